From an optimization exercise on the open Yosys and OpenROAD flow, aimed at small area; shortcuts taken in it are not production practice.
In this exercise RTL edits were held to simulation tests only and were not proved equivalent to the original.
Order is by start time. A run may have started before the one above it ended, and the first run may already hold edits.
Not every run is shown, and edits may drop behaviour that the tests do not exercise.
Power is estimated from default activity; no workload was simulated.

--- flow/config.mk ---
export PLATFORM = sky130hd
export DESIGN_NAME = rf_top
export DESIGN_NICKNAME = rf_top
export VERILOG_FILES = /design/flow/design.v
export SDC_FILE = /design/flow/constraint.sdc
export NUM_CORES = 4
export LEC_CHECK = 0
export CAP_MARGIN = 20
export CORE_MARGIN = 2
export CORE_UTILIZATION = 40
export SLEW_MARGIN = 20
--- flow/run.sh ---
#!/bin/bash
# synth_recipe.tcl (not shown) runs the flow's synth.tcl, then flattens the netlist and writes it again
# the make line also repeats each setting of config.mk as NAME=value (left out here)
make -C /OpenROAD-flow-scripts/flow DESIGN_CONFIG=/design/flow/config.mk WORK_HOME=/design/flow/orfs CLKGATE_MAP_FILE= SYNTH_SCRIPT=/design/flow/synth_recipe.tcl finish
--- flow/design.v ---
package rf_pkg;
   localparam int RF_WORD_W = 32;                  
   localparam int RF_ADD_W  = 5;                   
   localparam int RF_BIT_W  = 5;                   
   localparam int RF_CNT_W  = 16;                  
   localparam int RF_REGS   = 32;                  
   typedef logic [RF_WORD_W-1:0] rf_word;
   typedef logic [RF_ADD_W-1:0]  rf_add;
   typedef logic [RF_BIT_W-1:0]  rf_bit;
   typedef logic [RF_CNT_W-1:0]  rf_cnt;
   localparam rf_add RF_ZERO = rf_add'(0);         
endpackage
module see_insert
#(
   parameter bit CNT_EN = 1'b1                     
) (
   input  logic   s_clk_i,                         
   input  logic   arst_n_i,                        
   input  logic   inj_i,                           
   input  rf_pkg::rf_add  inj_add_i,                       
   input  rf_pkg::rf_bit  inj_bit_i,                       
   output logic [rf_pkg::RF_REGS-1:0][rf_pkg::RF_WORD_W-1:0] upset_mask_o,    
   output rf_pkg::rf_cnt  upset_cnt_o                      
);
   logic   inj_hit;                                
   rf_pkg::rf_word flip_bit;                               
   assign inj_hit  = inj_i && (inj_add_i != rf_pkg::RF_ZERO);
   assign flip_bit = rf_pkg::rf_word'(1) << inj_bit_i;     
   assign upset_mask_o[0] = '0;                    
   for (genvar i = 1; i < rf_pkg::RF_REGS; i++) begin : g_mask
      assign upset_mask_o[i] =
         (inj_hit && (inj_add_i == rf_pkg::rf_add'(i))) ? flip_bit : '0;    
   end
   if (CNT_EN) begin : g_cnt
      rf_pkg::rf_cnt cnt_q;                                
      always_ff @(posedge s_clk_i or negedge arst_n_i) begin
         if (!arst_n_i) begin
            cnt_q <= '0;
         end else if (inj_hit) begin
            cnt_q <= cnt_q + rf_pkg::rf_cnt'(1);           
         end
      end
      assign upset_cnt_o = cnt_q;
   end else begin : g_no_cnt
      assign upset_cnt_o = '0;                     
   end
endmodule
module register_file
(
   input  logic   s_clk_i,                         
   input  logic   arst_n_i,                        
   input  logic   wb_we_i,                         
   input  rf_pkg::rf_add  wb_add_i,                        
   input  rf_pkg::rf_word wb_val_i,                        
   input  logic [rf_pkg::RF_REGS-1:0][rf_pkg::RF_WORD_W-1:0] upset_mask_i,    
   input  rf_pkg::rf_add  p1_add_i,                        
   output rf_pkg::rf_word p1_val_o,                        
   input  rf_pkg::rf_add  p2_add_i,                        
   output rf_pkg::rf_word p2_val_o                         
);
   logic [rf_pkg::RF_REGS-1:1][rf_pkg::RF_WORD_W-1:0] regs_q;      
   logic [rf_pkg::RF_REGS-1:0][rf_pkg::RF_WORD_W-1:0] rd_view;     
   always_ff @(posedge s_clk_i or negedge arst_n_i) begin
      if (!arst_n_i) begin
         for (int i = 1; i < rf_pkg::RF_REGS; i++) begin
            regs_q[i] <= '0;                       
         end
      end else begin
         for (int i = 1; i < rf_pkg::RF_REGS; i++) begin
            if (wb_we_i && (wb_add_i == rf_pkg::rf_add'(i))) begin
               regs_q[i] <= wb_val_i ^ upset_mask_i[i];    
            end else begin
               regs_q[i] <= regs_q[i] ^ upset_mask_i[i];   
            end
         end
      end
   end
   assign rd_view[0] = '0;                         
   for (genvar i = 1; i < rf_pkg::RF_REGS; i++) begin : g_view
      assign rd_view[i] = regs_q[i];
   end
   assign p1_val_o = rd_view[p1_add_i];
   assign p2_val_o = rd_view[p2_add_i];
endmodule
module rf_top
#(
   parameter bit CNT_EN = 1'b1                     
) (
   input  logic   s_clk_i,                         
   input  logic   arst_n_i,                        
   input  logic   wb_we_i,                         
   input  rf_pkg::rf_add  wb_add_i,                        
   input  rf_pkg::rf_word wb_val_i,                        
   input  rf_pkg::rf_add  p1_add_i,                        
   output rf_pkg::rf_word p1_val_o,                        
   input  rf_pkg::rf_add  p2_add_i,                        
   output rf_pkg::rf_word p2_val_o,                        
   input  logic   inj_i,                           
   input  rf_pkg::rf_add  inj_add_i,                       
   input  rf_pkg::rf_bit  inj_bit_i,                       
   output rf_pkg::rf_cnt  upset_cnt_o                      
);
   logic [rf_pkg::RF_REGS-1:0][rf_pkg::RF_WORD_W-1:0] upset_mask;  
   see_insert #(
      .CNT_EN       (CNT_EN)
   ) see_i (
      .s_clk_i      (s_clk_i),
      .arst_n_i     (arst_n_i),
      .inj_i        (inj_i),
      .inj_add_i    (inj_add_i),
      .inj_bit_i    (inj_bit_i),
      .upset_mask_o (upset_mask),
      .upset_cnt_o  (upset_cnt_o)
   );
   register_file rf_i (
      .s_clk_i      (s_clk_i),
      .arst_n_i     (arst_n_i),
      .wb_we_i      (wb_we_i),
      .wb_add_i     (wb_add_i),
      .wb_val_i     (wb_val_i),
      .upset_mask_i (upset_mask),
      .p1_add_i     (p1_add_i),
      .p1_val_o     (p1_val_o),
      .p2_add_i     (p2_add_i),
      .p2_val_o     (p2_val_o)
   );
endmodule
--- flow/constraint.sdc ---
create_clock -name core_clock -period 5.5 [get_ports {s_clk_i}]
set_input_delay 1.1000 -clock core_clock [delete_from_list [all_inputs] [get_ports {s_clk_i}]]
set_output_delay 1.1000 -clock core_clock [all_outputs]
set_load 0.01 [all_outputs]
==> results of run 1 <==
==> cells in the mapped netlist, types with 65 or more instances <==
| cell type | number |
|---|---|
| mux2_2 | 65 |
| mux4_2 | 384 |
| a22o_1 | 192 |
| dfrtp_1 | 1008 |
| buf_2 | 140 |
| clkbuf_1 | 369 |
| mux2i_1 | 1184 |
| xnor2_1 | 869 |
| and2_1 | 69 |
| xor2_1 | 138 |
| nor2_1 | 922 |
| nand2_1 | 200 |
==> registers in the layout, indices dropped and copies added, names as in the netlist <==
name,flops
see_i.g_cnt.cnt_q,16
rf_i.regs_q,992
==> report_power, final <==
part | total, W | internal, W | switching [W]
Clock | 0.00829 | 0.00482 | 0.00347
Sequential | 0.0103 | 0.00902 | 0.00132
Combinational | 0.00646 | 0.00350 | 0.00296
==> cells by family after synthesis <==
kind of cell	count (synthesis)
mux	1633
simple gates	1275
flops	1008
xor+xnor	1007
buf+inv	593
compound gates	451
fa+ha+maj	1
==> routing by layer <==
metal	GRT usage [%]	share of wire (%)
met2	46.3	44
met3	8.52	10
met5	0	0.070
met4	15.3	5.6
met1	40.6	40
==> path summary, 6_finish.rpt <==
check	startpoint	end	slack (ps)	cells after the start
worst min-delay path	arst_n_i	rf_i.regs_q[589]$_DFF_PN0_	320	1
max in group asynchronous	arst_n_i	rf_i.regs_q[519]$_DFF_PN0_	3860	2
worst min register to register	see_i.g_cnt.cnt_q[15]$_DFFE_PN0P_	see_i.g_cnt.cnt_q[15]$_DFFE_PN0P_	470	1
worst max register to register	see_i.g_cnt.cnt_q[0]$_DFFE_PN0P_	see_i.g_cnt.cnt_q[14]$_DFFE_PN0P_	3900	5
min in group core_clock	see_i.g_cnt.cnt_q[15]$_DFFE_PN0P_	see_i.g_cnt.cnt_q[15]$_DFFE_PN0P_	470	1
worst max-delay path	p2_add_i[0]	p2_val_o[18]	420	7
==> area by class of cell <==
cell class                      instances  area share, %
Antenna cell                            4         0.0133
Clock buffer                          160           4.38
Clock inverter                         47          0.910
Inverter                                4         0.0200
Multi-Input combinational cell       4367           52.1
Sequential cell                      1008           33.6
Tap cell                             2189           3.65
Timing Repair Buffer                  407           5.34
==> worst register-to-register path, stage by stage, from the launching register on <==
cell	delay, ps
dfrtp_1	410
ha_1	190
and3_1	220
o2111ai_1	310
nor2_1	240
xor2_1	160
==> through the flow <==
stage | hold WS, ps | area, µm² | setup slack, ps | std cells
6_report | 323 | 75100 | 417 | 8186
5_1_grt | 372 | 75100 | 412 | 8183
4_1_cts | 323 | 75100 | 498 | 8182
3_5_place_dp | 459 | 71100 | 508 | 7975
3_3_place_gp | 457 | 71200 | 507 | 7974
2_1_floorplan | 504 | 66500 | 1730 | 5968
==> out/qor.txt, run 1 <==
Syn Nets -> 6030
Post-Synthesis Cells -> 5968
clock buffer depth -> 3
Netlist cell types -> 45
crit path max fanout -> 31
Setup-failing EPs final -> 0
final antenna-violating net count -> 0
top cells by area in the synthesized netlist -> dfrtp_1 38%, mux2i_1 18%, mux4_2 13%
static leakage -> 30.4 nW
initial antenna violation count -> 21
ys flop type -> dfrtp_1
Num Clock Sinks -> 1008
Post-CTS Resized -> 0
main combinational cell family by area after synthesis -> multiplexers
Final TNS setup -> 0 ps
fraction of registers with async set/reset -> 100%
Peak Freq -> 197 MHz
max-cap violations -> 0
simple-gate area share of the yosys netlist -> 7.90%
CTS root buf -> clkbuf_16
Post-synth EDFFs -> 0
fill cell count -> 15100
Register Area -> 25200 µm²
Cell Chain, Critical Path -> buf_8, nor2b_4, buf_4, a22o_1, a211oi_1, o31ai_1, clkdlybuf4s50_1
Worst-Skew Late Latency -> 770 ps
Slowest cell on crit path -> o31ai_1
Worst EP arrival -> 3980 ps
DRC viols -> 0
vias post-DR -> 50300
clock skew -> 11.8 ps
HPWL Detailed -> 159000 µm
starting DRC count in detailed routing -> 5926
Syn. warnings -> 2
worst path buffer plus inverter count -> 3
post-synthesis mux area share -> 31.9%
Final period util -> 92.4%
status -> timing/DRC/antenna clean
row cnt -> 149
most common cell after layout, fill and taps aside -> mux2i_1
I/O Buffers -> 140
most frequent cells in the layout -> 1184 x mux2i_1, 1008 x dfrtp_1, 908 x nor2_1
CP Capture Type -> output port
Ports -> 141
gp weighted congestion -> 0.931
Area growth, synth to finish -> 12.8%
H-tree Lvls -> 3
Nets -> 5964
Final Critical Period -> 5080 ps
RSZ-0062 raised after global routing -> no
Die Y -> 412 µm
first-pass GRT wire length -> 377000 µm
adder-cell share of the synthesized area -> 0.0188%
post-layout util -> 45.5%
slowest stage delay, CP -> 730 ps
vias in the first global route -> 50100
Syn Std Cell Area -> 66500 µm²
pwr/cell area -> 334 nW/µm²
Clock transition at path regs -> 60 ps
TritonCTS clock tree -> done
GRT Residual Overflow -> 0
Synth top area share -> 37.9%
sequential share of the synthesized area -> 37.9%
Setup Buffers After CTS -> 0
share of cells above drive strength 1 -> 17.1%
CP Data Required Time -> 4400 ps
Max Slew Vio Count -> 0
overall power -> 0.0251 W
CP startpoint kind -> primary input
mean post-synth cell area -> 11.2 µm²
Peak VDD IR -> 257 µV
Max transition margin -> 20.2%
Initial Util -> 40.3%
CP top delay family -> buffers and inverters
die span in x -> 412 µm
die area -> 170000 µm²
first-pass iteration count of the detailed router -> 5
#FFs+latches synth -> 1008
GR Util All Layers -> 30.7%
Worst Hold Class -> primary input to asynchronous set/reset pin
final hold vios -> 0
compound-gate portion of the synthesized area -> 5.09%
XOR/XNOR Fraction of Synth Area -> 13.3%
multi-input combinational cell area -> 39100 µm²
core box area -> 165000 µm²
vias per inst -> 6.14
cell taking the most area after synthesis -> dfrtp_1
Slew @ Worst Pin -> 1190 ps
routed wire length -> 263000 µm
Crit Path Class -> primary input to output port
pin count of the biggest net entering global routing -> 132
TritonCTS Buffers -> 114
hold_buf cts -> 0
DR WL/cell -> 32.1 µm
==> run 2: changes to the inputs <==
==> flow/design.v (replaced) <==
package rf_pkg;
   localparam int RF_WORD_W = 32;                  
   localparam int RF_ADD_W  = 5;                   
   localparam int RF_BIT_W  = 5;                   
   localparam int RF_CNT_W  = 16;                  
   localparam int RF_REGS   = 32;                  
   typedef logic [RF_WORD_W-1:0] rf_word;
   typedef logic [RF_ADD_W-1:0]  rf_add;
   typedef logic [RF_BIT_W-1:0]  rf_bit;
   typedef logic [RF_CNT_W-1:0]  rf_cnt;
   localparam rf_add RF_ZERO = rf_add'(0);         
endpackage
module see_insert
#(
   parameter bit CNT_EN = 1'b1                     
) (
   input  logic   s_clk_i,                         
   input  logic   arst_n_i,                        
   input  logic   inj_i,                           
   input  rf_pkg::rf_add  inj_add_i,               
   input  rf_pkg::rf_bit  inj_bit_i,               
   output logic [rf_pkg::RF_REGS-1:1] upset_row_o,  
   output rf_pkg::rf_word flip_bit_o,              
   output rf_pkg::rf_cnt  upset_cnt_o              
);
   logic   inj_hit;                                
   assign inj_hit    = inj_i && (inj_add_i != rf_pkg::RF_ZERO);
   assign flip_bit_o = rf_pkg::rf_word'(1) << inj_bit_i;     
   for (genvar i = 1; i < rf_pkg::RF_REGS; i++) begin : g_row
      assign upset_row_o[i] = arst_n_i && inj_i && (inj_add_i == rf_pkg::rf_add'(i));
   end
   if (CNT_EN) begin : g_cnt
      rf_pkg::rf_cnt cnt_q;                        
      always_ff @(posedge s_clk_i or negedge arst_n_i) begin
         if (!arst_n_i) begin
            cnt_q <= '0;
         end else if (inj_hit) begin
            cnt_q <= cnt_q + rf_pkg::rf_cnt'(1);   
         end
      end
      assign upset_cnt_o = cnt_q;
   end else begin : g_no_cnt
      assign upset_cnt_o = '0;                     
   end
endmodule
module register_file
(
   input  logic   s_clk_i,                         
   input  logic   arst_n_i,                        
   input  logic   wb_we_i,                         
   input  rf_pkg::rf_add  wb_add_i,                
   input  rf_pkg::rf_word wb_val_i,                
   input  logic [rf_pkg::RF_REGS-1:1] upset_row_i,  
   input  rf_pkg::rf_word flip_bit_i,              
   input  logic   inj_i,                           
   input  rf_pkg::rf_add  inj_add_i,               
   input  rf_pkg::rf_add  p1_add_i,                
   output rf_pkg::rf_word p1_val_o,                
   input  rf_pkg::rf_add  p2_add_i,                
   output rf_pkg::rf_word p2_val_o                 
);
   logic [rf_pkg::RF_REGS-1:1][rf_pkg::RF_WORD_W-1:0] regs_q;      
   logic [rf_pkg::RF_REGS-1:1] load, hold;         
   logic [rf_pkg::RF_REGS-1:1] sel1, sel2;         
   rf_pkg::rf_word wr_val_n;                       
   logic   same;                                   
   for (genvar i = 1; i < rf_pkg::RF_REGS; i++) begin : g_load
      assign load[i] = !arst_n_i || (wb_we_i && (wb_add_i == rf_pkg::rf_add'(i)));
      assign hold[i] = !load[i];
   end
   assign same     = inj_i && (inj_add_i == wb_add_i);
   assign wr_val_n = ~(arst_n_i ? (wb_val_i ^ (same ? flip_bit_i : '0)) : '0);
   for (genvar i = 1; i < rf_pkg::RF_REGS; i++) begin : g_row
      for (genvar j = 0; j < rf_pkg::RF_WORD_W; j++) begin : g_bit
         rf_cell cell_i (
            .s_clk_i    (s_clk_i),
            .load_i     (load[i]),
            .hold_i     (hold[i]),
            .wr_val_n_i (wr_val_n[j]),
            .flip_i     (upset_row_i[i]),
            .flip_bit_i (flip_bit_i[j]),
            .q_o        (regs_q[i][j])
         );
      end
   end
   for (genvar i = 1; i < rf_pkg::RF_REGS; i++) begin : g_sel
      assign sel1[i] = arst_n_i && (p1_add_i == rf_pkg::rf_add'(i));
      assign sel2[i] = arst_n_i && (p2_add_i == rf_pkg::rf_add'(i));
   end
   for (genvar j = 0; j < rf_pkg::RF_WORD_W; j++) begin : g_rd
      logic [rf_pkg::RF_REGS-1:1] col;             
      for (genvar i = 1; i < rf_pkg::RF_REGS; i++) begin : g_col
         assign col[i] = regs_q[i][j];
      end
      rf_rd_bit rd1_i (.sel_i(sel1), .d_i(col), .y_o(p1_val_o[j]));
      rf_rd_bit rd2_i (.sel_i(sel2), .d_i(col), .y_o(p2_val_o[j]));
   end
endmodule
module rf_cell
(
   input  logic   s_clk_i,                         
   input  logic   load_i,                          
   input  logic   hold_i,                          
   input  logic   wr_val_n_i,                      
   input  logic   flip_i,                          
   input  logic   flip_bit_i,                      
   output logic   q_o                              
);
   logic hold_n;                                   
   logic d;                                        
   rf_flip flip_u (.q_i(q_o), .row_i(flip_i), .col_i(flip_bit_i), .hold_n_o(hold_n));
   rf_oai22 sel_u (.a0_i(hold_i), .a1_i(wr_val_n_i), .b0_i(load_i), .b1_i(hold_n), .y_o(d));
   always_ff @(posedge s_clk_i) begin
      q_o <= d;
   end
endmodule
module rf_flip
(
   input  logic   q_i,
   input  logic   row_i,
   input  logic   col_i,
   output logic   hold_n_o
);
   assign hold_n_o = ~(q_i ^ (row_i & col_i));
endmodule
module rf_oai22
(
   input  logic   a0_i, a1_i, b0_i, b1_i,
   output logic   y_o
);
   assign y_o = ~((a0_i | a1_i) & (b0_i | b1_i));
endmodule
module rf_aoi222
(
   input  logic   a0_i, a1_i, b0_i, b1_i, c0_i, c1_i,
   output logic   y_o
);
   assign y_o = ~((a0_i & a1_i) | (b0_i & b1_i) | (c0_i & c1_i));
endmodule
module rf_rd_bit
(
   input  logic [rf_pkg::RF_REGS-1:1] sel_i,       
   input  logic [rf_pkg::RF_REGS-1:1] d_i,         
   output logic   y_o                              
);
   logic [10:0] t_n;                               
   for (genvar k = 0; k < 10; k++) begin : g_grp
      rf_aoi222 aoi_i (
         .a0_i (sel_i[3*k+1]), .a1_i (d_i[3*k+1]),
         .b0_i (sel_i[3*k+2]), .b1_i (d_i[3*k+2]),
         .c0_i (sel_i[3*k+3]), .c1_i (d_i[3*k+3]),
         .y_o  (t_n[k])
      );
   end
   assign t_n[10] = ~(sel_i[31] & d_i[31]);
   assign y_o = ~&t_n;
endmodule
module rf_top
#(
   parameter bit CNT_EN = 1'b1                     
) (
   input  logic   s_clk_i,                         
   input  logic   arst_n_i,                        
   input  logic   wb_we_i,                         
   input  rf_pkg::rf_add  wb_add_i,                
   input  rf_pkg::rf_word wb_val_i,                
   input  rf_pkg::rf_add  p1_add_i,                
   output rf_pkg::rf_word p1_val_o,                
   input  rf_pkg::rf_add  p2_add_i,                
   output rf_pkg::rf_word p2_val_o,                
   input  logic   inj_i,                           
   input  rf_pkg::rf_add  inj_add_i,               
   input  rf_pkg::rf_bit  inj_bit_i,               
   output rf_pkg::rf_cnt  upset_cnt_o              
);
   logic [rf_pkg::RF_REGS-1:1] upset_row;          
   rf_pkg::rf_word             flip_bit;           
   see_insert #(
      .CNT_EN       (CNT_EN)
   ) see_i (
      .s_clk_i      (s_clk_i),
      .arst_n_i     (arst_n_i),
      .inj_i        (inj_i),
      .inj_add_i    (inj_add_i),
      .inj_bit_i    (inj_bit_i),
      .upset_row_o  (upset_row),
      .flip_bit_o   (flip_bit),
      .upset_cnt_o  (upset_cnt_o)
   );
   register_file rf_i (
      .s_clk_i      (s_clk_i),
      .arst_n_i     (arst_n_i),
      .wb_we_i      (wb_we_i),
      .wb_add_i     (wb_add_i),
      .wb_val_i     (wb_val_i),
      .upset_row_i  (upset_row),
      .flip_bit_i   (flip_bit),
      .inj_i        (inj_i),
      .inj_add_i    (inj_add_i),
      .p1_add_i     (p1_add_i),
      .p1_val_o     (p1_val_o),
      .p2_add_i     (p2_add_i),
      .p2_val_o     (p2_val_o)
   );
endmodule
--- a/flow/config.mk
+++ b/flow/config.mk
@@ -7,5 +7,8 @@
 export LEC_CHECK = 0
 export CAP_MARGIN = 20
+export CELL_PAD_IN_SITES_DETAIL_PLACEMENT = 1
+export CELL_PAD_IN_SITES_GLOBAL_PLACEMENT = 1
 export CORE_MARGIN = 2
-export CORE_UTILIZATION = 40
+export CORE_UTILIZATION = 35
 export SLEW_MARGIN = 20
+export SYNTH_HIERARCHICAL = 1
==> out/qor.txt, run 2 <==
status -> complete, but fails checks
layout violations -> negative setup slack
fraction of registers with async set/reset -> 1.59% (-98 points)
Final Critical Period -> 5590 ps (+504 ps)
Syn. warnings -> 8 (+6)
ys flop type -> dfxtp_1
Worst EP arrival -> 4490 ps (+510 ps)
vias post-DR -> 57800 (+15%)
cell taking the most area after synthesis -> dfxtp_1
Final period util -> 102% (+9.2 points)
Slew @ Worst Pin -> 1310 ps (+115 ps)
#FFs+latches synth -> 1008 (unchanged)
routing usage on met2 -> 58.5% (+12 points)
static leakage -> 21.6 nW (-29%)
Post-synth EDFFs -> 0 (unchanged)
mean post-synth cell area -> 9.26 µm² (-17%)
GRT Residual Overflow -> 0 (unchanged)
Netlist cell types -> 41 (-8.9%)
Nets -> 6128 (+2.7%)
top flop regs -> rf_i.g_row.g_bit.cell_i.q_o: 992 flops, see_i.g_cnt.cnt_q: 16 flops
Peak VDD IR -> 270 µV (+4.7%)
H-tree Lvls -> 3 (unchanged)
top cells by area in the synthesized netlist -> dfxtp_1 40%, xor2_1 18%, a222oi_1 13%
Post-Synthesis Cells -> 5366 (-10%)
DR WL/cell -> 38.9 µm (+21%)
Setup-failing EPs final -> 17 (+17)
final hold vios -> 0 (unchanged)
top post-synthesis cells by count -> 1083 x nand2_1, 1001 x xor2_1, 992 x dfxtp_1, 992 x o22ai_1, 640 x a222oi_1
Crit Path Class -> primary input to output port
fill cell count -> 16100 (+6.3%)
Initial Util -> 35.2% (-5.1 points)
Synth top area share -> 40.0% (+2.1 points)
RSZ-0062 raised after global routing -> yes
DRC viols -> 0 (unchanged)
Ports -> 141 (unchanged)
Worst Setup EP -> p1_val_o[24]
pwr/cell area -> 314 nW/µm² (-6.0%)
Max Slew Vio Count -> 0 (unchanged)
CP Capture Type -> output port
first-pass iteration count of the detailed router -> 15 (+10)
CP startpoint kind -> primary input
die area -> 145000 µm² (-15%)
hold_buf cts -> 0 (unchanged)
crit path max fanout -> 13 (-58%)
most frequent cells in the layout -> 1082 x nand2_1, 1001 x xor2_1, 992 x o22ai_1, 992 x dfxtp_1, 640 x a222oi_1
Peak Freq -> 179 MHz (-9.0%)
final antenna-violating net count -> 0 (unchanged)
Syn Std Cell Area -> 49700 µm² (-25%)
setup ws final -> -86.8 ps (-504 ps)
Die Y -> 381 µm (-7.6%)
top-count cell post-synth -> nand2_1
Worst-Skew Late Latency -> 760 ps (about the same)
fin area -> 62800 µm² (-16%)
hold_ws -> 477 ps (+155 ps)
Worst R2R End -> see_i.g_cnt.cnt_q[12]$_DFFE_PN0P_
share of cells above drive strength 1 -> 14.3% (-2.8 points)
row cnt -> 138 (-7.4%)
busiest grt layer -> met2
worst flop-to-flop path startpoint -> see_i.g_cnt.cnt_q[0]$_DFFE_PN0P_
I/O Buffers -> 140 (unchanged)
DP Worst Slack -> -275 ps (-783 ps)
R2R cell count -> 4 (-1)
sequential share of the synthesized area -> 40.8% (+2.9 points)
vias per inst -> 7.16 (+17%)
Clock transition at path regs -> 60 ps (about the same)
first-pass GRT wire length -> 435000 µm (+15%)
die span in x -> 381 µm (-7.6%)
TritonCTS clock tree -> done
max-cap violations -> 0 (unchanged)
Num Clock Sinks -> 1008 (unchanged)
Cells after DPL -> 7772 (-2.5%)
multi-input combinational cell area -> 30400 µm² (-22%)
crit path launch -> p1_add_i[3]
HPWL Detailed -> 191000 µm (+21%)
gp weighted congestion -> 0.955 (+2.6%)
overall power -> 0.0197 W (-21%)
starting DRC count in detailed routing -> 11600 (+97%)
initial antenna violation count -> 12 (-43%)
TritonCTS Buffers -> 117 (+2.6%)
Most flops, register -> rf_i.g_row.g_bit.cell_i.q_o
most common cell after layout, fill and taps aside -> nand2_1
CTS root buf -> clkbuf_16
pin count of the biggest net entering global routing -> 51 (-61%)
Register Area -> 20300 µm² (-20%)
hold_sp -> see_i.g_cnt.cnt_q[15]$_DFFE_PN0P_
core box area -> 141000 µm² (-14%)
vias in the first global route -> 56200 (+12%)
Area growth, synth to finish -> 26.5%
Syn Nets -> 5428 (-10%)
Max transition margin -> 12.8% (-7.5 points)
GR Util All Layers -> 41.1% (+10 points)
Placed Area -> 58000 µm² (-18%)
clock skew -> 6.07 ps (-5.74 ps)
grt met1 use -> 53.7% (+13 points)
clock buffer depth -> 3 (unchanged)
CP Data Required Time -> 4400 ps (about the same)
routed wire length -> 314000 µm (+19%)
met3 Track Usage GR -> 11.8% (+3.3 points)
Worst Hold Class -> flop to flop
Post-Layout Cell Count -> 8062 (-1.5%)
max reg flops -> 992 (unchanged)
reg2reg setup slack -> 3970 ps (+70 ps)
run 2: cell types whose count changed after synthesis, sizes merged, moves of 795 or more:
cell | previous run | this run
dfrtp | 1008 | 16
dfxtp | 0 | 992
mux2i | 1184 | 0
nand2 | 200 | 1083
nor2 | 922 | 127
o22ai | 64 | 992
xnor2 | 869 | 11
xor2 | 138 | 1001
run 2: area by class of cell:
| cell class | instances | share of cell area [%] |
|---|---|---|
| repair buffers | 599 | 8.91 |
| clock inverters | 57 | 0.986 |
| flip-flops and latches | 1008 | 32.2 |
| diodes | 5 | 0.0199 |
| inverters | 32 | 0.193 |
| clock buffers | 163 | 5.44 |
| multi-input cells | 4308 | 48.5 |
| well taps | 1890 | 3.76 |
run 2: how the worst min path moves through the flow:
| stage | end | slack (ps) | cells past startpoint |
|---|---|---|---|
| after floorplan | see_i.g_cnt.cnt_q[15]$_DFFE_PN0P_ | 500 | 1 |
| after global placement | see_i.g_cnt.cnt_q[15]$_DFFE_PN0P_ | 470 | 1 |
| after detailed placement | see_i.g_cnt.cnt_q[15]$_DFFE_PN0P_ | 470 | 1 |
| after CTS | see_i.g_cnt.cnt_q[15]$_DFFE_PN0P_ | 480 | 1 |
| after global routing | see_i.g_cnt.cnt_q[15]$_DFFE_PN0P_ | 510 | 1 |
| final | see_i.g_cnt.cnt_q[15]$_DFFE_PN0P_ | 480 | 1 |
run 2: per-layer routing:
metal	wire length [µm]	up-vias
li1	-	23000
met1	122000	29000
met2	128000	4629
met3	40000	1158
met4	23800	15
met5	115	-
run 2: per-stage QoR:
step / setup TNS [ps] / util [%]
CTS: -491 / 44.2
global route: -42.4 / 44.5
global placement: -7000 / 40.9
detailed placement: -2870 / 41.1
floorplan: 0 / -
finish: -717 / 44.5
run 2: Yosys stat by module, one instance, submodules excluded, excerpt:
module,copies in the design,cells,cell area (µm²),flops+latches
register_file,1,332,1790,0
rf_rd_bit,64,4,27.5,0
rf_oai22,992,1,6.26,0
rf_cell,992,1,20.0,1
rf_aoi222,640,1,10.0,0
rf_flip,992,2,12.5,0
run 2: where the power goes:
group          switching [W]  leakage (nW)  internal, W  total (W)
registers           0.000736          8.44      0.00795    0.00869
logic                0.00166          11.2     0.000982    0.00264
clock network        0.00364          2.01      0.00477    0.00840
run 2: cell families after synthesis:
logic type | after synthesis | synth area share (%)
AOI/OAI and AO/OA | 1794 | 28.2
and+or+nand+nor | 1485 | 12.5
xor gates and xnor gates | 1012 | 17.9
DFF | 1008 | 40.8
buffers and inverters | 66 | 0.527
adders and majority gates | 1 | 0.0252
run 2: timing repair:
item,CTS,global route
setup endpoints to repair,41,61
gates cloned,13,3
pin swaps,32,24
resized for setup,18,23
setup buffers,32,16
run 2: critical path: stages:
cell and delay, ps:
clkdlybuf4s50_1 520, buf_4 150, nand3_1 140, buf_12 220, nor2_2 1010, a222oi_1 180
nand4_1 290, a2111o_1 280, clkdlybuf4s50_1 590
==> run 3: changes to the inputs <==
==> flow/flow/run.sh (new file) <==
#!/bin/bash
# Own flow: the standard layout, with the port buffers made of plain buffers
# (sky130_fd_sc_hd__buf_2) in place of the delay cell buffer_ports would pick.
set -euo pipefail
cd "$(dirname "${BASH_SOURCE[0]}")/.."
echo 'export BUFFER_PORTS_ARGS = -buffer_cell sky130_fd_sc_hd__buf_2' >> config.mk
bash standard.sh > standard.log 2>&1
==> flow/standard.sh (new file) <==
#!/bin/bash
# synth_recipe.tcl (not shown) runs the flow's synth.tcl, then flattens the netlist and writes it again
# the make line also repeats each setting of config.mk as NAME=value (left out here)
make -C /OpenROAD-flow-scripts/flow DESIGN_CONFIG=/design/flow/config.mk WORK_HOME=/design/flow/orfs CLKGATE_MAP_FILE= SYNTH_SCRIPT=/design/flow/synth_recipe.tcl "${@:-finish}"
--- a/flow/config.mk
+++ b/flow/config.mk
@@ -11,4 +11,8 @@
 export CORE_MARGIN = 2
 export CORE_UTILIZATION = 35
+export CTS_CLUSTER_DIAMETER = 80
+export CTS_CLUSTER_SIZE = 24
+export SETUP_SLACK_MARGIN = 0.2
 export SLEW_MARGIN = 20
 export SYNTH_HIERARCHICAL = 1
+export BUFFER_PORTS_ARGS = -buffer_cell sky130_fd_sc_hd__buf_2
removed: flow/run.sh
==> out/qor.txt, run 3 <==
status -> timing/DRC/antenna clean
top-count cell post-synth -> nand2_1
initial antenna violation count -> 13 (+1)
routed wire length -> 302000 µm (-3.8%)
R2R cell count -> 4 (unchanged)
Die Y -> 381 µm (unchanged)
most common cell after layout, fill and taps aside -> nand2_1
Num Clock Sinks -> 1008 (unchanged)
pwr/cell area -> 294 nW/µm² (-6.3%)
ys flop type -> dfxtp_1
routing usage on met2 -> 57.2% (-1.3 points)
hold_sp -> see_i.g_cnt.cnt_q[15]$_DFFE_PN0P_
Worst R2R End -> see_i.g_cnt.cnt_q[15]$_DFFE_PN0P_
CP Data Required Time -> 4400 ps (about the same)
Initial Util -> 35.2% (unchanged)
first-pass GRT wire length -> 418000 µm (-3.8%)
CP startpoint kind -> primary input
static leakage -> 19.6 nW (-9.4%)
HPWL Detailed -> 188000 µm (-1.5%)
met3 Track Usage GR -> 9.50% (-2.3 points)
clock skew -> 8.39 ps (+2.32 ps)
Hold EP -> see_i.g_cnt.cnt_q[15]$_DFFE_PN0P_
Syn. warnings -> 8 (unchanged)
Worst EP arrival -> 4170 ps (-320 ps)
DRC viols -> 0 (unchanged)
GRT Residual Overflow -> 0 (unchanged)
post-layout util -> 41.3% (-3.2 points)
share of cells above drive strength 1 -> 12.1% (-2.1 points)
Post-CTS Resized -> 0 (-18)
core box area -> 141000 µm² (unchanged)
Syn Std Cell Area -> 49700 µm² (unchanged)
clock buffer depth -> 3 (unchanged)
multi-input combinational cell area -> 30300 µm² (-0.50%)
top cells by area in the synthesized netlist -> dfxtp_1 40%, xor2_1 18%, a222oi_1 13%
vias per inst -> 7.22 (+0.71%)
Hold Crit Depth -> 1 (unchanged)
#FFs+latches synth -> 1008 (unchanged)
final antenna-violating net count -> 0 (unchanged)
sequential share of the synthesized area -> 40.8% (unchanged)
cell taking the most area after synthesis -> dfxtp_1
Area growth, synth to finish -> 17.5%
Final period util -> 95.9% (-5.7 points)
Nets -> 5854 (-4.5%)
Final TNS setup -> 0 ps (+717 ps)
Post-synth EDFFs -> 0 (unchanged)
reg2reg setup slack -> 3860 ps (-110 ps)
final hold vios -> 0 (unchanged)
Setup Buffers After CTS -> 0 (-100%)
TritonCTS Buffers -> 68 (-42%)
CP Capture Type -> output port
hold_buf cts -> 0 (unchanged)
Ports -> 141 (unchanged)
fill cell count -> 16300 (+1.6%)
top post-synthesis cells by count -> 1083 x nand2_1, 1001 x xor2_1, 992 x dfxtp_1, 992 x o22ai_1, 640 x a222oi_1
Slew @ Worst Pin -> 1300 ps (-10.6 ps)
vias post-DR -> 55900 (-3.3%)
RSZ-0062 raised after global routing -> no
grt met1 use -> 52.8% (-0.89 points)
vias in the first global route -> 53900 (-4.1%)
row cnt -> 138 (unchanged)
H-tree Lvls -> 3 (unchanged)
worst flop-to-flop path startpoint -> see_i.g_cnt.cnt_q[2]$_DFFE_PN0P_
Max Slew Vio Count -> 0 (unchanged)
Netlist cell types -> 41 (unchanged)
top flop regs -> rf_i.g_row.g_bit.cell_i.q_o: 992 flops, see_i.g_cnt.cnt_q: 16 flops
gp weighted congestion -> 0.940 (-1.6%)
max-cap violations -> 0 (unchanged)
most frequent cells in the layout -> 1083 x nand2_1, 1001 x xor2_1, 992 x o22ai_1, 992 x dfxtp_1, 640 x a222oi_1
Peak VDD IR -> 264 µV (-1.9%)
Worst-Skew Late Latency -> 700 ps (-60 ps)
Syn Nets -> 5428 (unchanged)
max reg flops -> 992 (unchanged)
Crit Path Class -> primary input to output port
busiest grt layer -> met2
starting DRC count in detailed routing -> 11700 (+0.16%)
Most flops, register -> rf_i.g_row.g_bit.cell_i.q_o
fraction of registers with async set/reset -> 1.59% (unchanged)
Synth top area share -> 40.0% (unchanged)
Peak Freq -> 190 MHz (+5.9%)
pin count of the biggest net entering global routing -> 44 (-14%)
die span in x -> 381 µm (unchanged)
Register Area -> 20300 µm² (unchanged)
first-pass iteration count of the detailed router -> 12 (-3)
DR WL/cell -> 39.0 µm (+0.13%)
TritonCTS clock tree -> done
mean post-synth cell area -> 9.26 µm² (unchanged)
I/O Buffers -> 140 (unchanged)
GR Util All Layers -> 39.5% (-1.6 points)
Max transition margin -> 13.3% (+0.60 points)
Clock transition at path regs -> 80 ps (+20 ps)
Worst Hold Class -> flop to flop
Setup-failing EPs final -> 0 (-17)
Final Critical Period -> 5270 ps (-314 ps)
die area -> 145000 µm² (unchanged)
CTS root buf -> clkbuf_16
Post-Synthesis Cells -> 5366 (unchanged)
crit path max fanout -> 26 (+13)
## run 3: cell types whose count changed in the layout (fill, tap and decap cells not counted), sizes merged, moves of 2 or more
cell | previous run | this run
buf | 461 | 390
bufinv | 9 | 6
clkbuf | 164 | 75
clkdlybuf4s50 | 121 | 0
clkinv | 53 | 29
clkinvlp | 5 | 1
diode | 5 | 7
dlygate4sd2 | 6 | 0
dlymetal6s2s | 9 | 0
inv | 22 | 45
nor2 | 143 | 127
## run 3: power by group
part / leakage [nW] / total (W) / internal, W / switching, W
combinational: 9.97 / 0.00245 / 0.000841 / 0.00161
clock: 1.19 / 0.00607 / 0.00279 / 0.00328
sequential: 8.44 / 0.00865 / 0.00795 / 0.000700
## run 3: routing by layer
metal	part of all wire, %	wire length (µm)
met2	41	124000
met3	12	35800
met1	40	120000
met5	0.053	161
met4	7.2	21600
## run 3: per-stage QoR
step                total power [W]  cell area [µm²]  setup slack, ps  hold WS (ps)  std cells
global route                 0.0176            58400              289           518       7737
finish                       0.0172            58400              227           476       7743
floorplan                   0.00988            49700              857           504       5366
detailed placement           0.0111            55800              410           479       7606
global placement             0.0110            55700              325           458       7604
CTS                          0.0170            58200              402           491       7730
## run 3: cell type report
type | instances | share of cell area (%)
Sequential cell | 1008 | 34.7
Clock buffer | 75 | 3.05
Antenna cell | 7 | 0.0300
Multi-Input combinational cell | 4292 | 51.9
Clock inverter | 49 | 1.12
Timing Repair Buffer | 390 | 4.93
Tap cell | 1890 | 4.05
Inverter | 32 | 0.210
## run 3: worst max-delay path by stage
stage | start | endpoint | slack, ps | depth (start not counted)
2_1_floorplan | wb_we_i | rf_i.g_row[14].g_bit[0].cell_i.q_o$_DFF_P_ | 860 | 5
3_3_place_gp | p1_add_i[0] | p1_val_o[17] | 330 | 7
5_1_grt | arst_n_i | p2_val_o[16] | 290 | 8
4_1_cts | p1_add_i[1] | p1_val_o[17] | 400 | 7
6_report | p1_add_i[0] | p1_val_o[27] | 230 | 7
3_5_place_dp | p1_add_i[1] | p1_val_o[17] | 410 | 7
## run 3: logic make-up (layout without fill, tap and decap cells)
kind of cell / Yosys count / after routing / synth area share (%)
XOR/XNOR: 1012 / 1012 / 17.9
AO/OA/AOI/OAI: 1794 / 1794 / 28.2
flip-flops: 1008 / 1008 / 40.8
other: 0 / 7 / 0
buffers and inverters: 66 / 546 / 0.527
AND/OR/NAND/NOR: 1485 / 1485 / 12.5
adder cells (fa/ha/maj): 1 / 1 / 0.0252
## run 3: per-module statistics from Yosys, one instance, submodules excluded, excerpt
module	cell area (µm²)	copies in the design	flops+latches
rf_cell	20.0	992	1
register_file	1790	1	0
rf_flip	12.5	992	0
rf_aoi222	10.0	640	0
rf_oai22	6.26	992	0
rf_rd_bit	27.5	64	0
## run 3: critical path: stages
cell and delay, ps:
buf_2 120, nand2_1 460, nor2_4 370, a222oi_1 790
nand4_1 600, a2111o_1 510, buf_2 180
==> run 4: changes to the inputs <==
==> flow/flow/run.sh (replaced) <==
#!/bin/bash
# Own flow: the standard layout (bash standard.sh) with two changes to how it is made:
#  - the port buffers are plain buffers (sky130_fd_sc_hd__buf_2) in place of the delay
#    cell that buffer_ports picks by itself;
#  - clock tree synthesis clusters up to 30 flip-flops within 60 um per leaf buffer and
#    inserts no dummy loads.
# ORFS writes each step's full log under orfs/logs/; standard.sh's own output goes to
# standard.log here.
set -euo pipefail
cd "$(dirname "${BASH_SOURCE[0]}")/.."
cat >> config.mk <<'EOC'
export BUFFER_PORTS_ARGS = -buffer_cell sky130_fd_sc_hd__buf_2
export CTS_ARGS = -sink_clustering_enable -repair_clock_nets -sink_clustering_size 30 -sink_clustering_max_diameter 60 -dont_use_dummy_load
EOC
bash standard.sh > standard.log 2>&1
--- a/flow/config.mk
+++ b/flow/config.mk
@@ -11,8 +11,7 @@
 export CORE_MARGIN = 2
 export CORE_UTILIZATION = 35
-export CTS_CLUSTER_DIAMETER = 80
-export CTS_CLUSTER_SIZE = 24
-export SETUP_SLACK_MARGIN = 0.2
+export SETUP_SLACK_MARGIN = 0.1
 export SLEW_MARGIN = 20
 export SYNTH_HIERARCHICAL = 1
 export BUFFER_PORTS_ARGS = -buffer_cell sky130_fd_sc_hd__buf_2
+export CTS_ARGS = -sink_clustering_enable -repair_clock_nets -sink_clustering_size 30 -sink_clustering_max_diameter 60 -dont_use_dummy_load
==> out/qor.txt, run 4 <==
status -> timing/DRC/antenna clean
Cell Chain, Critical Path -> buf_2, nand2_1, nor2_4, a222oi_1, nand4_1, a2111o_1, buf_2
crit path launch -> p1_add_i[0]
pwr/cell area -> 302 nW/µm² (+2.5%)
ys flop type -> dfxtp_1
HPWL Detailed -> 188000 µm (unchanged)
Area growth, synth to finish -> 18.2%
sequential share of the synthesized area -> 40.8% (unchanged)
Setup Buffers After CTS -> 0 (unchanged)
crit path max fanout -> 26 (unchanged)
Post-CTS Resized -> 0 (unchanged)
vias in the first global route -> 54400 (+0.91%)
slowest stage delay, CP -> 730 ps (-60 ps)
vias post-DR -> 55800 (-0.043%)
DR WL/cell -> 39.1 µm (+0.26%)
die span in x -> 381 µm (unchanged)
max reg flops -> 992 (unchanged)
initial antenna violation count -> 13 (unchanged)
Max transition margin -> 12.3% (-1.1 points)
Clock transition at path regs -> 60 ps (-20 ps)
Syn Std Cell Area -> 49700 µm² (unchanged)
final antenna-violating net count -> 0 (unchanged)
reg2reg setup slack -> 3860 ps (about the same)
R2R cell count -> 4 (unchanged)
vias per inst -> 7.22 (+0.11%)
CP Capture Type -> output port
Ports -> 141 (unchanged)
row cnt -> 138 (unchanged)
Crit. path cell count -> 7 (unchanged)
Worst EP arrival -> 4260 ps (+90 ps)
Worst-Skew Late Latency -> 700 ps (about the same)
top flop regs -> rf_i.g_row.g_bit.cell_i.q_o: 992 flops, see_i.g_cnt.cnt_q: 16 flops
fraction of registers with async set/reset -> 1.59% (unchanged)
most frequent cells in the layout -> 1083 x nand2_1, 1001 x xor2_1, 992 x o22ai_1, 992 x dfxtp_1, 640 x a222oi_1
share of cells above drive strength 1 -> 12.0% (-0.16 points)
Worst Hold Class -> flop to flop
Post-Synthesis Cells -> 5366 (unchanged)
die area -> 145000 µm² (unchanged)
Netlist cell types -> 41 (unchanged)
Most common cell on crit path -> buf_2
Num Clock Sinks -> 1008 (unchanged)
Cells after DPL -> 7606 (unchanged)
Max Slew Vio Count -> 0 (unchanged)
overall power -> 0.0177 W (+3.1%)
Die Y -> 381 µm (unchanged)
most common cell after layout, fill and taps aside -> nand2_1
Slowest cell on crit path -> a222oi_1
Final TNS setup -> 0 ps (unchanged)
Crit Path Class -> primary input to output port
worst flop-to-flop path startpoint -> see_i.g_cnt.cnt_q[2]$_DFFE_PN0P_
hold_buf cts -> 0 (unchanged)
Final period util -> 97.4% (+1.5 points)
clock skew -> 8.44 ps (+0.0531 ps)
gp weighted congestion -> 0.940 (unchanged)
Peak VDD IR -> 237 µV (-11%)
Slew @ Worst Pin -> 1310 ps (+16.2 ps)
top-count cell post-synth -> nand2_1
Post-synth EDFFs -> 0 (unchanged)
static leakage -> 19.8 nW (+0.84%)
starting DRC count in detailed routing -> 11100 (-4.8%)
TritonCTS Buffers -> 111 (+63%)
GRT Residual Overflow -> 0 (unchanged)
top cells by area in the synthesized netlist -> dfxtp_1 40%, xor2_1 18%, a222oi_1 13%
CP Data Required Time -> 4400 ps (about the same)
CP top delay family -> simple AND/OR/NAND/NOR gates
worst path buffer plus inverter count -> 2 (unchanged)
clock buffer depth -> 3 (unchanged)
Most flops, register -> rf_i.g_row.g_bit.cell_i.q_o
I/O Buffers -> 140 (unchanged)
mean post-synth cell area -> 9.26 µm² (unchanged)
final hold vios -> 0 (unchanged)
Synth top area share -> 40.0% (unchanged)
top post-synthesis cells by count -> 1083 x nand2_1, 1001 x xor2_1, 992 x dfxtp_1, 992 x o22ai_1, 640 x a222oi_1
TritonCTS clock tree -> done
Setup-failing EPs final -> 0 (unchanged)
routed wire length -> 302000 µm (+0.10%)
Worst Setup EP -> p1_val_o[17]
RSZ-0062 raised after global routing -> no
Nets -> 5896 (+0.72%)
H-tree Lvls -> 3 (unchanged)
max-cap violations -> 0 (unchanged)
#FFs+latches synth -> 1008 (unchanged)
CTS root buf -> clkbuf_16
first-pass GRT wire length -> 420000 µm (+0.43%)
Post-Layout Cell Count -> 7731 (-0.15%)
Syn. warnings -> 8 (unchanged)
core box area -> 141000 µm² (unchanged)
GR Util All Layers -> 39.7% (+0.15 points)
first-pass iteration count of the detailed router -> 11 (-1)
Syn Nets -> 5428 (unchanged)
Initial Util -> 35.2% (unchanged)
Final Critical Period -> 5360 ps (+84.3 ps)
CP startpoint kind -> primary input
DRC viols -> 0 (unchanged)
Peak Freq -> 187 MHz (-1.6%)
pin count of the biggest net entering global routing -> 44 (unchanged)
cell taking the most area after synthesis -> dfxtp_1
Worst R2R End -> see_i.g_cnt.cnt_q[15]$_DFFE_PN0P_
==> run 4: changes by cell type in the layout (fill, tap and decap cells not counted), moves of 4 or more <==
| cell | delta |
|---|---|
| clkinv_4 | -4 |
| clkbuf_16 | +43 |
| bufinv_16 | -6 |
| clkinv_2 | -4 |
| inv_6 | -15 |
| inv_8 | -5 |
| clkinv_8 | -8 |
| inv_12 | -4 |
==> run 4: cell type report <==
class                   instances  area (µm²)
fillers                     16200       82600
multi-input cells            4292       30300
flip-flops and latches       1008       20300
repair buffers                389        2840
clock buffers                 111        2780
well taps                    1890        2360
inverters                      32         123
diodes                          9        22.5
==> run 4: through the flow <==
stage / hold slack (ps) / cell area [µm²] / utilization [%] / setup slack [ps]
after floorplan: 504 / 49700 / - / 857
after global placement: 458 / 55700 / 39.4 / 325
after detailed placement: 479 / 55800 / 39.5 / 410
after CTS: 486 / 58500 / 41.4 / 407
after global routing: 513 / 58700 / 41.5 / 268
final: 471 / 58700 / 41.5 / 143
==> run 4: per-layer routing <==
metal	vias up	track usage (%)	part of all wire [%]
met5	-	0.231	0.031
li1	22400	-	-
met1	28300	52.6	39
met2	4223	57.3	41
met3	922	9.81	12
met4	14	25.4	7.3
==> run 4: logic make-up (layout without fill, tap and decap cells) <==
| logic type | count (synthesis) | after routing | share of synthesized area (%) |
|---|---|---|---|
| simple gates | 1485 | 1485 | 12.5 |
| fa+ha+maj | 1 | 1 | 0.0252 |
| buf+inv | 66 | 532 | 0.527 |
| other cells | 0 | 9 | 0 |
| flops | 1008 | 1008 | 40.8 |
| xor+xnor | 1012 | 1012 | 17.9 |
| compound gates | 1794 | 1794 | 28.2 |
==> run 4: how the worst min path moves through the flow <==
stage	startpoint	to	slack, ps	depth (start not counted)
2_1_floorplan	see_i.g_cnt.cnt_q[15]$_DFFE_PN0P_	see_i.g_cnt.cnt_q[15]$_DFFE_PN0P_	500	1
3_3_place_gp	see_i.g_cnt.cnt_q[15]$_DFFE_PN0P_	see_i.g_cnt.cnt_q[15]$_DFFE_PN0P_	460	1
3_5_place_dp	see_i.g_cnt.cnt_q[15]$_DFFE_PN0P_	see_i.g_cnt.cnt_q[15]$_DFFE_PN0P_	480	1
4_1_cts	see_i.g_cnt.cnt_q[15]$_DFFE_PN0P_	see_i.g_cnt.cnt_q[15]$_DFFE_PN0P_	490	1
5_1_grt	see_i.g_cnt.cnt_q[11]$_DFFE_PN0P_	see_i.g_cnt.cnt_q[11]$_DFFE_PN0P_	510	1
6_report	see_i.g_cnt.cnt_q[15]$_DFFE_PN0P_	see_i.g_cnt.cnt_q[15]$_DFFE_PN0P_	470	1
==> run 4: modules after synthesis (local to each module, per instance), a selection <==
| module | flip-flops and latches | times used |
|---|---|---|
| rf_cell | 1 | 992 |
| rf_flip | 0 | 992 |
| rf_aoi222 | 0 | 640 |
| rf_oai22 | 0 | 992 |
| rf_rd_bit | 0 | 64 |
| register_file | 0 | 1 |
==> run 4: worst reg2reg max path, stage by stage (launching register included) <==
cell and delay (ps):
dfrtp_1 450, and3_1 180, nand3_1 230, nor4_1 520
xor2_1 120
==> run 4: where the power goes <==
group / switching (W) / internal (W) / total, W / leakage (nW)
combinational: 0.00161 / 0.000842 / 0.00245 / 9.96
clock: 0.00309 / 0.00350 / 0.00659 / 1.37
sequential: 0.000701 / 0.00796 / 0.00866 / 8.44
==> run 5: changes to the inputs <==
==> flow/run.sh (new file) <==
#!/bin/bash
# synth_recipe.tcl (not shown) runs the flow's synth.tcl, then flattens the netlist and writes it again
# the make line also repeats each setting of config.mk as NAME=value (left out here)
make -C /OpenROAD-flow-scripts/flow DESIGN_CONFIG=/design/flow/config.mk WORK_HOME=/design/flow/orfs CLKGATE_MAP_FILE= SYNTH_SCRIPT=/design/flow/synth_recipe.tcl finish
--- a/flow/config.mk
+++ b/flow/config.mk
@@ -11,7 +11,7 @@
 export CORE_MARGIN = 2
 export CORE_UTILIZATION = 35
-export SETUP_SLACK_MARGIN = 0.1
+export CTS_CLUSTER_DIAMETER = 60
+export CTS_CLUSTER_SIZE = 30
+export SETUP_SLACK_MARGIN = 0.2
 export SLEW_MARGIN = 20
 export SYNTH_HIERARCHICAL = 1
-export BUFFER_PORTS_ARGS = -buffer_cell sky130_fd_sc_hd__buf_2
-export CTS_ARGS = -sink_clustering_enable -repair_clock_nets -sink_clustering_size 30 -sink_clustering_max_diameter 60 -dont_use_dummy_load
removed: flow/flow/run.sh
removed: flow/standard.sh
==> out/qor.txt, run 5 <==
clock skew -> 3.42 ps (-5.02 ps)
Final Critical Period -> 5440 ps (+84.2 ps)
Register Area -> 20300 µm² (unchanged)
Max transition margin -> 25.1% (+13 points)
DP Worst Slack -> -275 ps (-685 ps)
Worst EP arrival -> 4340 ps (+80 ps)
switching power -> 0.00641 W (+19%)
fraction of registers with async set/reset -> 1.59% (unchanged)
top-count cell post-synth -> nand2_1
pin count of the biggest net entering global routing -> 51 (+16%)
hold_buf cts -> 0 (unchanged)
max reg flops -> 992 (unchanged)
I/O Buffers -> 140 (unchanged)
mean post-synth cell area -> 9.26 µm² (unchanged)
#FFs+latches synth -> 1008 (unchanged)
max-cap violations -> 0 (unchanged)
fill cell count -> 16000 (-1.5%)
Synth top area share -> 40.0% (unchanged)
share of cells above drive strength 1 -> 15.1% (+3.1 points)
sequential share of the synthesized area -> 40.8% (unchanged)
final hold vios -> 0 (unchanged)
Post-synth EDFFs -> 0 (unchanged)
Netlist cell types -> 41 (unchanged)
worst path buffer plus inverter count -> 6 (+4)
initial antenna violation count -> 9 (-4)
clock share of power -> 44.2% (+7.0 points)
Syn. warnings -> 8 (unchanged)
Die Y -> 381 µm (unchanged)
row cnt -> 138 (unchanged)
multi-input combinational cell area -> 30500 µm² (+0.74%)
HPWL Detailed -> 191000 µm (+1.6%)
die span in x -> 381 µm (unchanged)
die area -> 145000 µm² (unchanged)
Ports -> 141 (unchanged)
most frequent cells in the layout -> 1082 x nand2_1, 1001 x xor2_1, 992 x o22ai_1, 992 x dfxtp_1, 640 x a222oi_1
status -> timing/DRC/antenna clean
Final TNS setup -> 0 ps (unchanged)
CP Data Required Time -> 4400 ps (about the same)
Most flops, register -> rf_i.g_row.g_bit.cell_i.q_o
Syn Std Cell Area -> 49700 µm² (unchanged)
Area growth, synth to finish -> 27.9%
TritonCTS clock tree -> done
Most common cell on crit path -> buf_4
Peak Freq -> 184 MHz (-1.5%)
Worst Hold Class -> flop to flop
CTS root buf -> clkbuf_16
Final period util -> 98.9% (+1.5 points)
Slew @ Worst Pin -> 1120 ps (-191 ps)
sequential share of power -> 42.7% (-6.2 points)
gp weighted congestion -> 0.955 (+1.6%)
Net Sw Frac -> 31.5% (+1.0 points)
Crit Path Class -> primary input to output port
Initial Util -> 35.2% (unchanged)
H-tree Lvls -> 3 (unchanged)
CP startpoint kind -> primary input
TritonCTS Buffers -> 118 (+6.3%)
fin area -> 63500 µm² (+8.2%)
first-pass GRT wire length -> 440000 µm (+4.8%)
Nets -> 6169 (+4.6%)
DR WL/cell -> 39.2 µm (+0.25%)
Post-Layout Cell Count -> 8104 (+4.8%)
ys flop type -> dfxtp_1
Slowest cell on crit path -> nand4_1
hold_ws -> 473 ps (+1.41 ps)
Setup-failing EPs final -> 0 (unchanged)
Syn Nets -> 5428 (unchanged)
core box area -> 141000 µm² (unchanged)
clock buffer depth -> 3 (unchanged)
vias in the first global route -> 56600 (+4.0%)
Clock transition at path regs -> 70 ps (about the same)
most common cell after layout, fill and taps aside -> nand2_1
Post-Synthesis Cells -> 5366 (unchanged)
setup ws final -> 58.4 ps (-84.2 ps)
pwr/cell area -> 320 nW/µm² (+6.2%)
RSZ-0062 raised after global routing -> no
vias post-DR -> 58100 (+4.1%)
top cells by area in the synthesized netlist -> dfxtp_1 40%, xor2_1 18%, a222oi_1 13%
Placed Area -> 58000 µm² (+4.0%)
Cells after DPL -> 7772 (+2.2%)
slowest stage delay, CP -> 540 ps (-190 ps)
static leakage -> 21.9 nW (+11%)
Gate power share -> 13.1% (-0.7 points)
Num Clock Sinks -> 1008 (unchanged)
starting DRC count in detailed routing -> 11800 (+6.1%)
final antenna-violating net count -> 0 (unchanged)
crit path max fanout -> 13 (-50%)
first-pass iteration count of the detailed router -> 14 (+3)
CP top delay family -> buffers and inverters
Cell Chain, Critical Path -> dlygate4sd2_1, buf_4, nor2b_1, nand3_1, buf_6, nor2_4, buf_4, a222oi_1, nand4_1, buf_4, a2111o_1, dlygate4sd2_1
routed wire length -> 318000 µm (+5.1%)
top flop regs -> rf_i.g_row.g_bit.cell_i.q_o: 992 flops, see_i.g_cnt.cnt_q: 16 flops
GRT Residual Overflow -> 0 (unchanged)
vias per inst -> 7.17 (-0.70%)
CP Capture Type -> output port
cell taking the most area after synthesis -> dfxtp_1
Max Slew Vio Count -> 0 (unchanged)
GR Util All Layers -> 41.7% (+2.0 points)
Internal -> 0.0139 W (+13%)
DRC viols -> 0 (unchanged)
Peak VDD IR -> 274 µV (+16%)
top post-synthesis cells by count -> 1083 x nand2_1, 1001 x xor2_1, 992 x dfxtp_1, 992 x o22ai_1, 640 x a222oi_1
Worst-Skew Late Latency -> 760 ps (+60 ps)
==> run 5: cell counts after synthesis <==
Identical to the previous run, type by type.
==> run 5: cells by family after synthesis <==
kind of cell | share of synthesized area [%]
AO/OA/AOI/OAI | 28.2
AND/OR/NAND/NOR | 12.5
XOR/XNOR | 17.9
flip-flops | 40.8
buffers and inverters | 0.527
adder cells (fa/ha/maj) | 0.0252
==> run 5: worst reg2reg max path, cell delays in order, from the launching register on <==
cell and delay (ps):
dfrtp_1 450, and3_1 190, nand3_1 210, nor4_1 450, xor2_1 170
==> run 5: path summary, 6_finish.rpt <==
path,start,endpoint,slack (ps),cells after the start
max in group asynchronous,arst_n_i,see_i.g_cnt.cnt_q[14]$_DFFE_PN0P_,4440,2
min in group asynchronous,arst_n_i,see_i.g_cnt.cnt_q[2]$_DFFE_PN0P_,610,2
setup / recovery,p2_add_i[4],p2_val_o[6],60,12
setup reg to reg,see_i.g_cnt.cnt_q[2]$_DFFE_PN0P_,see_i.g_cnt.cnt_q[15]$_DFFE_PN0P_,3960,4
hold reg to reg,see_i.g_cnt.cnt_q[15]$_DFFE_PN0P_,see_i.g_cnt.cnt_q[15]$_DFFE_PN0P_,470,1
hold / removal,see_i.g_cnt.cnt_q[15]$_DFFE_PN0P_,see_i.g_cnt.cnt_q[15]$_DFFE_PN0P_,470,1
==> run 5: modules after synthesis, one instance, submodules excluded, a selection <==
| module | area, µm² | cells | flip-flops and latches |
|---|---|---|---|
| register_file | 1790 | 332 | 0 |
| rf_aoi222 | 10.0 | 1 | 0 |
| rf_cell | 20.0 | 1 | 1 |
| rf_flip | 12.5 | 2 | 0 |
| rf_oai22 | 6.26 | 1 | 0 |
| rf_rd_bit | 27.5 | 4 | 0 |
==> run 5: final cells by class <==
class,count,share of cell area [%]
clock inverters,91,1.97
multi-input cells,4313,48.0
inverters,32,0.193
repair buffers,634,9.26
clock buffers,133,4.90
well taps,1890,3.72
diodes,3,0.0118
flip-flops and latches,1008,31.9
==> run 5: what timing repair did <==
item	4_1_cts	5_1_grt
pin swaps	59	21
cloned	20	1
resized for setup	46	27
endpoints found under the setup margin	64	48
setup buffers	69	14
==> run 5: per-layer routing <==
metal / GRT usage (%) / share of wire (%) / vias to the layer above
li1: - / - / 23100
met1: 53.9 / 39 / 29300
met2: 58.6 / 41 / 4625
met3: 13.2 / 13 / 1127
met4: 28.7 / 7.7 / 16
met5: 0 / 0.053 / -
==> run 5: through the flow <==
stage          power, W  utilization, %
2_1_floorplan   0.00988               -
3_3_place_gp     0.0112            40.9
3_5_place_dp     0.0113            41.1
4_1_cts          0.0202            44.8
5_1_grt          0.0208            45.0
6_report         0.0203            45.0
==> run 5: power by group through the flow <==
stage | Combinational [W] | Sequential, W | Clock [W]
final | 0.00266 | 0.00869 | 0.00900
after global routing | 0.00272 | 0.00874 | 0.00931
after CTS | 0.00252 | 0.00864 | 0.00901
after detailed placement | 0.00247 | 0.00880 | 0
after global placement | 0.00241 | 0.00878 | 0
after floorplan | 0.00130 | 0.00859 | 0
==> run 6: changes to the inputs <==
==> flow/flow/run.sh (new file) <==
#!/bin/bash
# Own flow: the standard layout (bash standard.sh) with one change to how it is made:
# the port buffers are plain buffers (sky130_fd_sc_hd__buf_2) in place of the delay
# cell that buffer_ports picks by itself. ORFS writes each step's full log under
# orfs/logs/; standard.sh's own output goes to standard.log here.
set -euo pipefail
cd "$(dirname "${BASH_SOURCE[0]}")/.."
echo 'export BUFFER_PORTS_ARGS = -buffer_cell sky130_fd_sc_hd__buf_2' >> config.mk
bash standard.sh > standard.log 2>&1
==> flow/standard.sh (new file) <==
#!/bin/bash
# synth_recipe.tcl (not shown) runs the flow's synth.tcl, then flattens the netlist and writes it again
# the make line also repeats each setting of config.mk as NAME=value (left out here)
make -C /OpenROAD-flow-scripts/flow DESIGN_CONFIG=/design/flow/config.mk WORK_HOME=/design/flow/orfs CLKGATE_MAP_FILE= SYNTH_SCRIPT=/design/flow/synth_recipe.tcl "${@:-finish}"
--- a/flow/config.mk
+++ b/flow/config.mk
@@ -11,7 +11,8 @@
 export CORE_MARGIN = 2
 export CORE_UTILIZATION = 35
-export CTS_CLUSTER_DIAMETER = 60
-export CTS_CLUSTER_SIZE = 30
+export CTS_CLUSTER_DIAMETER = 80
+export CTS_CLUSTER_SIZE = 24
 export SETUP_SLACK_MARGIN = 0.2
 export SLEW_MARGIN = 20
 export SYNTH_HIERARCHICAL = 1
+export BUFFER_PORTS_ARGS = -buffer_cell sky130_fd_sc_hd__buf_2
removed: flow/run.sh
==> out/qor.txt, run 6 <==
initial antenna violation count -> 13 (+4)
I/O Buffers -> 140 (unchanged)
DR WL/cell -> 39.0 µm (-0.50%)
HPWL Detailed -> 188000 µm (-1.5%)
clock buffer depth -> 3 (unchanged)
Synth top area share -> 40.0% (unchanged)
most frequent cells in the layout -> 1083 x nand2_1, 1001 x xor2_1, 992 x o22ai_1, 992 x dfxtp_1, 640 x a222oi_1
Setup Buffers After CTS -> 0 (-100%)
clock skew -> 8.39 ps (+4.97 ps)
Final Critical Period -> 5270 ps (-168 ps)
Worst EP arrival -> 4170 ps (-170 ps)
Syn Nets -> 5428 (unchanged)
CP Data Required Time -> 4400 ps (about the same)
Peak VDD IR -> 264 µV (-3.6%)
H-tree Lvls -> 3 (unchanged)
static leakage -> 19.6 nW (-11%)
Post-Layout Cell Count -> 7743 (-4.5%)
Max Slew Vio Count -> 0 (unchanged)
Post-synth EDFFs -> 0 (unchanged)
die area -> 145000 µm² (unchanged)
hold_sp -> see_i.g_cnt.cnt_q[15]$_DFFE_PN0P_
ys flop type -> dfxtp_1
GRT Residual Overflow -> 0 (unchanged)
most common cell after layout, fill and taps aside -> nand2_1
Peak Freq -> 190 MHz (+3.2%)
vias per inst -> 7.22 (+0.59%)
share of cells above drive strength 1 -> 12.1% (-3.0 points)
final hold vios -> 0 (unchanged)
overall power -> 0.0172 W (-16%)
starting DRC count in detailed routing -> 11700 (-0.98%)
Ports -> 141 (unchanged)
crit path max fanout -> 26 (+13)
#FFs+latches synth -> 1008 (unchanged)
pwr/cell area -> 294 nW/µm² (-8.2%)
Nets -> 5854 (-5.1%)
switching power -> 0.00559 W (-13%)
die span in x -> 381 µm (unchanged)
Syn Std Cell Area -> 49700 µm² (unchanged)
clock share of power -> 35.4% (-8.8 points)
Area growth, synth to finish -> 17.5%
Internal -> 0.0116 W (-17%)
top post-synthesis cells by count -> 1083 x nand2_1, 1001 x xor2_1, 992 x dfxtp_1, 992 x o22ai_1, 640 x a222oi_1
Final period util -> 95.9% (-3.1 points)
crit path launch -> p1_add_i[0]
first-pass iteration count of the detailed router -> 12 (-2)
fraction of registers with async set/reset -> 1.59% (unchanged)
GR Util All Layers -> 39.5% (-2.1 points)
Cells after DPL -> 7606 (-2.1%)
CTS root buf -> clkbuf_16
Max transition margin -> 13.3% (-12 points)
row cnt -> 138 (unchanged)
CP Capture Type -> output port
Syn. warnings -> 8 (unchanged)
first-pass GRT wire length -> 418000 µm (-5.0%)
DRC viols -> 0 (unchanged)
Slew @ Worst Pin -> 1300 ps (+174 ps)
Final TNS setup -> 0 ps (unchanged)
vias in the first global route -> 53900 (-4.8%)
top cells by area in the synthesized netlist -> dfxtp_1 40%, xor2_1 18%, a222oi_1 13%
TritonCTS Buffers -> 68 (-42%)
vias post-DR -> 55900 (-3.9%)
worst flop-to-flop path startpoint -> see_i.g_cnt.cnt_q[2]$_DFFE_PN0P_
max-cap violations -> 0 (unchanged)
Num Clock Sinks -> 1008 (unchanged)
Setup-failing EPs final -> 0 (unchanged)
top flop regs -> rf_i.g_row.g_bit.cell_i.q_o: 992 flops, see_i.g_cnt.cnt_q: 16 flops
max reg flops -> 992 (unchanged)
CP startpoint kind -> primary input
Crit Path Class -> primary input to output port
Initial Util -> 35.2% (unchanged)
routed wire length -> 302000 µm (-4.9%)
pin count of the biggest net entering global routing -> 44 (-14%)
Netlist cell types -> 41 (unchanged)
Post-Synthesis Cells -> 5366 (unchanged)
Gate power share -> 14.3% (+1.2 points)
sequential share of the synthesized area -> 40.8% (unchanged)
TritonCTS clock tree -> done
hold_buf cts -> 0 (unchanged)
status -> timing/DRC/antenna clean
Die Y -> 381 µm (unchanged)
Worst Hold Class -> flop to flop
Post-CTS Resized -> 0 (-100%)
final antenna-violating net count -> 0 (unchanged)
core box area -> 141000 µm² (unchanged)
sequential share of power -> 50.4% (+7.7 points)
Worst-Skew Late Latency -> 700 ps (-60 ps)
RSZ-0062 raised after global routing -> no
top-count cell post-synth -> nand2_1
Most flops, register -> rf_i.g_row.g_bit.cell_i.q_o
Net Sw Frac -> 32.6% (+1.1 points)
gp weighted congestion -> 0.940 (-1.6%)
Clock transition at path regs -> 80 ps (about the same)
cell taking the most area after synthesis -> dfxtp_1
mean post-synth cell area -> 9.26 µm² (unchanged)
run 6: final cells by class:
cell class              count  area, µm²
multi-input cells        4292      30300
well taps                1890       2360
diodes                      7       17.5
inverters                  32        123
repair buffers            390       2880
flip-flops and latches   1008      20300
clock inverters            49        652
fillers                 16300      82900
clock buffers              75       1780
run 6: metrics by stage:
step	utilization, %	cell area [µm²]	hold slack, ps	setup slack [ps]
final	41.3	58400	476	227
after global routing	41.3	58400	518	289
after CTS	41.2	58200	491	402
after detailed placement	39.5	55800	479	410
after global placement	39.4	55700	458	325
after floorplan	-	49700	504	857
run 6: power by group through the flow:
stage / sequential (W) / clock (W) / combinational (W)
detailed placement: 0.00877 / 0 / 0.00232
floorplan: 0.00859 / 0 / 0.00130
finish: 0.00865 / 0.00607 / 0.00245
global placement: 0.00874 / 0 / 0.00226
global route: 0.00871 / 0.00634 / 0.00251
CTS: 0.00861 / 0.00610 / 0.00234
run 6: cell families after synthesis:
| kind of cell | after synthesis | synth area share, % |
|---|---|---|
| xor gates and xnor gates | 1012 | 17.9 |
| buffers and inverters | 66 | 0.527 |
| DFF | 1008 | 40.8 |
| and+or+nand+nor | 1485 | 12.5 |
| adders and majority gates | 1 | 0.0252 |
| AOI/OAI and AO/OA | 1794 | 28.2 |
run 6: worst paths after layout:
path	to	slack [ps]	cells after the start
max	p1_val_o[27]	230	7
min in group asynchronous	see_i.g_cnt.cnt_q[15]$_DFFE_PN0P_	1470	3
max in group asynchronous	see_i.g_cnt.cnt_q[2]$_DFFE_PN0P_	3490	3
min	see_i.g_cnt.cnt_q[15]$_DFFE_PN0P_	480	1
min reg2reg	see_i.g_cnt.cnt_q[15]$_DFFE_PN0P_	480	1
max reg2reg	see_i.g_cnt.cnt_q[15]$_DFFE_PN0P_	3860	4
run 6: layer usage:
metal / up-vias / GRT usage, % / share of wire (%)
met5: - / 0.231 / 0.053
met4: 18 / 24.5 / 7.2
met3: 917 / 9.50 / 12
met2: 4240 / 57.2 / 41
met1: 28300 / 52.8 / 40
li1: 22300 / - / -
run 6: per-module statistics from Yosys (local to each module, per instance), excerpt:
module / cells inside / flops+latches / cell area, µm² / copies in the design
rf_aoi222: 1 / 0 / 10.0 / 640
register_file: 332 / 0 / 1790 / 1
rf_flip: 2 / 0 / 12.5 / 992
rf_cell: 1 / 1 / 20.0 / 992
rf_oai22: 1 / 0 / 6.26 / 992
rf_rd_bit: 4 / 0 / 27.5 / 64
run 6: worst max-delay path: stages:
cell      delay, ps
buf_2           120
nand2_1         460
nor2_4          370
a222oi_1        790
nand4_1         600
a2111o_1        510
buf_2           180
==> run 7: changes to the inputs <==
==> flow/flow/run.sh (replaced) <==
#!/bin/bash
set -euo pipefail
cd "$(dirname "${BASH_SOURCE[0]}")/.."
cat >> config.mk <<'EOC'
export BUFFER_PORTS_ARGS = -buffer_cell sky130_fd_sc_hd__buf_2
export CTS_ARGS = -sink_clustering_enable -repair_clock_nets -sink_clustering_size 16 -sink_clustering_max_diameter 60 -dont_use_dummy_load -buf_list sky130_fd_sc_hd__clkbuf_8
EOC
bash standard.sh > standard.log 2>&1
--- a/flow/config.mk
+++ b/flow/config.mk
@@ -17,2 +17,3 @@
 export SYNTH_HIERARCHICAL = 1
 export BUFFER_PORTS_ARGS = -buffer_cell sky130_fd_sc_hd__buf_2
+export CTS_ARGS = -sink_clustering_enable -repair_clock_nets -sink_clustering_size 16 -sink_clustering_max_diameter 60 -dont_use_dummy_load -buf_list sky130_fd_sc_hd__clkbuf_8
==> out/qor.txt, run 7 <==
GR Util All Layers -> 39.7% (+0.11 points)
Syn Std Cell Area -> 49700 µm² (unchanged)
Slowest cell on crit path -> nor2_4
final antenna-violating net count -> 0 (unchanged)
starting DRC count in detailed routing -> 11600 (-0.72%)
Final period util -> 97.3% (+1.4 points)
row cnt -> 138 (unchanged)
CP Data Required Time -> 4400 ps (about the same)
clock skew -> 15.0 ps (+6.64 ps)
RSZ-0062 raised after global routing -> yes
static leakage -> 19.2 nW (-1.9%)
pwr/cell area -> 274 nW/µm² (-6.9%)
Syn. warnings -> 8 (unchanged)
share of cells above drive strength 1 -> 12.0% (-0.11 points)
die area -> 145000 µm² (unchanged)
TritonCTS Buffers -> 111 (+63%)
slowest stage delay, CP -> 1010 ps (+220 ps)
Peak Freq -> 187 MHz (-1.4%)
sequential share of the synthesized area -> 40.8% (unchanged)
Final TNS setup -> 0 ps (unchanged)
Clock transition at path regs -> 80 ps (about the same)
Num Clock Sinks -> 1008 (unchanged)
Most flops, register -> rf_i.g_row.g_bit.cell_i.q_o
Synth top area share -> 40.0% (unchanged)
Max Slew Vio Count -> 0 (unchanged)
vias post-DR -> 55900 (+0.027%)
first-pass GRT wire length -> 419000 µm (+0.27%)
top-count cell post-synth -> nand2_1
fraction of registers with async set/reset -> 1.59% (unchanged)
Die Y -> 381 µm (unchanged)
final hold vios -> 0 (unchanged)
Max transition margin -> 13.8% (+0.46 points)
Cells after DPL -> 7606 (unchanged)
Setup-failing EPs final -> 0 (unchanged)
HPWL Detailed -> 188000 µm (unchanged)
Crit Path Class -> primary input to output port
hold_buf cts -> 0 (unchanged)
TritonCTS clock tree -> done
Peak VDD IR -> 205 µV (-23%)
H-tree Lvls -> 3 (unchanged)
routed wire length -> 302000 µm (about the same)
Worst EP arrival -> 4250 ps (+80 ps)
top cells by area in the synthesized netlist -> dfxtp_1 40%, xor2_1 18%, a222oi_1 13%
most common cell after layout, fill and taps aside -> nand2_1
CP Capture Type -> output port
Nets -> 5898 (+0.75%)
initial antenna violation count -> 18 (+5)
DRC viols -> 0 (unchanged)
max reg flops -> 992 (unchanged)
most frequent cells in the layout -> 1082 x nand2_1, 1001 x xor2_1, 992 x o22ai_1, 992 x dfxtp_1, 640 x a222oi_1
crit path max fanout -> 32 (+23%)
Netlist cell types -> 41 (unchanged)
#FFs+latches synth -> 1008 (unchanged)
Post-Synthesis Cells -> 5366 (unchanged)
first-pass iteration count of the detailed router -> 13 (+1)
I/O Buffers -> 140 (unchanged)
clock buffer depth -> 3 (unchanged)
max-cap violations -> 0 (unchanged)
CTS root buf -> clkbuf_8
Ports -> 141 (unchanged)
top post-synthesis cells by count -> 1083 x nand2_1, 1001 x xor2_1, 992 x dfxtp_1, 992 x o22ai_1, 640 x a222oi_1
mean post-synth cell area -> 9.26 µm² (unchanged)
status -> timing/DRC/antenna clean
die span in x -> 381 µm (unchanged)
DR WL/cell -> 39.1 µm (+0.22%)
core box area -> 141000 µm² (unchanged)
ys flop type -> dfxtp_1
vias in the first global route -> 54400 (+0.86%)
worst path buffer plus inverter count -> 2 (unchanged)
top flop regs -> rf_i.g_row.g_bit.cell_i.q_o: 992 flops, see_i.g_cnt.cnt_q: 16 flops
gp weighted congestion -> 0.940 (unchanged)
pin count of the biggest net entering global routing -> 44 (unchanged)
Cell Chain, Critical Path -> buf_6, nor2b_1, nand2_1, nor2_4, a222oi_1, nand4_1, a2111o_1, buf_2
Final Critical Period -> 5350 ps (+77.3 ps)
Area growth, synth to finish -> 15.8%
Worst-Skew Late Latency -> 830 ps (+130 ps)
Initial Util -> 35.2% (unchanged)
cell taking the most area after synthesis -> dfxtp_1
GRT Residual Overflow -> 0 (unchanged)
Post-synth EDFFs -> 0 (unchanged)
Slew @ Worst Pin -> 1290 ps (-6.95 ps)
Syn Nets -> 5428 (unchanged)
Worst Hold Class -> flop to flop
CP startpoint kind -> primary input
Post-Layout Cell Count -> 7733 (-0.13%)
CP top delay family -> simple AND/OR/NAND/NOR gates
vias per inst -> 7.23 (+0.16%)
run 7: report_power, final:
| group | leakage, nW | switching (W) | internal [W] |
|---|---|---|---|
| Combinational | 9.98 | 0.00161 | 0.000842 |
| Sequential | 8.44 | 0.000698 | 0.00795 |
| Clock | 0.798 | 0.00286 | 0.00178 |
run 7: kinds of logic after synthesis:
family                     Yosys count  share of synthesized area, %
DFF                               1008                          40.8
xor gates and xnor gates          1012                          17.9
buffers and inverters               66                         0.527
adders and majority gates            1                        0.0252
AOI/OAI and AO/OA                 1794                          28.2
and+or+nand+nor                   1485                          12.5
run 7: worst register-to-register path: stages (launching register included):
cell,delay [ps]
dfrtp_1,450
and3_1,180
nand3_1,230
nor4_1,520
xor2_1,120
run 7: cell type report:
| class | instances | area (µm²) |
|---|---|---|
| Multi-Input combinational cell | 4292 | 30300 |
| Antenna cell | 9 | 22.5 |
| Inverter | 32 | 123 |
| Sequential cell | 1008 | 20300 |
| Timing Repair Buffer | 391 | 2900 |
| Fill cell | 16400 | 83700 |
| Tap cell | 1890 | 2360 |
| Clock buffer | 111 | 1530 |
run 7: stage by stage:
| stage | util, % | power, W | setup WS (ps) | hold WS, ps | cell area (µm²) |
|---|---|---|---|---|---|
| after floorplan | - | 0.00988 | 857 | 504 | 49700 |
| after global placement | 39.4 | 0.0110 | 325 | 458 | 55700 |
| after detailed placement | 39.5 | 0.0111 | 410 | 479 | 55800 |
| after CTS | 40.6 | 0.0156 | 406 | 490 | 57300 |
| after global routing | 40.7 | 0.0161 | 171 | 517 | 57500 |
| final | 40.7 | 0.0157 | 150 | 475 | 57500 |
run 7: worst paths after layout:
| kind | cells after the start | endpoint | slack (ps) | from |
|---|---|---|---|---|
| max in group asynchronous | 3 | see_i.g_cnt.cnt_q[2]$_DFFE_PN0P_ | 3600 | arst_n_i |
| hold reg to reg | 1 | see_i.g_cnt.cnt_q[15]$_DFFE_PN0P_ | 470 | see_i.g_cnt.cnt_q[15]$_DFFE_PN0P_ |
| min in group asynchronous | 3 | see_i.g_cnt.cnt_q[15]$_DFFE_PN0P_ | 1350 | arst_n_i |
| setup / recovery | 8 | p1_val_o[16] | 150 | arst_n_i |
| setup reg to reg | 4 | see_i.g_cnt.cnt_q[15]$_DFFE_PN0P_ | 3890 | see_i.g_cnt.cnt_q[2]$_DFFE_PN0P_ |
| hold / removal | 1 | see_i.g_cnt.cnt_q[15]$_DFFE_PN0P_ | 470 | see_i.g_cnt.cnt_q[15]$_DFFE_PN0P_ |
run 7: metal layers:
| layer | GRT usage [%] | part of all wire (%) | vias to the layer above | routed length [µm] |
|---|---|---|---|---|
| met2 | 57.2 | 41 | 4239 | 125000 |
| met4 | 25.4 | 7.4 | 22 | 22200 |
| met3 | 10.2 | 12 | 958 | 36000 |
| met5 | 0.231 | 0.062 | - | 186 |
| met1 | 52.3 | 39 | 28300 | 119000 |
| li1 | - | - | 22400 | - |
run 7: what timing repair did:
| action | in CTS | in global routing |
|---|---|---|
| endpoints found under the hold margin | 0 | 0 |
| setup endpoints to repair | 0 | 2 |
| setup buffers | 0 | 0 |
| resized for setup | 0 | 1 |
run 7: Yosys stat by module, one instance, submodules excluded, a selection:
module,cells inside,flip-flops and latches,area [µm²],copies in the design
rf_cell,1,1,20.0,992
rf_rd_bit,4,0,27.5,64
rf_aoi222,1,0,10.0,640
rf_oai22,1,0,6.26,992
register_file,332,0,1790,1
rf_flip,2,0,12.5,992
==> run 8: changes to the inputs <==
==> flow/flow/run.sh (replaced) <==
#!/bin/bash
set -euo pipefail
cd "$(dirname "${BASH_SOURCE[0]}")/.."
cat >> config.mk <<'EOC'
export BUFFER_PORTS_ARGS = -buffer_cell sky130_fd_sc_hd__buf_1
export CTS_ARGS = -sink_clustering_enable -repair_clock_nets -sink_clustering_size 16 -sink_clustering_max_diameter 60 -dont_use_dummy_load -buf_list sky130_fd_sc_hd__clkbuf_8
EOC
bash standard.sh > standard.log 2>&1
--- a/flow/config.mk
+++ b/flow/config.mk
@@ -11,9 +11,7 @@
 export CORE_MARGIN = 2
 export CORE_UTILIZATION = 35
-export CTS_CLUSTER_DIAMETER = 80
-export CTS_CLUSTER_SIZE = 24
-export SETUP_SLACK_MARGIN = 0.2
+export SETUP_SLACK_MARGIN = 0
 export SLEW_MARGIN = 20
 export SYNTH_HIERARCHICAL = 1
-export BUFFER_PORTS_ARGS = -buffer_cell sky130_fd_sc_hd__buf_2
+export BUFFER_PORTS_ARGS = -buffer_cell sky130_fd_sc_hd__buf_1
 export CTS_ARGS = -sink_clustering_enable -repair_clock_nets -sink_clustering_size 16 -sink_clustering_max_diameter 60 -dont_use_dummy_load -buf_list sky130_fd_sc_hd__clkbuf_8
==> out/qor.txt, run 8 <==
status -> complete, but fails checks
layout violations -> negative setup slack
max reg flops -> 992 (unchanged)
ys flop type -> dfxtp_1
CP Data Required Time -> 4400 ps (about the same)
wire length on met2 -> 124000 µm (-0.31%)
DR WL/cell -> 38.9 µm (-0.43%)
die span in x -> 381 µm (unchanged)
Most flops, register -> rf_i.g_row.g_bit.cell_i.q_o
Netlist cell types -> 41 (unchanged)
Crit Path Class -> primary input to output port
routed wire length -> 302000 µm (about the same)
Ports -> 141 (unchanged)
Syn. warnings -> 8 (unchanged)
pwr/cell area -> 275 nW/µm² (+0.54%)
overall power -> 0.0158 W (+0.66%)
cell taking the most area after synthesis -> dfxtp_1
Peak Freq -> 178 MHz (-4.7%)
Syn Std Cell Area -> 49700 µm² (unchanged)
multi-input combinational cell area -> 30300 µm² (+0.12%)
clock buffer depth -> 3 (unchanged)
clock skew -> 36.1 ps (+21.0 ps)
I/O Buffers -> 140 (unchanged)
top-count cell post-synth -> nand2_1
initial antenna violation count -> 17 (-1)
RSZ-0062 raised after global routing -> no
#FFs+latches synth -> 1008 (unchanged)
first-pass GRT wire length -> 419000 µm (-0.13%)
Top Layer Used -> met5
vias in the first global route -> 54800 (+0.74%)
core box area -> 141000 µm² (unchanged)
CTS root buf -> clkbuf_8
Clock transition at path regs -> 40 ps (-40 ps)
hold_ws -> 488 ps (+13.1 ps)
H-tree Lvls -> 3 (unchanged)
met3 routed WL -> 36300 µm (+0.89%)
Final period util -> 102% (+4.8 points)
setup ws final -> -116 ps (-265 ps)
vias per inst -> 7.16 (-0.99%)
DRC viols -> 0 (unchanged)
Register Area -> 20300 µm² (unchanged)
Slew @ Worst Pin -> 1330 ps (+43.2 ps)
die area -> 145000 µm² (unchanged)
vias post-DR -> 55600 (-0.59%)
most common cell after layout, fill and taps aside -> nand2_1
pin count of the biggest net entering global routing -> 84 (+91%)
top flop regs -> rf_i.g_row.g_bit.cell_i.q_o: 992 flops, see_i.g_cnt.cnt_q: 16 flops
top post-synthesis cells by count -> 1083 x nand2_1, 1001 x xor2_1, 992 x dfxtp_1, 992 x o22ai_1, 640 x a222oi_1
CP startpoint kind -> primary input
final hold vios -> 0 (unchanged)
mean post-synth cell area -> 9.26 µm² (unchanged)
Nets -> 5931 (+0.56%)
most frequent cells in the layout -> 1081 x nand2_1, 1001 x xor2_1, 992 x o22ai_1, 992 x dfxtp_1, 640 x a222oi_1
Area growth, synth to finish -> 15.9%
first-pass iteration count of the detailed router -> 13 (unchanged)
TritonCTS clock tree -> done
Initial Util -> 35.2% (unchanged)
hold_buf cts -> 0 (unchanged)
Final Critical Period -> 5620 ps (+265 ps)
fill cell count -> 16300 (-0.51%)
Die Y -> 381 µm (unchanged)
fraction of registers with async set/reset -> 1.59% (unchanged)
GR Util All Layers -> 39.6% (-0.081 points)
Final TNS setup -> -132 ps (-132 ps)
Syn Nets -> 5428 (unchanged)
Worst Hold Class -> flop to flop
TritonCTS Buffers -> 115 (+3.6%)
Post-synth EDFFs -> 0 (unchanged)
WL met1 -> 118000 µm (-0.73%)
Worst EP arrival -> 4520 ps (+270 ps)
CP Capture Type -> output port
GRT Residual Overflow -> 0 (unchanged)
starting DRC count in detailed routing -> 11200 (-2.9%)
Max Slew Vio Count -> 0 (unchanged)
Worst-Skew Late Latency -> 850 ps (+20 ps)
row cnt -> 138 (unchanged)
Num Clock Sinks -> 1008 (unchanged)
final antenna-violating net count -> 0 (unchanged)
Post-Synthesis Cells -> 5366 (unchanged)
gp weighted congestion -> 0.945 (+0.60%)
Setup-failing EPs final -> 2 (+2)
HPWL Detailed -> 185000 µm (-1.6%)
Peak VDD IR -> 178 µV (-13%)
crit path max fanout -> 18 (-44%)
top cells by area in the synthesized netlist -> dfxtp_1 40%, xor2_1 18%, a222oi_1 13%
Synth top area share -> 40.0% (unchanged)
max-cap violations -> 0 (unchanged)
sequential share of the synthesized area -> 40.8% (unchanged)
static leakage -> 18.9 nW (-1.5%)
share of cells above drive strength 1 -> 10.2% (-1.8 points)
Max transition margin -> 11.0% (-2.8 points)
run 8: cell counts after synthesis:
Identical to the previous run, type by type.
run 8: report_power, final:
group / leakage, nW / internal [W] / switching (W)
registers: 8.44 / 0.00795 / 0.000722
logic: 9.67 / 0.000833 / 0.00161
clock network: 0.827 / 0.00184 / 0.00289
run 8: kinds of logic after synthesis:
family | Yosys count | share of synthesized area, %
buffers and inverters | 66 | 0.527
adder cells (fa/ha/maj) | 1 | 0.0252
XOR/XNOR | 1012 | 17.9
flip-flops | 1008 | 40.8
AO/OA/AOI/OAI | 1794 | 28.2
AND/OR/NAND/NOR | 1485 | 12.5
run 8: worst paths after layout:
kind                            slack (ps)  cells past startpoint                           endpoint                               from
worst min-delay path                   490                      1  see_i.g_cnt.cnt_q[15]$_DFFE_PN0P_  see_i.g_cnt.cnt_q[15]$_DFFE_PN0P_
max in group asynchronous             4420                      2  see_i.g_cnt.cnt_q[15]$_DFFE_PN0P_                           arst_n_i
min in group asynchronous              620                      2   see_i.g_cnt.cnt_q[4]$_DFFE_PN0P_                           arst_n_i
worst min register to register         490                      1  see_i.g_cnt.cnt_q[15]$_DFFE_PN0P_  see_i.g_cnt.cnt_q[15]$_DFFE_PN0P_
worst max-delay path                  -120                      9                       p2_val_o[14]                           arst_n_i
worst max register to register        3900                      4  see_i.g_cnt.cnt_q[15]$_DFFE_PN0P_   see_i.g_cnt.cnt_q[2]$_DFFE_PN0P_
run 8: worst max-delay path, cell delays in order:
cell and delay (ps):
clkbuf_4 260, nor2b_1 250, nand2_1 340, nor2_4 250
buf_16 260, a222oi_1 400, nand4_1 720, a2111o_1 670
buf_4 190
run 8: area by class of cell:
class / count / area share [%]
Clock buffer: 115 / 2.75
Sequential cell: 1008 / 35.2
Timing Repair Buffer: 416 / 5.00
Inverter: 32 / 0.211
Antenna cell: 7 / 0.0304
Multi-Input combinational cell: 4296 / 52.7
Tap cell: 1890 / 4.11
run 8: layer usage:
layer / global-route usage (%) / vias to the layer above
li1: - / 22400
met1: 51.5 / 28000
met2: 57.4 / 4105
met3: 10.5 / 985
met4: 26.1 / 22
met5: 0 / -
run 8: Yosys stat by module (local to each module, per instance), a selection:
| module | flops+latches | cells inside | cell area (µm²) | copies in the design |
|---|---|---|---|---|
| rf_oai22 | 0 | 1 | 6.26 | 992 |
| rf_flip | 0 | 2 | 12.5 | 992 |
| rf_rd_bit | 0 | 4 | 27.5 | 64 |
| register_file | 0 | 332 | 1790 | 1 |
| rf_aoi222 | 0 | 1 | 10.0 | 640 |
| rf_cell | 1 | 1 | 20.0 | 992 |
run 8: stage by stage:
stage	cells	utilization [%]	setup slack [ps]	instance area [µm²]
finish	7764	40.8	-116	57600
floorplan	5366	-	857	49700
global placement	7631	39.5	136	55700
CTS	7750	40.7	92.0	57400
detailed placement	7635	39.5	110	55900
global route	7761	40.7	11.4	57600
run 8: repair_timing:
action	CTS	global route
setup buffers	0	0
setup endpoints to repair	0	1
gates resized for setup	0	5
==> run 9: changes to the inputs <==
==> flow/flow/run.sh (replaced) <==
#!/bin/bash
set -euo pipefail
cd "$(dirname "${BASH_SOURCE[0]}")/.."
cat >> config.mk <<'EOC'
export BUFFER_PORTS_ARGS = -buffer_cell sky130_fd_sc_hd__buf_2
export CTS_ARGS = -sink_clustering_enable -repair_clock_nets -sink_clustering_size 16 -sink_clustering_max_diameter 60 -dont_use_dummy_load -buf_list sky130_fd_sc_hd__clkbuf_8
EOC
bash standard.sh > standard.log 2>&1
--- a/flow/config.mk
+++ b/flow/config.mk
@@ -10,8 +10,8 @@
 export CELL_PAD_IN_SITES_GLOBAL_PLACEMENT = 1
 export CORE_MARGIN = 2
-export CORE_UTILIZATION = 35
-export SETUP_SLACK_MARGIN = 0
+export CORE_UTILIZATION = 40
+export SETUP_SLACK_MARGIN = 0.1
 export SLEW_MARGIN = 20
 export SYNTH_HIERARCHICAL = 1
-export BUFFER_PORTS_ARGS = -buffer_cell sky130_fd_sc_hd__buf_1
+export BUFFER_PORTS_ARGS = -buffer_cell sky130_fd_sc_hd__buf_2
 export CTS_ARGS = -sink_clustering_enable -repair_clock_nets -sink_clustering_size 16 -sink_clustering_max_diameter 60 -dont_use_dummy_load -buf_list sky130_fd_sc_hd__clkbuf_8
==> out/qor.txt, run 9 <==
most common cell after layout, fill and taps aside -> nand2_1
Final period util -> 99.7% (-2.4 points)
Placed Area -> 55500 µm² (-0.62%)
TritonCTS Buffers -> 117 (+1.7%)
Setup-failing EPs final -> 0 (-2)
Post-CTS Resized -> 0 (unchanged)
Post-synth EDFFs -> 0 (unchanged)
Most common cell on crit path -> buf_2
HPWL Detailed -> 182000 µm (-1.7%)
Max transition margin -> 13.5% (+2.4 points)
XOR/XNOR Fraction of Synth Area -> 17.9% (unchanged)
Post-Layout Cell Count -> 7479 (-3.7%)
ys flop type -> dfxtp_1
RSZ-0062 raised after global routing -> no
adder-cell share of the synthesized area -> 0.0252% (unchanged)
DR WL/cell -> 39.9 µm (+2.6%)
Slowest cell on crit path -> nor2_4
main combinational cell family by area after synthesis -> compound AO/OA/AOI/OAI gates
vias post-DR -> 55500 (-0.15%)
mean post-synth cell area -> 9.26 µm² (unchanged)
CP top delay family -> simple AND/OR/NAND/NOR gates
hold_buf cts -> 0 (unchanged)
slowest stage delay, CP -> 930 ps (+210 ps)
pin count of the biggest net entering global routing -> 49 (-42%)
top post-synthesis cells by count -> 1083 x nand2_1, 1001 x xor2_1, 992 x dfxtp_1, 992 x o22ai_1, 640 x a222oi_1
Most flops, register -> rf_i.g_row.g_bit.cell_i.q_o
CTS root buf -> clkbuf_8
GRT Residual Overflow -> 0 (unchanged)
#FFs+latches synth -> 1008 (unchanged)
max-cap violations -> 0 (unchanged)
Crit Path Class -> primary input to output port
top-count cell post-synth -> nand2_1
fin area -> 57200 µm² (-0.56%)
Area growth, synth to finish -> 15.3%
status -> timing/DRC/antenna clean
sequential share of the synthesized area -> 40.8% (unchanged)
CP Capture Type -> output port
Worst-Skew Late Latency -> 880 ps (+30 ps)
Syn Std Cell Area -> 49700 µm² (unchanged)
pwr/cell area -> 277 nW/µm² (+0.59%)
simple-gate area share of the yosys netlist -> 12.5% (unchanged)
top cells by area in the synthesized netlist -> dfxtp_1 40%, xor2_1 18%, a222oi_1 13%
GR Util All Layers -> 45.0% (+5.4 points)
final hold vios -> 0 (unchanged)
gp weighted congestion -> 0.930 (-1.6%)
vias in the first global route -> 54200 (-1.0%)
H-tree Lvls -> 3 (unchanged)
Nets -> 5892 (-0.66%)
clock skew -> 18.1 ps (-17.9 ps)
core box area -> 123000 µm² (-13%)
Peak VDD IR -> 203 µV (+14%)
vias per inst -> 7.42 (+3.7%)
first-pass iteration count of the detailed router -> 14 (+1)
Final Critical Period -> 5480 ps (-131 ps)
Slew @ Worst Pin -> 1290 ps (-38.3 ps)
Final TNS setup -> 0 ps (+132 ps)
Syn. warnings -> 8 (unchanged)
Cell Chain, Critical Path -> buf_2, nand2_1, buf_4, nor2_4, a222oi_1, nand4_1, a2111o_1, buf_2
Ports -> 141 (unchanged)
most frequent cells in the layout -> 1083 x nand2_1, 1001 x xor2_1, 992 x o22ai_1, 992 x dfxtp_1, 640 x a222oi_1
Post-Synthesis Cells -> 5366 (unchanged)
row cnt -> 129 (-6.5%)
Netlist cell types -> 41 (unchanged)
Peak Freq -> 182 MHz (+2.4%)
Max Slew Vio Count -> 0 (unchanged)
static leakage -> 19.2 nW (+1.5%)
first-pass GRT wire length -> 415000 µm (-0.88%)
top flop regs -> rf_i.g_row.g_bit.cell_i.q_o: 992 flops, see_i.g_cnt.cnt_q: 16 flops
Worst EP arrival -> 4380 ps (-140 ps)
post-synthesis mux area share -> 0% (unchanged)
clock buffer depth -> 3 (unchanged)
starting DRC count in detailed routing -> 11700 (+3.7%)
die area -> 127000 µm² (-12%)
Cells after DPL -> 7344 (-3.8%)
post-layout util -> 46.4% (+5.6 points)
Clock transition at path regs -> 60 ps (+20 ps)
max reg flops -> 992 (unchanged)
Worst Hold Class -> flop to flop
Synth top area share -> 40.0% (unchanged)
Initial Util -> 40.2% (+5.1 points)
CP startpoint kind -> primary input
CP Data Required Time -> 4400 ps (about the same)
Num Clock Sinks -> 1008 (unchanged)
hold_ws -> 471 ps (-16.5 ps)
initial antenna violation count -> 8 (-9)
routed wire length -> 299000 µm (-1.1%)
TritonCTS clock tree -> done
die span in x -> 356 µm (-6.4%)
compound-gate portion of the synthesized area -> 28.2% (unchanged)
Setup Buffers After CTS -> 0 (unchanged)
worst path buffer plus inverter count -> 3 (unchanged)
final antenna-violating net count -> 0 (unchanged)
fraction of registers with async set/reset -> 1.59% (unchanged)
cell taking the most area after synthesis -> dfxtp_1
I/O Buffers -> 140 (unchanged)
Syn Nets -> 5428 (unchanged)
crit path max fanout -> 32 (+14)
Die Y -> 356 µm (-6.4%)
share of cells above drive strength 1 -> 11.7% (+1.4 points)
DRC viols -> 0 (unchanged)
-- run 9: cell types whose count changed in the layout (fill, tap and decap cells not counted), sizes merged --
| cell | delta |
|---|---|
| clkinv | -2 |
| buf | -35 |
| inv | +2 |
| nor2 | -4 |
| diode | +7 |
-- run 9: area by class of cell --
class,count,area (µm²)
Tap cell,1637,2050
Inverter,32,121
Fill cell,14100,66200
Multi-Input combinational cell,4292,30300
Timing Repair Buffer,379,2870
Sequential cell,1008,20300
Clock buffer,117,1610
Antenna cell,14,35.0
-- run 9: worst paths after layout --
path	from	endpoint	slack [ps]	cells after the start
worst min-delay path	see_i.g_cnt.cnt_q[15]$_DFFE_PN0P_	see_i.g_cnt.cnt_q[15]$_DFFE_PN0P_	470	1
worst max-delay path	p2_add_i[0]	p2_val_o[17]	20	8
worst max register to register	see_i.g_cnt.cnt_q[2]$_DFFE_PN0P_	see_i.g_cnt.cnt_q[13]$_DFFE_PN0P_	4000	4
worst min register to register	see_i.g_cnt.cnt_q[15]$_DFFE_PN0P_	see_i.g_cnt.cnt_q[15]$_DFFE_PN0P_	470	1
max in group asynchronous	arst_n_i	see_i.g_cnt.cnt_q[7]$_DFFE_PN0P_	4490	2
min in group asynchronous	arst_n_i	see_i.g_cnt.cnt_q[4]$_DFFE_PN0P_	580	2
-- run 9: logic make-up after synthesis --
logic type | Yosys count
adders and majority gates | 1
xor gates and xnor gates | 1012
buffers and inverters | 66
and+or+nand+nor | 1485
AOI/OAI and AO/OA | 1794
DFF | 1008
-- run 9: metrics by stage --
stage	total power [W]	setup WS, ps
2_1_floorplan	0.00988	857
3_3_place_gp	0.0110	233
5_1_grt	0.0162	112
6_report	0.0158	15.2
4_1_cts	0.0157	229
3_5_place_dp	0.0111	234
-- run 9: metal layers --
metal / GRT usage [%] / routed length (µm)
met4: 30.2 / 22900
met5: 0 / 136
met1: 57.3 / 115000
met3: 12.5 / 34200
met2: 66.2 / 126000
-- run 9: per-module statistics from Yosys, one instance, submodules excluded, a selection --
module,flops+latches,cell area [µm²],copies in the design
rf_oai22,0,6.26,992
rf_flip,0,12.5,992
rf_rd_bit,0,27.5,64
register_file,0,1790,1
rf_cell,1,20.0,992
rf_aoi222,0,10.0,640
-- run 9: power breakdown --
group | internal, W | leakage, nW | switching [W]
combinational | 0.000836 | 9.93 | 0.00157
clock | 0.00187 | 0.841 | 0.00288
sequential | 0.00795 | 8.44 | 0.000734
total | 0.0107 | 19.2 | 0.00519
==> run 10: changes to the inputs <==
--- a/flow/flow/run.sh
+++ b/flow/flow/run.sh
@@ -1,3 +1,10 @@
 #!/bin/bash
+# Own flow: the standard layout (bash standard.sh) with two changes to how it is made:
+#  - the port buffers are plain buffers (sky130_fd_sc_hd__buf_2) in place of the delay
+#    cell that buffer_ports picks by itself;
+#  - clock tree synthesis uses clkbuf_8, clusters up to 16 flip-flops within 60 um per
+#    leaf buffer, and inserts no dummy loads.
+# ORFS writes each step's full log under orfs/logs/; standard.sh's own output goes to
+# standard.log here.
 set -euo pipefail
 cd "$(dirname "${BASH_SOURCE[0]}")/.."
--- a/flow/config.mk
+++ b/flow/config.mk
@@ -10,6 +10,8 @@
 export CELL_PAD_IN_SITES_GLOBAL_PLACEMENT = 1
 export CORE_MARGIN = 2
-export CORE_UTILIZATION = 40
-export SETUP_SLACK_MARGIN = 0.1
+export CORE_UTILIZATION = 35
+export CTS_CLUSTER_DIAMETER = 80
+export CTS_CLUSTER_SIZE = 24
+export SETUP_SLACK_MARGIN = 0.2
 export SLEW_MARGIN = 20
 export SYNTH_HIERARCHICAL = 1
==> out/qor.txt, run 10 <==
status -> timing/DRC/antenna clean
Synth top area share -> 40.0% (unchanged)
routed wire length -> 302000 µm (+1.2%)
Setup-failing EPs final -> 0 (unchanged)
Worst Hold Class -> flop to flop
vias post-DR -> 55900 (+0.74%)
pin count of the biggest net entering global routing -> 44 (-10%)
Area growth, synth to finish -> 15.8%
CP Capture Type -> output port
top-count cell post-synth -> nand2_1
multi-input combinational cell area -> 30300 µm² (about the same)
CTS root buf -> clkbuf_8
initial antenna violation count -> 18 (+10)
final antenna-violating net count -> 0 (unchanged)
sequential share of the synthesized area -> 40.8% (unchanged)
share of cells above drive strength 1 -> 12.0% (+0.35 points)
I/O Buffers -> 140 (unchanged)
Die Y -> 381 µm (+6.8%)
Cells after DPL -> 7606 (+3.6%)
Most flops, register -> rf_i.g_row.g_bit.cell_i.q_o
die area -> 145000 µm² (+14%)
GR Util All Layers -> 39.7% (-5.3 points)
Max Slew Vio Count -> 0 (unchanged)
crit path max fanout -> 32 (unchanged)
Max transition margin -> 13.8% (+0.33 points)
TritonCTS Buffers -> 111 (-5.1%)
TritonCTS clock tree -> done
Post-synth EDFFs -> 0 (unchanged)
Syn Nets -> 5428 (unchanged)
vias in the first global route -> 54400 (+0.27%)
Clock transition at path regs -> 80 ps (+20 ps)
fraction of registers with async set/reset -> 1.59% (unchanged)
Syn. warnings -> 8 (unchanged)
Final Critical Period -> 5350 ps (-134 ps)
mean post-synth cell area -> 9.26 µm² (unchanged)
Final period util -> 97.3% (-2.4 points)
Peak VDD IR -> 205 µV (+0.65%)
Initial Util -> 35.2% (-5.1 points)
DP Worst Slack -> 410 ps (+176 ps)
Hold Crit Depth -> 1 (unchanged)
Worst-Skew Late Latency -> 830 ps (-50 ps)
Worst R2R End -> see_i.g_cnt.cnt_q[15]$_DFFE_PN0P_
Final TNS setup -> 0 ps (unchanged)
max-cap violations -> 0 (unchanged)
H-tree Lvls -> 3 (unchanged)
Ports -> 141 (unchanged)
row cnt -> 138 (+7.0%)
Slew @ Worst Pin -> 1290 ps (-4.94 ps)
gp weighted congestion -> 0.940 (+1.0%)
Netlist cell types -> 41 (unchanged)
core box area -> 141000 µm² (+14%)
Post-Layout Cell Count -> 7733 (+3.4%)
DRC viols -> 0 (unchanged)
ys flop type -> dfxtp_1
die span in x -> 381 µm (+6.8%)
hold_buf cts -> 0 (unchanged)
max reg flops -> 992 (unchanged)
HPWL Detailed -> 188000 µm (+3.4%)
clock buffer depth -> 3 (unchanged)
Num Clock Sinks -> 1008 (unchanged)
#FFs+latches synth -> 1008 (unchanged)
GRT Residual Overflow -> 0 (unchanged)
final hold vios -> 0 (unchanged)
first-pass GRT wire length -> 419000 µm (+1.0%)
top post-synthesis cells by count -> 1083 x nand2_1, 1001 x xor2_1, 992 x dfxtp_1, 992 x o22ai_1, 640 x a222oi_1
Crit Path Class -> primary input to output port
Worst EP arrival -> 4250 ps (-130 ps)
post-layout util -> 40.7% (-5.7 points)
CP Data Required Time -> 4400 ps (about the same)
static leakage -> 19.2 nW (about the same)
Register Area -> 20300 µm² (unchanged)
cell taking the most area after synthesis -> dfxtp_1
Post-Synthesis Cells -> 5366 (unchanged)
Syn Std Cell Area -> 49700 µm² (unchanged)
hold_sp -> see_i.g_cnt.cnt_q[15]$_DFFE_PN0P_
clock skew -> 15.0 ps (-3.10 ps)
R2R cell count -> 4 (unchanged)
DR WL/cell -> 39.1 µm (-2.1%)
top cells by area in the synthesized netlist -> dfxtp_1 40%, xor2_1 18%, a222oi_1 13%
most frequent cells in the layout -> 1082 x nand2_1, 1001 x xor2_1, 992 x o22ai_1, 992 x dfxtp_1, 640 x a222oi_1
most common cell after layout, fill and taps aside -> nand2_1
setup ws final -> 150 ps (+134 ps)
vias per inst -> 7.23 (-2.6%)
reg2reg setup slack -> 3890 ps (-110 ps)
fill cell count -> 16400 (+16%)
Peak Freq -> 187 MHz (+2.5%)
starting DRC count in detailed routing -> 11600 (-0.70%)
RSZ-0062 raised after global routing -> yes
top flop regs -> rf_i.g_row.g_bit.cell_i.q_o: 992 flops, see_i.g_cnt.cnt_q: 16 flops
first-pass iteration count of the detailed router -> 13 (-1)
pwr/cell area -> 274 nW/µm² (-1.1%)
CP startpoint kind -> primary input
worst flop-to-flop path startpoint -> see_i.g_cnt.cnt_q[2]$_DFFE_PN0P_
Nets -> 5898 (+0.10%)
Hold EP -> see_i.g_cnt.cnt_q[15]$_DFFE_PN0P_
==> run 10: cell count changes in the layout (fill, tap and decap cells not counted), sizes merged <==
cell    previous run  this run
clkbuf           117       112
buf              379       390
diode             14         9
inv               20        19
clkinv            12        13
==> run 10: through the flow <==
step	cell area, µm²	total power, W	hold WS, ps
6_report	57500	0.0157	475
5_1_grt	57500	0.0161	517
4_1_cts	57300	0.0156	490
3_5_place_dp	55800	0.0111	479
3_3_place_gp	55700	0.0110	458
2_1_floorplan	49700	0.00988	504
==> run 10: cells by family (layout without fill, tap and decap cells) <==
logic type | Yosys count | after routing | synth area share [%]
xor+xnor | 1012 | 1012 | 17.9
simple gates | 1485 | 1485 | 12.5
fa+ha+maj | 1 | 1 | 0.0252
flops | 1008 | 1008 | 40.8
compound gates | 1794 | 1794 | 28.2
other cells | 0 | 9 | 0
buf+inv | 66 | 534 | 0.527
==> run 10: critical path, cell delays in order <==
cell and delay (ps):
buf_6 190, nor2b_1 290, nand2_1 290, nor2_4 1010
a222oi_1 360, nand4_1 540, a2111o_1 250, buf_2 170
==> run 10: per-layer routing <==
| metal | track usage (%) | vias to the layer above | wire (µm) |
|---|---|---|---|
| li1 | - | 22400 | - |
| met1 | 52.3 | 28300 | 119000 |
| met2 | 57.2 | 4239 | 125000 |
| met3 | 10.2 | 958 | 36000 |
| met4 | 25.4 | 22 | 22200 |
| met5 | 0.231 | - | 186 |
==> run 10: cell type report <==
class	instances	area share (%)
well taps	1890	4.11
multi-input cells	4292	52.7
clock buffers	111	2.66
repair buffers	391	5.04
inverters	32	0.213
diodes	9	0.0392
flip-flops and latches	1008	35.2
==> run 10: repair_timing <==
action | in CTS | in global routing
hold endpoints to repair | 0 | 0
gates resized for setup | 0 | 1
endpoints found under the setup margin | 0 | 2
setup buffers | 0 | 0
==> run 10: worst max path at each step <==
stage                start                                          to  slack, ps  cells past startpoint
6_report          arst_n_i                                p1_val_o[16]        150                      8
5_1_grt           arst_n_i                                p2_val_o[16]        170                      8
4_1_cts        p1_add_i[1]                                p1_val_o[27]        410                      7
3_5_place_dp   p1_add_i[1]                                p1_val_o[17]        410                      7
3_3_place_gp   p1_add_i[0]                                p1_val_o[17]        330                      7
2_1_floorplan      wb_we_i  rf_i.g_row[14].g_bit[0].cell_i.q_o$_DFF_P_        860                      5
==> run 10: Yosys stat by module (local to each module, per instance), a selection <==
module         cell area [µm²]  copies in the design
register_file             1790                     1
rf_aoi222                 10.0                   640
rf_cell                   20.0                   992
rf_flip                   12.5                   992
rf_oai22                  6.26                   992
rf_rd_bit                 27.5                    64
==> run 10: power by group <==
part / switching, W / leakage [nW] / total [W] / internal [W]
clock: 0.00286 / 0.798 / 0.00464 / 0.00178
combinational: 0.00161 / 9.98 / 0.00245 / 0.000842
sequential: 0.000698 / 8.44 / 0.00865 / 0.00795
total: 0.00517 / 19.2 / 0.0157 / 0.0106
==> run 11: changes to the inputs <==
--- a/flow/config.mk
+++ b/flow/config.mk
@@ -11,6 +11,5 @@
 export CORE_MARGIN = 2
 export CORE_UTILIZATION = 35
-export CTS_CLUSTER_DIAMETER = 80
-export CTS_CLUSTER_SIZE = 24
+export PLACE_DENSITY = 0.7
 export SETUP_SLACK_MARGIN = 0.2
 export SLEW_MARGIN = 20
==> out/qor.txt, run 11 <==
status -> complete, but fails checks
layout violations -> negative setup slack
max-cap violations -> 0 (unchanged)
Nets -> 5910 (+0.20%)
Register Area -> 20300 µm² (unchanged)
pin count of the biggest net entering global routing -> 65 (+48%)
Final period util -> 101% (+3.7 points)
Synth top area share -> 40.0% (unchanged)
Placed Area -> 55700 µm² (-0.16%)
most frequent cells in the layout -> 1081 x nand2_1, 1001 x xor2_1, 992 x o22ai_1, 992 x dfxtp_1, 640 x a222oi_1
first-pass GRT wire length -> 406000 µm (-3.3%)
die span in x -> 381 µm (unchanged)
clock buffer depth -> 3 (unchanged)
Most flops, register -> rf_i.g_row.g_bit.cell_i.q_o
Clock transition at path regs -> 70 ps (about the same)
Peak VDD IR -> 188 µV (-8.0%)
simple-gate area share of the yosys netlist -> 12.5% (unchanged)
share of cells above drive strength 1 -> 11.9% (-0.13 points)
sequential share of the synthesized area -> 40.8% (unchanged)
Max transition margin -> 10.8% (-3.1 points)
HPWL Detailed -> 177000 µm (-6.1%)
most common cell after layout, fill and taps aside -> nand2_1
setup ws final -> -54.6 ps (-204 ps)
main combinational cell family by area after synthesis -> compound AO/OA/AOI/OAI gates
RSZ-0062 raised after global routing -> yes
I/O Buffers -> 140 (unchanged)
fin area -> 57500 µm² (about the same)
row cnt -> 138 (unchanged)
post-synthesis mux area share -> 0% (unchanged)
CTS root buf -> clkbuf_8
DR WL/cell -> 37.7 µm (-3.4%)
ys flop type -> dfxtp_1
Slew @ Worst Pin -> 1340 ps (+47.4 ps)
final antenna-violating net count -> 0 (unchanged)
top post-synthesis cells by count -> 1083 x nand2_1, 1001 x xor2_1, 992 x dfxtp_1, 992 x o22ai_1, 640 x a222oi_1
fraction of registers with async set/reset -> 1.59% (unchanged)
worst path buffer plus inverter count -> 2 (unchanged)
Post-Synthesis Cells -> 5366 (unchanged)
hold_buf cts -> 0 (unchanged)
Final TNS setup -> -92.9 ps (-92.9 ps)
final hold vios -> 0 (unchanged)
Syn Std Cell Area -> 49700 µm² (unchanged)
pwr/cell area -> 271 nW/µm² (-0.82%)
compound-gate portion of the synthesized area -> 28.2% (unchanged)
Most common cell on crit path -> buf_2
Area growth, synth to finish -> 15.7% (about the same)
core box area -> 141000 µm² (unchanged)
DP Worst Slack -> 144 ps (-267 ps)
#FFs+latches synth -> 1008 (unchanged)
Worst EP arrival -> 4450 ps (+200 ps)
Post-synth EDFFs -> 0 (unchanged)
CP startpoint kind -> primary input
adder-cell share of the synthesized area -> 0.0252% (unchanged)
Num Clock Sinks -> 1008 (unchanged)
fill cell count -> 16400 (-0.018%)
Peak Freq -> 180 MHz (-3.7%)
CP Data Required Time -> 4400 ps (about the same)
vias post-DR -> 57100 (+2.1%)
TritonCTS Buffers -> 104 (-6.3%)
Slowest cell on crit path -> nand4_1
Max Slew Vio Count -> 0 (unchanged)
top-count cell post-synth -> nand2_1
vias in the first global route -> 55600 (+2.2%)
Syn Nets -> 5428 (unchanged)
cell taking the most area after synthesis -> dfxtp_1
Setup-failing EPs final -> 2 (+2)
top flop regs -> rf_i.g_row.g_bit.cell_i.q_o: 992 flops, see_i.g_cnt.cnt_q: 16 flops
Die Y -> 381 µm (unchanged)
top cells by area in the synthesized netlist -> dfxtp_1 40%, xor2_1 18%, a222oi_1 13%
Final Critical Period -> 5550 ps (+204 ps)
H-tree Lvls -> 3 (unchanged)
Crit Path Class -> primary input to output port
max reg flops -> 992 (unchanged)
mean post-synth cell area -> 9.26 µm² (unchanged)
die area -> 145000 µm² (unchanged)
CP top delay family -> simple AND/OR/NAND/NOR gates
GR Util All Layers -> 37.8% (-1.9 points)
GRT Residual Overflow -> 0 (unchanged)
Netlist cell types -> 41 (unchanged)
Initial Util -> 35.2% (unchanged)
Ports -> 141 (unchanged)
XOR/XNOR Fraction of Synth Area -> 17.9% (unchanged)
starting DRC count in detailed routing -> 12400 (+7.2%)
gp weighted congestion -> 0.959 (+2.0%)
Worst Hold Class -> flop to flop
routed wire length -> 292000 µm (-3.2%)
multi-input combinational cell area -> 30400 µm² (+0.28%)
Syn. warnings -> 8 (unchanged)
DRC viols -> 0 (unchanged)
CP Capture Type -> output port
static leakage -> 19.3 nW (+0.21%)
initial antenna violation count -> 22 (+4)
vias per inst -> 7.37 (+1.9%)
Cell Chain, Critical Path -> buf_2, nand2b_2, nor2_4, a222oi_1, nand4_1, a2111o_1, buf_2
slowest stage delay, CP -> 760 ps (-250 ps)
Worst-Skew Late Latency -> 830 ps (about the same)
clock skew -> 6.88 ps (-8.15 ps)
first-pass iteration count of the detailed router -> 13 (unchanged)
TritonCTS clock tree -> done
crit path max fanout -> 32 (unchanged)
overall power -> 0.0156 W (-0.87%)
## run 11: Yosys stat by module, one instance, submodules excluded, excerpt
module / flops+latches / cells inside
rf_aoi222: 0 / 1
rf_rd_bit: 0 / 4
rf_flip: 0 / 2
rf_oai22: 0 / 1
register_file: 0 / 332
rf_cell: 1 / 1
## run 11: kinds of logic (layout without fill, tap and decap cells)
group	Yosys count	count (layout)
other cells	0	11
flops	1008	1008
fa+ha+maj	1	1
simple gates	1485	1493
compound gates	1794	1794
xor+xnor	1012	1012
buf+inv	66	538
## run 11: layer usage
| layer | vias up | track usage [%] | wire length [µm] |
|---|---|---|---|
| met3 | 1334 | 13.1 | 42700 |
| met5 | - | 0.860 | 310 |
| met2 | 5046 | 54.4 | 119000 |
| met4 | 26 | 24.7 | 23100 |
| met1 | 28300 | 47.6 | 108000 |
| li1 | 22400 | - | - |
## run 11: area by class of cell
cell class | instances | area share [%]
clock buffer | 104 | 2.49
antenna | 11 | 0.0479
tap | 1890 | 4.12
timing repair buffer | 402 | 5.00
inverter | 32 | 0.209
multi-input combinational | 4300 | 52.9
sequential | 1008 | 35.3
## run 11: report_power, final
part / internal [W] / leakage, nW / switching, W
sequential: 0.00795 / 8.44 / 0.000716
combinational: 0.000839 / 10.1 / 0.00160
clock: 0.00167 / 0.748 / 0.00282
## run 11: metrics by stage
stage / util (%) / hold slack [ps] / instances
2_1_floorplan: - / 504 / 5366
3_3_place_gp: 39.4 / 458 / 7607
3_5_place_dp: 39.4 / 462 / 7607
4_1_cts: 40.5 / 470 / 7715
5_1_grt: 40.7 / 518 / 7740
6_report: 40.7 / 484 / 7747
## run 11: repair_timing
item / in CTS / in global routing
gates resized for setup: 3 / 14
hold endpoints to repair: 0 / 0
pin swaps: 4 / 19
setup endpoints to repair: 3 / 22
setup buffers: 0 / 16
cloned: 4 / 4
## run 11: path summary, 6_finish.rpt
| check | to | cells after the start | from | slack [ps] |
|---|---|---|---|---|
| worst max-delay path | p1_val_o[20] | 7 | p1_add_i[0] | -50 |
| worst min-delay path | see_i.g_cnt.cnt_q[15]$_DFFE_PN0P_ | 1 | see_i.g_cnt.cnt_q[15]$_DFFE_PN0P_ | 480 |
| worst max register to register | see_i.g_cnt.cnt_q[12]$_DFFE_PN0P_ | 4 | see_i.g_cnt.cnt_q[0]$_DFFE_PN0P_ | 3990 |
| worst min register to register | see_i.g_cnt.cnt_q[15]$_DFFE_PN0P_ | 1 | see_i.g_cnt.cnt_q[15]$_DFFE_PN0P_ | 480 |
| max in group asynchronous | see_i.g_cnt.cnt_q[14]$_DFFE_PN0P_ | 2 | arst_n_i | 4590 |
| min in group asynchronous | see_i.g_cnt.cnt_q[3]$_DFFE_PN0P_ | 2 | arst_n_i | 510 |
==> run 12: changes to the inputs <==
--- a/flow/flow/run.sh
+++ b/flow/flow/run.sh
@@ -11,5 +11,5 @@
 cat >> config.mk <<'EOC'
 export BUFFER_PORTS_ARGS = -buffer_cell sky130_fd_sc_hd__buf_2
-export CTS_ARGS = -sink_clustering_enable -repair_clock_nets -sink_clustering_size 16 -sink_clustering_max_diameter 60 -dont_use_dummy_load -buf_list sky130_fd_sc_hd__clkbuf_8
+export CTS_ARGS = -sink_clustering_enable -repair_clock_nets -sink_clustering_size 9 -sink_clustering_max_diameter 45 -dont_use_dummy_load -buf_list "sky130_fd_sc_hd__clkbuf_4 sky130_fd_sc_hd__clkbuf_8" -sink_clustering_buffer sky130_fd_sc_hd__clkbuf_4 -root_buf sky130_fd_sc_hd__clkbuf_8
 EOC
 bash standard.sh > standard.log 2>&1
--- a/flow/config.mk
+++ b/flow/config.mk
@@ -11,8 +11,9 @@
 export CORE_MARGIN = 2
 export CORE_UTILIZATION = 35
-export PLACE_DENSITY = 0.7
+export CTS_CLUSTER_DIAMETER = 80
+export CTS_CLUSTER_SIZE = 24
 export SETUP_SLACK_MARGIN = 0.2
 export SLEW_MARGIN = 20
 export SYNTH_HIERARCHICAL = 1
 export BUFFER_PORTS_ARGS = -buffer_cell sky130_fd_sc_hd__buf_2
-export CTS_ARGS = -sink_clustering_enable -repair_clock_nets -sink_clustering_size 16 -sink_clustering_max_diameter 60 -dont_use_dummy_load -buf_list sky130_fd_sc_hd__clkbuf_8
+export CTS_ARGS = -sink_clustering_enable -repair_clock_nets -sink_clustering_size 9 -sink_clustering_max_diameter 45 -dont_use_dummy_load -buf_list "sky130_fd_sc_hd__clkbuf_4 sky130_fd_sc_hd__clkbuf_8" -sink_clustering_buffer sky130_fd_sc_hd__clkbuf_4 -root_buf sky130_fd_sc_hd__clkbuf_8
==> out/qor.txt, run 12 <==
status -> timing/DRC/antenna clean
clock buffer depth -> 3 (unchanged)
hold_sp -> see_i.g_cnt.cnt_q[15]$_DFFE_PN0P_
die area -> 145000 µm² (unchanged)
cell taking the most area after synthesis -> dfxtp_1
first-pass iteration count of the detailed router -> 13 (unchanged)
top cells by area in the synthesized netlist -> dfxtp_1 40%, xor2_1 18%, a222oi_1 13%
#FFs+latches synth -> 1008 (unchanged)
CTS root buf -> clkbuf_8
clock share of power -> 28.4% (-0.4 points)
Max transition margin -> 12.8% (+2.1 points)
Die Y -> 381 µm (unchanged)
pin count of the biggest net entering global routing -> 44 (-32%)
Setup-failing EPs final -> 0 (-2)
top-count cell post-synth -> nand2_1
Post-CTS Resized -> 0 (-3)
CP Data Required Time -> 4400 ps (about the same)
Worst-Skew Late Latency -> 900 ps (+70 ps)
final antenna-violating net count -> 0 (unchanged)
DP Worst Slack -> 410 ps (+267 ps)
sequential share of the synthesized area -> 40.8% (unchanged)
Nets -> 5949 (+0.66%)
I/O Buffers -> 140 (unchanged)
starting DRC count in detailed routing -> 11600 (-6.8%)
Peak VDD IR -> 190 µV (+0.68%)
max reg flops -> 992 (unchanged)
fraction of registers with async set/reset -> 1.59% (unchanged)
first-pass GRT wire length -> 420000 µm (+3.6%)
Final TNS setup -> 0 ps (+92.9 ps)
ys flop type -> dfxtp_1
clock skew -> 36.6 ps (+29.7 ps)
top post-synthesis cells by count -> 1083 x nand2_1, 1001 x xor2_1, 992 x dfxtp_1, 992 x o22ai_1, 640 x a222oi_1
Syn Std Cell Area -> 49700 µm² (unchanged)
Gate power share -> 15.8% (about the same)
GR Util All Layers -> 39.8% (+2.0 points)
most frequent cells in the layout -> 1083 x nand2_1, 1001 x xor2_1, 992 x o22ai_1, 992 x dfxtp_1, 640 x a222oi_1
row cnt -> 138 (unchanged)
Net Sw Frac -> 33.6% (+0.65 points)
vias per inst -> 7.23 (-1.8%)
R2R cell count -> 4 (unchanged)
Peak Freq -> 185 MHz (+2.9%)
Syn Nets -> 5428 (unchanged)
core box area -> 141000 µm² (unchanged)
routed wire length -> 303000 µm (+3.5%)
Ports -> 141 (unchanged)
GRT Residual Overflow -> 0 (unchanged)
TritonCTS clock tree -> done
Final period util -> 98.1% (-2.9 points)
Slew @ Worst Pin -> 1300 ps (-32.6 ps)
Synth top area share -> 40.0% (unchanged)
Internal -> 0.0103 W (-1.6%)
vias post-DR -> 56300 (-1.4%)
TritonCTS Buffers -> 163 (+57%)
RSZ-0062 raised after global routing -> no
share of cells above drive strength 1 -> 12.8% (+0.87 points)
Worst EP arrival -> 4300 ps (-150 ps)
Post-Synthesis Cells -> 5366 (unchanged)
Final Critical Period -> 5400 ps (-158 ps)
final hold vios -> 0 (unchanged)
Most flops, register -> rf_i.g_row.g_bit.cell_i.q_o
mean post-synth cell area -> 9.26 µm² (unchanged)
Clock transition at path regs -> 100 ps (+30 ps)
Max Slew Vio Count -> 0 (unchanged)
Setup Buffers After CTS -> 0 (unchanged)
H-tree Lvls -> 4 (+1)
Syn. warnings -> 8 (unchanged)
pwr/cell area -> 271 nW/µm² (-0.29%)
Crit Path Class -> primary input to output port
CP startpoint kind -> primary input
HPWL Detailed -> 188000 µm (+6.5%)
Hold EP -> see_i.g_cnt.cnt_q[15]$_DFFE_PN0P_
setup ws final -> 104 ps (+158 ps)
initial antenna violation count -> 15 (-32%)
reg2reg setup slack -> 3860 ps (-130 ps)
vias in the first global route -> 54600 (-1.7%)
Hold Crit Depth -> 1 (unchanged)
Num Clock Sinks -> 1008 (unchanged)
hold_ws -> 478 ps (-6.12 ps)
worst flop-to-flop path startpoint -> see_i.g_cnt.cnt_q[2]$_DFFE_PN0P_
static leakage -> 19.2 nW (-0.31%)
Post-synth EDFFs -> 0 (unchanged)
Worst R2R End -> see_i.g_cnt.cnt_q[15]$_DFFE_PN0P_
Area growth, synth to finish -> 15.3%
sequential share of power -> 55.8% (+0.3 points)
CP Capture Type -> output port
top flop regs -> rf_i.g_row.g_bit.cell_i.q_o: 992 flops, see_i.g_cnt.cnt_q: 16 flops
DRC viols -> 0 (unchanged)
gp weighted congestion -> 0.940 (-2.0%)
most common cell after layout, fill and taps aside -> nand2_1
crit path max fanout -> 32 (unchanged)
Initial Util -> 35.2% (unchanged)
die span in x -> 381 µm (unchanged)
hold_buf cts -> 0 (unchanged)
max-cap violations -> 0 (unchanged)
DR WL/cell -> 38.9 µm (+3.1%)
Worst Hold Class -> flop to flop
Netlist cell types -> 41 (unchanged)
switching power -> 0.00521 W (+1.3%)
-- run 12: cell counts after synthesis --
Identical to the previous run, type by type.
-- run 12: metrics by stage --
| stage | cell area, µm² | power (W) | cells | utilization [%] |
|---|---|---|---|---|
| after detailed placement | 55800 | 0.0111 | 7606 | 39.5 |
| after CTS | 57100 | 0.0154 | 7769 | 40.4 |
| final | 57300 | 0.0155 | 7782 | 40.5 |
| after global routing | 57200 | 0.0159 | 7778 | 40.5 |
| after global placement | 55700 | 0.0110 | 7604 | 39.4 |
| after floorplan | 49700 | 0.00988 | 5366 | - |
-- run 12: worst max path at each step --
stage | to | from | depth (start not counted)
2_1_floorplan | rf_i.g_row[14].g_bit[0].cell_i.q_o$_DFF_P_ | wb_we_i | 5
3_3_place_gp | p1_val_o[17] | p1_add_i[0] | 7
3_5_place_dp | p1_val_o[17] | p1_add_i[1] | 7
4_1_cts | p1_val_o[17] | p1_add_i[1] | 7
5_1_grt | p1_val_o[16] | p1_add_i[4] | 9
6_report | p1_val_o[16] | arst_n_i | 8
-- run 12: layout make-up --
| cell class | instances | area [µm²] |
|---|---|---|
| Timing Repair Buffer | 390 | 2860 |
| Fill cell | 16400 | 84000 |
| Tap cell | 1890 | 2360 |
| Multi-Input combinational cell | 4292 | 30300 |
| Sequential cell | 1008 | 20300 |
| Antenna cell | 7 | 17.5 |
| Inverter | 32 | 123 |
| Clock buffer | 163 | 1330 |
-- run 12: cells by family (layout without fill, tap and decap cells) --
logic type	count (synthesis)	in the layout	share of synthesized area, %
buffers and inverters	66	585	0.527
DFF	1008	1008	40.8
adders and majority gates	1	1	0.0252
xor gates and xnor gates	1012	1012	17.9
AOI/OAI and AO/OA	1794	1794	28.2
other	0	7	0
and+or+nand+nor	1485	1485	12.5
-- run 12: routing by layer --
layer | global-route usage [%] | wire [µm] | vias up | share of wire [%]
li1 | - | - | 22500 | -
met1 | 52.3 | 120000 | 28500 | 39
met2 | 57.5 | 125000 | 4345 | 41
met3 | 10.8 | 36900 | 942 | 12
met4 | 24.8 | 21100 | 22 | 7.0
met5 | 0.231 | 188 | - | 0.062
-- run 12: critical path, stage by stage --
cell and delay (ps):
buf_6 190, nor2b_1 300, nand2_1 290, nor2_4 1020
a222oi_1 360, nand4_1 580, a2111o_1 240, buf_2 160
-- run 12: power by group through the flow --
stage | clock network, W | registers [W] | logic [W]
global placement | 0 | 0.00874 | 0.00226
detailed placement | 0 | 0.00877 | 0.00232
global route | 0.00471 | 0.00871 | 0.00251
floorplan | 0 | 0.00859 | 0.00130
finish | 0.00440 | 0.00865 | 0.00245
CTS | 0.00443 | 0.00861 | 0.00234
-- run 12: modules after synthesis (local to each module, per instance), excerpt --
module,times used,flip-flops and latches,cells inside,area [µm²]
rf_cell,992,1,1,20.0
rf_oai22,992,0,1,6.26
rf_flip,992,0,2,12.5
rf_rd_bit,64,0,4,27.5
register_file,1,0,332,1790
rf_aoi222,640,0,1,10.0
==> run 13: changes to the inputs <==
--- a/flow/flow/run.sh
+++ b/flow/flow/run.sh
@@ -11,5 +11,5 @@
 cat >> config.mk <<'EOC'
 export BUFFER_PORTS_ARGS = -buffer_cell sky130_fd_sc_hd__buf_2
-export CTS_ARGS = -sink_clustering_enable -repair_clock_nets -sink_clustering_size 9 -sink_clustering_max_diameter 45 -dont_use_dummy_load -buf_list "sky130_fd_sc_hd__clkbuf_4 sky130_fd_sc_hd__clkbuf_8" -sink_clustering_buffer sky130_fd_sc_hd__clkbuf_4 -root_buf sky130_fd_sc_hd__clkbuf_8
+export CTS_ARGS = -sink_clustering_enable -repair_clock_nets -sink_clustering_size 7 -sink_clustering_max_diameter 40 -dont_use_dummy_load -buf_list "sky130_fd_sc_hd__clkbuf_4 sky130_fd_sc_hd__clkbuf_8" -sink_clustering_buffer sky130_fd_sc_hd__clkbuf_4 -root_buf sky130_fd_sc_hd__clkbuf_8
 EOC
 bash standard.sh > standard.log 2>&1
--- a/flow/config.mk
+++ b/flow/config.mk
@@ -17,3 +17,3 @@
 export SYNTH_HIERARCHICAL = 1
 export BUFFER_PORTS_ARGS = -buffer_cell sky130_fd_sc_hd__buf_2
-export CTS_ARGS = -sink_clustering_enable -repair_clock_nets -sink_clustering_size 9 -sink_clustering_max_diameter 45 -dont_use_dummy_load -buf_list "sky130_fd_sc_hd__clkbuf_4 sky130_fd_sc_hd__clkbuf_8" -sink_clustering_buffer sky130_fd_sc_hd__clkbuf_4 -root_buf sky130_fd_sc_hd__clkbuf_8
+export CTS_ARGS = -sink_clustering_enable -repair_clock_nets -sink_clustering_size 7 -sink_clustering_max_diameter 40 -dont_use_dummy_load -buf_list "sky130_fd_sc_hd__clkbuf_4 sky130_fd_sc_hd__clkbuf_8" -sink_clustering_buffer sky130_fd_sc_hd__clkbuf_4 -root_buf sky130_fd_sc_hd__clkbuf_8
==> out/qor.txt, run 13 <==
Clock transition at path regs -> 90 ps (about the same)
TritonCTS clock tree -> done
ys flop type -> dfxtp_1
row cnt -> 138 (unchanged)
#FFs+latches synth -> 1008 (unchanged)
reg2reg setup slack -> 3880 ps (+20 ps)
final antenna-violating net count -> 0 (unchanged)
Ports -> 141 (unchanged)
Max transition margin -> 13.8% (+1.0 points)
die area -> 145000 µm² (unchanged)
Initial Util -> 35.2% (unchanged)
clock skew -> 36.1 ps (-0.481 ps)
XOR/XNOR Fraction of Synth Area -> 17.9% (unchanged)
main combinational cell family by area after synthesis -> compound AO/OA/AOI/OAI gates
vias in the first global route -> 54900 (+0.44%)
switching power -> 0.00529 W (+1.6%)
CP Capture Type -> output port
Internal -> 0.0106 W (+2.5%)
pin count of the biggest net entering global routing -> 44 (unchanged)
Post-Synthesis Cells -> 5366 (unchanged)
Netlist cell types -> 41 (unchanged)
cell taking the most area after synthesis -> dfxtp_1
Max Slew Vio Count -> 0 (unchanged)
pwr/cell area -> 276 nW/µm² (+1.8%)
Num Clock Sinks -> 1008 (unchanged)
hold_ws -> 477 ps (-1.27 ps)
gp weighted congestion -> 0.940 (unchanged)
clock share of power -> 29.9% (+1.5 points)
Final Critical Period -> 5490 ps (+89.6 ps)
compound-gate portion of the synthesized area -> 28.2% (unchanged)
I/O Buffers -> 140 (unchanged)
fraction of registers with async set/reset -> 1.59% (unchanged)
crit path max fanout -> 32 (unchanged)
Worst Hold Class -> flop to flop
first-pass GRT wire length -> 421000 µm (+0.25%)
HPWL Detailed -> 188000 µm (unchanged)
max reg flops -> 992 (unchanged)
status -> timing/DRC/antenna clean
Syn Std Cell Area -> 49700 µm² (unchanged)
met3 routed WL -> 37700 µm (+2.2%)
CP Data Required Time -> 4400 ps (about the same)
simple-gate area share of the yosys netlist -> 12.5% (unchanged)
Peak VDD IR -> 203 µV (+7.1%)
TritonCTS Buffers -> 195 (+20%)
vias per inst -> 7.21 (-0.39%)
vias post-DR -> 56300 (+0.0053%)
WL met1 -> 119000 µm (-0.66%)
die span in x -> 381 µm (unchanged)
fill cell count -> 16500 (+0.20%)
Top Layer Used -> met5
sequential share of the synthesized area -> 40.8% (unchanged)
final hold vios -> 0 (unchanged)
Area growth, synth to finish -> 15.7%
top-count cell post-synth -> nand2_1
Syn. warnings -> 8 (unchanged)
mean post-synth cell area -> 9.26 µm² (unchanged)
top cells by area in the synthesized netlist -> dfxtp_1 40%, xor2_1 18%, a222oi_1 13%
GRT Residual Overflow -> 0 (unchanged)
Peak Freq -> 182 MHz (-1.6%)
Synth top area share -> 40.0% (unchanged)
initial antenna violation count -> 15 (unchanged)
RSZ-0062 raised after global routing -> yes
DR WL/cell -> 38.8 µm (-0.27%)
Post-synth EDFFs -> 0 (unchanged)
wire length on met2 -> 125000 µm (-0.42%)
share of cells above drive strength 1 -> 13.3% (+0.47 points)
Crit Path Class -> primary input to output port
GR Util All Layers -> 39.9% (+0.10 points)
Slew @ Worst Pin -> 1290 ps (-15.1 ps)
Hold Crit Depth -> 1 (unchanged)
Final TNS setup -> 0 ps (unchanged)
adder-cell share of the synthesized area -> 0.0252% (unchanged)
top flop regs -> rf_i.g_row.g_bit.cell_i.q_o: 992 flops, see_i.g_cnt.cnt_q: 16 flops
CP startpoint kind -> primary input
most common cell after layout, fill and taps aside -> nand2_1
core box area -> 141000 µm² (unchanged)
Syn Nets -> 5428 (unchanged)
first-pass iteration count of the detailed router -> 13 (unchanged)
max-cap violations -> 0 (unchanged)
Most flops, register -> rf_i.g_row.g_bit.cell_i.q_o
Setup-failing EPs final -> 0 (unchanged)
clock buffer depth -> 3 (unchanged)
Die Y -> 381 µm (unchanged)
starting DRC count in detailed routing -> 11600 (-0.043%)
Gate power share -> 15.5% (-0.3 points)
most frequent cells in the layout -> 1083 x nand2_1, 1001 x xor2_1, 992 x o22ai_1, 992 x dfxtp_1, 640 x a222oi_1
R2R cell count -> 4 (unchanged)
top post-synthesis cells by count -> 1083 x nand2_1, 1001 x xor2_1, 992 x dfxtp_1, 992 x o22ai_1, 640 x a222oi_1
sequential share of power -> 54.6% (-1.2 points)
Final period util -> 99.7% (+1.6 points)
routed wire length -> 303000 µm (+0.12%)
Worst-Skew Late Latency -> 890 ps (about the same)
post-synthesis mux area share -> 0% (unchanged)
Worst EP arrival -> 4390 ps (+90 ps)
H-tree Lvls -> 4 (unchanged)
DRC viols -> 0 (unchanged)
static leakage -> 19.3 nW (+0.73%)
CTS root buf -> clkbuf_8
Net Sw Frac -> 33.4% (-0.21 points)
Nets -> 5980 (+0.52%)
## run 13: area by class of cell
class / instances / area, µm² / share of cell area [%]
multi-input cells: 4292 / 30300 / 52.7
flip-flops and latches: 1008 / 20300 / 35.2
repair buffers: 389 / 2840 / 4.94
well taps: 1890 / 2360 / 4.11
clock buffers: 195 / 1570 / 2.73
inverters: 32 / 123 / 0.213
diodes: 7 / 17.5 / 0.0305
## run 13: stage by stage
stage / std cells / util [%] / worst slack, ps / area (µm²) / power [W]
floorplan: 5366 / - / 857 / 49700 / 0.00988
global placement: 7604 / 39.4 / 325 / 55700 / 0.0110
detailed placement: 7606 / 39.5 / 410 / 55800 / 0.0111
CTS: 7801 / 40.6 / 403 / 57300 / 0.0157
global route: 7809 / 40.7 / 112 / 57500 / 0.0163
finish: 7813 / 40.7 / 14.1 / 57500 / 0.0158
## run 13: logic make-up after synthesis
family                   Yosys count
flip-flops                      1008
AO/OA/AOI/OAI                   1794
AND/OR/NAND/NOR                 1485
XOR/XNOR                        1012
adder cells (fa/ha/maj)            1
buffers and inverters             66
## run 13: worst max-delay path: stages
cell      delay [ps]
buf_6            190
nor2b_1          310
nand2_1          300
nor2_4          1010
a222oi_1         350
nand4_1          620
a2111o_1         300
buf_2            170
## run 13: Yosys stat by module (local to each module, per instance), a selection
| module | area [µm²] | times used |
|---|---|---|
| rf_flip | 12.5 | 992 |
| register_file | 1790 | 1 |
| rf_cell | 20.0 | 992 |
| rf_oai22 | 6.26 | 992 |
| rf_rd_bit | 27.5 | 64 |
| rf_aoi222 | 10.0 | 640 |
## run 13: final timing paths
path / start / end
setup / recovery: arst_n_i / p1_val_o[16]
hold / removal: see_i.g_cnt.cnt_q[15]$_DFFE_PN0P_ / see_i.g_cnt.cnt_q[15]$_DFFE_PN0P_
setup reg to reg: see_i.g_cnt.cnt_q[2]$_DFFE_PN0P_ / see_i.g_cnt.cnt_q[15]$_DFFE_PN0P_
hold reg to reg: see_i.g_cnt.cnt_q[15]$_DFFE_PN0P_ / see_i.g_cnt.cnt_q[15]$_DFFE_PN0P_
max in group asynchronous: arst_n_i / see_i.g_cnt.cnt_q[11]$_DFFE_PN0P_
min in group asynchronous: arst_n_i / see_i.g_cnt.cnt_q[15]$_DFFE_PN0P_
## run 13: power groups by stage
stage / logic, W / registers (W) / clock network (W)
final: 0.00245 / 0.00865 / 0.00474
after global routing: 0.00251 / 0.00870 / 0.00508
after CTS: 0.00234 / 0.00861 / 0.00478
after detailed placement: 0.00232 / 0.00877 / 0
after global placement: 0.00226 / 0.00874 / 0
after floorplan: 0.00130 / 0.00859 / 0
## run 13: routing by layer
metal | global-route usage, % | up-vias
met5 | 0.231 | -
met4 | 25.7 | 20
met2 | 57.4 | 4364
li1 | - | 22600
met3 | 10.8 | 960
met1 | 52.3 | 28400
## run 13: timing repair
action / in CTS / in global routing
hold buffers: 0 / 0
gates resized for setup: 0 / 1
endpoints found under the setup margin: 0 / 1
setup buffers: 0 / 0
==> run 14: changes to the inputs <==
--- a/flow/flow/run.sh
+++ b/flow/flow/run.sh
@@ -10,5 +10,5 @@
 cd "$(dirname "${BASH_SOURCE[0]}")/.."
 cat >> config.mk <<'EOC'
-export BUFFER_PORTS_ARGS = -buffer_cell sky130_fd_sc_hd__buf_2
+export BUFFER_PORTS_ARGS = -buffer_cell sky130_fd_sc_hd__buf_1
 export CTS_ARGS = -sink_clustering_enable -repair_clock_nets -sink_clustering_size 7 -sink_clustering_max_diameter 40 -dont_use_dummy_load -buf_list "sky130_fd_sc_hd__clkbuf_4 sky130_fd_sc_hd__clkbuf_8" -sink_clustering_buffer sky130_fd_sc_hd__clkbuf_4 -root_buf sky130_fd_sc_hd__clkbuf_8
 EOC
--- a/flow/config.mk
+++ b/flow/config.mk
@@ -16,4 +16,4 @@
 export SLEW_MARGIN = 20
 export SYNTH_HIERARCHICAL = 1
-export BUFFER_PORTS_ARGS = -buffer_cell sky130_fd_sc_hd__buf_2
+export BUFFER_PORTS_ARGS = -buffer_cell sky130_fd_sc_hd__buf_1
 export CTS_ARGS = -sink_clustering_enable -repair_clock_nets -sink_clustering_size 7 -sink_clustering_max_diameter 40 -dont_use_dummy_load -buf_list "sky130_fd_sc_hd__clkbuf_4 sky130_fd_sc_hd__clkbuf_8" -sink_clustering_buffer sky130_fd_sc_hd__clkbuf_4 -root_buf sky130_fd_sc_hd__clkbuf_8
==> out/qor.txt, run 14 <==
Clock transition at path regs -> 40 ps (-50 ps)
met3 routed WL -> 37300 µm (-1.2%)
H-tree Lvls -> 4 (unchanged)
Slew @ Worst Pin -> 1460 ps (+167 ps)
fill cell count -> 16300 (-0.83%)
top post-synthesis cells by count -> 1083 x nand2_1, 1001 x xor2_1, 992 x dfxtp_1, 992 x o22ai_1, 640 x a222oi_1
TritonCTS Buffers -> 199 (+2.1%)
final antenna-violating net count -> 0 (unchanged)
Worst R2R End -> see_i.g_cnt.cnt_q[15]$_DFFE_PN0P_
setup ws final -> -34.6 ps (-48.7 ps)
CP startpoint kind -> primary input
top-count cell post-synth -> nand2_1
vias post-DR -> 56500 (+0.38%)
initial antenna violation count -> 17 (+2)
hold_ws -> 487 ps (+10.5 ps)
Max Slew Vio Count -> 0 (unchanged)
top cells by area in the synthesized netlist -> dfxtp_1 40%, xor2_1 18%, a222oi_1 13%
Most common cell on crit path -> buf_4
most common cell after layout, fill and taps aside -> nand2_1
R2R cell count -> 4 (unchanged)
DRC viols -> 0 (unchanged)
Worst Hold Class -> flop to flop
top flop regs -> rf_i.g_row.g_bit.cell_i.q_o: 992 flops, see_i.g_cnt.cnt_q: 16 flops
max reg flops -> 992 (unchanged)
die area -> 145000 µm² (unchanged)
DP Worst Slack -> 110 ps (-300 ps)
Worst-Skew Late Latency -> 920 ps (+30 ps)
TritonCTS clock tree -> done
Worst Setup EP -> p1_val_o[16]
core box area -> 141000 µm² (unchanged)
Slowest cell on crit path -> nand4_1
#FFs+latches synth -> 1008 (unchanged)
Worst EP arrival -> 4430 ps (+40 ps)
adder-cell share of the synthesized area -> 0.0252% (unchanged)
Syn Nets -> 5428 (unchanged)
fraction of registers with async set/reset -> 1.59% (unchanged)
HPWL Detailed -> 185000 µm (-1.6%)
GR Util All Layers -> 39.9% (about the same)
Netlist cell types -> 41 (unchanged)
Top Layer Used -> met5
most frequent cells in the layout -> 1080 x nand2_1, 1001 x xor2_1, 992 x o22ai_1, 992 x dfxtp_1, 640 x a222oi_1
max-cap violations -> 0 (unchanged)
Cell Chain, Critical Path -> buf_4, nor2b_2, nand2_4, nor2_4, buf_4, a222oi_1, nand4_1, a2111o_1, buf_1
Placed Area -> 55900 µm² (+0.16%)
clock buffer depth -> 3 (unchanged)
vias in the first global route -> 55600 (+1.3%)
first-pass GRT wire length -> 421000 µm (about the same)
Initial Util -> 35.2% (unchanged)
slowest stage delay, CP -> 850 ps (-160 ps)
static leakage -> 19.2 nW (-0.86%)
final hold vios -> 0 (unchanged)
wire length on met2 -> 125000 µm (+0.16%)
Syn Std Cell Area -> 49700 µm² (unchanged)
ys flop type -> dfxtp_1
Post-synth EDFFs -> 0 (unchanged)
vias per inst -> 7.18 (-0.31%)
Ports -> 141 (unchanged)
XOR/XNOR Fraction of Synth Area -> 17.9% (unchanged)
reg2reg setup slack -> 3890 ps (about the same)
status -> complete, but fails checks
pin count of the biggest net entering global routing -> 84 (+91%)
RSZ-0062 raised after global routing -> yes
crit path max fanout -> 14 (-56%)
WL met1 -> 119000 µm (+0.44%)
compound-gate portion of the synthesized area -> 28.2% (unchanged)
Syn. warnings -> 8 (unchanged)
Peak Freq -> 181 MHz (-0.88%)
starting DRC count in detailed routing -> 11200 (-2.7%)
Setup-failing EPs final -> 1 (+1)
Max transition margin -> 2.80% (-11 points)
CP Data Required Time -> 4400 ps (about the same)
gp weighted congestion -> 0.945 (+0.60%)
Nets -> 6035 (+0.92%)
crit path launch -> arst_n_i
Post-Synthesis Cells -> 5366 (unchanged)
routed wire length -> 305000 µm (+0.73%)
row cnt -> 138 (unchanged)
Area growth, synth to finish -> 16.5%
worst flop-to-flop path startpoint -> see_i.g_cnt.cnt_q[2]$_DFFE_PN0P_
Final period util -> 101% (+0.89 points)
GRT Residual Overflow -> 0 (unchanged)
hold_buf cts -> 0 (unchanged)
Num Clock Sinks -> 1008 (unchanged)
DR WL/cell -> 38.8 µm (about the same)
Final Critical Period -> 5530 ps (+48.7 ps)
simple-gate area share of the yosys netlist -> 12.5% (unchanged)
post-layout util -> 41.0% (+0.26 points)
Most flops, register -> rf_i.g_row.g_bit.cell_i.q_o
fin area -> 57800 µm² (+0.65%)
clock skew -> 38.5 ps (+2.40 ps)
Peak VDD IR -> 182 µV (-10%)
share of cells above drive strength 1 -> 12.0% (-1.3 points)
die span in x -> 381 µm (unchanged)
main combinational cell family by area after synthesis -> compound AO/OA/AOI/OAI gates
I/O Buffers -> 140 (unchanged)
CP Capture Type -> output port
pwr/cell area -> 275 nW/µm² (-0.20%)
Crit Path Class -> primary input to output port
mean post-synth cell area -> 9.26 µm² (unchanged)
first-pass iteration count of the detailed router -> 13 (unchanged)
cell taking the most area after synthesis -> dfxtp_1
Die Y -> 381 µm (unchanged)
layout violations -> negative setup slack
CTS root buf -> clkbuf_8
Synth top area share -> 40.0% (unchanged)
sequential share of the synthesized area -> 40.8% (unchanged)
post-synthesis mux area share -> 0% (unchanged)
==> run 14: metrics by stage <==
stage	instances	TNS, ps	power [W]
finish	7867	-34.6	0.0159
global placement	7631	0	0.0110
CTS	7835	0	0.0158
global route	7863	0	0.0164
floorplan	5366	0	0.00988
detailed placement	7635	0	0.0111
==> run 14: what timing repair did <==
item                                   4_1_cts  5_1_grt
endpoints found under the hold margin        0        0
setup endpoints to repair                    2       21
resized for setup                            0       22
setup buffers                                0       15
cloned                                       1        9
pin swaps                                    1       15
==> run 14: how the worst min path moves through the flow <==
| stage | slack, ps | start | endpoint | cells past startpoint |
|---|---|---|---|---|
| detailed placement | 480 | see_i.g_cnt.cnt_q[11]$_DFFE_PN0P_ | see_i.g_cnt.cnt_q[11]$_DFFE_PN0P_ | 1 |
| finish | 490 | see_i.g_cnt.cnt_q[15]$_DFFE_PN0P_ | see_i.g_cnt.cnt_q[15]$_DFFE_PN0P_ | 1 |
| floorplan | 500 | see_i.g_cnt.cnt_q[15]$_DFFE_PN0P_ | see_i.g_cnt.cnt_q[15]$_DFFE_PN0P_ | 1 |
| global route | 510 | see_i.g_cnt.cnt_q[11]$_DFFE_PN0P_ | see_i.g_cnt.cnt_q[11]$_DFFE_PN0P_ | 1 |
| CTS | 500 | see_i.g_cnt.cnt_q[11]$_DFFE_PN0P_ | see_i.g_cnt.cnt_q[11]$_DFFE_PN0P_ | 1 |
| global placement | 480 | see_i.g_cnt.cnt_q[11]$_DFFE_PN0P_ | see_i.g_cnt.cnt_q[11]$_DFFE_PN0P_ | 1 |
==> run 14: cells by family (layout without fill, tap and decap cells) <==
group,count (synthesis),after routing
XOR/XNOR,1012,1012
other,0,6
AND/OR/NAND/NOR,1485,1495
flip-flops,1008,1008
buffers and inverters,66,661
adder cells (fa/ha/maj),1,1
AO/OA/AOI/OAI,1794,1794
==> run 14: report_power, final <==
part | internal [W] | switching, W | leakage (nW)
combinational | 0.000838 | 0.00162 | 9.78
clock | 0.00179 | 0.00299 | 0.960
sequential | 0.00795 | 0.000722 | 8.44
==> run 14: layout make-up <==
type,count,area [µm²],share of cell area (%)
inverter,32,121,0.210
antenna,6,15.0,0.0260
tap,1890,2360,4.09
clock buffer,199,1600,2.77
sequential,1008,20300,35.0
timing repair buffer,430,3070,5.30
multi-input combinational,4302,30400,52.6
==> run 14: per-module statistics from Yosys (local to each module, per instance), excerpt <==
module	area (µm²)	copies in the design	cells inside
rf_aoi222	10.0	640	1
rf_flip	12.5	992	2
register_file	1790	1	332
rf_oai22	6.26	992	1
rf_cell	20.0	992	1
rf_rd_bit	27.5	64	4
==> run 14: worst max-delay path, delay by kind of cell <==
kind                   cells  cell delay [ps]
AO/OA/AOI/OAI              2             1170
buffers and inverters      3              630
AND/OR/NAND/NOR            4             1480
==> run 14: layer usage <==
metal / vias up / track usage, %
met1: 28400 / 51.6
met5: - / 0
li1: 22700 / -
met3: 1064 / 10.8
met4: 22 / 27.9
met2: 4319 / 57.3
==> run 15: changes to the inputs <==
--- a/flow/flow/run.sh
+++ b/flow/flow/run.sh
@@ -10,6 +10,6 @@
 cd "$(dirname "${BASH_SOURCE[0]}")/.."
 cat >> config.mk <<'EOC'
-export BUFFER_PORTS_ARGS = -buffer_cell sky130_fd_sc_hd__buf_1
-export CTS_ARGS = -sink_clustering_enable -repair_clock_nets -sink_clustering_size 7 -sink_clustering_max_diameter 40 -dont_use_dummy_load -buf_list "sky130_fd_sc_hd__clkbuf_4 sky130_fd_sc_hd__clkbuf_8" -sink_clustering_buffer sky130_fd_sc_hd__clkbuf_4 -root_buf sky130_fd_sc_hd__clkbuf_8
+export BUFFER_PORTS_ARGS = -buffer_cell sky130_fd_sc_hd__buf_2
+export CTS_ARGS = -sink_clustering_enable -repair_clock_nets -sink_clustering_size 16 -sink_clustering_max_diameter 60 -dont_use_dummy_load -buf_list sky130_fd_sc_hd__clkbuf_8
 EOC
 bash standard.sh > standard.log 2>&1
==> flow/config.mk (replaced) <==
export PLATFORM = sky130hd
export DESIGN_NAME = rf_top
export DESIGN_NICKNAME = rf_top
export VERILOG_FILES = /design/flow/design.v
export SDC_FILE = /design/flow/constraint.sdc
export NUM_CORES = 4
export LEC_CHECK = 0
export CAP_MARGIN = 20
export CELL_PAD_IN_SITES_DETAIL_PLACEMENT = 1
export CELL_PAD_IN_SITES_GLOBAL_PLACEMENT = 1
export CORE_MARGIN = 2
export CORE_UTILIZATION = 35
export GPL_ROUTABILITY_DRIVEN = 0
export SETUP_SLACK_MARGIN = 0.2
export SLEW_MARGIN = 20
export SYNTH_HIERARCHICAL = 1
export BUFFER_PORTS_ARGS = -buffer_cell sky130_fd_sc_hd__buf_2
export CTS_ARGS = -sink_clustering_enable -repair_clock_nets -sink_clustering_size 16 -sink_clustering_max_diameter 60 -dont_use_dummy_load -buf_list sky130_fd_sc_hd__clkbuf_8
==> out/qor.txt, run 15 <==
Final TNS setup -> 0 ps (+34.6 ps)
fin area -> 57700 µm² (-0.29%)
first-pass iteration count of the detailed router -> 12 (-1)
GRT Residual Overflow -> 0 (unchanged)
Worst R2R End -> see_i.g_cnt.cnt_q[11]$_DFFE_PN0P_
Clock transition at path regs -> 60 ps (+20 ps)
hold_ws -> 488 ps (+1.14 ps)
CP Capture Type -> output port
Worst-Skew Late Latency -> 810 ps (-110 ps)
Ports -> 141 (unchanged)
vias in the first global route -> 54400 (-2.2%)
Post-synth EDFFs -> 0 (unchanged)
DP Worst Slack -> 397 ps (+287 ps)
top flop regs -> rf_i.g_row.g_bit.cell_i.q_o: 992 flops, see_i.g_cnt.cnt_q: 16 flops
Worst Setup EP -> p1_val_o[9]
#FFs+latches synth -> 1008 (unchanged)
Worst EP arrival -> 4320 ps (-110 ps)
Crit Path Class -> primary input to output port
vias post-DR -> 56200 (-0.57%)
CTS root buf -> clkbuf_8
Num Clock Sinks -> 1008 (unchanged)
Max Slew Vio Count -> 0 (unchanged)
GR Util All Layers -> 40.6% (+0.70 points)
CP Data Required Time -> 4400 ps (about the same)
Nets -> 5903 (-2.2%)
most common cell after layout, fill and taps aside -> nand2_1
Max transition margin -> 8.52% (+5.7 points)
vias per inst -> 7.27 (+1.1%)
max reg flops -> 992 (unchanged)
hold_buf cts -> 0 (unchanged)
top-count cell post-synth -> nand2_1
RSZ-0062 raised after global routing -> yes
crit path launch -> p1_add_i[0]
Setup-failing EPs final -> 0 (-1)
final antenna-violating net count -> 0 (unchanged)
Area growth, synth to finish -> 16.1%
Netlist cell types -> 41 (unchanged)
ys flop type -> dfxtp_1
top cells by area in the synthesized netlist -> dfxtp_1 40%, xor2_1 18%, a222oi_1 13%
status -> timing/DRC/antenna clean
max-cap violations -> 0 (unchanged)
TritonCTS Buffers -> 111 (-44%)
Syn Std Cell Area -> 49700 µm² (unchanged)
Worst Hold Class -> flop to flop
HPWL Detailed -> 191000 µm (+2.9%)
Die Y -> 381 µm (unchanged)
core box area -> 141000 µm² (unchanged)
fraction of registers with async set/reset -> 1.59% (unchanged)
Most flops, register -> rf_i.g_row.g_bit.cell_i.q_o
mean post-synth cell area -> 9.26 µm² (unchanged)
cell taking the most area after synthesis -> dfxtp_1
clock buffer depth -> 3 (unchanged)
setup ws final -> 81.4 ps (+116 ps)
static leakage -> 19.3 nW (+0.65%)
starting DRC count in detailed routing -> 11100 (-0.89%)
Placed Area -> 55900 µm² (+0.16%)
I/O Buffers -> 140 (unchanged)
Initial Util -> 35.2% (unchanged)
reg2reg setup slack -> 3970 ps (+80 ps)
Post-Synthesis Cells -> 5366 (unchanged)
H-tree Lvls -> 3 (-1)
DRC viols -> 0 (unchanged)
top post-synthesis cells by count -> 1083 x nand2_1, 1001 x xor2_1, 992 x dfxtp_1, 992 x o22ai_1, 640 x a222oi_1
share of cells above drive strength 1 -> 12.2% (+0.29 points)
multi-input combinational cell area -> 30300 µm² (-0.32%)
fill cell count -> 16300 (-0.23%)
pin count of the biggest net entering global routing -> 65 (-23%)
die area -> 145000 µm² (unchanged)
Syn. warnings -> 8 (unchanged)
clock skew -> 8.03 ps (-30.5 ps)
Final period util -> 98.5% (-2.1 points)
sequential share of the synthesized area -> 40.8% (unchanged)
overall power -> 0.0158 W (-0.68%)
first-pass GRT wire length -> 426000 µm (+1.2%)
crit path max fanout -> 18 (+4)
die span in x -> 381 µm (unchanged)
DR WL/cell -> 40.0 µm (+3.0%)
worst flop-to-flop path startpoint -> see_i.g_cnt.cnt_q[2]$_DFFE_PN0P_
most frequent cells in the layout -> 1080 x nand2_1, 1001 x xor2_1, 992 x o22ai_1, 992 x dfxtp_1, 640 x a222oi_1
final hold vios -> 0 (unchanged)
CP startpoint kind -> primary input
Peak Freq -> 185 MHz (+2.1%)
pwr/cell area -> 274 nW/µm² (-0.39%)
Register Area -> 20300 µm² (unchanged)
routed wire length -> 309000 µm (+1.3%)
R2R cell count -> 4 (unchanged)
TritonCTS clock tree -> done
Peak VDD IR -> 189 µV (+3.8%)
initial antenna violation count -> 17 (unchanged)
Syn Nets -> 5428 (unchanged)
Slew @ Worst Pin -> 1370 ps (-87.6 ps)
Synth top area share -> 40.0% (unchanged)
row cnt -> 138 (unchanged)
Final Critical Period -> 5420 ps (-116 ps)
run 15: cell counts after synthesis:
Identical to the previous run, type by type.
run 15: area by class of cell:
class	count	area share (%)
well taps	1890	4.10
flip-flops and latches	1008	35.1
diodes	5	0.0217
clock buffers	111	2.65
repair buffers	396	5.32
multi-input cells	4292	52.6
inverters	32	0.217
run 15: worst min path at each step:
stage | start | to | slack (ps) | depth (start not counted)
final | see_i.g_cnt.cnt_q[11]$_DFFE_PN0P_ | see_i.g_cnt.cnt_q[11]$_DFFE_PN0P_ | 490 | 1
after global routing | see_i.g_cnt.cnt_q[11]$_DFFE_PN0P_ | see_i.g_cnt.cnt_q[11]$_DFFE_PN0P_ | 530 | 1
after CTS | see_i.g_cnt.cnt_q[11]$_DFFE_PN0P_ | see_i.g_cnt.cnt_q[11]$_DFFE_PN0P_ | 490 | 1
after detailed placement | see_i.g_cnt.cnt_q[11]$_DFFE_PN0P_ | see_i.g_cnt.cnt_q[11]$_DFFE_PN0P_ | 480 | 1
after global placement | see_i.g_cnt.cnt_q[11]$_DFFE_PN0P_ | see_i.g_cnt.cnt_q[11]$_DFFE_PN0P_ | 480 | 1
after floorplan | see_i.g_cnt.cnt_q[15]$_DFFE_PN0P_ | see_i.g_cnt.cnt_q[15]$_DFFE_PN0P_ | 500 | 1
run 15: kinds of logic after synthesis:
| kind of cell | Yosys count | synth area share (%) |
|---|---|---|
| AO/OA/AOI/OAI | 1794 | 28.2 |
| XOR/XNOR | 1012 | 17.9 |
| adder cells (fa/ha/maj) | 1 | 0.0252 |
| buffers and inverters | 66 | 0.527 |
| flip-flops | 1008 | 40.8 |
| AND/OR/NAND/NOR | 1485 | 12.5 |
run 15: timing repair:
action,in CTS,in global routing
gates resized for setup,0,7
setup buffers,0,2
setup endpoints to repair,0,4
run 15: metrics by stage:
stage,util [%],cells
4_1_cts,40.7,7721
6_report,40.8,7734
3_5_place_dp,39.6,7610
2_1_floorplan,-,5366
5_1_grt,40.8,7732
3_3_place_gp,39.5,7603
run 15: power breakdown:
group / switching, W / leakage (nW) / internal [W] / total, W
Combinational: 0.00162 / 10.1 / 0.000844 / 0.00247
Clock: 0.00287 / 0.798 / 0.00178 / 0.00465
Sequential: 0.000743 / 8.44 / 0.00795 / 0.00869
run 15: critical path, stage by stage:
cell and delay [ps]:
buf_2 140, nand2b_2 270, buf_4 260, nor2_4 180, buf_4 280, a222oi_1 390
nand4_1 820, a2111o_1 670, buf_2 180
run 15: routing by layer:
metal	up-vias	routed length, µm	track usage [%]
met5	-	128	0
met4	18	22900	26.2
met3	1059	39200	11.9
met2	4455	127000	58.1
met1	28300	120000	52.9
li1	22400	-	-
run 15: per-module statistics from Yosys, one instance, submodules excluded, excerpt:
| module | times used | area, µm² | flops+latches | cells |
|---|---|---|---|---|
| rf_aoi222 | 640 | 10.0 | 0 | 1 |
| rf_rd_bit | 64 | 27.5 | 0 | 4 |
| rf_flip | 992 | 12.5 | 0 | 2 |
| register_file | 1 | 1790 | 0 | 332 |
| rf_oai22 | 992 | 6.26 | 0 | 1 |
| rf_cell | 992 | 20.0 | 1 | 1 |
==> run 16: changes to the inputs <==
--- a/flow/flow/run.sh
+++ b/flow/flow/run.sh
@@ -11,5 +11,5 @@
 cat >> config.mk <<'EOC'
 export BUFFER_PORTS_ARGS = -buffer_cell sky130_fd_sc_hd__buf_2
-export CTS_ARGS = -sink_clustering_enable -repair_clock_nets -sink_clustering_size 16 -sink_clustering_max_diameter 60 -dont_use_dummy_load -buf_list sky130_fd_sc_hd__clkbuf_8
+export CTS_ARGS = -sink_clustering_enable -repair_clock_nets -sink_clustering_size 8 -sink_clustering_max_diameter 42 -dont_use_dummy_load -buf_list "sky130_fd_sc_hd__clkbuf_4 sky130_fd_sc_hd__clkbuf_8" -sink_clustering_buffer sky130_fd_sc_hd__clkbuf_4 -root_buf sky130_fd_sc_hd__clkbuf_8
 EOC
 bash standard.sh > standard.log 2>&1
--- a/flow/config.mk
+++ b/flow/config.mk
@@ -11,8 +11,9 @@
 export CORE_MARGIN = 2
 export CORE_UTILIZATION = 35
-export GPL_ROUTABILITY_DRIVEN = 0
+export CTS_CLUSTER_DIAMETER = 80
+export CTS_CLUSTER_SIZE = 24
 export SETUP_SLACK_MARGIN = 0.2
 export SLEW_MARGIN = 20
 export SYNTH_HIERARCHICAL = 1
 export BUFFER_PORTS_ARGS = -buffer_cell sky130_fd_sc_hd__buf_2
-export CTS_ARGS = -sink_clustering_enable -repair_clock_nets -sink_clustering_size 16 -sink_clustering_max_diameter 60 -dont_use_dummy_load -buf_list sky130_fd_sc_hd__clkbuf_8
+export CTS_ARGS = -sink_clustering_enable -repair_clock_nets -sink_clustering_size 8 -sink_clustering_max_diameter 42 -dont_use_dummy_load -buf_list "sky130_fd_sc_hd__clkbuf_4 sky130_fd_sc_hd__clkbuf_8" -sink_clustering_buffer sky130_fd_sc_hd__clkbuf_4 -root_buf sky130_fd_sc_hd__clkbuf_8
==> out/qor.txt, run 16 <==
vias in the first global route -> 54700 (+0.59%)
GR Util All Layers -> 39.9% (-0.72 points)
max-cap violations -> 0 (unchanged)
first-pass iteration count of the detailed router -> 11 (-1)
post-layout util -> 40.6% (-0.23 points)
Initial Util -> 35.2% (unchanged)
#FFs+latches synth -> 1008 (unchanged)
sequential share of the synthesized area -> 40.8% (unchanged)
first-pass GRT wire length -> 421000 µm (-1.3%)
Peak VDD IR -> 196 µV (+3.7%)
vias per inst -> 7.21 (-0.74%)
clock buffer depth -> 3 (unchanged)
HPWL Detailed -> 188000 µm (-1.2%)
initial antenna violation count -> 14 (-3)
Post-synth EDFFs -> 0 (unchanged)
final antenna-violating net count -> 0 (unchanged)
gp weighted congestion -> 0.940
H-tree Lvls -> 4 (+1)
top cells by area in the synthesized netlist -> dfxtp_1 40%, xor2_1 18%, a222oi_1 13%
Worst Hold Class -> flop to flop
pin count of the biggest net entering global routing -> 44 (-32%)
static leakage -> 19.3 nW (-0.16%)
top flop regs -> rf_i.g_row.g_bit.cell_i.q_o: 992 flops, see_i.g_cnt.cnt_q: 16 flops
CTS root buf -> clkbuf_8
most frequent cells in the layout -> 1083 x nand2_1, 1001 x xor2_1, 992 x o22ai_1, 992 x dfxtp_1, 640 x a222oi_1
fraction of registers with async set/reset -> 1.59% (unchanged)
Syn Std Cell Area -> 49700 µm² (unchanged)
Final Critical Period -> 5330 ps (-88.7 ps)
status -> timing/DRC/antenna clean
top post-synthesis cells by count -> 1083 x nand2_1, 1001 x xor2_1, 992 x dfxtp_1, 992 x o22ai_1, 640 x a222oi_1
mean post-synth cell area -> 9.26 µm² (unchanged)
clock skew -> 32.6 ps (+24.5 ps)
die area -> 145000 µm² (unchanged)
Netlist cell types -> 41 (unchanged)
DRC viols -> 0 (unchanged)
Slew @ Worst Pin -> 1300 ps (-68.3 ps)
Setup-failing EPs final -> 0 (unchanged)
starting DRC count in detailed routing -> 11200 (+0.027%)
routed wire length -> 303000 µm (-2.1%)
Nets -> 5964 (+1.0%)
Num Clock Sinks -> 1008 (unchanged)
crit path launch -> arst_n_i
Final TNS setup -> 0 ps (unchanged)
Post-Synthesis Cells -> 5366 (unchanged)
Peak Freq -> 188 MHz (+1.7%)
cell taking the most area after synthesis -> dfxtp_1
Syn Nets -> 5428 (unchanged)
DR WL/cell -> 38.8 µm (-2.8%)
CP Data Required Time -> 4400 ps (about the same)
hold_buf cts -> 0 (unchanged)
TritonCTS clock tree -> done
Die Y -> 381 µm (unchanged)
Worst-Skew Late Latency -> 930 ps (+120 ps)
Worst EP arrival -> 4230 ps (-90 ps)
max reg flops -> 992 (unchanged)
final hold vios -> 0 (unchanged)
ys flop type -> dfxtp_1
RSZ-0062 raised after global routing -> no
Ports -> 141 (unchanged)
CP startpoint kind -> primary input
worst flop-to-flop path startpoint -> see_i.g_cnt.cnt_q[2]$_DFFE_PN0P_
crit path max fanout -> 32 (+14)
TritonCTS Buffers -> 179 (+61%)
pwr/cell area -> 274 nW/µm² (about the same)
GRT Residual Overflow -> 0 (unchanged)
most common cell after layout, fill and taps aside -> nand2_1
share of cells above drive strength 1 -> 13.0% (+0.75 points)
Post-CTS Resized -> 0 (unchanged)
I/O Buffers -> 140 (unchanged)
Max transition margin -> 13.1% (+4.6 points)
Crit Path Class -> primary input to output port
Final period util -> 96.9% (-1.6 points)
row cnt -> 138 (unchanged)
Setup Buffers After CTS -> 0 (unchanged)
hold_ws -> 477 ps (-11.1 ps)
Most flops, register -> rf_i.g_row.g_bit.cell_i.q_o
top-count cell post-synth -> nand2_1
Synth top area share -> 40.0% (unchanged)
Clock transition at path regs -> 100 ps (+40 ps)
vias post-DR -> 56200 (+0.055%)
CP Capture Type -> output port
Syn. warnings -> 8 (unchanged)
core box area -> 141000 µm² (unchanged)
hold_sp -> see_i.g_cnt.cnt_q[15]$_DFFE_PN0P_
Area growth, synth to finish -> 15.5%
Max Slew Vio Count -> 0 (unchanged)
die span in x -> 381 µm (unchanged)
run 16: cell types whose count changed in the layout (fill, tap and decap cells not counted), moves of 3 or more:
cell | before | now
clkbuf_4 | 0 | 162
nand2_2 | 3 | 0
clkbuf_8 | 111 | 17
nand2_1 | 1080 | 1083
buf_16 | 12 | 4
nand3_2 | 3 | 0
nand3_1 | 48 | 51
run 16: metrics by stage:
stage / power (W) / area [µm²] / setup WS (ps) / instances
5_1_grt: 0.0161 / 57300 / 215 / 7792
2_1_floorplan: 0.00988 / 49700 / 857 / 5366
6_report: 0.0157 / 57400 / 170 / 7796
4_1_cts: 0.0156 / 57200 / 402 / 7785
3_5_place_dp: 0.0111 / 55800 / 410 / 7606
3_3_place_gp: 0.0110 / 55700 / 325 / 7604
run 16: area by class of cell:
cell class | instances | area [µm²]
Fill cell | 16500 | 83900
Tap cell | 1890 | 2360
Inverter | 32 | 123
Multi-Input combinational cell | 4292 | 30300
Clock buffer | 179 | 1450
Timing Repair Buffer | 389 | 2850
Antenna cell | 6 | 15.0
Sequential cell | 1008 | 20300
run 16: worst max-delay path, cell delays in order:
cell and delay, ps:
buf_6 190, nor2b_1 300, nand2_1 290, nor2_4 940
a222oi_1 370, nand4_1 560, a2111o_1 260, buf_2 170
run 16: kinds of logic after synthesis:
| family | after synthesis | synth area share, % |
|---|---|---|
| simple gates | 1485 | 12.5 |
| fa+ha+maj | 1 | 0.0252 |
| buf+inv | 66 | 0.527 |
| compound gates | 1794 | 28.2 |
| flops | 1008 | 40.8 |
| xor+xnor | 1012 | 17.9 |
run 16: worst paths after layout:
path	to	cells past startpoint	slack (ps)
setup / recovery	p2_val_o[16]	8	170
hold / removal	see_i.g_cnt.cnt_q[15]$_DFFE_PN0P_	1	480
setup reg to reg	see_i.g_cnt.cnt_q[15]$_DFFE_PN0P_	4	3910
hold reg to reg	see_i.g_cnt.cnt_q[15]$_DFFE_PN0P_	1	480
max in group asynchronous	see_i.g_cnt.cnt_q[2]$_DFFE_PN0P_	3	3680
min in group asynchronous	see_i.g_cnt.cnt_q[15]$_DFFE_PN0P_	3	1240
run 16: per-module statistics from Yosys, one instance, submodules excluded, a selection:
module         flops+latches  cells inside  area [µm²]
register_file              0           332        1790
rf_aoi222                  0             1        10.0
rf_cell                    1             1        20.0
rf_flip                    0             2        12.5
rf_oai22                   0             1        6.26
rf_rd_bit                  0             4        27.5
run 16: layer usage:
metal	vias up	share of wire [%]	wire length, µm	global-route usage [%]
met5	-	0.056	170	0.231
met4	20	7.1	21500	25.6
met3	1004	12	37300	10.8
met2	4266	41	125000	57.4
met1	28400	39	119000	52.3
li1	22500	-	-	-
run 16: power breakdown:
group,switching (W),leakage [nW],total [W],internal (W)
Clock,0.00298,0.868,0.00461,0.00163
Sequential,0.000701,8.44,0.00865,0.00795
Combinational,0.00161,9.96,0.00245,0.000842
==> run 17: changes to the inputs <==
--- a/flow/flow/run.sh
+++ b/flow/flow/run.sh
@@ -3,6 +3,6 @@
 #  - the port buffers are plain buffers (sky130_fd_sc_hd__buf_2) in place of the delay
 #    cell that buffer_ports picks by itself;
-#  - clock tree synthesis uses clkbuf_8, clusters up to 16 flip-flops within 60 um per
-#    leaf buffer, and inserts no dummy loads.
+#  - clock tree synthesis uses clkbuf_4 leaf buffers (clkbuf_8 above them), clusters up
+#    to 8 flip-flops within 42 um per leaf buffer, and inserts no dummy loads.
 # ORFS writes each step's full log under orfs/logs/; standard.sh's own output goes to
 # standard.log here.
==> out/qor.txt, run 17 <==
status -> timing/DRC/antenna clean
first-pass iteration count of the detailed router -> 11 (unchanged)
Peak Freq -> 188 MHz (unchanged)
Max transition margin -> 13.1% (unchanged)
slowest stage delay, CP -> 940 ps (about the same)
top flop regs -> rf_i.g_row.g_bit.cell_i.q_o: 992 flops, see_i.g_cnt.cnt_q: 16 flops
starting DRC count in detailed routing -> 11200 (unchanged)
fraction of registers with async set/reset -> 1.59% (unchanged)
initial antenna violation count -> 14 (unchanged)
mean post-synth cell area -> 9.26 µm² (unchanged)
CP Data Required Time -> 4400 ps (about the same)
hold_sp -> see_i.g_cnt.cnt_q[15]$_DFFE_PN0P_
HPWL Detailed -> 188000 µm (unchanged)
gp weighted congestion -> 0.940 (unchanged)
DP Worst Slack -> 410 ps (unchanged)
crit path launch -> arst_n_i
Post-CTS Resized -> 0 (unchanged)
first-pass GRT wire length -> 421000 µm (unchanged)
crit path max fanout -> 32 (unchanged)
Crit Path Class -> primary input to output port
Peak VDD IR -> 196 µV (unchanged)
die span in x -> 381 µm (unchanged)
Crit. path cell count -> 8 (unchanged)
static leakage -> 19.3 nW (unchanged)
CP startpoint kind -> primary input
core box area -> 141000 µm² (unchanged)
setup ws final -> 170 ps (unchanged)
row cnt -> 138 (unchanged)
Syn Nets -> 5428 (unchanged)
max-cap violations -> 0 (unchanged)
top post-synthesis cells by count -> 1083 x nand2_1, 1001 x xor2_1, 992 x dfxtp_1, 992 x o22ai_1, 640 x a222oi_1
final antenna-violating net count -> 0 (unchanged)
Syn. warnings -> 8 (unchanged)
Slowest cell on crit path -> nor2_4
pwr/cell area -> 274 nW/µm² (unchanged)
routed wire length -> 303000 µm (unchanged)
Slew @ Worst Pin -> 1300 ps (unchanged)
Worst Setup EP -> p2_val_o[16]
max reg flops -> 992 (unchanged)
TritonCTS Buffers -> 179 (unchanged)
Setup Buffers After CTS -> 0 (unchanged)
worst path buffer plus inverter count -> 2 (unchanged)
Nets -> 5964 (unchanged)
Final TNS setup -> 0 ps (unchanged)
clock skew -> 32.6 ps (unchanged)
vias in the first global route -> 54700 (unchanged)
Most flops, register -> rf_i.g_row.g_bit.cell_i.q_o
TritonCTS clock tree -> done
Worst R2R End -> see_i.g_cnt.cnt_q[15]$_DFFE_PN0P_
CP Capture Type -> output port
Syn Std Cell Area -> 49700 µm² (unchanged)
most common cell after layout, fill and taps aside -> nand2_1
Initial Util -> 35.2% (unchanged)
Setup-failing EPs final -> 0 (unchanged)
Num Clock Sinks -> 1008 (unchanged)
Max Slew Vio Count -> 0 (unchanged)
vias post-DR -> 56200 (unchanged)
#FFs+latches synth -> 1008 (unchanged)
DR WL/cell -> 38.8 µm (unchanged)
GRT Residual Overflow -> 0 (unchanged)
reg2reg setup slack -> 3910 ps (about the same)
worst flop-to-flop path startpoint -> see_i.g_cnt.cnt_q[2]$_DFFE_PN0P_
clock buffer depth -> 3 (unchanged)
Area growth, synth to finish -> 15.5% (unchanged)
top cells by area in the synthesized netlist -> dfxtp_1 40%, xor2_1 18%, a222oi_1 13%
sequential share of the synthesized area -> 40.8% (unchanged)
RSZ-0062 raised after global routing -> no
pin count of the biggest net entering global routing -> 44 (unchanged)
CTS root buf -> clkbuf_8
Synth top area share -> 40.0% (unchanged)
GR Util All Layers -> 39.9% (unchanged)
die area -> 145000 µm² (unchanged)
hold_buf cts -> 0 (unchanged)
vias per inst -> 7.21 (unchanged)
DRC viols -> 0 (unchanged)
Final Critical Period -> 5330 ps (unchanged)
most frequent cells in the layout -> 1083 x nand2_1, 1001 x xor2_1, 992 x o22ai_1, 992 x dfxtp_1, 640 x a222oi_1
post-layout util -> 40.6% (unchanged)
share of cells above drive strength 1 -> 13.0% (unchanged)
final hold vios -> 0 (unchanged)
Netlist cell types -> 41 (unchanged)
Ports -> 141 (unchanged)
Worst EP arrival -> 4230 ps (about the same)
Clock transition at path regs -> 100 ps (about the same)
top-count cell post-synth -> nand2_1
Post-Synthesis Cells -> 5366 (unchanged)
H-tree Lvls -> 4 (unchanged)
Worst-Skew Late Latency -> 930 ps (about the same)
Worst Hold Class -> flop to flop
ys flop type -> dfxtp_1
Hold Crit Depth -> 1 (unchanged)
I/O Buffers -> 140 (unchanged)
Die Y -> 381 µm (unchanged)
R2R cell count -> 4 (unchanged)
Cell Chain, Critical Path -> buf_6, nor2b_1, nand2_1, nor2_4, a222oi_1, nand4_1, a2111o_1, buf_2
CP top delay family -> simple AND/OR/NAND/NOR gates
Final period util -> 96.9% (unchanged)
cell taking the most area after synthesis -> dfxtp_1
Post-synth EDFFs -> 0 (unchanged)
run 17: per-stage QoR:
stage	hold slack (ps)	instance area, µm²	instances	total power [W]
global placement	458	55700	7604	0.0110
CTS	493	57200	7785	0.0156
finish	477	57400	7796	0.0157
floorplan	504	49700	5366	0.00988
detailed placement	479	55800	7606	0.0111
global route	515	57300	7792	0.0161
run 17: kinds of logic (layout without fill, tap and decap cells):
family,after synthesis,in the layout,synth area share (%)
AO/OA/AOI/OAI,1794,1794,28.2
AND/OR/NAND/NOR,1485,1485,12.5
XOR/XNOR,1012,1012,17.9
flip-flops,1008,1008,40.8
buffers and inverters,66,600,0.527
adder cells (fa/ha/maj),1,1,0.0252
other,0,6,0
run 17: routing by layer:
metal  routed length, µm  global-route usage (%)  vias to the layer above
met2              125000                    57.4                     4266
met5                 170                   0.231                        -
li1                    -                       -                    22500
met3               37300                    10.8                     1004
met4               21500                    25.6                       20
met1              119000                    52.3                    28400
run 17: report_power, final:
part	internal, W	total [W]	switching [W]
registers	0.00795	0.00865	0.000701
clock network	0.00163	0.00461	0.00298
logic	0.000842	0.00245	0.00161
run 17: worst min-delay path by stage:
stage | endpoint | slack [ps]
3_3_place_gp | see_i.g_cnt.cnt_q[15]$_DFFE_PN0P_ | 460
3_5_place_dp | see_i.g_cnt.cnt_q[15]$_DFFE_PN0P_ | 480
2_1_floorplan | see_i.g_cnt.cnt_q[15]$_DFFE_PN0P_ | 500
6_report | see_i.g_cnt.cnt_q[15]$_DFFE_PN0P_ | 480
5_1_grt | see_i.g_cnt.cnt_q[11]$_DFFE_PN0P_ | 510
4_1_cts | see_i.g_cnt.cnt_q[15]$_DFFE_PN0P_ | 490
run 17: final cells by class:
type	instances	area, µm²
Fill cell	16500	83900
Multi-Input combinational cell	4292	30300
Sequential cell	1008	20300
Timing Repair Buffer	389	2850
Tap cell	1890	2360
Clock buffer	179	1450
Inverter	32	123
Antenna cell	6	15.0
run 17: Yosys stat by module, one instance, submodules excluded, a selection:
| module | copies in the design | cells |
|---|---|---|
| register_file | 1 | 332 |
| rf_aoi222 | 640 | 1 |
| rf_cell | 992 | 1 |
| rf_flip | 992 | 2 |
| rf_oai22 | 992 | 1 |
| rf_rd_bit | 64 | 4 |
run 17: worst reg2reg max path, cell delays in order, from the launching register on:
cell,delay (ps)
dfrtp_1,450
and3_1,180
nand3_1,220
nor4_1,520
xor2_1,120

==> what the ideal ports hide <==
How much do the figures lean on ideal ports? The routed layouts below were timed once more, with nothing changed but the port constraints. Step 1, drivers: a clkbuf_16 drives s_clk_i and a buf_2 each remaining input, both assumed. Step 2 also shifts input and output timing later by t, the mid clock arrival at the registers, as if the neighbouring blocks saw the same clock. a / b / c = ideal / step 1 / step 2; a / b = the first two.
| run | shift t [ns] | slack for setup (ns) | worst setup path after step 2 | latest minus earliest clock arrival (ns) |
|---|---|---|---|---|
| run 1 | 0.863 | 0.417 / 0.343 / 0.343 | input to output | 0.045 / 0.044 |
| run 2 | 0.855 | -0.087 / -0.112 / -0.112 | input to output | 0.059 / 0.059 |
| run 3 | 0.787 | 0.227 / 0.203 / 0.203 | input to output | 0.059 / 0.059 |
| run 4 | 0.795 | 0.143 / 0.118 / 0.118 | input to output | 0.092 / 0.092 |
| run 5 | 0.849 | 0.058 / 0.033 / 0.033 | input to output | 0.038 / 0.037 |
| run 6 | 0.787 | 0.227 / 0.203 / 0.203 | input to output | 0.059 / 0.059 |
| run 7 | 0.936 | 0.150 / 0.092 / 0.092 | input to output | 0.097 / 0.097 |
| run 8 | 0.952 | -0.116 / -0.138 / -0.138 | input to output | 0.119 / 0.119 |
| run 9 | 0.959 | 0.015 / -0.036 / -0.036 | input to output | 0.098 / 0.098 |
| run 10 | 0.936 | 0.150 / 0.092 / 0.092 | input to output | 0.097 / 0.097 |
| run 11 | 0.947 | -0.055 / -0.081 / -0.081 | input to output | 0.157 / 0.156 |
| run 12 | 0.946 | 0.104 / 0.046 / 0.046 | input to output | 0.118 / 0.118 |
| run 13 | 0.967 | 0.014 / -0.044 / -0.044 | input to output | 0.096 / 0.096 |
| run 14 | 0.981 | -0.035 / -0.109 / -0.109 | input to output | 0.109 / 0.110 |
| run 15 | 0.930 | 0.081 / 0.059 / 0.059 | input to output | 0.152 / 0.152 |
| run 16 | 0.968 | 0.170 / 0.112 / 0.112 | input to output | 0.139 / 0.139 |
| run 17 | 0.968 | 0.170 / 0.112 / 0.112 | input to output | 0.139 / 0.139 |
Met with ideal ports but missed after step 2: setup timing in run 9 and run 13.
